From an optimization exercise on the open Yosys and OpenROAD flow, aimed at small area, a short achievable clock period and few clock cycles per item; shortcuts taken in it are not production practice. At most, simulation tests tie the RTL to the original design; equivalence was not proved. Order is by start time. A run may have started before the one above it ended, and the first run may already hold edits. Not every run is shown, and edits may drop behaviour that the tests do not exercise. No functional check of the RTL was part of runs 3 to 6, 11 to 14 and 22 to 28. Power figures rest on the tool's default switching activity, not on a simulated workload.

==> flow/design.v <==
`timescale 1ns / 1ps
`default_nettype none
package imsp_pkg;
	localparam int CHAR_W = 16;
	localparam int KIND_W = 2;
	localparam int EV_W   = 2;
	localparam int STY_W  = 4;
	localparam int MAX_RES = 4;
	localparam int RIDX_W  = $clog2(MAX_RES);
	localparam int CNT_W   = $clog2(MAX_RES + 1);
	localparam int unsigned QUEUE_DEPTH = 4;
	localparam logic [KIND_W-1:0] KIND_CHAR = 2'd0;
	localparam logic [KIND_W-1:0] KIND_EOL  = 2'd1;
	localparam logic [KIND_W-1:0] KIND_EOF  = 2'd2;
	localparam logic [EV_W-1:0] EV_CHAR   = 2'd0;
	localparam logic [EV_W-1:0] EV_PARA   = 2'd1;
	localparam logic [EV_W-1:0] EV_CENTRE = 2'd2;
	localparam logic [EV_W-1:0] EV_ERROR  = 2'd3;
	localparam int ST_BOLD   = 0;
	localparam int ST_ITALIC = 1;
	localparam int ST_UNDER  = 2;
	localparam int ST_STRIKE = 3;
	localparam logic [CHAR_W-1:0] CH_BSLASH = 16'h005C;
	localparam logic [CHAR_W-1:0] CH_GT     = 16'h003E;
	localparam logic [CHAR_W-1:0] CH_LT     = 16'h003C;
	localparam logic [CHAR_W-1:0] CH_STAR   = 16'h002A;
	localparam logic [CHAR_W-1:0] CH_UNDER  = 16'h005F;
	localparam logic [CHAR_W-1:0] CH_TILDE  = 16'h007E;
	localparam int HDR_LEN = 9;
	localparam int BUNDLE_W = CNT_W + MAX_RES * (EV_W + CHAR_W + STY_W);
	localparam int RES_W    = EV_W + CHAR_W + STY_W;
	localparam int CNT_LSB  = MAX_RES * RES_W;
	function automatic logic [CHAR_W-1:0] hdr_unit(input logic [3:0] pos);
		logic [CHAR_W-1:0] u;
		case (pos)
			4'd0: u = 16'h002F;
			4'd1: u = 16'h002A;
			4'd2: u = 16'h004D;
			4'd3: u = 16'h0054;
			4'd4: u = 16'h0058;
			4'd5: u = 16'h0054;
			4'd6: u = 16'h0031;
			4'd7: u = 16'h002A;
			4'd8: u = 16'h002F;
			default: u = '0;
		endcase
		hdr_unit = u;
	endfunction
endpackage
`default_nettype wire
`timescale 1ns / 1ps
`default_nettype none
module imsp_queue #(
	parameter int unsigned Depth = imsp_pkg::QUEUE_DEPTH
) (
	input  wire logic                          clk,
	input  wire logic                          arst_n,
	input  wire logic                          wr_push,
	input  wire logic [imsp_pkg::BUNDLE_W-1:0] wr_data,
	input  wire logic                          pop,
	output logic                               full,
	output logic                               rd_empty,
	output logic [imsp_pkg::BUNDLE_W-1:0]      rd_data
);
	localparam int PW = (Depth > 1) ? $clog2(Depth) : 1;
	localparam int CW = $clog2(Depth + 1);
	logic [imsp_pkg::BUNDLE_W-1:0] mem_q [0:Depth-1];
	logic [PW-1:0]   wr_ptr_q, rd_ptr_q;
	logic [CW-1:0]   cnt_q;
	logic            do_push, do_pop;
	assign full     = (cnt_q == CW'(Depth));
	assign rd_empty = (cnt_q == '0);
	assign rd_data  = mem_q[rd_ptr_q];
	assign do_push  = wr_push && !full;
	assign do_pop   = pop && !rd_empty;
	always_ff @(posedge clk) begin
		if (do_push) mem_q[wr_ptr_q] <= wr_data;
	end
	always_ff @(posedge clk or negedge arst_n) begin
		if (!arst_n) begin
			wr_ptr_q <= '0;
			rd_ptr_q <= '0;
			cnt_q    <= '0;
		end else begin
			if (do_push) begin
				wr_ptr_q <= (wr_ptr_q == PW'(Depth - 1)) ? '0 : wr_ptr_q + PW'(1);
			end
			if (do_pop) begin
				rd_ptr_q <= (rd_ptr_q == PW'(Depth - 1)) ? '0 : rd_ptr_q + PW'(1);
			end
			if (do_push && !do_pop) begin
				cnt_q <= cnt_q + CW'(1);
			end else if (do_pop && !do_push) begin
				cnt_q <= cnt_q - CW'(1);
			end
		end
	end
endmodule
`default_nettype wire
`timescale 1ns / 1ps
`default_nettype none
module imsp_back (
	input  wire logic                          clk,
	input  wire logic                          arst_n,
	input  wire logic                          rd_empty,
	input  wire logic [imsp_pkg::BUNDLE_W-1:0] rd_data,
	output logic                               pop,
	output logic                               results_valid,
	input  wire logic                          results_ready,
	output logic [1:0]                         results_event_res,
	output logic [15:0]                        results_char_out,
	output logic                               results_bold,
	output logic                               results_italic,
	output logic                               results_underline,
	output logic                               results_strike,
	output logic                               results_last
);
	localparam int CNT_W   = imsp_pkg::CNT_W;
	localparam int RIDX_W  = imsp_pkg::RIDX_W;
	localparam int RES_W   = imsp_pkg::RES_W;
	localparam int CNT_LSB = imsp_pkg::CNT_LSB;
	localparam int STY_W   = imsp_pkg::STY_W;
	localparam int CHAR_W  = imsp_pkg::CHAR_W;
	logic [RIDX_W-1:0] idx_q;
	logic [RES_W-1:0]  cur;
	logic [CNT_W-1:0]  cnt;
	logic              is_last;
	logic              fire;
	assign cnt     = rd_data[CNT_LSB +: CNT_W];
	assign cur     = rd_data[RES_W * idx_q +: RES_W];
	assign is_last = (CNT_W'(idx_q) == cnt - CNT_W'(1));
	assign fire    = results_valid && results_ready;
	assign pop     = fire && is_last;
	assign results_valid     = !rd_empty;
	assign results_event_res = cur[STY_W + CHAR_W +: 2];
	assign results_char_out  = cur[STY_W +: CHAR_W];
	assign results_bold      = cur[imsp_pkg::ST_BOLD];
	assign results_italic    = cur[imsp_pkg::ST_ITALIC];
	assign results_underline = cur[imsp_pkg::ST_UNDER];
	assign results_strike    = cur[imsp_pkg::ST_STRIKE];
	assign results_last      = is_last;
	always_ff @(posedge clk or negedge arst_n) begin
		if (!arst_n) begin
			idx_q <= '0;
		end else if (fire) begin
			idx_q <= is_last ? '0 : idx_q + RIDX_W'(1);
		end
	end
endmodule
`default_nettype wire
`timescale 1ns / 1ps
`default_nettype none
module imsp_front
(
	input  wire logic           clk,
	input  wire logic           arst_n,
	input  wire logic           items_valid,
	output logic                items_ready,
	input  wire logic [15:0]    items_code,
	input  wire logic [1:0]     items_kind,
	input  wire logic           q_full,
	output logic                q_wr_push,
	output logic [imsp_pkg::BUNDLE_W-1:0] q_wr_data
);
	localparam int CNT_W = imsp_pkg::CNT_W;
	localparam logic [CNT_W-1:0] MAX_CNT = CNT_W'(imsp_pkg::MAX_RES);
	localparam logic [CNT_W-1:0] ONE_CNT = 1;
	typedef enum logic [3:0] {
		PH_HEADER = 4'b0001,
		PH_SKIP   = 4'b0010,
		PH_BODY   = 4'b0100,
		PH_ERROR  = 4'b1000
	} phase_t;
	phase_t            phase_q, phase_d;
	logic [3:0]        hdr_pos_q, hdr_pos_d;
	logic              first_line_q, first_line_d;
	logic              line_zero_q, line_zero_d;
	logic              centred_q, centred_d;
	logic [1:0]        pend_cnt_q, pend_cnt_d;
	logic [imsp_pkg::STY_W-1:0]  style_q, style_d;
	logic [imsp_pkg::CHAR_W-1:0] pend_q [0:1];
	logic [imsp_pkg::CHAR_W-1:0] pend_d [0:1];
	logic              accept;
	logic [imsp_pkg::BUNDLE_W-1:0] bnd;
	logic              rs_char, rs_endl, rs_eol, rs_stop;
	logic [imsp_pkg::CHAR_W-1:0] win [0:2];
	logic [1:0]        rs_n;
	logic [1:0]        used;
	logic [imsp_pkg::CHAR_W-1:0] c;
	function automatic logic [imsp_pkg::BUNDLE_W-1:0] put_res(
		input logic [imsp_pkg::BUNDLE_W-1:0] b, input logic [imsp_pkg::EV_W-1:0] ev,
		input logic [imsp_pkg::CHAR_W-1:0] ch, input logic [imsp_pkg::STY_W-1:0] sty);
		logic [imsp_pkg::BUNDLE_W-1:0] r;
		logic [CNT_W-1:0]              n;
		r = b;
		n = b[imsp_pkg::CNT_LSB +: CNT_W];
		if (n < MAX_CNT) begin
			for (int i = 0; i < imsp_pkg::MAX_RES; i++) begin
				if (n == CNT_W'(i)) r[imsp_pkg::RES_W * i +: imsp_pkg::RES_W] = {ev, ch, sty};
			end
			r[imsp_pkg::CNT_LSB +: CNT_W] = n + ONE_CNT;
		end
		put_res = r;
	endfunction
	assign items_ready = !q_full;
	assign accept      = items_valid && items_ready;
	always_comb begin
		phase_d      = phase_q;
		hdr_pos_d    = hdr_pos_q;
		first_line_d = first_line_q;
		line_zero_d  = line_zero_q;
		centred_d    = centred_q;
		pend_cnt_d   = pend_cnt_q;
		style_d      = style_q;
		pend_d[0]    = pend_q[0];
		pend_d[1]    = pend_q[1];
		bnd          = '0;
		rs_char      = 1'b0;
		rs_endl      = 1'b0;
		win[0]       = pend_q[0];
		win[1]       = pend_q[1];
		win[2]       = '0;
		rs_n         = pend_cnt_q;
		c            = '0;
		used         = 2'd0;
		case (items_kind)
			imsp_pkg::KIND_EOF: begin
				if (phase_q == PH_HEADER) begin
					bnd = put_res(bnd, imsp_pkg::EV_ERROR, '0, '0);
				end else if (phase_q == PH_BODY && !line_zero_q) begin
					rs_endl = 1'b1;
				end
			end
			imsp_pkg::KIND_EOL: begin
				case (phase_q)
					PH_HEADER: begin
						bnd     = put_res(bnd, imsp_pkg::EV_ERROR, '0, '0);
						phase_d = PH_ERROR;
					end
					PH_SKIP: phase_d = PH_BODY;
					PH_BODY: begin
						if (line_zero_q) begin
							if (!first_line_q) bnd = put_res(bnd, imsp_pkg::EV_PARA, '0, '0);
							first_line_d = 1'b0;
						end
						rs_endl = 1'b1;
					end
					default: ;
				endcase
			end
			imsp_pkg::KIND_CHAR: begin
				case (phase_q)
					PH_HEADER: begin
						if (items_code != imsp_pkg::hdr_unit(hdr_pos_q)) begin
							bnd     = put_res(bnd, imsp_pkg::EV_ERROR, '0, '0);
							phase_d = PH_ERROR;
						end else begin
							hdr_pos_d = hdr_pos_q + 4'd1;
							if (hdr_pos_q == 4'(imsp_pkg::HDR_LEN - 1)) phase_d = PH_SKIP;
						end
					end
					PH_BODY: begin
						if (line_zero_q) begin
							if (!first_line_q) bnd = put_res(bnd, imsp_pkg::EV_PARA, '0, '0);
							first_line_d = 1'b0;
							line_zero_d  = 1'b0;
						end
						if (line_zero_q && items_code == imsp_pkg::CH_GT) begin
							bnd       = put_res(bnd, imsp_pkg::EV_CENTRE, '0, '0);
							centred_d = 1'b1;
						end else begin
							rs_char          = 1'b1;
							win[pend_cnt_q]  = items_code;
							rs_n             = pend_cnt_q + 2'd1;
						end
					end
					default: ;
				endcase
			end
			default: ;
		endcase
		rs_eol  = rs_endl;
		rs_stop = !(rs_char || rs_endl);
		for (int k = 0; k < 3; k++) begin
			if (!rs_stop && rs_n != 2'd0) begin
				c    = win[0];
				used = 2'd0;
				if (c == imsp_pkg::CH_BSLASH) begin
					if (rs_n >= 2'd2) begin
						bnd  = put_res(bnd, imsp_pkg::EV_CHAR, win[1], style_d);
						used = 2'd2;
					end else if (rs_eol) begin
						bnd  = put_res(bnd, imsp_pkg::EV_CHAR, c, style_d);
						used = 2'd1;
					end
				end else if (c == imsp_pkg::CH_LT && centred_q) begin
					if (rs_n >= 2'd2) begin
						bnd  = put_res(bnd, imsp_pkg::EV_CHAR, c, style_d);
						used = 2'd1;
					end else if (rs_eol) begin
						used = 2'd1;
					end
				end else if (c == imsp_pkg::CH_STAR) begin
					if (rs_n == 2'd3 && win[1] == imsp_pkg::CH_STAR && win[2] == imsp_pkg::CH_STAR) begin
						style_d[imsp_pkg::ST_BOLD]   = ~style_d[imsp_pkg::ST_BOLD];
						style_d[imsp_pkg::ST_ITALIC] = ~style_d[imsp_pkg::ST_ITALIC];
						used = 2'd3;
					end else if (rs_n >= 2'd2 && win[1] == imsp_pkg::CH_STAR
						&& (rs_n == 2'd3 || rs_eol)) begin
						style_d[imsp_pkg::ST_BOLD] = ~style_d[imsp_pkg::ST_BOLD];
						used = 2'd2;
					end else if ((rs_n >= 2'd2 && win[1] != imsp_pkg::CH_STAR)
						|| (rs_n == 2'd1 && rs_eol)) begin
						style_d[imsp_pkg::ST_ITALIC] = ~style_d[imsp_pkg::ST_ITALIC];
						used = 2'd1;
					end
				end else if (c == imsp_pkg::CH_UNDER) begin
					style_d[imsp_pkg::ST_UNDER] = ~style_d[imsp_pkg::ST_UNDER];
					used = 2'd1;
				end else if (c == imsp_pkg::CH_TILDE) begin
					if (rs_n >= 2'd2) begin
						if (win[1] == imsp_pkg::CH_TILDE) begin
							style_d[imsp_pkg::ST_STRIKE] = ~style_d[imsp_pkg::ST_STRIKE];
							used = 2'd2;
						end else begin
							bnd  = put_res(bnd, imsp_pkg::EV_CHAR, c, style_d);
							used = 2'd1;
						end
					end else if (rs_eol) begin
						bnd  = put_res(bnd, imsp_pkg::EV_CHAR, c, style_d);
						used = 2'd1;
					end
				end else begin
					bnd  = put_res(bnd, imsp_pkg::EV_CHAR, c, style_d);
					used = 2'd1;
				end
				if (used == 2'd0) begin
					rs_stop = 1'b1;
				end else begin
					case (used)
						2'd1: begin
							win[0] = win[1];
							win[1] = win[2];
						end
						2'd2: win[0] = win[2];
						default: ;
					endcase
					rs_n = rs_n - used;
				end
			end
		end
		if (rs_char) begin
			pend_d[0]  = win[0];
			pend_d[1]  = win[1];
			pend_cnt_d = (rs_n == 2'd3) ? 2'd2 : rs_n;
		end
		if (rs_endl) begin
			pend_cnt_d  = 2'd0;
			style_d     = '0;
			centred_d   = 1'b0;
			line_zero_d = 1'b1;
		end
		if (items_kind == imsp_pkg::KIND_EOF) begin
			phase_d      = PH_HEADER;
			hdr_pos_d    = '0;
			first_line_d = 1'b1;
			line_zero_d  = 1'b1;
			centred_d    = 1'b0;
			pend_cnt_d   = 2'd0;
			style_d      = '0;
		end
	end
	always_ff @(posedge clk or negedge arst_n) begin
		if (!arst_n) begin
			phase_q      <= PH_HEADER;
			hdr_pos_q    <= '0;
			first_line_q <= 1'b1;
			line_zero_q  <= 1'b1;
			centred_q    <= 1'b0;
			pend_cnt_q   <= 2'd0;
			style_q      <= '0;
		end else if (accept) begin
			phase_q      <= phase_d;
			hdr_pos_q    <= hdr_pos_d;
			first_line_q <= first_line_d;
			line_zero_q  <= line_zero_d;
			centred_q    <= centred_d;
			pend_cnt_q   <= pend_cnt_d;
			style_q      <= style_d;
		end
	end
	always_ff @(posedge clk) begin
		if (accept) begin
			pend_q[0] <= pend_d[0];
			pend_q[1] <= pend_d[1];
		end
	end
	assign q_wr_push = accept && (bnd[imsp_pkg::CNT_LSB +: CNT_W] != '0);
	assign q_wr_data = bnd;
endmodule
`default_nettype wire
`timescale 1ns / 1ps
`default_nettype none
module inline_markup_style_parser_core
#(
	parameter int unsigned QDepth = imsp_pkg::QUEUE_DEPTH
) (
	input  wire logic   clk,
	input  wire logic   arst_n,
	input  wire logic        items_valid,
	output logic             items_ready,
	input  wire logic [15:0] items_code,
	input  wire logic [1:0]  items_kind,
	output logic             results_valid,
	input  wire logic        results_ready,
	output logic [1:0]       results_event_res,
	output logic [15:0]      results_char_out,
	output logic             results_bold,
	output logic             results_italic,
	output logic             results_underline,
	output logic             results_strike,
	output logic             results_last
);
	logic                          q_wr_push;
	logic [imsp_pkg::BUNDLE_W-1:0] q_wr_data;
	logic                          q_rd_empty;
	logic [imsp_pkg::BUNDLE_W-1:0] q_rd_data;
	logic  q_full;
	logic  q_pop;
	imsp_front u_front (
		.clk    (clk),
		.arst_n (arst_n),
		.items_valid (items_valid),
		.items_ready (items_ready),
		.items_code  (items_code),
		.items_kind  (items_kind),
		.q_full (q_full),
		.q_wr_push (q_wr_push),
		.q_wr_data (q_wr_data)
	);
	imsp_queue #(
		.Depth (QDepth)
	) u_queue (
		.clk    (clk),
		.arst_n (arst_n),
		.wr_push (q_wr_push),
		.wr_data (q_wr_data),
		.pop    (q_pop),
		.full   (q_full),
		.rd_empty (q_rd_empty),
		.rd_data  (q_rd_data)
	);
	imsp_back u_back (
		.clk     (clk),
		.arst_n  (arst_n),
		.rd_empty (q_rd_empty),
		.rd_data  (q_rd_data),
		.pop     (q_pop),
		.results_valid     (results_valid),
		.results_ready     (results_ready),
		.results_event_res (results_event_res),
		.results_char_out  (results_char_out),
		.results_bold      (results_bold),
		.results_italic    (results_italic),
		.results_underline (results_underline),
		.results_strike    (results_strike),
		.results_last      (results_last)
	);
endmodule
`default_nettype wire
==> flow/run.sh <==
#!/bin/bash
# synth_recipe.tcl (not shown) runs the flow's synth.tcl, then flattens the netlist and writes it again
# the make line also repeats each setting of config.mk as NAME=value (left out here)
make -C /OpenROAD-flow-scripts/flow DESIGN_CONFIG=/design/flow/config.mk WORK_HOME=/design/flow/orfs CLKGATE_MAP_FILE= SYNTH_SCRIPT=/design/flow/synth_recipe.tcl finish
==> flow/config.mk <==
export PLATFORM = sky130hd
export DESIGN_NAME = inline_markup_style_parser_core
export DESIGN_NICKNAME = inline_markup_style_parser_core
export VERILOG_FILES = /design/flow/design.v
export SDC_FILE = /design/flow/constraint.sdc
export NUM_CORES = 4
export LEC_CHECK = 0
export CAP_MARGIN = 20
export CORE_MARGIN = 2
export CORE_UTILIZATION = 40
export SLEW_MARGIN = 20
==> flow/constraint.sdc <==
create_clock -name core_clock -period 11.0 [get_ports {clk}]
set_input_delay 2.2000 -clock core_clock [delete_from_list [all_inputs] [get_ports {clk}]]
set_output_delay 2.2000 -clock core_clock [all_outputs]
set_load 0.01 [all_outputs]
==> metrics.yaml, run 1 <==
outcome:
  status: "no timing/DRC/antenna violations"
power:
  peakVddDrop_mv: 0.1207
  p_per_area_nw_per_um2: 120.8
  p_leak_nw: 12.55
drt:
  dr.pass1.iters: 9
  avgViaCountPerCell: 6.542
  drc_errors: 0
  num_vias: 28440
  postRouteAntennaNets: 0
  drt_iter0_markers: 3768
  wl_met3_um: 14230
  top_layer_used: "met5"
  met2_length_um: 62030
  drt-total-wl_um: 142400
  wl_met1_um: 56960
  wl_per_cell_um: 32.75
place:
  place_hpwl_um: 109800
  gp_congestion: 1.069
  io_buffers: 46
  dpl_worst_slack_ns: -0.5544
critical_path:
  slowest_stage: "or4_4"
  worstPathArrival_ns: 10.94
  path_buf_inv: 6
  crit_type: "in -> reg"
  reg2regPathDepth: 37
  end_kind: "flop"
  startpoint_type: "input port"
  ff2ff_setup_slack_ns: 2.00
  rr_startpoint: "u_front.pend_cnt_q[0]"
  path_max_fanout: 24
  critPathTopFamily: "simple AND/OR/NAND/NOR gates"
  critPathMaxStageDelay_ns: 0.59
  critical_path.reg2reg.endpoint: "u_front.pend_q[0][5]"
  worstPathRequired_ns: 11.33
floorplan:
  io-pin-count: 47
  num_rows: 97
  die_w_um: 268.6
  dieArea_sq_um: 72150
  initial_core_util: 0.4020
  die_h_um: 268.6
  coreArea_sq_um: 69660
timing:
  final.setup_skew_ns: 0.04285
  slew_viol_final: 0
  fin_worst_hold_slack_ns: 0.4926
  setup_violations: 0
  period_needed_ns: 10.61
  slew_headroom: 0.1886
  fin_crit_sh: 0.9643
  max_freq_ghz: 0.09428
  worstMarginPinSlew_ns: 1.209
  hold_violations: 0
  rsz0062_at_grt: "false"
  worst_slack_ns: 0.3931
synth:
  yosysTopAreaCell: "edfxtp_1"
  yosysWarnings: 6
  async_flop_share: 0.06468
  ys_ff_latch: 402
  synth_cells: 2868
  syn_area_per_cell_sq_um: 9.766
  synthesis.area_sq_um: 28010
  synth_cell_types: 109
  synth_fp_nets: 2938
  synth_area_leaders: "edfxtp_1, mux4_2, a21oi_1, o21ai_0, nand2_1"
  synth_edf_count: 376
  netlist.area_leader.share: 0.4031
  ys_seq_area_frac: 0.4265
  ys_top_cells_by_count: "edfxtp_1, nand2_1, a21oi_1, nor2_1, o21ai_0"
  synth_most_common_cell: "edfxtp_1"
  synthFlopType: "edfxtp_1"
worst_hold_path:
  holdPathStages: 1
  hold_path.class: "reg -> reg"
  whs_endpoint: "u_queue.cnt_q[2]"
  worstHoldStart: "u_queue.cnt_q[2]"
clock_network:
  numCtsBuffers: 44
  cts_tree: "built"
  htreeDepth: 2
  hold_buffers: 0
  root_buffer: "clkbuf_16"
  clk_pin_slew_ns: 0.06
  clock-sinks: 402
  clk_latency_ns: 0.60
  clock_path_buffers: 3
cells_and_area:
  fin_nets: 3441
  multiInputGateArea_sq_um: 15440
  layout-drive-gt1-share: 0.2709
  syn_to_final_growth_pct: 26.88
  nFillCells: 6437
  utilization: 0.5101
  register_area_sq_um: 11950
global_routing:
  grt_util_all_layers: 0.3888
  grt_max_degree: 61
  grt_pass1_wl_um: 199700
  antenna_found_initial: 6
  grt_pass1_vias: 27080
  grt-ovfl-total: 0
job:
  cap_viol_max_count: 0
-- where the power goes --
group / leakage [nW] / switching (W) / internal (W)
registers: 3.33 / 0.0000919 / 0.00172
clock network: 0.694 / 0.000621 / 0.000853
logic: 8.53 / 0.000488 / 0.000522
-- layer usage --
layer / global-route usage / up-vias
met4: 0.2111 / 8
met1: 0.5157 / 14000
met5: 0 / -
met2: 0.5925 / 1829
met3: 0.08539 / 428
li1: - / 12180
-- repair_timing --
action,CTS,global route
setup endpoints to repair,0,707
gates resized for setup,0,54
setup buffers,0,3
-- worst max path at each step --
| stage | start | end | slack, ns | cells past startpoint |
|---|---|---|---|---|
| floorplan | items_code[13] | u_queue.cnt_q[2] | 0.004 | 42 |
| global placement | items_code[13] | u_queue.cnt_q[2] | -0.45 | 39 |
| detailed placement | items_code[13] | u_front.pend_q[0][8] | -0.55 | 35 |
| CTS | items_code[13] | u_queue.mem_q[2][71] | 0.02 | 35 |
| global route | items_code[10] | u_front.pend_q[0][8] | 0.03 | 38 |
| finish | items_code[10] | u_front.pend_q[0][5] | 0.39 | 37 |
-- state kept, by name, indices dropped and copies added (netlist names) --
name / flops
u_back.idx_q: 2
u_front.centred_q: 1
u_front.first_line_q: 1
u_front.hdr_pos_q: 4
u_front.line_zero_q: 1
u_front.pend_cnt_q: 2
u_front.pend_q: 32
u_front.phase_q: 4
u_front.style_q: 4
u_queue.cnt_q: 3
u_queue.mem_q: 344
u_queue.rd_ptr_q: 2
u_queue.wr_ptr_q: 2
-- final cells by class --
cell class                      count  area share
Clock inverter                     22    0.007218
Antenna cell                        3   0.0002113
Tap cell                          940     0.03310
Inverter                           49    0.005211
Timing Repair Buffer              654      0.1506
Multi-Input combinational cell   2220      0.4344
Clock buffer                       57     0.03292
Sequential cell                   402      0.3364
-- layout by cell type, fill, tap and decap left out, types with 19 or more instances in the layout --
cell and instances:
nor3_1 53, nand3_1 54, ha_1 44, a22oi_1 48, nand2_1 310, clkbuf_16 44
nand2b_1 22, a31oi_1 33, dfrtp_1 20, and2_1 38, clkdlybuf4s50_1 46, a22o_1 23
edfxtp_1 376, inv_1 46, nor2b_1 22, mux4_2 106, a21oi_1 294, o21ai_1 21
o221ai_1 19, o211ai_1 22, mux2_2 19, nor2_1 277, buf_4 578, o21ai_0 225
o22ai_1 72, mux2i_1 65, buf_12 25
-- logic make-up (layout without fill, tap and decap cells) --
group | Yosys count | count (layout) | share of synthesized area
adder cells (fa/ha/maj) | 48 | 48 | 0.02171
other | 0 | 3 | 0
flip-flops | 402 | 402 | 0.4265
buffers and inverters | 246 | 782 | 0.03489
XOR/XNOR | 29 | 29 | 0.009068
multiplexers | 199 | 199 | 0.1200
AO/OA/AOI/OAI | 1011 | 1011 | 0.2314
AND/OR/NAND/NOR | 933 | 933 | 0.1564
-- through the flow --
stage	std cells	area, sq um	power (W)	setup TNS, ns
5_1_grt	4344	35530	0.004447	0
2_1_floorplan	2868	28040	0.002444	0
3_3_place_gp	4261	33780	0.002850	-110.91
3_5_place_dp	4262	33800	0.002859	-183.64
6_report	4347	35540	0.004293	0
4_1_cts	4341	35230	0.004331	0
Testbench counts, summed over its fixed seeds: cycles 40,240, items 40,240.
==> inputs of run 2 (changes only) <==
==> flow/design.v (replaced) <==
`timescale 1ns / 1ps
`default_nettype none
package imsp_pkg;
	localparam logic [1:0] KIND_CHAR = 2'd0;
	localparam logic [1:0] KIND_EOL  = 2'd1;
	localparam logic [1:0] KIND_EOF  = 2'd2;
	localparam logic [1:0] EV_CHAR   = 2'd0;
	localparam logic [1:0] EV_PARA   = 2'd1;
	localparam logic [1:0] EV_CENTRE = 2'd2;
	localparam logic [1:0] EV_ERROR  = 2'd3;
	localparam int ST_BOLD   = 0;
	localparam int ST_ITALIC = 1;
	localparam int ST_UNDER  = 2;
	localparam int ST_STRIKE = 3;
	localparam logic [15:0] CH_BSLASH = 16'h005C;
	localparam logic [15:0] CH_GT     = 16'h003E;
	localparam logic [15:0] CH_LT     = 16'h003C;
	localparam logic [15:0] CH_STAR   = 16'h002A;
	localparam logic [15:0] CH_UNDER  = 16'h005F;
	localparam logic [15:0] CH_TILDE  = 16'h007E;
	function automatic logic [15:0] hdr_unit(input logic [3:0] pos);
		logic [15:0] u;
		case (pos)
			4'd0: u = 16'h002F;
			4'd1: u = 16'h002A;
			4'd2: u = 16'h004D;
			4'd3: u = 16'h0054;
			4'd4: u = 16'h0058;
			4'd5: u = 16'h0054;
			4'd6: u = 16'h0031;
			4'd7: u = 16'h002A;
			4'd8: u = 16'h002F;
			default: u = '0;
		endcase
		hdr_unit = u;
	endfunction
endpackage
`default_nettype wire
`timescale 1ns / 1ps
`timescale 1ns / 1ps
`timescale 1ns / 1ps
`timescale 1ns / 1ps
`default_nettype none
module inline_markup_style_parser_core (
	input  wire logic        clk,
	input  wire logic        arst_n,
	input  wire logic        items_valid,
	output logic             items_ready,
	input  wire logic [15:0] items_code,
	input  wire logic [1:0]  items_kind,
	output logic             results_valid,
	input  wire logic        results_ready,
	output logic [1:0]       results_event_res,
	output logic [15:0]      results_char_out,
	output logic             results_bold,
	output logic             results_italic,
	output logic             results_underline,
	output logic             results_strike,
	output logic             results_last
);
	localparam logic [3:0] PH_SKIP = 4'd9;
	localparam logic [3:0] PH_BODY = 4'd10;
	localparam logic [3:0] PH_ERR  = 4'd11;
	localparam logic [2:0] P_NONE = 3'd0;
	localparam logic [2:0] P_BS   = 3'd1;
	localparam logic [2:0] P_LT   = 3'd2;
	localparam logic [2:0] P_TL   = 3'd3;
	localparam logic [2:0] P_ST1  = 3'd4;
	localparam logic [2:0] P_ST2  = 3'd5;
	localparam int SB = imsp_pkg::ST_BOLD;
	localparam int SI = imsp_pkg::ST_ITALIC;
	localparam int SU = imsp_pkg::ST_UNDER;
	localparam int SS = imsp_pkg::ST_STRIKE;
	logic        s_v, i_v;
	logic [15:0] s_code, i_code;
	logic [1:0]  s_kind, i_kind;
	logic [3:0]  ph_q;
	logic        first_q, zero_q, cent_q, step_q;
	logic [2:0]  pend_q;
	logic [3:0]  sty_q;
	logic        o_v, o_last;
	logic [1:0]  o_ev;
	logic [15:0] o_ch;
	logic [3:0]  o_sty;
	logic acc, or_free, consume, i_free;
	assign items_ready = !s_v;
	assign acc         = items_valid && !s_v && (items_kind != 2'd3);
	assign or_free     = !o_v || results_ready;
	logic k_char, k_eol, k_eof;
	logic in_hdr, in_skip, in_body;
	logic is_bs, is_lt, is_gt, is_st, is_ul, is_tl, hdr_ok;
	assign k_char  = (i_kind == imsp_pkg::KIND_CHAR);
	assign k_eol   = (i_kind == imsp_pkg::KIND_EOL);
	assign k_eof   = (i_kind == imsp_pkg::KIND_EOF);
	assign in_hdr  = (ph_q <= 4'd8);
	assign in_skip = (ph_q == PH_SKIP);
	assign in_body = (ph_q == PH_BODY);
	assign is_bs   = (i_code == imsp_pkg::CH_BSLASH);
	assign is_lt   = (i_code == imsp_pkg::CH_LT);
	assign is_gt   = (i_code == imsp_pkg::CH_GT);
	assign is_st   = (i_code == imsp_pkg::CH_STAR);
	assign is_ul   = (i_code == imsp_pkg::CH_UNDER);
	assign is_tl   = (i_code == imsp_pkg::CH_TILDE);
	assign hdr_ok  = (i_code == imsp_pkg::hdr_unit(ph_q));
	logic        a_para, a_tl, a_lt, has_a, two;
	logic        b_v;
	logic [1:0]  b_ev;
	logic [15:0] b_ch;
	logic [3:0]  b_sty, rs;
	logic        go;
	logic [3:0]  n_ph;
	logic        n_first, n_zero, n_cent;
	logic [2:0]  n_pend;
	logic [3:0]  n_sty;
	assign a_para = in_body && zero_q && !first_q && (k_eol || k_char);
	assign a_tl   = in_body && k_char && (pend_q == P_TL) && !is_tl;
	assign a_lt   = in_body && k_char && (pend_q == P_LT);
	assign has_a  = a_para || a_tl || a_lt;
	always_comb begin
		n_ph    = ph_q;
		n_first = first_q;
		n_zero  = zero_q;
		n_cent  = cent_q;
		n_pend  = pend_q;
		n_sty   = sty_q;
		b_v     = 1'b0;
		b_ev    = imsp_pkg::EV_CHAR;
		b_ch    = '0;
		b_sty   = '0;
		rs      = sty_q;
		go      = 1'b0;
		case (i_kind)
			imsp_pkg::KIND_EOF: begin
				if (in_hdr) begin
					b_v  = 1'b1;
					b_ev = imsp_pkg::EV_ERROR;
				end else if (in_body && !zero_q && (pend_q == P_BS || pend_q == P_TL)) begin
					b_v   = 1'b1;
					b_ch  = (pend_q == P_BS) ? imsp_pkg::CH_BSLASH : imsp_pkg::CH_TILDE;
					b_sty = sty_q;
				end
				n_ph    = 4'd0;
				n_first = 1'b1;
				n_zero  = 1'b1;
				n_cent  = 1'b0;
				n_pend  = P_NONE;
				n_sty   = '0;
			end
			imsp_pkg::KIND_EOL: begin
				if (in_hdr) begin
					b_v  = 1'b1;
					b_ev = imsp_pkg::EV_ERROR;
					n_ph = PH_ERR;
				end else if (in_skip) begin
					n_ph = PH_BODY;
				end else if (in_body) begin
					if (!zero_q && (pend_q == P_BS || pend_q == P_TL)) begin
						b_v   = 1'b1;
						b_ch  = (pend_q == P_BS) ? imsp_pkg::CH_BSLASH : imsp_pkg::CH_TILDE;
						b_sty = sty_q;
					end
					n_first = 1'b0;
					n_zero  = 1'b1;
					n_cent  = 1'b0;
					n_pend  = P_NONE;
					n_sty   = '0;
				end
			end
			imsp_pkg::KIND_CHAR: begin
				if (in_hdr) begin
					if (!hdr_ok) begin
						b_v  = 1'b1;
						b_ev = imsp_pkg::EV_ERROR;
						n_ph = PH_ERR;
					end else begin
						n_ph = (ph_q == 4'd8) ? PH_SKIP : ph_q + 4'd1;
					end
				end else if (in_body) begin
					n_first = 1'b0;
					n_zero  = 1'b0;
					if (zero_q && is_gt) begin
						b_v    = 1'b1;
						b_ev   = imsp_pkg::EV_CENTRE;
						n_cent = 1'b1;
					end else begin
						go = 1'b1;
						case (pend_q)
							P_BS: begin
								b_v    = 1'b1;
								b_ch   = i_code;
								b_sty  = sty_q;
								n_pend = P_NONE;
								go     = 1'b0;
							end
							P_TL: begin
								if (is_tl) begin
									n_sty[SS] = ~sty_q[SS];
									n_pend    = P_NONE;
									go        = 1'b0;
								end
							end
							P_ST1: begin
								if (is_st) begin
									n_pend = P_ST2;
									go     = 1'b0;
								end else begin
									rs[SI] = ~sty_q[SI];
								end
							end
							P_ST2: begin
								if (is_st) begin
									n_sty[SB] = ~sty_q[SB];
									n_sty[SI] = ~sty_q[SI];
									n_pend    = P_NONE;
									go        = 1'b0;
								end else begin
									rs[SB] = ~sty_q[SB];
								end
							end
							default: ;
						endcase
						if (go) begin
							n_pend = P_NONE;
							n_sty  = rs;
							if (is_bs) begin
								n_pend = P_BS;
							end else if (is_lt && cent_q) begin
								n_pend = P_LT;
							end else if (is_st) begin
								n_pend = P_ST1;
							end else if (is_ul) begin
								n_sty[SU] = ~rs[SU];
							end else if (is_tl) begin
								n_pend = P_TL;
							end else begin
								b_v   = 1'b1;
								b_ch  = i_code;
								b_sty = rs;
							end
						end
					end
				end
			end
			default: ;
		endcase
	end
	assign two     = has_a && b_v;
	assign consume = i_v && or_free && (step_q || !two);
	assign i_free  = !i_v || consume;
	logic        e_v, e_last, e_a;
	logic [1:0]  e_ev;
	logic [15:0] e_ch;
	logic [3:0]  e_sty;
	assign e_a    = has_a && !step_q;
	assign e_v    = i_v && (has_a || b_v);
	assign e_last = !e_a || !b_v;
	always_comb begin
		if (e_a) begin
			e_ev  = a_para ? imsp_pkg::EV_PARA : imsp_pkg::EV_CHAR;
			e_ch  = a_tl ? imsp_pkg::CH_TILDE : (a_lt ? imsp_pkg::CH_LT : 16'h0000);
			e_sty = a_para ? 4'h0 : sty_q;
		end else begin
			e_ev  = b_ev;
			e_ch  = b_ch;
			e_sty = b_sty;
		end
	end
	always_ff @(posedge clk or negedge arst_n) begin
		if (!arst_n) begin
			s_v     <= 1'b0;
			i_v     <= 1'b0;
			o_v     <= 1'b0;
			step_q  <= 1'b0;
			ph_q    <= 4'd0;
			first_q <= 1'b1;
			zero_q  <= 1'b1;
			cent_q  <= 1'b0;
			pend_q  <= P_NONE;
			sty_q   <= '0;
		end else begin
			s_v <= !i_free && (s_v || acc);
			if (i_free) i_v <= s_v || acc;
			if (or_free) begin
				o_v    <= e_v;
				step_q <= i_v && two && !step_q;
			end
			if (consume) begin
				ph_q    <= n_ph;
				first_q <= n_first;
				zero_q  <= n_zero;
				cent_q  <= n_cent;
				pend_q  <= n_pend;
				sty_q   <= n_sty;
			end
		end
	end
	always_ff @(posedge clk) begin
		if (!s_v) begin
			s_code <= items_code;
			s_kind <= items_kind;
		end
		if (i_free) begin
			i_code <= s_v ? s_code : items_code;
			i_kind <= s_v ? s_kind : items_kind;
		end
		if (or_free) begin
			o_last <= e_last;
			o_ev   <= e_ev;
			o_ch   <= e_ch;
			o_sty  <= e_sty;
		end
	end
	assign results_valid     = o_v;
	assign results_event_res = o_ev;
	assign results_char_out  = o_ch;
	assign results_bold      = o_sty[SB];
	assign results_italic    = o_sty[SI];
	assign results_underline = o_sty[SU];
	assign results_strike    = o_sty[SS];
	assign results_last      = o_last;
endmodule
`default_nettype wire
==> metrics.yaml, run 2 <==
power:
  p_per_area_nw_per_um2: 186.9
  sequentialPowerShare: 0.467
  internal_power_w: 0.0005758
  peakVddDrop_mv: 0.08999
  fin_total_pwr_w: 0.0008875
  switching_share: 0.3513
  p_leak_nw: 1.811
  clockPowerShare: 0.235
  p_comb_frac: 0.297
  power_switching_w: 0.0003118
timing:
  fin_worst_hold_slack_ns: 0.4790
  fin_crit_sh: 0.4055
  max_freq_ghz: 0.2242
  final.setup_skew_ns: 0.01476
  slew_viol_final: 0
  rsz0062_at_grt: "false"
  worstMarginPinSlew_ns: 0.9569
  period_needed_ns: 4.461
  slew_headroom: 0.3597
  tns_ns: 0
  setup_violations: 0
  hold_violations: 0
cells_and_area:
  fin_nets: 453
  nFillCells: 934
  final_cell_mix: "clkdlybuf4s50_1, edfxtp_1, nand2_1, nor2_1, o21ai_0"
  stdcell_count: 558
  syn_to_final_growth_pct: 17.74
  insertedDiodeCount: 0
  layout-drive-gt1-share: 0.1459
  utilization: 0.4859
  final_common_cell: "clkdlybuf4s50_1"
  reg_top3: "i_code (16), o_ch (16), s_code (16)"
synth:
  synth_area_leaders: "edfxtp_1, dfrtp_1, dfxtp_1, mux2_2, ha_1"
  syn_area_per_cell_sq_um: 10.64
  synth_most_common_cell: "edfxtp_1"
  synthFlopType: "edfxtp_1"
  ys_seq_area_frac: 0.5068
  synthesis.area_sq_um: 4034
  ys_top_cells_by_count: "edfxtp_1, nand2_1, nor2_1, o21ai_0"
  yosysTopAreaCell: "edfxtp_1"
  synth_cell_types: 75
  netlist.area_leader.share: 0.3052
  synth_cells: 379
  ys_ff_latch: 77
  synth_fp_nets: 412
  async_flop_share: 0.2338
  yosysWarnings: 1
  synth_edf_count: 41
drt:
  postRouteAntennaNets: 0
  num_vias: 3062
  wl_per_cell_um: 16.77
  dr.pass1.iters: 4
  avgViaCountPerCell: 5.487
  drt-total-wl_um: 9355
  drt_iter0_markers: 241
  drc_errors: 0
worst_hold_path:
  hold_path.class: "reg -> reg"
clock_network:
  cts_tree: "built"
  htreeDepth: 3
  clock_path_buffers: 2
  clock-sinks: 77
  numCtsBuffers: 9
  hold_buffers: 0
  root_buffer: "clkbuf_8"
  clk_pin_slew_ns: 0.09
  clk_latency_ns: 0.36
  cts-resized-gates: 0
  post_cts_buffers: 0
global_routing:
  grt_pass1_wl_um: 15630
  grt_max_degree: 29
  grt_pass1_vias: 3062
  antenna_found_initial: 0
  grt-ovfl-total: 0
  grt_util_all_layers: 0.1795
critical_path:
  crit_type: "in -> reg"
  end_kind: "flop"
  worstPathRequired_ns: 11.25
  path_max_fanout: 28
  startpoint_type: "input port"
  worstPathArrival_ns: 4.71
floorplan:
  die_w_um: 104.4
  die_h_um: 104.4
  coreArea_sq_um: 9774
  io-pin-count: 47
  initial_core_util: 0.4127
  num_rows: 36
  dieArea_sq_um: 10900
job:
  cap_viol_max_count: 0
place:
  place_hpwl_um: 6805
  io_buffers: 46
  dp.cells: 542
  gp_congestion: 0.8670
outcome:
  status: "no timing/DRC/antenna violations"
## run 2: changes by cell type after synthesis, moves of 134 or more
cell	before	now
edfxtp_1	376	41
a21oi_1	301	19
nand2_1	310	34
nor2_1	282	29
o21ai_0	233	21
clkbuf_1	143	9
## run 2: logic make-up after synthesis
| group | Yosys count | share of synthesized area |
|---|---|---|
| DFF | 77 | 0.5068 |
| adders and majority gates | 11 | 0.03412 |
| muxes | 24 | 0.06545 |
| and+or+nand+nor | 145 | 0.1960 |
| AOI/OAI and AO/OA | 86 | 0.1504 |
| xor gates and xnor gates | 2 | 0.004343 |
| buffers and inverters | 34 | 0.04280 |
## run 2: path summary, 6_finish.rpt
check | from | to | slack [ns] | cells after the start
hold / removal | s_code[7] | s_code[7] | 0.48 | 1
hold reg to reg | s_code[7] | s_code[7] | 0.48 | 1
setup / recovery | results_ready | sty_q[2] | 6.54 | 9
setup reg to reg | i_kind[1] | o_sty[1] | 7.23 | 9
min in group asynchronous | arst_n | i_v | 2.36 | 1
max in group asynchronous | arst_n | o_v | 8.06 | 1
## run 2: power by group through the flow
| stage | registers, W | logic (W) | clock network, W |
|---|---|---|---|
| CTS | 0.000415 | 0.000264 | 0.000215 |
| global placement | 0.000421 | 0.000258 | 0 |
| global route | 0.000424 | 0.000292 | 0.000227 |
| floorplan | 0.000408 | 0.000173 | 0 |
| detailed placement | 0.000422 | 0.000263 | 0 |
| finish | 0.000415 | 0.000264 | 0.000209 |
## run 2: stage by stage
stage | setup WS [ns] | instance area [sq um]
floorplan | 6.522 | 4034
CTS | 6.526 | 4750
finish | 6.539 | 4750
global route | 6.320 | 4750
detailed placement | 6.142 | 4563
global placement | 6.271 | 4563
## run 2: worst max-delay path, cell delays in order
cell and delay [ns]:
clkdlybuf4s50_1 0.45, nand2b_1 0.09, buf_4 0.32, nand3b_1 0.16, a211oi_1 0.50, o21ai_0 0.25, a211oi_2 0.32, nor2_2 0.16
a22o_1 0.26
## run 2: final cells by class
| class | count | area (sq um) | share of cell area |
|---|---|---|---|
| tap | 133 | 166.4 | 0.03504 |
| clock buffer | 9 | 123.9 | 0.02608 |
| inverter | 16 | 60.06 | 0.01264 |
| clock inverter | 7 | 62.56 | 0.01317 |
| sequential | 77 | 2044 | 0.4305 |
| timing repair buffer | 48 | 475.5 | 0.1001 |
| multi-input combinational | 268 | 1817 | 0.3825 |
## run 2: layer usage
layer / vias to the layer above / track usage / wire length [um]
met5: - / 0 / 0
met4: 0 / 0.05598 / 170
met3: 16 / 0.03697 / 442
met2: 97 / 0.2894 / 4390
met1: 1473 / 0.2423 / 4352
li1: 1476 / - / -
Testbench counts for the RTL of run 2, summed over its fixed seeds: cycles 40,978, items 40,240.
==> inputs of run 3 (changes only) <==
--- a/flow/design.v
+++ b/flow/design.v
@@ -82,9 +82,9 @@
 	logic [1:0]  o_ev;
 	logic [15:0] o_ch;
 	logic [3:0]  o_sty;
-	logic acc, or_free, consume, i_free;
-	assign items_ready = !s_v;
-	assign acc         = items_valid && !s_v && (items_kind != 2'd3);
+	logic acc, or_free, consume, i_free, rdy_q;
+	assign items_ready = rdy_q;
+	assign acc         = items_valid && rdy_q && (items_kind != 2'd3);
 	assign or_free     = !o_v || results_ready;
 	logic k_char, k_eol, k_eof;
 	logic in_hdr, in_skip, in_body;
@@ -244,18 +244,24 @@
 			default: ;
 		endcase
 	end
+	logic adv, bcent_q;
 	assign two     = has_a && b_v;
-	assign consume = i_v && or_free && (step_q || !two);
+	assign adv     = i_v && or_free;
+	assign consume = adv && (step_q || !two);
 	assign i_free  = !i_v || consume;
 	logic        e_v, e_last, e_a;
 	logic [1:0]  e_ev;
 	logic [15:0] e_ch;
 	logic [3:0]  e_sty;
 	assign e_a    = has_a && !step_q;
-	assign e_v    = i_v && (has_a || b_v);
-	assign e_last = !e_a || !b_v;
+	assign e_v    = i_v && (step_q || has_a || b_v);
+	assign e_last = step_q || !two;
 	always_comb begin
-		if (e_a) begin
+		if (step_q) begin
+			e_ev  = bcent_q ? imsp_pkg::EV_CENTRE : imsp_pkg::EV_CHAR;
+			e_ch  = bcent_q ? 16'h0000 : i_code;
+			e_sty = bcent_q ? 4'h0 : sty_q;
+		end else if (has_a) begin
 			e_ev  = a_para ? imsp_pkg::EV_PARA : imsp_pkg::EV_CHAR;
 			e_ch  = a_tl ? imsp_pkg::CH_TILDE : (a_lt ? imsp_pkg::CH_LT : 16'h0000);
 			e_sty = a_para ? 4'h0 : sty_q;
@@ -268,6 +274,7 @@
 	always_ff @(posedge clk or negedge arst_n) begin
 		if (!arst_n) begin
 			s_v     <= 1'b0;
+			rdy_q   <= 1'b1;
 			i_v     <= 1'b0;
 			o_v     <= 1'b0;
 			step_q  <= 1'b0;
@@ -278,13 +285,16 @@
 			pend_q  <= P_NONE;
 			sty_q   <= '0;
 		end else begin
-			s_v <= !i_free && (s_v || acc);
+			s_v   <= !i_free && (s_v || acc);
+			rdy_q <= !(!i_free && (s_v || acc));
 			if (i_free) i_v <= s_v || acc;
 			if (or_free) begin
-				o_v    <= e_v;
-				step_q <= i_v && two && !step_q;
+				o_v <= e_v;
 			end
-			if (consume) begin
+			if (adv) begin
+				step_q <= two && !step_q;
+			end
+			if (adv && !step_q) begin
 				ph_q    <= n_ph;
 				first_q <= n_first;
 				zero_q  <= n_zero;
@@ -295,7 +305,7 @@
 		end
 	end
 	always_ff @(posedge clk) begin
-		if (!s_v) begin
+		if (rdy_q) begin
 			s_code <= items_code;
 			s_kind <= items_kind;
 		end
@@ -303,6 +313,9 @@
 			i_code <= s_v ? s_code : items_code;
 			i_kind <= s_v ? s_kind : items_kind;
 		end
+		if (adv && !step_q) begin
+			bcent_q <= (b_ev == imsp_pkg::EV_CENTRE);
+		end
 		if (or_free) begin
 			o_last <= e_last;
 			o_ev   <= e_ev;
==> flow/flow/run.sh (new file) <==
#!/bin/bash
# Standard synthesis unchanged, then the standard layout steps with plain
# buffers (instead of delay cells) on the ports.
set -euo pipefail
bash standard.sh synth > synth.log 2>&1
bash standard.sh "BUFFER_PORTS_ARGS=-buffer_cell sky130_fd_sc_hd__buf_2" finish > layout.log 2>&1
==> flow/standard.sh (new file) <==
#!/bin/bash
# synth_recipe.tcl (not shown) runs the flow's synth.tcl, then flattens the netlist and writes it again
# the make line also repeats each setting of config.mk as NAME=value (left out here)
make -C /OpenROAD-flow-scripts/flow DESIGN_CONFIG=/design/flow/config.mk WORK_HOME=/design/flow/orfs CLKGATE_MAP_FILE= SYNTH_SCRIPT=/design/flow/synth_recipe.tcl "${@:-finish}"
removed: flow/run.sh
==> metrics.yaml, run 3 <==
clock_network:
  root_buffer: "clkbuf_8"
  cts_tree: "built"
  post_cts_buffers: 0
  hold_buffers: 0
  numCtsBuffers: 9
  clock-sinks: 79
  htreeDepth: 3
  cts-resized-gates: 0
  clk_pin_slew_ns: 0.09
  clock_path_buffers: 2
  clk_latency_ns: 0.36
cells_and_area:
  final_common_cell: "edfxtp_1"
  nFillCells: 958
  fin_nets: 459
  insertedDiodeCount: 0
  layout-drive-gt1-share: 0.2158
  multiInputGateArea_sq_um: 1862
  register_area_sq_um: 2281
  syn_to_final_growth_pct: 12.14
  reg_top3: "i_code (16), o_ch (16), s_code (16)"
  final_cell_mix: "edfxtp_1, buf_2, nor2_1, nand2_1, mux2_2"
drt:
  num_vias: 3121
  dr.pass1.iters: 4
  wl_per_cell_um: 16.20
  drt-total-wl_um: 9185
  drc_errors: 0
  postRouteAntennaNets: 0
  avgViaCountPerCell: 5.504
  drt_iter0_markers: 204
critical_path:
  worstPathArrival_ns: 4.29
  ff2ff_setup_slack_ns: 7.56
  crit_type: "in -> reg"
  end_kind: "flop"
  worstPathRequired_ns: 10.98
  path_max_fanout: 27
  startpoint_type: "input port"
synth:
  synth_area_leaders: "edfxtp_1, dfrtp_1, mux2_2, ha_1, nor2_1"
  yosysWarnings: 1
  synth_fp_nets: 418
  synth_cell_types: 66
  ys_top_cells_by_count: "edfxtp_1, nor2_1, nand2_1, mux2_2, a21oi_1"
  ys_seq_area_frac: 0.5360
  yosysTopAreaCell: "edfxtp_1"
  netlist.area_leader.share: 0.4234
  synth_cells: 385
  synth_most_common_cell: "edfxtp_1"
  syn_area_per_cell_sq_um: 11.05
  synthFlopType: "edfxtp_1"
  synthesis.area_sq_um: 4255
  async_flop_share: 0.2405
  synth_edf_count: 60
  ys_ff_latch: 79
timing:
  fin_crit_sh: 0.3913
  slew_viol_final: 0
  max_freq_ghz: 0.2324
  setup_violations: 0
  worst_slack_ns: 6.696
  rsz0062_at_grt: "false"
  slew_headroom: 0.3303
  tns_ns: 0
  hold_violations: 0
  worstMarginPinSlew_ns: 1.005
  period_needed_ns: 4.304
  final.setup_skew_ns: 0.01455
global_routing:
  grt_max_degree: 28
  grt_pass1_wl_um: 14790
  antenna_found_initial: 0
  grt_pass1_vias: 2883
  grt-ovfl-total: 0
  grt_util_all_layers: 0.1656
floorplan:
  io-pin-count: 47
  dieArea_sq_um: 11480
  die_w_um: 107.1
  initial_core_util: 0.4122
  num_rows: 37
  die_h_um: 107.1
  coreArea_sq_um: 10320
outcome:
  status: "no timing/DRC/antenna violations"
job:
  cap_viol_max_count: 0
power:
  clockPowerShare: 0.234
  p_per_area_nw_per_um2: 177.6
  p_comb_frac: 0.265
  power_switching_w: 0.0002923
  p_leak_nw: 1.880
  sequentialPowerShare: 0.501
  peakVddDrop_mv: 0.06311
  switching_share: 0.3450
  internal_power_w: 0.0005551
place:
  place_hpwl_um: 6783
  dpl_worst_slack_ns: 6.301
  gp_congestion: 0.8580
  io_buffers: 46
worst_hold_path:
  hold_path.class: "reg -> reg"
[run 3: cell count changes in the layout (fill, tap and decap cells not counted), moves of 8 or more]
cell / previous run / this run
dfxtp_1: 18 / 0
and2_1: 3 / 13
edfxtp_1: 41 / 60
clkdlybuf4s50_1: 46 / 0
and3_1: 10 / 1
a21o_1: 1 / 9
buf_2: 0 / 46
[run 3: critical path, cell delays in order]
cell     delay, ns
buf_2         0.08
nor2b_1       0.07
inv_1         0.66
o21ai_0       0.38
o31ai_4       0.89
[run 3: metrics by stage]
stage                     hold WS, ns  cells  utilization  instance area (sq um)  total power (W)
after global routing           0.5441    567       0.4622                   4772        0.0008993
final                          0.5385    567       0.4622                   4772        0.0008474
after detailed placement       0.5189    551       0.4448                   4592        0.0006561
after global placement         0.5137    551       0.4448                   4592        0.0006499
after floorplan                0.4661    385            -                   4255        0.0005827
after CTS                      0.5381    567       0.4622                   4772        0.0008548
[run 3: final timing paths]
check | startpoint | end | depth (start not counted)
worst max-delay path | results_ready | i_code[0] | 5
worst min-delay path | cent_q | cent_q | 2
worst max register to register | i_kind[0] | o_ch[1] | 9
worst min register to register | cent_q | cent_q | 2
max in group asynchronous | arst_n | rdy_q | 1
min in group asynchronous | arst_n | ph_q[0] | 1
[run 3: logic make-up (layout without fill, tap and decap cells)]
family                   count (synthesis)  after routing  synth area share
AND/OR/NAND/NOR                        153            153            0.1982
AO/OA/AOI/OAI                           84             84            0.1323
XOR/XNOR                                 5              5           0.01029
buffers and inverters                   29             75           0.02852
multiplexers                            24             24           0.06234
flip-flops                              79             79            0.5360
adder cells (fa/ha/maj)                 11             11           0.03234
[run 3: cell type report]
class / count / share of cell area
Sequential cell: 79 / 0.4780
Multi-Input combinational cell: 277 / 0.3901
Timing Repair Buffer: 46 / 0.04824
Tap cell: 136 / 0.03566
Clock buffer: 9 / 0.02596
Clock inverter: 7 / 0.01180
Inverter: 13 / 0.01023
[run 3: power groups by stage]
stage          Sequential (W)  Combinational (W)  Clock [W]
6_report             0.000425           0.000224   0.000198
5_1_grt              0.000434           0.000251   0.000214
4_1_cts              0.000425           0.000226   0.000204
3_5_place_dp         0.000432           0.000224          0
3_3_place_gp         0.000430           0.000220          0
2_1_floorplan        0.000421           0.000162          0
[run 3: routing by layer]
metal,part of all wire,vias up,GRT usage,routed length [um]
li1,-,1531,-,-
met3,0.047,14,0.02979,432
met4,0.022,0,0.07050,205
met1,0.47,1487,0.2302,4330
met2,0.46,89,0.2541,4216
met5,0,-,0,0
==> inputs of run 4 (changes only) <==
==> flow/run.sh (new file) <==
#!/bin/bash
# synth_recipe.tcl (not shown) runs the flow's synth.tcl, then flattens the netlist and writes it again
# the make line also repeats each setting of config.mk as NAME=value (left out here)
make -C /OpenROAD-flow-scripts/flow DESIGN_CONFIG=/design/flow/config.mk WORK_HOME=/design/flow/orfs CLKGATE_MAP_FILE= SYNTH_SCRIPT=/design/flow/synth_recipe.tcl finish
removed: flow/flow/run.sh
removed: flow/standard.sh
==> metrics.yaml, run 4 <==
floorplan:
  coreArea_sq_um: 10320
  num_rows: 37
  io-pin-count: 47
  die_h_um: 107.1
  dieArea_sq_um: 11480
  initial_core_util: 0.4122
  die_w_um: 107.1
cells_and_area:
  fin_nets: 459
  final_cell_mix: "edfxtp_1, clkdlybuf4s50_1, nor2_1, nand2_1, mux2_2"
  reg_top3: "i_code (16), o_ch (16), s_code (16)"
  layout-drive-gt1-share: 0.1047
  syn_to_final_growth_pct: 17.08
  insertedDiodeCount: 0
  final_common_cell: "edfxtp_1"
  nFillCells: 959
worst_hold_path:
  hold_path.class: "reg -> reg"
clock_network:
  clk_pin_slew_ns: 0.08
  post_cts_buffers: 0
  cts-resized-gates: 0
  numCtsBuffers: 9
  cts_tree: "built"
  htreeDepth: 3
  root_buffer: "clkbuf_8"
  clock-sinks: 79
  hold_buffers: 0
  clk_latency_ns: 0.36
  clock_path_buffers: 2
critical_path:
  slowest_stage: "o31ai_4"
  critPathTopFamily: "compound AO/OA/AOI/OAI gates"
  cp_cell_sequence: "clkdlybuf4s50_1 > nor2b_1 > inv_1 > o21ai_0 > o31ai_4"
  path_buf_inv: 2
  path_max_fanout: 27
  end_kind: "flop"
  critPathMaxStageDelay_ns: 0.86
  worstPathArrival_ns: 4.67
  crit_type: "in -> reg"
  startpoint_type: "input port"
  worstPathRequired_ns: 10.99
timing:
  period_needed_ns: 4.686
  setup_violations: 0
  max_freq_ghz: 0.2134
  slew_headroom: 0.3243
  final.setup_skew_ns: 0.008835
  tns_ns: 0
  slew_viol_final: 0
  fin_crit_sh: 0.4260
  hold_violations: 0
  rsz0062_at_grt: "false"
  worst_slack_ns: 6.314
  worstMarginPinSlew_ns: 1.004
synth:
  synth_cells: 385
  ys_ff_latch: 79
  synth_area_leaders: "edfxtp_1, dfrtp_1, mux2_2, ha_1, nor2_1"
  netlist.area_leader.share: 0.4234
  async_flop_share: 0.2405
  synth_most_common_cell: "edfxtp_1"
  ys_seq_area_frac: 0.5360
  synth_fp_nets: 418
  yosysTopAreaCell: "edfxtp_1"
  ys_top_cells_by_count: "edfxtp_1, nor2_1, nand2_1, mux2_2, a21oi_1"
  synth_cell_types: 66
  synth_edf_count: 60
  yosysWarnings: 1
  synthesis.area_sq_um: 4255
  synthFlopType: "edfxtp_1"
  syn_area_per_cell_sq_um: 11.05
drt:
  avgViaCountPerCell: 5.504
  drt_iter0_markers: 280
  drt-total-wl_um: 9330
  dr.pass1.iters: 5
  postRouteAntennaNets: 0
  drc_errors: 0
  wl_per_cell_um: 16.48
  num_vias: 3115
global_routing:
  grt_pass1_vias: 2933
  antenna_found_initial: 0
  grt_pass1_wl_um: 15190
  grt_max_degree: 28
  grt_util_all_layers: 0.1721
  grt-ovfl-total: 0
place:
  io_buffers: 46
  dpl_worst_slack_ns: 5.904
  gp_congestion: 0.8852
  place_hpwl_um: 6897
outcome:
  status: "no timing/DRC/antenna violations"
power:
  p_leak_nw: 1.836
  peakVddDrop_mv: 0.06497
  p_per_area_nw_per_um2: 172.3
job:
  cap_viol_max_count: 0
-- run 4: cell count changes in the layout (fill, tap and decap cells not counted), sizes merged --
| cell | before | now |
|---|---|---|
| buf | 46 | 0 |
| clkdlybuf4s50 | 0 | 46 |
| inv | 15 | 14 |
-- run 4: kinds of logic (layout without fill, tap and decap cells) --
| logic type | after synthesis | count (layout) | synth area share |
|---|---|---|---|
| AOI/OAI and AO/OA | 84 | 84 | 0.1323 |
| xor gates and xnor gates | 5 | 5 | 0.01029 |
| adders and majority gates | 11 | 11 | 0.03234 |
| buffers and inverters | 29 | 74 | 0.02852 |
| DFF | 79 | 79 | 0.5360 |
| muxes | 24 | 24 | 0.06234 |
| and+or+nand+nor | 153 | 153 | 0.1982 |
-- run 4: worst min-delay path: cells and delay by family (launching register included) --
family | cells | cell delay [ns]
flops | 1 | 0.38
simple gates | 2 | 0.13
-- run 4: area by class of cell --
type | count | area, sq um | area share
repair buffers | 46 | 460.4 | 0.09242
well taps | 136 | 170.2 | 0.03415
clock buffers | 9 | 123.9 | 0.02486
multi-input cells | 277 | 1862 | 0.3737
flip-flops and latches | 79 | 2281 | 0.4578
clock inverters | 6 | 36.28 | 0.007283
inverters | 13 | 48.80 | 0.009794
-- run 4: report_power, final --
part | switching (W) | internal, W
Sequential | 0.0000485 | 0.000378
Clock | 0.000105 | 0.0000793
Combinational | 0.000132 | 0.000116
-- run 4: metrics by stage --
stage,power (W),hold WS (ns),area [sq um],std cells,util
final,0.0008587,0.5435,4982,566,0.4826
after global routing,0.0009127,0.5724,4982,566,0.4826
after CTS,0.0008633,0.5459,4982,566,0.4826
after detailed placement,0.0006791,0.5277,4822,551,0.4671
after global placement,0.0006737,0.5164,4822,551,0.4671
after floorplan,0.0005827,0.4661,4255,385,-
-- run 4: path summary, 6_finish.rpt --
| path | startpoint | endpoint | slack [ns] | cells after the start |
|---|---|---|---|---|
| max | results_ready | i_kind[0] | 6.31 | 5 |
| min reg2reg | cent_q | cent_q | 0.54 | 2 |
| max in group asynchronous | arst_n | sty_q[3] | 8.00 | 1 |
| max reg2reg | i_kind[0] | o_ch[6] | 7.54 | 9 |
| min | cent_q | cent_q | 0.54 | 2 |
| min in group asynchronous | arst_n | ph_q[1] | 2.39 | 1 |
-- run 4: metal layers --
metal  up-vias  global-route usage  part of all wire  routed length [um]
met5         -                   0                 0                   0
met4         0             0.07236             0.023                 212
met3        17             0.02979             0.058                 537
met2        95              0.2645              0.46                4291
met1      1472              0.2398              0.46                4289
li1       1531                   -                 -                   -
==> inputs of run 5 (changes only) <==
--- a/flow/design.v
+++ b/flow/design.v
@@ -101,7 +101,24 @@
 	assign is_st   = (i_code == imsp_pkg::CH_STAR);
 	assign is_ul   = (i_code == imsp_pkg::CH_UNDER);
 	assign is_tl   = (i_code == imsp_pkg::CH_TILDE);
-	assign hdr_ok  = (i_code == imsp_pkg::hdr_unit(ph_q));
+	logic hi0, c_sl, c_m, c_t, c_x, c_1;
+	assign hi0    = (i_code[15:8] == 8'h00);
+	assign c_sl   = hi0 && (i_code[7:0] == 8'h2F);
+	assign c_m    = hi0 && (i_code[7:0] == 8'h4D);
+	assign c_t    = hi0 && (i_code[7:0] == 8'h54);
+	assign c_x    = hi0 && (i_code[7:0] == 8'h58);
+	assign c_1    = hi0 && (i_code[7:0] == 8'h31);
+	always_comb begin
+		case (ph_q)
+			4'd0, 4'd8: hdr_ok = c_sl;
+			4'd1, 4'd7: hdr_ok = is_st;
+			4'd2:       hdr_ok = c_m;
+			4'd3, 4'd5: hdr_ok = c_t;
+			4'd4:       hdr_ok = c_x;
+			4'd6:       hdr_ok = c_1;
+			default:    hdr_ok = 1'b0;
+		endcase
+	end
 	logic        a_para, a_tl, a_lt, has_a, two;
 	logic        b_v;
 	logic [1:0]  b_ev;
==> flow/flow/run.sh (new file) <==
#!/bin/bash
# Standard synthesis, unchanged; then the standard ORFS layout steps with
# plain buffers on the ports and timing repair aimed below the clock period.
set -euo pipefail
bash standard.sh synth > synth.log 2>&1
bash standard.sh \
  "BUFFER_PORTS_ARGS=-buffer_cell sky130_fd_sc_hd__buf_2" \
  "SETUP_SLACK_MARGIN=7.5" \
  finish > layout.log 2>&1
==> flow/standard.sh (new file) <==
#!/bin/bash
# synth_recipe.tcl (not shown) runs the flow's synth.tcl, then flattens the netlist and writes it again
# the make line also repeats each setting of config.mk as NAME=value (left out here)
make -C /OpenROAD-flow-scripts/flow DESIGN_CONFIG=/design/flow/config.mk WORK_HOME=/design/flow/orfs CLKGATE_MAP_FILE= SYNTH_SCRIPT=/design/flow/synth_recipe.tcl "${@:-finish}"
--- a/flow/config.mk
+++ b/flow/config.mk
@@ -7,5 +7,5 @@
 export LEC_CHECK = 0
 export CAP_MARGIN = 20
 export CORE_MARGIN = 2
-export CORE_UTILIZATION = 40
+export CORE_UTILIZATION = 60
 export SLEW_MARGIN = 20
removed: flow/run.sh
==> metrics.yaml, run 5 <==
outcome:
  status: "no timing/DRC/antenna violations"
cells_and_area:
  final_area_sq_um: 4791
  final_cell_mix: "edfxtp_1, buf_2, nand2_1, nor2_1, mux2_2"
  reg_top3: "i_code (16), o_ch (16), s_code (16)"
  syn_to_final_growth_pct: 15.02
  insertedDiodeCount: 0
  final_common_cell: "edfxtp_1"
  fin_nets: 449
  layout-drive-gt1-share: 0.2642
synth:
  synth_cells: 366
  yosysWarnings: 1
  synth_area_leaders: "edfxtp_1, dfrtp_1, mux2_2, nand2_1, ha_1"
  netlist.area_leader.share: 0.4326
  ys_ff_latch: 79
  synth_most_common_cell: "edfxtp_1"
  ys_top_cells_by_count: "edfxtp_1, nand2_1, nor2_1, mux2_2, inv_1"
  ys_seq_area_frac: 0.5476
  synthFlopType: "edfxtp_1"
  async_flop_share: 0.2405
  syn_area_per_cell_sq_um: 11.38
  synth_fp_nets: 396
  synth_cell_types: 72
  yosysTopAreaCell: "edfxtp_1"
  synth_edf_count: 60
  synthesis.area_sq_um: 4165
drt:
  wl_per_cell_um: 17.98
  wl_met1_um: 4109
  drt-total-wl_um: 9064
  drc_errors: 0
  postRouteAntennaNets: 0
  dr.pass1.iters: 5
  drt_iter0_markers: 278
  wl_met3_um: 581
  num_vias: 3097
  top_layer_used: "met4"
  met2_length_um: 4226
  avgViaCountPerCell: 6.145
power:
  switching_share: 0.3493
  sequentialPowerShare: 0.463
  p_per_area_nw_per_um2: 193.6
  p_comb_frac: 0.292
  clockPowerShare: 0.245
  power_switching_w: 0.0003239
  p_leak_nw: 1.945
  peakVddDrop_mv: 0.1287
  internal_power_w: 0.0006035
critical_path:
  critPathTopFamily: "flip-flops"
  path_buf_inv: 1
  worstPathArrival_ns: 1.23
  end_kind: "output pin"
  worstPathRequired_ns: 8.80
  startpoint: "rdy_q"
  path_max_fanout: 11
  critPathMaxStageDelay_ns: 0.71
  crit_type: "reg -> out"
  startpoint_type: "flop"
  cp_cell_sequence: "buf_2"
  rr_startpoint: "ph_q[0]"
  slowest_stage: "dfstp_4"
timing:
  rsz0062_at_grt: "false"
  final.setup_skew_ns: 0.009380
  worstMarginPinSlew_ns: 0.7577
  period_needed_ns: 3.426
  slew_viol_final: 0
  tns_ns: 0
  hold_violations: 0
  setup_violations: 0
  max_freq_ghz: 0.2919
  fin_crit_sh: 0.3115
  slew_headroom: 0.4869
floorplan:
  die_w_um: 87.32
  io-pin-count: 47
  num_rows: 30
  initial_core_util: 0.6165
  dieArea_sq_um: 7625
  die_h_um: 87.32
  coreArea_sq_um: 6756
global_routing:
  grt_pass1_vias: 2827
  grt_max_degree: 21
  grt_util_all_layers: 0.2477
  grt-ovfl-total: 0
  grt_pass1_wl_um: 14230
  antenna_found_initial: 0
worst_hold_path:
  hold_path.class: "reg -> reg"
  worstHoldStart: "zero_q"
clock_network:
  numCtsBuffers: 9
  root_buffer: "clkbuf_8"
  clk_latency_ns: 0.36
  htreeDepth: 3
  clk_pin_slew_ns: 0.08
  clock-sinks: 79
  cts_tree: "built"
  hold_buffers: 0
  clock_path_buffers: 2
place:
  place_hpwl_um: 6211
  gp_congestion: 0.9342
  io_buffers: 46
  dpl_cell_area_sq_um: 4467
job:
  cap_viol_max_count: 0
run 5: per-stage QoR:
stage / hold slack, ns / worst slack [ns] / utilization / cells / total power, W
after floorplan: 0.4518 / 7.405 / - / 366 / 0.0006127
after global placement: 0.4962 / 7.104 / 0.6611 / 478 / 0.0006852
after detailed placement: 0.4924 / 7.079 / 0.6611 / 478 / 0.0006890
after CTS: 0.5049 / 7.466 / 0.6974 / 496 / 0.0009175
after global routing: 0.5372 / 7.517 / 0.7091 / 504 / 0.0009799
final: 0.5040 / 7.574 / 0.7091 / 504 / 0.0009274
run 5: final timing paths:
kind / cells after the start / to / slack (ns)
max: 1 / items_ready / 7.57
min in group asynchronous: 1 / s_v / 1.78
max in group asynchronous: 1 / zero_q / 8.87
min: 2 / zero_q / 0.50
min reg2reg: 2 / zero_q / 0.50
max reg2reg: 9 / i_code[9] / 7.74
run 5: layout make-up:
cell class              instances  area, sq um
well taps                      80        100.1
multi-input cells             258         1821
repair buffers                 54        309.0
flip-flops and latches         79         2285
fillers                       495         1966
inverters                      17        63.81
clock buffers                   9        123.9
clock inverters                 7        88.84
run 5: logic make-up after synthesis:
kind of cell             synth area share
flip-flops                         0.5476
adder cells (fa/ha/maj)           0.02403
multiplexers                      0.05587
AND/OR/NAND/NOR                    0.1977
XOR/XNOR                         0.006309
AO/OA/AOI/OAI                      0.1355
buffers and inverters             0.03304
run 5: what timing repair did:
item / 4_1_cts / 5_1_grt
cloned: 2 / 0
setup endpoints to repair: 22 / 23
resized for setup: 2 / 0
setup buffers: 0 / 8
pin swaps: 1 / 2
run 5: power by group through the flow:
stage               Combinational (W)  Clock, W  Sequential (W)
floorplan                    0.000181         0        0.000432
global placement             0.000251         0        0.000434
detailed placement           0.000254         0        0.000435
CTS                          0.000258  0.000230        0.000429
global route                 0.000301  0.000242        0.000437
finish                       0.000271  0.000227        0.000429
run 5: per-layer routing:
metal	up-vias	track usage
li1	1494	-
met1	1459	0.3488
met2	127	0.3829
met3	17	0.05308
met4	0	0.08392
met5	-	0
==> inputs of run 6 (changes only) <==
--- a/flow/flow/run.sh
+++ b/flow/flow/run.sh
@@ -5,5 +5,5 @@
 bash standard.sh synth > synth.log 2>&1
 bash standard.sh \
   "BUFFER_PORTS_ARGS=-buffer_cell sky130_fd_sc_hd__buf_2" \
-  "SETUP_SLACK_MARGIN=7.5" \
+  "SETUP_SLACK_MARGIN=8.2" \
   finish > layout.log 2>&1
==> metrics.yaml, run 6 <==
global_routing:
  use_met3: 0.04171
  grt_pass1_wl_um: 15120
  grt.busiest_layer: "met2"
  met1_usage: 0.3774
  grt-ovfl-total: 0
  grt_util_all_layers: 0.2625
  antenna_found_initial: 0
  grt_max_degree: 20
  grt_use_met2: 0.4105
  grt_pass1_vias: 2984
floorplan:
  coreArea_sq_um: 6756
  initial_core_util: 0.6165
  die_h_um: 87.32
  num_rows: 30
  die_w_um: 87.32
  io-pin-count: 47
  dieArea_sq_um: 7625
critical_path:
  critPathMaxStageDelay_ns: 0.64
  critPathTopFamily: "flip-flops"
  path_buf_inv: 1
  crit_type: "reg -> out"
  worstPathArrival_ns: 1.08
  slowest_stage: "dfstp_4"
  startpoint_type: "flop"
  worstPathRequired_ns: 8.80
  cp_cell_sequence: "buf_6"
  end_kind: "output pin"
  path_max_fanout: 2
cells_and_area:
  final_common_cell: "edfxtp_1"
  stdcell_count: 530
  fin_nets: 475
  layout-drive-gt1-share: 0.4022
  insertedDiodeCount: 0
  reg_top3: "i_code (16), o_ch (16), s_code (16)"
  final_cell_mix: "edfxtp_1, buf_2, nand2_1, mux2_2"
  utilization: 0.7972
  syn_to_final_growth_pct: 29.32
power:
  p_per_area_nw_per_um2: 197.4
  peakVddDrop_mv: 0.1570
  p_leak_nw: 2.158
synth:
  yosysTopAreaCell: "edfxtp_1"
  ys_ff_latch: 79
  synth_mux_area_frac: 0.05587
  yosysWarnings: 1
  synth_simple_gate_area_share: 0.1977
  synth_fp_nets: 396
  synth_xor_xnor_area_share: 0.006308
  async_flop_share: 0.2405
  ys_top_cells_by_count: "edfxtp_1, nand2_1, nor2_1, mux2_2, inv_1"
  synthAdderAreaFrac: 0.02403
  synthesis.area_sq_um: 4165
  synth_comb_area_leader: "simple AND/OR/NAND/NOR gates"
  synth_cell_types: 72
  synth_edf_count: 60
  synth_most_common_cell: "edfxtp_1"
  netlist.area_leader.share: 0.4326
  ys_seq_area_frac: 0.5476
  synth_compound_area_frac: 0.1355
  syn_area_per_cell_sq_um: 11.38
  synth_cells: 366
  synthFlopType: "edfxtp_1"
  synth_area_leaders: "edfxtp_1, dfrtp_1, mux2_2, nand2_1, ha_1"
timing:
  tns_ns: 0
  slew_viol_final: 0
  worst_slack_ns: 7.715
  setup_violations: 0
  hold_violations: 0
  worstMarginPinSlew_ns: 0.7411
  fin_crit_sh: 0.2986
  max_freq_ghz: 0.3044
  final.setup_skew_ns: 0.01164
  period_needed_ns: 3.285
  slew_headroom: 0.5014
  rsz0062_at_grt: "true"
outcome:
  status: "no timing/DRC/antenna violations"
job:
  cap_viol_max_count: 0
clock_network:
  root_buffer: "clkbuf_8"
  clock-sinks: 79
  numCtsBuffers: 9
  hold_buffers: 0
  htreeDepth: 3
  clk_latency_ns: 0.35
  clk_pin_slew_ns: 0.09
  cts_tree: "built"
  clock_path_buffers: 2
place:
  dp.cells: 478
  dpl_worst_slack_ns: 7.090
  place_hpwl_um: 6179
  io_buffers: 46
  gp_congestion: 0.9551
drt:
  drt-total-wl_um: 10110
  drc_errors: 0
  avgViaCountPerCell: 6.321
  drt_iter0_markers: 379
  num_vias: 3350
  postRouteAntennaNets: 0
  dr.pass1.iters: 5
  wl_per_cell_um: 19.07
worst_hold_path:
  hold_path.class: "reg -> reg"
## run 6: through the flow
stage	cell area, sq um	power (W)	hold WS (ns)
2_1_floorplan	4218	0.0006128	0.4518
3_3_place_gp	4471	0.0006850	0.4984
3_5_place_dp	4471	0.0006884	0.4913
4_1_cts	5031	0.0009815	0.5028
5_1_grt	5386	0.001112	0.4998
6_report	5386	0.001063	0.4892
## run 6: worst paths after layout
| check | startpoint | endpoint | slack [ns] | cells past startpoint |
|---|---|---|---|---|
| min reg2reg | zero_q | zero_q | 0.49 | 2 |
| max reg2reg | ph_q[1] | i_code[6] | 8.07 | 9 |
| max | rdy_q | items_ready | 7.72 | 1 |
| max in group asynchronous | arst_n | rdy_q | 8.85 | 1 |
| min | zero_q | zero_q | 0.49 | 2 |
| min in group asynchronous | arst_n | cent_q | 1.80 | 1 |
## run 6: what timing repair did
| item | CTS | global route |
|---|---|---|
| cloned | 4 | 0 |
| setup buffers | 15 | 17 |
| setup endpoints to repair | 81 | 83 |
| pin swaps | 8 | 15 |
| resized for setup | 40 | 47 |
## run 6: kinds of logic (layout without fill, tap and decap cells)
logic type	count (synthesis)	in the layout
xor+xnor	3	3
simple gates	143	144
buf+inv	31	113
fa+ha+maj	8	8
flops	79	79
mux	21	21
compound gates	81	82
## run 6: layout make-up
class / count / area [sq um]
multi-input cells: 258 / 2092
inverters: 17 / 63.81
repair buffers: 80 / 613.1
fillers: 404 / 1370
clock inverters: 7 / 103.9
well taps: 80 / 100.1
flip-flops and latches: 79 / 2290
clock buffers: 9 / 123.9
## run 6: metal layers
layer / wire (um) / part of all wire
met1: 4472 / 0.44
met3: 588 / 0.058
met4: 183 / 0.018
met5: 0 / 0
met2: 4860 / 0.48
## run 6: power by group
part,internal [W],total [W],switching [W]
combinational,0.000171,0.000384,0.000213
clock,0.000131,0.000246,0.000116
sequential,0.000389,0.000433,0.0000438
total,0.000690,0.00106,0.000373
==> inputs of run 7 (changes only) <==
--- a/flow/design.v
+++ b/flow/design.v
@@ -58,9 +58,8 @@
 	output logic             results_strike,
 	output logic             results_last
 );
-	localparam logic [3:0] PH_SKIP = 4'd9;
-	localparam logic [3:0] PH_BODY = 4'd10;
-	localparam logic [3:0] PH_ERR  = 4'd11;
+	localparam logic [3:0] PH_SKIP = 4'd12;
+	localparam logic [3:0] PH_ERR  = 4'd13;
 	localparam logic [2:0] P_NONE = 3'd0;
 	localparam logic [2:0] P_BS   = 3'd1;
 	localparam logic [2:0] P_LT   = 3'd2;
@@ -75,6 +74,7 @@
 	logic [15:0] s_code, i_code;
 	logic [1:0]  s_kind, i_kind;
 	logic [3:0]  ph_q;
+	logic        body_q;
 	logic        first_q, zero_q, cent_q, step_q;
 	logic [2:0]  pend_q;
 	logic [3:0]  sty_q;
@@ -92,9 +92,9 @@
 	assign k_char  = (i_kind == imsp_pkg::KIND_CHAR);
 	assign k_eol   = (i_kind == imsp_pkg::KIND_EOL);
 	assign k_eof   = (i_kind == imsp_pkg::KIND_EOF);
-	assign in_hdr  = (ph_q <= 4'd8);
-	assign in_skip = (ph_q == PH_SKIP);
-	assign in_body = (ph_q == PH_BODY);
+	assign in_hdr  = !body_q && !(ph_q[3] && ph_q[2]);
+	assign in_skip = !body_q && ph_q[3] && ph_q[2] && !ph_q[0];
+	assign in_body = body_q;
 	assign is_bs   = (i_code == imsp_pkg::CH_BSLASH);
 	assign is_lt   = (i_code == imsp_pkg::CH_LT);
 	assign is_gt   = (i_code == imsp_pkg::CH_GT);
@@ -126,6 +126,7 @@
 	logic [3:0]  b_sty, rs;
 	logic        go;
 	logic [3:0]  n_ph;
+	logic        n_body;
 	logic        n_first, n_zero, n_cent;
 	logic [2:0]  n_pend;
 	logic [3:0]  n_sty;
@@ -135,6 +136,7 @@
 	assign has_a  = a_para || a_tl || a_lt;
 	always_comb begin
 		n_ph    = ph_q;
+		n_body  = body_q;
 		n_first = first_q;
 		n_zero  = zero_q;
 		n_cent  = cent_q;
@@ -157,6 +159,7 @@
 					b_sty = sty_q;
 				end
 				n_ph    = 4'd0;
+				n_body  = 1'b0;
 				n_first = 1'b1;
 				n_zero  = 1'b1;
 				n_cent  = 1'b0;
@@ -169,7 +172,7 @@
 					b_ev = imsp_pkg::EV_ERROR;
 					n_ph = PH_ERR;
 				end else if (in_skip) begin
-					n_ph = PH_BODY;
+					n_body = 1'b1;
 				end else if (in_body) begin
 					if (!zero_q && (pend_q == P_BS || pend_q == P_TL)) begin
 						b_v   = 1'b1;
@@ -291,11 +294,12 @@
 	always_ff @(posedge clk or negedge arst_n) begin
 		if (!arst_n) begin
 			s_v     <= 1'b0;
-			rdy_q   <= 1'b1;
+			rdy_q   <= 1'b0;
 			i_v     <= 1'b0;
 			o_v     <= 1'b0;
 			step_q  <= 1'b0;
 			ph_q    <= 4'd0;
+			body_q  <= 1'b0;
 			first_q <= 1'b1;
 			zero_q  <= 1'b1;
 			cent_q  <= 1'b0;
@@ -313,6 +317,7 @@
 			end
 			if (adv && !step_q) begin
 				ph_q    <= n_ph;
+				body_q  <= n_body;
 				first_q <= n_first;
 				zero_q  <= n_zero;
 				cent_q  <= n_cent;
@@ -322,7 +327,7 @@
 		end
 	end
 	always_ff @(posedge clk) begin
-		if (rdy_q) begin
+		if (!s_v) begin
 			s_code <= items_code;
 			s_kind <= items_kind;
 		end
--- a/flow/flow/run.sh
+++ b/flow/flow/run.sh
@@ -5,5 +5,5 @@
 bash standard.sh synth > synth.log 2>&1
 bash standard.sh \
   "BUFFER_PORTS_ARGS=-buffer_cell sky130_fd_sc_hd__buf_2" \
-  "SETUP_SLACK_MARGIN=8.2" \
+  "SETUP_SLACK_MARGIN=7.5" \
   finish > layout.log 2>&1
==> metrics.yaml, run 7 <==
global_routing:
  grt_use_met2: 0.3828
  met1_usage: 0.3490
  grt-ovfl-total: 0
  grt_util_all_layers: 0.2453
  grt_pass1_wl_um: 13830
  antenna_found_initial: 0
  grt.busiest_layer: "met2"
  grt_max_degree: 26
  grt_pass1_vias: 2752
  use_met3: 0.03891
timing:
  setup_violations: 0
  tns_ns: 0
  slew_viol_final: 0
  slew_headroom: 0.4849
  fin_crit_sh: 0.3056
  worstMarginPinSlew_ns: 0.7702
  rsz0062_at_grt: "false"
  final.setup_skew_ns: 0.007868
  worst_slack_ns: 7.639
  max_freq_ghz: 0.2975
  hold_violations: 0
  period_needed_ns: 3.361
floorplan:
  die_h_um: 85.28
  num_rows: 29
  io-pin-count: 47
  coreArea_sq_um: 6386
  dieArea_sq_um: 7273
  initial_core_util: 0.6207
  die_w_um: 85.28
worst_hold_path:
  hold_path.class: "reg -> reg"
place:
  place_hpwl_um: 6000
  dpl_worst_slack_ns: 7.113
  gp_congestion: 0.8497
  io_buffers: 46
critical_path:
  end_kind: "flop"
  path_max_fanout: 21
  worstPathRequired_ns: 10.99
  startpoint_type: "flop"
  crit_type: "reg -> reg"
  worstPathArrival_ns: 3.35
synth:
  netlist.area_leader.share: 0.3182
  ys_ff_latch: 80
  yosysTopAreaCell: "edfxtp_1"
  yosysWarnings: 1
  ys_top_cells_by_count: "edfxtp_1, nand2_1, nor2_1"
  async_flop_share: 0.2500
  synthesis.area_sq_um: 3964
  synth_cell_types: 61
  syn_area_per_cell_sq_um: 10.68
  synth_area_leaders: "edfxtp_1, dfrtp_1, dfxtp_1, mux2_2, nand2_1"
  synth_cells: 371
  synth_most_common_cell: "edfxtp_1"
  synthFlopType: "edfxtp_1"
  ys_seq_area_frac: 0.5360
  synth_fp_nets: 401
  synth_edf_count: 42
cells_and_area:
  nFillCells: 483
  reg_top3: "i_code (16), o_ch (16), s_code (16)"
  final_cell_mix: "buf_2, edfxtp_1, nand2_1, nor2_1"
  multiInputGateArea_sq_um: 1769
  insertedDiodeCount: 0
  final_common_cell: "buf_2"
  register_area_sq_um: 2125
  syn_to_final_growth_pct: 13.13
  fin_nets: 444
  layout-drive-gt1-share: 0.2315
drt:
  num_vias: 2951
  dr.pass1.iters: 4
  drt_iter0_markers: 218
  avgViaCountPerCell: 5.950
  drt-total-wl_um: 8362
  drc_errors: 0
  wl_per_cell_um: 16.86
  postRouteAntennaNets: 0
clock_network:
  cts_tree: "built"
  root_buffer: "clkbuf_8"
  clock-sinks: 80
  clk_latency_ns: 0.36
  clk_pin_slew_ns: 0.09
  clock_path_buffers: 2
  numCtsBuffers: 9
  htreeDepth: 3
  hold_buffers: 0
power:
  peakVddDrop_mv: 0.1367
  p_leak_nw: 1.829
  p_per_area_nw_per_um2: 197.5
outcome:
  status: "no timing/DRC/antenna violations"
job:
  cap_viol_max_count: 0
-- run 7: per-stage QoR --
| stage | util | instances | total power, W | hold slack, ns | cell area [sq um] |
|---|---|---|---|---|---|
| CTS | 0.7004 | 495 | 0.0008830 | 0.4827 | 4473 |
| floorplan | - | 371 | 0.0005855 | 0.4461 | 4001 |
| detailed placement | 0.6675 | 479 | 0.0006571 | 0.4558 | 4263 |
| global route | 0.7022 | 496 | 0.0009342 | 0.4908 | 4484 |
| finish | 0.7022 | 496 | 0.0008857 | 0.4813 | 4484 |
| global placement | 0.6675 | 479 | 0.0006515 | 0.4566 | 4263 |
-- run 7: cells by family after synthesis --
family	Yosys count	synth area share
AO/OA/AOI/OAI	76	0.1266
XOR/XNOR	2	0.004420
AND/OR/NAND/NOR	155	0.2162
adder cells (fa/ha/maj)	8	0.02525
multiplexers	23	0.06376
buffers and inverters	27	0.02777
flip-flops	80	0.5360
-- run 7: power breakdown --
group	switching, W	total, W	internal (W)	leakage, nW
Clock	0.000120	0.000231	0.000110	0.105
Combinational	0.000132	0.000222	0.0000902	0.857
Sequential	0.0000522	0.000433	0.000380	0.868
Total	0.000305	0.000886	0.000581	1.83
-- run 7: worst max-delay path, stage by stage, from the launching register on --
cell and delay, ns:
edfxtp_1 0.41, or4b_4 0.60, nor4_1 0.62, o21ai_1 0.19, a31oi_1 0.34, o21ai_1 0.21
a41oi_4 0.62
-- run 7: routing by layer --
layer | part of all wire | wire [um]
met1 | 0.48 | 3994
met2 | 0.46 | 3871
met4 | 0.014 | 113
met5 | 0 | 0
met3 | 0.046 | 383
-- run 7: final timing paths --
path	startpoint	to	slack, ns	cells past startpoint
hold reg to reg	s_code[12]	s_code[12]	0.48	1
setup / recovery	i_code[13]	i_code[9]	7.64	6
max in group asynchronous	arst_n	first_q	8.87	1
setup reg to reg	i_code[13]	i_code[9]	7.64	6
hold / removal	s_code[12]	s_code[12]	0.48	1
min in group asynchronous	arst_n	pend_q[0]	1.78	1
-- run 7: cell type report --
type	count	share of cell area
clock buffers	9	0.02762
repair inverters	1	0.001116
inverters	12	0.01088
clock inverters	7	0.01925
well taps	77	0.02148
flip-flops and latches	80	0.4738
multi-input cells	264	0.3945
repair buffers	46	0.05134
-- run 7: repair_timing --
item | in CTS | in global routing
endpoints found under the setup margin | 0 | 28
setup buffers | 0 | 0
endpoints found under the hold margin | 0 | 0
gates resized for setup | 0 | 1
Testbench counts for the RTL of run 7, summed over its fixed seeds: cycles 40,978, items 40,240.
==> inputs of run 8 (changes only) <==
--- a/flow/flow/run.sh
+++ b/flow/flow/run.sh
@@ -5,5 +5,5 @@
 bash standard.sh synth > synth.log 2>&1
 bash standard.sh \
   "BUFFER_PORTS_ARGS=-buffer_cell sky130_fd_sc_hd__buf_2" \
-  "SETUP_SLACK_MARGIN=7.5" \
+  "SETUP_SLACK_MARGIN=7.9" \
   finish > layout.log 2>&1
==> metrics.yaml, run 8 <==
timing:
  tns_ns: 0
  worstMarginPinSlew_ns: 0.7449
  worst_slack_ns: 7.888
  slew_viol_final: 0
  setup_violations: 0
  final.setup_skew_ns: 0.009583
  period_needed_ns: 3.112
  slew_headroom: 0.5001
  fin_crit_sh: 0.2829
  max_freq_ghz: 0.3213
  hold_violations: 0
  rsz0062_at_grt: "true"
synth:
  synth_area_leaders: "edfxtp_1, dfrtp_1, dfxtp_1, mux2_2, nand2_1"
  ys_seq_area_frac: 0.5360
  synth_cells: 371
  netlist.area_leader.share: 0.3182
  synthFlopType: "edfxtp_1"
  ys_ff_latch: 80
  synthesis.area_sq_um: 3964
  syn_area_per_cell_sq_um: 10.68
  ys_top_cells_by_count: "edfxtp_1, nand2_1, nor2_1"
  synth_cell_types: 61
  yosysWarnings: 1
  yosysTopAreaCell: "edfxtp_1"
  async_flop_share: 0.2500
  synth_fp_nets: 401
  synth_edf_count: 42
  synth_most_common_cell: "edfxtp_1"
place:
  place_hpwl_um: 6041
  dp.cells: 479
  gp_congestion: 0.8507
  dpl_worst_slack_ns: 7.135
  io_buffers: 46
critical_path:
  worstPathArrival_ns: 0.91
  path_buf_inv: 1
  critPathMaxStageDelay_ns: 0.41
  slowest_stage: "dfrtp_1"
  startpoint_type: "flop"
  cp_cell_sequence: "buf_2"
  worstPathRequired_ns: 8.80
  critPathTopFamily: "flip-flops"
  crit_type: "reg -> out"
  path_max_fanout: 2
  end_kind: "output pin"
global_routing:
  grt_pass1_vias: 2835
  grt_max_degree: 21
  grt_util_all_layers: 0.2519
  antenna_found_initial: 0
  grt-ovfl-total: 0
  grt_pass1_wl_um: 14100
cells_and_area:
  register_area_sq_um: 2125
  insertedDiodeCount: 0
  syn_to_final_growth_pct: 18.75
  final_cell_mix: "buf_2, edfxtp_1, nand2_1, nor2_1"
  nFillCells: 470
  reg_top3: "i_code (16), o_ch (16), s_code (16)"
  utilization: 0.7371
  fin_nets: 458
  final_common_cell: "buf_2"
  stdcell_count: 510
  multiInputGateArea_sq_um: 1902
  layout-drive-gt1-share: 0.2864
clock_network:
  clk_latency_ns: 0.36
  numCtsBuffers: 9
  clk_pin_slew_ns: 0.09
  clock-sinks: 80
  cts_tree: "built"
  hold_buffers: 0
  clock_path_buffers: 2
  htreeDepth: 3
  root_buffer: "clkbuf_8"
job:
  cap_viol_max_count: 0
power:
  p_leak_nw: 1.897
  sequentialPowerShare: 0.489
  switching_share: 0.3565
  clockPowerShare: 0.230
  p_comb_frac: 0.281
  peakVddDrop_mv: 0.1591
  power_switching_w: 0.0003165
  internal_power_w: 0.0005712
  p_per_area_nw_per_um2: 188.6
drt:
  num_vias: 3097
  wl_per_cell_um: 17.61
  postRouteAntennaNets: 0
  drt-total-wl_um: 8979
  drt_iter0_markers: 285
  avgViaCountPerCell: 6.073
  dr.pass1.iters: 6
  drc_errors: 0
floorplan:
  coreArea_sq_um: 6386
  initial_core_util: 0.6207
  die_h_um: 85.28
  num_rows: 29
  dieArea_sq_um: 7273
  io-pin-count: 47
  die_w_um: 85.28
worst_hold_path:
  hold_path.class: "reg -> reg"
outcome:
  status: "no timing/DRC/antenna violations"
run 8: power groups by stage:
stage	clock, W	combinational [W]	sequential, W
global placement	0	0.000214	0.000438
CTS	0.000207	0.000230	0.000433
detailed placement	0	0.000217	0.000440
floorplan	0	0.000159	0.000427
finish	0.000204	0.000250	0.000434
global route	0.000217	0.000276	0.000442
run 8: what timing repair did:
item                                    in CTS  in global routing
gates cloned                                 2                  1
endpoints found under the setup margin      36                 76
setup buffers                                2                 10
gates resized for setup                      3                 19
hold endpoints to repair                     0                  0
pin swaps                                    1                  7
run 8: final timing paths:
kind | start | end | slack, ns | depth (start not counted)
min | s_code[12] | s_code[12] | 0.48 | 1
min reg2reg | s_code[12] | s_code[12] | 0.48 | 1
max | rdy_q | items_ready | 7.89 | 1
min in group asynchronous | arst_n | sty_q[1] | 1.78 | 1
max in group asynchronous | arst_n | first_q | 8.87 | 1
max reg2reg | i_code[15] | i_code[3] | 8.01 | 7
run 8: kinds of logic after synthesis:
family                   Yosys count  share of synthesized area
XOR/XNOR                           2                   0.004420
adder cells (fa/ha/maj)            8                    0.02525
AND/OR/NAND/NOR                  155                     0.2162
multiplexers                      23                    0.06376
AO/OA/AOI/OAI                     76                     0.1266
flip-flops                        80                     0.5360
buffers and inverters             27                    0.02777
run 8: stage by stage:
stage,hold WS [ns],area [sq um],total power (W)
after detailed placement,0.4576,4263,0.0006566
after global routing,0.4907,4707,0.0009340
after CTS,0.4872,4521,0.0008699
after floorplan,0.4461,4001,0.0005855
after global placement,0.4567,4263,0.0006517
final,0.4832,4707,0.0008877
run 8: final cells by class:
type                            count  area share
Clock buffer                        9     0.02632
Clock inverter                      7     0.01302
Inverter                           12     0.01037
Multi-Input combinational cell    266      0.4040
Sequential cell                    80      0.4514
Tap cell                           77     0.02047
Timing Repair Buffer               58     0.07283
Timing Repair inverter              1    0.001595
run 8: layer usage:
metal / GRT usage / vias up / part of all wire
li1: - / 1486 / -
met1: 0.3518 / 1478 / 0.44
met2: 0.4055 / 113 / 0.48
met3: 0.03988 / 20 / 0.059
met4: 0.08225 / 0 / 0.022
met5: 0 / - / 0
==> inputs of run 9 (changes only) <==
==> flow/flow/run.sh (replaced) <==
#!/bin/bash
# Standard synthesis, unchanged; then the standard ORFS layout steps with
# the settings below.
set -euo pipefail
bash standard.sh synth > synth.log 2>&1
bash standard.sh \
  BUFFER_PORTS_ARGS=-buffer_cell\ sky130_fd_sc_hd__buf_2 \
  SETUP_SLACK_MARGIN=7.9 \
  finish > layout.log 2>&1
--- a/flow/config.mk
+++ b/flow/config.mk
@@ -8,4 +8,6 @@
 export CAP_MARGIN = 20
 export CORE_MARGIN = 2
 export CORE_UTILIZATION = 60
+export CTS_CLUSTER_DIAMETER = 60
+export CTS_CLUSTER_SIZE = 30
 export SLEW_MARGIN = 20
==> metrics.yaml, run 9 <==
synth:
  yosysTopAreaCell: "edfxtp_1"
  ys_ff_latch: 80
  synth_edf_count: 42
  synth_area_leaders: "edfxtp_1, dfrtp_1, dfxtp_1, mux2_2, nand2_1"
  synthFlopType: "edfxtp_1"
  synth_cells: 371
  synthesis.area_sq_um: 3964
  ys_top_cells_by_count: "edfxtp_1, nand2_1, nor2_1"
  syn_area_per_cell_sq_um: 10.68
  synth_most_common_cell: "edfxtp_1"
  synth_cell_types: 61
  ys_seq_area_frac: 0.5360
  synth_fp_nets: 401
  async_flop_share: 0.2500
  yosysWarnings: 1
  netlist.area_leader.share: 0.3182
clock_network:
  clk_pin_slew_ns: 0.09
  clk_latency_ns: 0.36
  numCtsBuffers: 9
  cts_tree: "built"
  htreeDepth: 3
  clock_path_buffers: 2
  root_buffer: "clkbuf_8"
  clock-sinks: 80
cells_and_area:
  insertedDiodeCount: 0
  final_cell_mix: "buf_2, edfxtp_1, nand2_1, nor2_1"
  final_common_cell: "buf_2"
  fin_nets: 458
  reg_top3: "i_code (16), o_ch (16), s_code (16)"
  final_area_sq_um: 4707
  syn_to_final_growth_pct: 18.75
  layout-drive-gt1-share: 0.2864
floorplan:
  dieArea_sq_um: 7273
  die_w_um: 85.28
  initial_core_util: 0.6207
  io-pin-count: 47
  die_h_um: 85.28
  num_rows: 29
  coreArea_sq_um: 6386
global_routing:
  grt_util_all_layers: 0.2519
  grt_pass1_vias: 2835
  antenna_found_initial: 0
  grt-ovfl-total: 0
  grt_max_degree: 21
  grt_pass1_wl_um: 14100
critical_path:
  cp_cell_sequence: "buf_2"
  startpoint_type: "flop"
  critPathTopFamily: "flip-flops"
  worstPathArrival_ns: 0.91
  worstPathRequired_ns: 8.80
  crit_type: "reg -> out"
  critPathMaxStageDelay_ns: 0.41
  end_kind: "output pin"
  path_max_fanout: 2
  path_buf_inv: 1
  slowest_stage: "dfrtp_1"
drt:
  drt-total-wl_um: 8979
  dr.pass1.iters: 6
  wl_per_cell_um: 17.61
  num_vias: 3097
  drc_errors: 0
  postRouteAntennaNets: 0
  drt_iter0_markers: 285
  avgViaCountPerCell: 6.073
timing:
  hold_violations: 0
  slew_viol_final: 0
  worstMarginPinSlew_ns: 0.7449
  slew_headroom: 0.5001
  fin_crit_sh: 0.2829
  tns_ns: 0
  fin_worst_hold_slack_ns: 0.4832
  final.setup_skew_ns: 0.009583
  rsz0062_at_grt: "true"
  period_needed_ns: 3.112
  max_freq_ghz: 0.3213
  setup_violations: 0
power:
  switching_share: 0.3565
  clockPowerShare: 0.230
  sequentialPowerShare: 0.489
  peakVddDrop_mv: 0.1591
  p_leak_nw: 1.897
  power_switching_w: 0.0003165
  p_comb_frac: 0.281
  internal_power_w: 0.0005712
  p_per_area_nw_per_um2: 188.6
worst_hold_path:
  hold_path.class: "reg -> reg"
place:
  dpl_cell_area_sq_um: 4263
  gp_congestion: 0.8507
  place_hpwl_um: 6041
  io_buffers: 46
job:
  cap_viol_max_count: 0
outcome:
  status: "no timing/DRC/antenna violations"
[run 9: final cells by class]
class,instances,area [sq um]
Clock buffer,9,123.9
Clock inverter,7,61.31
Fill cell,470,1679
Inverter,12,48.80
Multi-Input combinational cell,266,1902
Sequential cell,80,2125
Tap cell,77,96.34
Timing Repair Buffer,58,342.8
Timing Repair inverter,1,7.507
[run 9: metal layers]
metal  part of all wire  vias to the layer above  wire [um]  GRT usage
li1                   -                     1486          -          -
met1               0.44                     1478       3949     0.3518
met2               0.48                      113       4298     0.4055
met3              0.059                       20        530    0.03988
met4              0.022                        0        201    0.08225
met5                  0                        -          0          0
[run 9: final timing paths]
kind / depth (start not counted) / from / slack (ns) / to
max in group asynchronous: 1 / arst_n / 8.87 / first_q
min in group asynchronous: 1 / arst_n / 1.78 / sty_q[1]
max: 1 / rdy_q / 7.89 / items_ready
min reg2reg: 1 / s_code[12] / 0.48 / s_code[12]
max reg2reg: 7 / i_code[15] / 8.01 / i_code[3]
min: 1 / s_code[12] / 0.48 / s_code[12]
[run 9: cells by family after synthesis]
logic type      share of synthesized area
xor+xnor                         0.004420
compound gates                     0.1266
flops                              0.5360
simple gates                       0.2162
buf+inv                           0.02777
fa+ha+maj                         0.02525
mux                               0.06376
[run 9: power by group through the flow]
stage | Sequential, W | Clock, W | Combinational (W)
after detailed placement | 0.000440 | 0 | 0.000217
final | 0.000434 | 0.000204 | 0.000250
after floorplan | 0.000427 | 0 | 0.000159
after global routing | 0.000442 | 0.000217 | 0.000276
after global placement | 0.000438 | 0 | 0.000214
after CTS | 0.000433 | 0.000207 | 0.000230
[run 9: timing repair]
action / in CTS / in global routing
endpoints found under the setup margin: 36 / 76
gates resized for setup: 3 / 19
setup buffers: 2 / 10
gates cloned: 2 / 1
pin swaps: 1 / 7
hold buffers: 0 / 0
[run 9: per-stage QoR]
| step | std cells | power, W | setup WS, ns | util |
|---|---|---|---|---|
| global placement | 479 | 0.0006517 | 7.194 | 0.6675 |
| detailed placement | 479 | 0.0006566 | 7.135 | 0.6675 |
| floorplan | 371 | 0.0005855 | 7.523 | - |
| global route | 510 | 0.0009340 | 7.878 | 0.7371 |
| CTS | 499 | 0.0008699 | 7.820 | 0.7079 |
| finish | 510 | 0.0008877 | 7.888 | 0.7371 |
==> inputs of run 10 (changes only) <==
--- a/flow/flow/run.sh
+++ b/flow/flow/run.sh
@@ -6,4 +6,5 @@
 bash standard.sh \
   BUFFER_PORTS_ARGS=-buffer_cell\ sky130_fd_sc_hd__buf_2 \
   SETUP_SLACK_MARGIN=7.9 \
+  CTS_ARGS=-sink_clustering_enable\ -repair_clock_nets\ -sink_clustering_size\ 40\ -sink_clustering_max_diameter\ 80\ -dont_use_dummy_load \
   finish > layout.log 2>&1
--- a/flow/config.mk
+++ b/flow/config.mk
@@ -8,6 +8,4 @@
 export CAP_MARGIN = 20
 export CORE_MARGIN = 2
 export CORE_UTILIZATION = 60
-export CTS_CLUSTER_DIAMETER = 60
-export CTS_CLUSTER_SIZE = 30
 export SLEW_MARGIN = 20
==> metrics.yaml, run 10 <==
cells_and_area:
  syn_to_final_growth_pct: 15.53
  final_area_sq_um: 4579
  utilization: 0.7171
  final_cell_mix: "buf_2, edfxtp_1, nand2_1, nor2_1"
  insertedDiodeCount: 0
  layout-drive-gt1-share: 0.2571
  final_common_cell: "buf_2"
  reg_top3: "i_code (16), o_ch (16), s_code (16)"
  fin_nets: 452
power:
  peakVddDrop_mv: 0.1437
  p_per_area_nw_per_um2: 183.5
  p_leak_nw: 1.844
  fin_total_pwr_w: 0.0008401
critical_path:
  critPathTopFamily: "simple AND/OR/NAND/NOR gates"
  worstPathArrival_ns: 3.32
  ff2ff_setup_slack_ns: 8.02
  slowest_stage: "or2_1"
  worstPathRequired_ns: 11.22
  startpoint_type: "input port"
  path_buf_inv: 2
  crit_type: "in -> reg"
  end_kind: "flop"
  rr_startpoint: "i_kind[1]"
  critPathMaxStageDelay_ns: 0.31
  cp_cell_sequence: "buf_6 > nor2b_4 > clkinvlp_4 > nor2_4 > a41oi_4 > or2_1"
  cp_num_cells: 6
  critical_path.reg2reg.endpoint: "rdy_q"
  startpoint: "results_ready"
  reg2regPathDepth: 7
  path_max_fanout: 5
  cp-endpoint: "rdy_q"
synth:
  yosysWarnings: 1
  ys_seq_area_frac: 0.5360
  yosysTopAreaCell: "edfxtp_1"
  synth_area_leaders: "edfxtp_1, dfrtp_1, dfxtp_1, mux2_2, nand2_1"
  async_flop_share: 0.2500
  synth_most_common_cell: "edfxtp_1"
  synth_edf_count: 42
  ys_top_cells_by_count: "edfxtp_1, nand2_1, nor2_1"
  syn_area_per_cell_sq_um: 10.68
  synth_cells: 371
  synth_cell_types: 61
  synthesis.area_sq_um: 3964
  netlist.area_leader.share: 0.3182
  ys_ff_latch: 80
  synth_fp_nets: 401
  synthFlopType: "edfxtp_1"
timing:
  fin_crit_sh: 0.2826
  tns_ns: 0
  final.setup_skew_ns: 0.02594
  slew_viol_final: 0
  hold_violations: 0
  period_needed_ns: 3.109
  max_freq_ghz: 0.3217
  setup_violations: 0
  rsz0062_at_grt: "true"
  slew_headroom: 0.4848
  worstMarginPinSlew_ns: 0.7728
  worst_slack_ns: 7.891
place:
  dpl_cell_area_sq_um: 4263
  gp_congestion: 0.8507
  place_hpwl_um: 6041
  io_buffers: 46
  dpl_worst_slack_ns: 7.135
drt:
  drc_errors: 0
  wl_per_cell_um: 17.81
  avgViaCountPerCell: 6.165
  drt_iter0_markers: 273
  num_vias: 3064
  dr.pass1.iters: 5
  postRouteAntennaNets: 0
  drt-total-wl_um: 8851
floorplan:
  dieArea_sq_um: 7273
  die_w_um: 85.28
  io-pin-count: 47
  die_h_um: 85.28
  num_rows: 29
  initial_core_util: 0.6207
  coreArea_sq_um: 6386
global_routing:
  grt_max_degree: 21
  grt_util_all_layers: 0.2493
  grt_pass1_wl_um: 13990
  antenna_found_initial: 0
  grt_pass1_vias: 2804
  grt-ovfl-total: 0
clock_network:
  hold_buffers: 0
  numCtsBuffers: 9
  clock_path_buffers: 2
  clk_pin_slew_ns: 0.07
  htreeDepth: 3
  root_buffer: "clkbuf_8"
  clock-sinks: 80
  cts_tree: "built"
  clk_latency_ns: 0.36
outcome:
  status: "no timing/DRC/antenna violations"
worst_hold_path:
  worstHoldStart: "s_kind[0]"
  hold_path.class: "reg -> reg"
job:
  cap_viol_max_count: 0
[run 10: cell counts after synthesis]
Identical to the previous run, type by type.
[run 10: how the worst min path moves through the flow]
stage | slack (ns) | cells past startpoint | end
after floorplan | 0.45 | 1 | s_code[0]
after global placement | 0.46 | 1 | s_code[2]
after detailed placement | 0.46 | 1 | s_code[2]
after CTS | 0.48 | 1 | s_code[2]
after global routing | 0.49 | 1 | s_code[6]
final | 0.48 | 1 | s_kind[0]
[run 10: metal layers]
metal,track usage,up-vias,wire length [um]
met2,0.3970,120,4187
met3,0.03794,13,548
met4,0.07648,0,146
li1,-,1468,-
met5,0,-,0
met1,0.3552,1463,3968
[run 10: timing repair]
action,in CTS,in global routing
gates resized for setup,5,16
setup buffers,3,3
setup endpoints to repair,34,61
hold endpoints to repair,0,0
pin swaps,1,4
gates cloned,2,1
[run 10: worst register-to-register path: cells and delay by family (launching register included)]
family,cells,cell delay (ns)
compound gates,2,0.79
fa+ha+maj,1,0.53
flops,1,0.43
buf+inv,1,0.14
simple gates,3,0.98
[run 10: cells by family (layout without fill, tap and decap cells)]
family,after synthesis,in the layout,share of synthesized area
AOI/OAI and AO/OA,76,78,0.1266
buffers and inverters,27,74,0.02777
DFF,80,80,0.5360
and+or+nand+nor,155,155,0.2162
muxes,23,23,0.06376
adders and majority gates,8,8,0.02525
xor gates and xnor gates,2,2,0.004420
[run 10: final cells by class]
type	count	area, sq um
tap	77	96.34
timing repair inverter	1	7.507
multi-input combinational	266	1889
sequential	80	2125
inverter	12	48.80
timing repair buffer	52	289.0
clock buffer	9	123.9
fill	492	1807
[run 10: stage by stage]
step / cells / hold WS [ns]
final: 497 / 0.4790
after global routing: 497 / 0.4917
after CTS: 493 / 0.4835
after detailed placement: 479 / 0.4576
after global placement: 479 / 0.4567
after floorplan: 371 / 0.4461
[run 10: report_power, final]
group | total, W | internal (W) | switching (W) | leakage, nW
sequential | 0.000435 | 0.000381 | 0.0000541 | 0.868
combinational | 0.000243 | 0.000100 | 0.000142 | 0.911
clock | 0.000162 | 0.0000731 | 0.0000892 | 0.0647
==> inputs of run 11 (changes only) <==
--- a/flow/design.v
+++ b/flow/design.v
@@ -72,7 +72,8 @@
 	localparam int SS = imsp_pkg::ST_STRIKE;
 	logic        s_v, i_v;
 	logic [15:0] s_code, i_code;
-	logic [1:0]  s_kind, i_kind;
+	logic        s_nc, i_nc;
+	logic [1:0]  i_kind;
 	logic [3:0]  ph_q;
 	logic        body_q;
 	logic        first_q, zero_q, cent_q, step_q;
@@ -86,9 +87,14 @@
 	assign items_ready = rdy_q;
 	assign acc         = items_valid && rdy_q && (items_kind != 2'd3);
 	assign or_free     = !o_v || results_ready;
+	logic [15:0] u_code;
+	logic        u_nc;
+	assign u_nc   = (items_kind != imsp_pkg::KIND_CHAR);
+	assign u_code = {items_code[15:1], u_nc ? items_kind[1] : items_code[0]};
 	logic k_char, k_eol, k_eof;
 	logic in_hdr, in_skip, in_body;
 	logic is_bs, is_lt, is_gt, is_st, is_ul, is_tl, hdr_ok;
+	assign i_kind  = !i_nc ? imsp_pkg::KIND_CHAR : (i_code[0] ? imsp_pkg::KIND_EOF : imsp_pkg::KIND_EOL);
 	assign k_char  = (i_kind == imsp_pkg::KIND_CHAR);
 	assign k_eol   = (i_kind == imsp_pkg::KIND_EOL);
 	assign k_eof   = (i_kind == imsp_pkg::KIND_EOF);
@@ -328,12 +334,12 @@
 	end
 	always_ff @(posedge clk) begin
 		if (!s_v) begin
-			s_code <= items_code;
-			s_kind <= items_kind;
+			s_code <= u_code;
+			s_nc   <= u_nc;
 		end
 		if (i_free) begin
-			i_code <= s_v ? s_code : items_code;
-			i_kind <= s_v ? s_kind : items_kind;
+			i_code <= s_v ? s_code : u_code;
+			i_nc   <= s_v ? s_nc : u_nc;
 		end
 		if (adv && !step_q) begin
 			bcent_q <= (b_ev == imsp_pkg::EV_CENTRE);
==> flow/flow/run.sh (replaced) <==
#!/bin/bash
# Standard synthesis, unchanged; then the standard ORFS layout steps with
# the settings below.
set -euo pipefail
bash standard.sh synth > synth.log 2>&1
bash standard.sh \
  BUFFER_PORTS_ARGS=-buffer_cell\ sky130_fd_sc_hd__buf_2 \
  SETUP_SLACK_MARGIN=8.0 \
  CTS_ARGS=-sink_clustering_enable\ -repair_clock_nets\ -dont_use_dummy_load \
  finish > layout.log 2>&1
==> metrics.yaml, run 11 <==
outcome:
  status: "no timing/DRC/antenna violations"
worst_hold_path:
  holdPathStages: 1
  hold_path.class: "reg -> reg"
  whs_endpoint: "s_code[1]"
  worstHoldStart: "s_code[1]"
cells_and_area:
  multiInputGateArea_sq_um: 1838
  nFillCells: 493
  syn_to_final_growth_pct: 14.10
  layout-drive-gt1-share: 0.2993
  insertedDiodeCount: 0
  stdcell_count: 508
  fin_nets: 459
  reg_top3: "i_code (16), o_ch (16), s_code (16)"
  register_area_sq_um: 2074
  utilization: 0.7142
  final_common_cell: "buf_2"
  final_cell_mix: "buf_2, edfxtp_1, nor2_1, nand2_1, a21oi_1"
synth:
  synth_fp_nets: 407
  async_flop_share: 0.2564
  synthFlopType: "edfxtp_1"
  synth_compound_area_frac: 0.1541
  synth_area_leaders: "edfxtp_1, dfrtp_1, dfxtp_1, mux2_2, nor2_1"
  yosysWarnings: 1
  yosysTopAreaCell: "edfxtp_1"
  synth_simple_gate_area_share: 0.1979
  synth_cells: 381
  synth_most_common_cell: "edfxtp_1"
  synthAdderAreaFrac: 0.01245
  synth_cell_types: 72
  synth_comb_area_leader: "simple AND/OR/NAND/NOR gates"
  synth_xor_xnor_area_share: 0.006536
  syn_area_per_cell_sq_um: 10.55
  synth_mux_area_frac: 0.05696
  synthesis.area_sq_um: 4020
  ys_top_cells_by_count: "edfxtp_1, nor2_1, nand2_1, a21oi_1"
  netlist.area_leader.share: 0.3063
  ys_ff_latch: 78
  synth_edf_count: 41
  ys_seq_area_frac: 0.5160
power:
  peakVddDrop_mv: 0.1393
  p_leak_nw: 1.819
  p_per_area_nw_per_um2: 193.7
clock_network:
  root_buffer: "clkbuf_8"
  clk_latency_ns: 0.36
  numCtsBuffers: 9
  clock-sinks: 78
  cts_tree: "built"
  clk_pin_slew_ns: 0.06
  htreeDepth: 3
  clock_path_buffers: 2
floorplan:
  dieArea_sq_um: 7371
  num_rows: 29
  coreArea_sq_um: 6422
  die_h_um: 85.86
  initial_core_util: 0.6259
  die_w_um: 85.86
  io-pin-count: 47
critical_path:
  reg2regPathDepth: 6
  end_kind: "flop"
  worstPathArrival_ns: 3.03
  ff2ff_setup_slack_ns: 8.16
  crit_type: "in -> reg"
  rr_startpoint: "i_code[11]"
  path_max_fanout: 13
  critical_path.reg2reg.endpoint: "i_code[13]"
  startpoint_type: "input port"
  worstPathRequired_ns: 10.90
place:
  dp.cells: 481
  io_buffers: 46
  dpl_worst_slack_ns: 6.731
  gp_congestion: 0.9118
  place_hpwl_um: 6245
timing:
  fin_worst_hold_slack_ns: 0.4735
  rsz0062_at_grt: "true"
  max_freq_ghz: 0.3196
  fin_crit_sh: 0.2845
  setup_violations: 0
  period_needed_ns: 3.129
  final.setup_skew_ns: 0.03024
  tns_ns: 0
  hold_violations: 0
  worst_slack_ns: 7.871
  slew_viol_final: 0
  worstMarginPinSlew_ns: 0.7874
  slew_headroom: 0.4751
drt:
  num_vias: 3144
  postRouteAntennaNets: 0
  drc_errors: 0
  drt-total-wl_um: 9175
  avgViaCountPerCell: 6.189
  wl_per_cell_um: 18.06
  drt_iter0_markers: 242
  dr.pass1.iters: 23
global_routing:
  grt-ovfl-total: 0
  grt_util_all_layers: 0.2590
  grt_max_degree: 22
  antenna_found_initial: 0
  grt_pass1_wl_um: 14530
  grt_pass1_vias: 2863
job:
  cap_viol_max_count: 0
run 11: changes by cell type after synthesis, moves of 5 or more:
cell,delta
o21ai_0,+5
nor3_1,-7
o21ai_1,-5
a21oi_1,+10
and2_1,-13
nor2_1,+10
nand2_1,-5
run 11: layer usage:
layer	share of wire	track usage
met1	0.45	0.3791
met2	0.47	0.3920
met3	0.061	0.04812
met4	0.014	0.08658
met5	0	0
run 11: what timing repair did:
action,CTS,global route
setup buffers,11,5
pin swaps,6,3
resized for setup,22,6
endpoints found under the hold margin,0,0
gates cloned,2,0
setup endpoints to repair,86,74
hold buffers,0,0
run 11: worst max path at each step:
stage | from | to | cells after the start
2_1_floorplan | results_ready | sty_q[1] | 9
3_3_place_gp | results_ready | sty_q[3] | 9
3_5_place_dp | results_ready | sty_q[1] | 9
4_1_cts | results_ready | i_code[13] | 3
5_1_grt | results_ready | sty_q[1] | 10
6_report | results_ready | o_ch[1] | 3
run 11: area by class of cell:
class,count,area share
timing repair buffer,62,0.08320
clock buffer,9,0.02700
timing repair inverter,1,0.001091
tap,77,0.02100
multi-input combinational,266,0.4007
sequential,78,0.4523
inverter,15,0.01473
run 11: kinds of logic (layout without fill, tap and decap cells):
kind of cell	Yosys count	count (layout)
buffers and inverters	38	87
adder cells (fa/ha/maj)	4	4
multiplexers	21	21
AND/OR/NAND/NOR	148	148
XOR/XNOR	3	3
flip-flops	78	78
AO/OA/AOI/OAI	89	90
run 11: through the flow:
step	power, W	cell area, sq um
after floorplan	0.0006100	4056
after global placement	0.0006653	4208
after detailed placement	0.0006721	4208
after CTS	0.0008729	4518
after global routing	0.0009347	4587
final	0.0008884	4587
run 11: critical path, stage by stage:
cell	delay, ns
buf_6	0.10
nor2b_4	0.18
clkinvlp_2	0.55
run 11: power breakdown:
group          switching (W)  internal [W]
sequential         0.0000622      0.000375
clock              0.0000895     0.0000731
combinational       0.000160      0.000128
total               0.000312      0.000577
==> inputs of run 12 (changes only) <==
--- a/flow/design.v
+++ b/flow/design.v
@@ -136,7 +136,7 @@
 	logic        n_first, n_zero, n_cent;
 	logic [2:0]  n_pend;
 	logic [3:0]  n_sty;
-	assign a_para = in_body && zero_q && !first_q && (k_eol || k_char);
+	assign a_para = in_body && zero_q && !first_q && (k_eol || k_char) && !pp_q;
 	assign a_tl   = in_body && k_char && (pend_q == P_TL) && !is_tl;
 	assign a_lt   = in_body && k_char && (pend_q == P_LT);
 	assign has_a  = a_para || a_tl || a_lt;
@@ -271,6 +271,13 @@
 		endcase
 	end
 	logic adv, bcent_q;
+	logic pre_para, pp_q, pp_last;
+	assign pre_para = adv && !step_q && in_body && k_eol && !zero_q
+		&& (pend_q != P_BS) && (pend_q != P_TL)
+		&& acc && (items_kind == imsp_pkg::KIND_CHAR || items_kind == imsp_pkg::KIND_EOL);
+	assign pp_last  = (items_kind == imsp_pkg::KIND_EOL)
+		|| (items_code == imsp_pkg::CH_BSLASH) || (items_code == imsp_pkg::CH_STAR)
+		|| (items_code == imsp_pkg::CH_UNDER) || (items_code == imsp_pkg::CH_TILDE);
 	assign two     = has_a && b_v;
 	assign adv     = i_v && or_free;
 	assign consume = adv && (step_q || !two);
@@ -303,6 +310,7 @@
 			rdy_q   <= 1'b0;
 			i_v     <= 1'b0;
 			o_v     <= 1'b0;
+			pp_q    <= 1'b0;
 			step_q  <= 1'b0;
 			ph_q    <= 4'd0;
 			body_q  <= 1'b0;
@@ -314,9 +322,12 @@
 		end else begin
 			s_v   <= !i_free && (s_v || acc);
 			rdy_q <= !(!i_free && (s_v || acc));
-			if (i_free) i_v <= s_v || acc;
+			if (i_free) begin
+				i_v  <= s_v || acc;
+				pp_q <= pre_para;
+			end
 			if (or_free) begin
-				o_v <= e_v;
+				o_v <= e_v || pre_para;
 			end
 			if (adv) begin
 				step_q <= two && !step_q;
@@ -345,8 +356,8 @@
 			bcent_q <= (b_ev == imsp_pkg::EV_CENTRE);
 		end
 		if (or_free) begin
-			o_last <= e_last;
-			o_ev   <= e_ev;
+			o_last <= pre_para ? pp_last : e_last;
+			o_ev   <= pre_para ? imsp_pkg::EV_PARA : e_ev;
 			o_ch   <= e_ch;
 			o_sty  <= e_sty;
 		end
--- a/flow/flow/run.sh
+++ b/flow/flow/run.sh
@@ -5,6 +5,6 @@
 bash standard.sh synth > synth.log 2>&1
 bash standard.sh \
   BUFFER_PORTS_ARGS=-buffer_cell\ sky130_fd_sc_hd__buf_2 \
-  SETUP_SLACK_MARGIN=8.0 \
+  SETUP_SLACK_MARGIN=7.9 \
   CTS_ARGS=-sink_clustering_enable\ -repair_clock_nets\ -dont_use_dummy_load \
   finish > layout.log 2>&1
==> metrics.yaml, run 12 <==
outcome:
  status: "no timing/DRC/antenna violations"
drt:
  drc_errors: 0
  dr.pass1.iters: 5
  drt_iter0_markers: 283
  drt-total-wl_um: 9859
  postRouteAntennaNets: 0
  avgViaCountPerCell: 6.555
  num_vias: 3330
  wl_per_cell_um: 19.41
worst_hold_path:
  hold_path.class: "reg -> reg"
cells_and_area:
  stdcell_count: 508
  syn_to_final_growth_pct: 15.74
  final_common_cell: "buf_2"
  insertedDiodeCount: 0
  fin_nets: 459
  reg_top3: "i_code (16), o_ch (16), s_code (16)"
  final_cell_mix: "buf_2, edfxtp_1, nand2_1, nor2_1, dfrtp_1"
  layout-drive-gt1-share: 0.2599
synth:
  synthesis.area_sq_um: 4054
  ys_top_cells_by_count: "edfxtp_1, nand2_1, nor2_1, dfrtp_1, o21ai_0"
  yosysTopAreaCell: "edfxtp_1"
  synth_area_leaders: "edfxtp_1, dfrtp_1, dfxtp_1, mux2_2, nand2_1"
  synthFlopType: "edfxtp_1"
  ys_seq_area_frac: 0.5179
  netlist.area_leader.share: 0.3037
  synth_edf_count: 41
  ys_ff_latch: 79
  synth_fp_nets: 408
  synth_cells: 382
  synth_most_common_cell: "edfxtp_1"
  synth_cell_types: 74
  async_flop_share: 0.2658
  syn_area_per_cell_sq_um: 10.61
  yosysWarnings: 1
timing:
  setup_violations: 0
  worstMarginPinSlew_ns: 0.8025
  hold_violations: 0
  tns_ns: 0
  rsz0062_at_grt: "true"
  period_needed_ns: 3.116
  fin_worst_hold_slack_ns: 0.4702
  fin_crit_sh: 0.2833
  max_freq_ghz: 0.3209
  slew_headroom: 0.4650
  slew_viol_final: 0
  final.setup_skew_ns: 0.03512
power:
  switching_share: 0.3905
  clockPowerShare: 0.156
  p_comb_frac: 0.362
  sequentialPowerShare: 0.482
  power_switching_w: 0.0004184
  peakVddDrop_mv: 0.1721
  p_per_area_nw_per_um2: 228.4
  p_leak_nw: 1.841
  internal_power_w: 0.0006531
global_routing:
  grt-ovfl-total: 0
  grt_max_degree: 31
  grt_pass1_vias: 2919
  antenna_found_initial: 0
  grt_util_all_layers: 0.2676
  grt_pass1_wl_um: 15160
clock_network:
  clock_path_buffers: 2
  hold_buffers: 0
  htreeDepth: 3
  clk_latency_ns: 0.37
  root_buffer: "clkbuf_8"
  clk_pin_slew_ns: 0.07
  clock-sinks: 79
  cts_tree: "built"
  numCtsBuffers: 9
critical_path:
  worstPathRequired_ns: 11.09
  end_kind: "flop"
  reg2regPathDepth: 8
  cp-endpoint: "o_last"
  crit_type: "in -> reg"
  path_max_fanout: 4
  worstPathArrival_ns: 3.21
  critical_path.reg2reg.endpoint: "i_code[8]"
  rr_startpoint: "ph_q[0]"
  startpoint: "items_kind[1]"
  ff2ff_setup_slack_ns: 7.97
  startpoint_type: "input port"
place:
  gp_congestion: 0.8641
  dp.cells: 486
  io_buffers: 46
  place_hpwl_um: 6559
floorplan:
  coreArea_sq_um: 6459
  num_rows: 29
  die_w_um: 86.20
  die_h_um: 86.20
  initial_core_util: 0.6277
  dieArea_sq_um: 7430
  io-pin-count: 47
job:
  cap_viol_max_count: 0
## run 12: cell types whose count changed after synthesis, moves of 4 or more
cell	before	now
a21oi_1	21	13
and2_1	3	13
nor2b_1	12	6
a31oi_1	4	8
a32oi_1	0	4
nor3_1	8	12
nor2_1	37	26
buf_2	3	7
## run 12: worst max-delay path, stage by stage
cell	delay, ns
buf_6	0.10
nor3_2	0.10
nand4_1	0.19
buf_4	0.20
nor2_4	0.14
o311a_1	0.22
a21oi_2	0.05
## run 12: cell type report
type,count,area [sq um]
multi-input cells,272,1958
fillers,471,1767
well taps,77,96.34
flip-flops and latches,79,2100
clock buffers,9,123.9
inverters,13,61.31
repair buffers,58,352.8
## run 12: logic make-up after synthesis
kind of cell,count (synthesis),share of synthesized area
flip-flops,79,0.5179
AND/OR/NAND/NOR,148,0.2031
XOR/XNOR,2,0.004322
multiplexers,17,0.04630
AO/OA/AOI/OAI,99,0.1790
adder cells (fa/ha/maj),5,0.01482
buffers and inverters,32,0.03457
## run 12: layer usage
layer  vias to the layer above  track usage  wire length (um)
met4                         0      0.07528               104
met3                        12      0.06571               636
met5                         -            0                 0
li1                       1561            -                 -
met2                       143       0.4116              4585
met1                      1614       0.3829              4533
## run 12: how the worst min path moves through the flow
stage,startpoint,end,slack [ns],cells after the start
floorplan,s_code[0],s_code[0],0.43,2
global placement,s_nc,s_nc,0.45,2
detailed placement,first_q,first_q,0.45,2
CTS,first_q,first_q,0.46,2
global route,cent_q,cent_q,0.48,1
finish,cent_q,cent_q,0.47,1
## run 12: metrics by stage
stage | instance area [sq um] | setup slack [ns] | utilization | total power [W]
2_1_floorplan | 4115 | 7.428 | - | 0.0007480
3_3_place_gp | 4340 | 7.191 | 0.6720 | 0.0008420
3_5_place_dp | 4340 | 7.127 | 0.6720 | 0.0008537
4_1_cts | 4568 | 7.832 | 0.7073 | 0.001041
5_1_grt | 4692 | 7.818 | 0.7265 | 0.001128
6_report | 4692 | 7.884 | 0.7265 | 0.001071
## run 12: power by group through the flow
| stage | registers [W] | clock network, W | logic, W |
|---|---|---|---|
| after floorplan | 0.000478 | 0 | 0.000270 |
| after global placement | 0.000512 | 0 | 0.000330 |
| after detailed placement | 0.000516 | 0 | 0.000338 |
| after CTS | 0.000511 | 0.000168 | 0.000362 |
| after global routing | 0.000525 | 0.000179 | 0.000424 |
| final | 0.000516 | 0.000167 | 0.000388 |
## run 12: what timing repair did
action,in CTS,in global routing
setup buffers,9,3
cloned,0,1
pin swaps,5,10
setup endpoints to repair,30,33
gates resized for setup,6,17
==> inputs of run 13 (changes only) <==
--- a/flow/design.v
+++ b/flow/design.v
@@ -278,7 +278,11 @@
 	assign pp_last  = (items_kind == imsp_pkg::KIND_EOL)
 		|| (items_code == imsp_pkg::CH_BSLASH) || (items_code == imsp_pkg::CH_STAR)
 		|| (items_code == imsp_pkg::CH_UNDER) || (items_code == imsp_pkg::CH_TILDE);
-	assign two     = has_a && b_v;
+	logic plain;
+	assign plain = !(is_bs || (is_lt && cent_q) || is_st || is_ul || is_tl);
+	assign two   = in_body && k_char && (
+		(zero_q && !first_q && !pp_q && (is_gt || plain))
+		|| ((pend_q == P_TL || pend_q == P_LT) && plain));
 	assign adv     = i_v && or_free;
 	assign consume = adv && (step_q || !two);
 	assign i_free  = !i_v || consume;
==> metrics.yaml, run 13 <==
worst_hold_path:
  hold_path.class: "reg -> reg"
cells_and_area:
  layout-drive-gt1-share: 0.2500
  final_cell_mix: "buf_2, edfxtp_1, nand2_1, nor2_1, o21ai_0"
  final_area_sq_um: 4536
  fin_nets: 456
  utilization: 0.7062
  stdcell_count: 505
  reg_top3: "i_code (16), o_ch (16), s_code (16)"
  final_common_cell: "buf_2"
  syn_to_final_growth_pct: 13.07
  nFillCells: 478
  insertedDiodeCount: 0
  register_area_sq_um: 2100
  multiInputGateArea_sq_um: 1858
critical_path:
  crit_type: "in -> reg"
  startpoint_type: "input port"
  path_max_fanout: 4
  end_kind: "flop"
  cp_cell_sequence: "buf_6 > nor2b_4 > or3_4 > inv_6 > nand2_4 > nor4_4 > a311o_1 > nor3_2 > a32oi_1"
  slowest_stage: "a311o_1"
  worstPathArrival_ns: 3.44
  critPathMaxStageDelay_ns: 0.31
  worstPathRequired_ns: 11.16
timing:
  setup_violations: 0
  final.setup_skew_ns: 0.02211
  hold_violations: 0
  fin_crit_sh: 0.2981
  slew_viol_final: 0
  tns_ns: 0
  slew_headroom: 0.3225
  max_freq_ghz: 0.3049
  period_needed_ns: 3.280
  worstMarginPinSlew_ns: 1.016
  rsz0062_at_grt: "true"
drt:
  wl_per_cell_um: 17.67
  drc_errors: 0
  num_vias: 3169
  drt_iter0_markers: 241
  dr.pass1.iters: 22
  avgViaCountPerCell: 6.275
  drt-total-wl_um: 8925
  postRouteAntennaNets: 0
clock_network:
  htreeDepth: 3
  clock-sinks: 79
  root_buffer: "clkbuf_8"
  numCtsBuffers: 9
  clk_pin_slew_ns: 0.06
  clock_path_buffers: 2
  clk_latency_ns: 0.35
  cts_tree: "built"
  hold_buffers: 0
global_routing:
  grt_pass1_wl_um: 14080
  antenna_found_initial: 0
  grt_max_degree: 26
  grt-ovfl-total: 0
  grt_pass1_vias: 2871
  grt_util_all_layers: 0.2508
synth:
  syn_area_per_cell_sq_um: 10.34
  async_flop_share: 0.2658
  synth_cells: 388
  netlist.area_leader.share: 0.3069
  ys_seq_area_frac: 0.5234
  synth_edf_count: 41
  synthesis.area_sq_um: 4011
  synthFlopType: "edfxtp_1"
  ys_top_cells_by_count: "edfxtp_1, nand2_1, nor2_1, o21ai_0, dfrtp_1"
  synth_most_common_cell: "edfxtp_1"
  synth_cell_types: 71
  yosysTopAreaCell: "edfxtp_1"
  synth_area_leaders: "edfxtp_1, dfrtp_1, dfxtp_1, mux2_2, o21ai_0"
  ys_ff_latch: 79
  yosysWarnings: 1
  synth_fp_nets: 414
power:
  fin_total_pwr_w: 0.0008900
  peakVddDrop_mv: 0.1511
  p_leak_nw: 1.828
  p_per_area_nw_per_um2: 196.2
place:
  dpl_cell_area_sq_um: 4290
  dp.cells: 489
  io_buffers: 46
  place_hpwl_um: 6278
  gp_congestion: 0.9634
floorplan:
  initial_core_util: 0.6246
  dieArea_sq_um: 7356
  num_rows: 29
  io-pin-count: 47
  coreArea_sq_um: 6422
  die_h_um: 85.77
  die_w_um: 85.77
job:
  cap_viol_max_count: 0
outcome:
  status: "no timing/DRC/antenna violations"
-- run 13: cell types whose count changed in the layout (fill, tap and decap cells not counted), sizes merged, moves of 5 or more --
cell   previous run  this run
nor2b             6        19
buf              58        52
inv              12        18
and2             13         2
o21ai            23        33
o31ai             7         2
-- run 13: logic make-up (layout without fill, tap and decap cells) --
group | after synthesis | count (layout) | synth area share
DFF | 79 | 79 | 0.5234
and+or+nand+nor | 145 | 145 | 0.2018
xor gates and xnor gates | 2 | 2 | 0.004368
muxes | 19 | 19 | 0.05209
adders and majority gates | 5 | 5 | 0.01497
AOI/OAI and AO/OA | 97 | 98 | 0.1631
buffers and inverters | 41 | 80 | 0.04024
-- run 13: repair_timing --
action	CTS	global route
pin swaps	6	9
setup endpoints to repair	36	35
hold endpoints to repair	0	0
setup buffers	5	1
gates cloned	0	1
resized for setup	6	8
-- run 13: cell type report --
| cell class | instances | share of cell area |
|---|---|---|
| Sequential cell | 79 | 0.4629 |
| Timing Repair Buffer | 52 | 0.06207 |
| Inverter | 19 | 0.01683 |
| Clock buffer | 9 | 0.02731 |
| Multi-Input combinational cell | 269 | 0.4097 |
| Tap cell | 77 | 0.02124 |
-- run 13: critical path, delay by kind of cell --
family	cells	cell delay (ns)
AOI/OAI and AO/OA	2	0.45
buffers and inverters	2	0.14
and+or+nand+nor	5	0.66
-- run 13: per-stage QoR --
stage | hold slack, ns | setup slack [ns]
4_1_cts | 0.4767 | 7.784
6_report | 0.4726 | 7.720
2_1_floorplan | 0.4307 | 7.555
3_3_place_gp | 0.4453 | 7.236
5_1_grt | 0.4940 | 7.689
3_5_place_dp | 0.4584 | 7.168
-- run 13: path summary, 6_finish.rpt --
kind                       slack (ns)           from   endpoint  cells after the start
max reg2reg                      8.09      i_code[6]  i_code[8]                      5
max                              7.72  results_ready        o_v                      9
max in group asynchronous        8.81         arst_n    first_q                      1
min in group asynchronous        1.82         arst_n  pend_q[0]                      1
min reg2reg                      0.47           s_nc       s_nc                      2
min                              0.47           s_nc       s_nc                      2
-- run 13: power breakdown --
part	switching, W	internal, W	total [W]
clock	0.0000911	0.0000732	0.000164
combinational	0.000158	0.000118	0.000275
sequential	0.0000649	0.000385	0.000450
total	0.000314	0.000576	0.000890
-- run 13: layer usage --
metal,part of all wire,track usage,routed length [um],vias up
met3,0.065,0.05871,578,25
met2,0.45,0.3821,4032,136
met4,0.029,0.1068,262,0
met5,0,0,0,-
li1,-,-,-,1505
met1,0.45,0.3470,4052,1503
==> inputs of run 14 (changes only) <==
--- a/flow/design.v
+++ b/flow/design.v
@@ -37,7 +37,37 @@
 endpackage
 `default_nettype wire
 `timescale 1ns / 1ps
+`default_nettype none
+module imsp_queue (
+	input  wire logic results_ready,
+	input  wire logic o_v,
+	input  wire logic i_v,
+	input  wire logic step_q,
+	input  wire logic two,
+	output logic      or_free,
+	output logic      adv,
+	output logic      adv0,
+	output logic      i_free
+);
+	assign or_free = !o_v || results_ready;
+	assign adv     = i_v && or_free;
+	assign adv0    = adv && !step_q;
+	assign i_free  = !i_v || (or_free && (step_q || !two));
+endmodule
+`default_nettype wire
 `timescale 1ns / 1ps
+`default_nettype none
+module imsp_back #(
+	parameter int W = 1
+) (
+	input  wire logic         sel,
+	input  wire logic [W-1:0] d_new,
+	input  wire logic [W-1:0] d_old,
+	output logic      [W-1:0] d
+);
+	assign d = sel ? d_new : d_old;
+endmodule
+`default_nettype wire
 `timescale 1ns / 1ps
 `timescale 1ns / 1ps
 `default_nettype none
@@ -86,7 +116,6 @@
 	logic acc, or_free, consume, i_free, rdy_q;
 	assign items_ready = rdy_q;
 	assign acc         = items_valid && rdy_q && (items_kind != 2'd3);
-	assign or_free     = !o_v || results_ready;
 	logic [15:0] u_code;
 	logic        u_nc;
 	assign u_nc   = (items_kind != imsp_pkg::KIND_CHAR);
@@ -272,7 +301,7 @@
 	end
 	logic adv, bcent_q;
 	logic pre_para, pp_q, pp_last;
-	assign pre_para = adv && !step_q && in_body && k_eol && !zero_q
+	assign pre_para = i_v && !step_q && in_body && k_eol && !zero_q
 		&& (pend_q != P_BS) && (pend_q != P_TL)
 		&& acc && (items_kind == imsp_pkg::KIND_CHAR || items_kind == imsp_pkg::KIND_EOL);
 	assign pp_last  = (items_kind == imsp_pkg::KIND_EOL)
@@ -283,9 +312,18 @@
 	assign two   = in_body && k_char && (
 		(zero_q && !first_q && !pp_q && (is_gt || plain))
 		|| ((pend_q == P_TL || pend_q == P_LT) && plain));
-	assign adv     = i_v && or_free;
-	assign consume = adv && (step_q || !two);
-	assign i_free  = !i_v || consume;
+	logic adv0;
+	imsp_queue u_ctl (
+		.results_ready (results_ready),
+		.o_v     (o_v),
+		.i_v     (i_v),
+		.step_q  (step_q),
+		.two     (two),
+		.or_free (or_free),
+		.adv     (adv),
+		.adv0    (adv0),
+		.i_free  (i_free)
+	);
 	logic        e_v, e_last, e_a;
 	logic [1:0]  e_ev;
 	logic [15:0] e_ch;
@@ -308,6 +346,15 @@
 			e_sty = b_sty;
 		end
 	end
+	logic [14:0] st_d;
+	imsp_back #(
+		.W (15)
+	) u_commit (
+		.sel   (adv0),
+		.d_new ({n_ph, n_body, n_first, n_zero, n_cent, n_pend, n_sty}),
+		.d_old ({ph_q, body_q, first_q, zero_q, cent_q, pend_q, sty_q}),
+		.d     (st_d)
+	);
 	always_ff @(posedge clk or negedge arst_n) begin
 		if (!arst_n) begin
 			s_v     <= 1'b0;
@@ -336,15 +383,7 @@
 			if (adv) begin
 				step_q <= two && !step_q;
 			end
-			if (adv && !step_q) begin
-				ph_q    <= n_ph;
-				body_q  <= n_body;
-				first_q <= n_first;
-				zero_q  <= n_zero;
-				cent_q  <= n_cent;
-				pend_q  <= n_pend;
-				sty_q   <= n_sty;
-			end
+			{ph_q, body_q, first_q, zero_q, cent_q, pend_q, sty_q} <= st_d;
 		end
 	end
 	always_ff @(posedge clk) begin
@@ -356,7 +395,7 @@
 			i_code <= s_v ? s_code : u_code;
 			i_nc   <= s_v ? s_nc : u_nc;
 		end
-		if (adv && !step_q) begin
+		if (adv0) begin
 			bcent_q <= (b_ev == imsp_pkg::EV_CENTRE);
 		end
 		if (or_free) begin
--- a/flow/config.mk
+++ b/flow/config.mk
@@ -9,3 +9,5 @@
 export CORE_MARGIN = 2
 export CORE_UTILIZATION = 60
 export SLEW_MARGIN = 20
+export SYNTH_HIERARCHICAL = 1
+export SYNTH_MINIMUM_KEEP_SIZE = 0
==> metrics.yaml, run 14 <==
outcome:
  status: "no timing/DRC/antenna violations"
critical_path:
  critical_path.reg2reg.endpoint: "ph_q[3]"
  end_kind: "flop"
  rr_startpoint: "ph_q[0]"
  crit_type: "in -> reg"
  path_max_fanout: 3
  ff2ff_setup_slack_ns: 8.12
  worstPathArrival_ns: 3.44
  reg2regPathDepth: 9
  startpoint_type: "input port"
  worstPathRequired_ns: 11.09
timing:
  max_freq_ghz: 0.2988
  tns_ns: 0
  worstMarginPinSlew_ns: 0.7920
  period_needed_ns: 3.347
  worst_slack_ns: 7.653
  slew_headroom: 0.4680
  final.setup_skew_ns: 0.02536
  fin_crit_sh: 0.3043
  slew_viol_final: 0
  setup_violations: 0
  hold_violations: 0
  rsz0062_at_grt: "true"
power:
  peakVddDrop_mv: 0.1622
  p_per_area_nw_per_um2: 186.1
  fin_total_pwr_w: 0.0008823
  p_leak_nw: 1.907
drt:
  dr.pass1.iters: 5
  drt_iter0_markers: 287
  avgViaCountPerCell: 6.129
  drt-total-wl_um: 9535
  wl_per_cell_um: 17.79
  num_vias: 3285
  postRouteAntennaNets: 0
  drc_errors: 0
cells_and_area:
  final_common_cell: "buf_2"
  final_cell_mix: "buf_2, edfxtp_1, nand2_1, a21oi_1, nor2_1"
  final_area_sq_um: 4741
  multiInputGateArea_sq_um: 2044
  fin_nets: 468
  insertedDiodeCount: 0
  nFillCells: 560
  register_area_sq_um: 2100
  syn_to_final_growth_pct: 11.18
  reg_top3: "i_code (16), o_ch (16), s_code (16)"
  layout-drive-gt1-share: 0.2455
clock_network:
  clk_pin_slew_ns: 0.07
  numCtsBuffers: 9
  cts_tree: "built"
  clk_latency_ns: 0.35
  root_buffer: "clkbuf_8"
  clock-sinks: 79
  htreeDepth: 3
  clock_path_buffers: 2
  hold_buffers: 0
floorplan:
  die_h_um: 88.30
  coreArea_sq_um: 6832
  dieArea_sq_um: 7797
  io-pin-count: 47
  num_rows: 30
  initial_core_util: 0.6242
  die_w_um: 88.30
global_routing:
  grt_pass1_wl_um: 15360
  grt-ovfl-total: 0
  grt_max_degree: 27
  grt_util_all_layers: 0.2578
  grt_pass1_vias: 3126
  antenna_found_initial: 0
worst_hold_path:
  hold_path.class: "reg -> reg"
  worstHoldStart: "s_code[0]"
  whs_endpoint: "s_code[0]"
  holdPathStages: 2
synth:
  ys_ff_latch: 79
  ys_seq_area_frac: 0.4924
  synth_edf_count: 41
  synth_cells: 398
  yosysWarnings: 7
  async_flop_share: 0.2658
  synthFlopType: "edfxtp_1"
  synth_fp_nets: 424
  synth_most_common_cell: "edfxtp_1"
  ys_top_cells_by_count: "edfxtp_1, nand2_1, a21oi_1, nor2_1"
  yosysTopAreaCell: "edfxtp_1"
  synth_area_leaders: "edfxtp_1, dfrtp_1, dfxtp_1, mux2_2, mux2_4"
  netlist.area_leader.share: 0.2887
  synthesis.area_sq_um: 4264
  synth_cell_types: 69
  syn_area_per_cell_sq_um: 10.71
place:
  dpl_worst_slack_ns: 7.264
  gp_congestion: 1.001
  io_buffers: 46
  dpl_cell_area_sq_um: 4531
  place_hpwl_um: 6745
job:
  cap_viol_max_count: 0
[run 14: Yosys stat by module, one instance, submodules excluded, a selection]
module / cells / cell area [sq um] / copies in the design / flops+latches
imsp_queue: 6 / 42.54 / 1 / 0
inline_markup_style_parser_core: 375 / 3984 / 1 / 79
[run 14: layer usage]
metal / up-vias / track usage / wire length, um
li1: 1580 / - / -
met1: 1576 / 0.3570 / 4372
met4: 0 / 0.09504 / 147
met2: 114 / 0.4115 / 4464
met3: 15 / 0.04291 / 551
met5: - / 0 / 0
[run 14: layout make-up]
type                       count  area share
clock buffer                   9     0.02613
inverter                      17     0.01346
multi-input combinational    283      0.4312
sequential                    79      0.4429
tap                           96     0.02534
timing repair buffer          52     0.06097
[run 14: kinds of logic after synthesis]
kind of cell	after synthesis	synth area share
buffers and inverters	37	0.04137
muxes	33	0.09478
DFF	79	0.4924
adders and majority gates	5	0.01409
and+or+nand+nor	150	0.2089
xor gates and xnor gates	4	0.008217
AOI/OAI and AO/OA	90	0.1403
[run 14: worst max-delay path by stage]
stage | from | endpoint | slack [ns]
2_1_floorplan | items_kind[1] | o_last | 7.42
3_3_place_gp | items_kind[1] | o_last | 7.27
3_5_place_dp | items_kind[1] | o_last | 7.26
4_1_cts | items_kind[1] | o_last | 7.67
5_1_grt | items_kind[1] | o_last | 7.63
6_report | items_kind[1] | o_last | 7.65
[run 14: what timing repair did]
action,CTS,global route
pin swaps,3,2
endpoints found under the setup margin,5,29
setup buffers,2,3
cloned,1,0
gates resized for setup,3,4
[run 14: critical path, cell delays in order]
cell,delay [ns]
buf_8,0.10
or4b_1,0.45
or3_4,0.36
o32a_1,0.33
[run 14: metrics by stage]
| step | hold slack (ns) | cells | utilization |
|---|---|---|---|
| CTS | 0.4717 | 533 | 0.6870 |
| global route | 0.4928 | 536 | 0.6940 |
| floorplan | 0.4307 | 398 | - |
| detailed placement | 0.4547 | 521 | 0.6632 |
| global placement | 0.4451 | 521 | 0.6632 |
| finish | 0.4752 | 536 | 0.6940 |
[run 14: power breakdown]
| part | switching, W | internal, W | leakage [nW] | total, W |
|---|---|---|---|---|
| logic | 0.000152 | 0.000123 | 0.982 | 0.000275 |
| clock network | 0.0000901 | 0.0000731 | 0.0647 | 0.000163 |
| registers | 0.0000697 | 0.000374 | 0.860 | 0.000444 |
==> inputs of run 15 (changes only) <==
--- a/flow/design.v
+++ b/flow/design.v
@@ -37,37 +37,7 @@
 endpackage
 `default_nettype wire
 `timescale 1ns / 1ps
-`default_nettype none
-module imsp_queue (
-	input  wire logic results_ready,
-	input  wire logic o_v,
-	input  wire logic i_v,
-	input  wire logic step_q,
-	input  wire logic two,
-	output logic      or_free,
-	output logic      adv,
-	output logic      adv0,
-	output logic      i_free
-);
-	assign or_free = !o_v || results_ready;
-	assign adv     = i_v && or_free;
-	assign adv0    = adv && !step_q;
-	assign i_free  = !i_v || (or_free && (step_q || !two));
-endmodule
-`default_nettype wire
 `timescale 1ns / 1ps
-`default_nettype none
-module imsp_back #(
-	parameter int W = 1
-) (
-	input  wire logic         sel,
-	input  wire logic [W-1:0] d_new,
-	input  wire logic [W-1:0] d_old,
-	output logic      [W-1:0] d
-);
-	assign d = sel ? d_new : d_old;
-endmodule
-`default_nettype wire
 `timescale 1ns / 1ps
 `timescale 1ns / 1ps
 `default_nettype none
@@ -116,6 +86,7 @@
 	logic acc, or_free, consume, i_free, rdy_q;
 	assign items_ready = rdy_q;
 	assign acc         = items_valid && rdy_q && (items_kind != 2'd3);
+	assign or_free     = !o_v || results_ready;
 	logic [15:0] u_code;
 	logic        u_nc;
 	assign u_nc   = (items_kind != imsp_pkg::KIND_CHAR);
@@ -300,30 +271,21 @@
 		endcase
 	end
 	logic adv, bcent_q;
-	logic pre_para, pp_q, pp_last;
-	assign pre_para = i_v && !step_q && in_body && k_eol && !zero_q
-		&& (pend_q != P_BS) && (pend_q != P_TL)
-		&& acc && (items_kind == imsp_pkg::KIND_CHAR || items_kind == imsp_pkg::KIND_EOL);
-	assign pp_last  = (items_kind == imsp_pkg::KIND_EOL)
-		|| (items_code == imsp_pkg::CH_BSLASH) || (items_code == imsp_pkg::CH_STAR)
-		|| (items_code == imsp_pkg::CH_UNDER) || (items_code == imsp_pkg::CH_TILDE);
+	logic pre_ok, pre_para, pp_q, pp_last;
+	assign pre_ok   = i_v && !step_q && in_body && k_eol && !zero_q
+		&& (pend_q != P_BS) && (pend_q != P_TL);
+	assign pre_para = pre_ok && items_valid && rdy_q && !items_kind[1];
+	assign pp_last  = items_kind[0]
+		|| ((items_code[15:8] == 8'h00) && (items_code[7:0] == 8'h5C || items_code[7:0] == 8'h2A
+		|| items_code[7:0] == 8'h5F || items_code[7:0] == 8'h7E));
 	logic plain;
 	assign plain = !(is_bs || (is_lt && cent_q) || is_st || is_ul || is_tl);
 	assign two   = in_body && k_char && (
 		(zero_q && !first_q && !pp_q && (is_gt || plain))
 		|| ((pend_q == P_TL || pend_q == P_LT) && plain));
-	logic adv0;
-	imsp_queue u_ctl (
-		.results_ready (results_ready),
-		.o_v     (o_v),
-		.i_v     (i_v),
-		.step_q  (step_q),
-		.two     (two),
-		.or_free (or_free),
-		.adv     (adv),
-		.adv0    (adv0),
-		.i_free  (i_free)
-	);
+	assign adv     = i_v && or_free;
+	assign consume = adv && (step_q || !two);
+	assign i_free  = !i_v || consume;
 	logic        e_v, e_last, e_a;
 	logic [1:0]  e_ev;
 	logic [15:0] e_ch;
@@ -346,15 +308,6 @@
 			e_sty = b_sty;
 		end
 	end
-	logic [14:0] st_d;
-	imsp_back #(
-		.W (15)
-	) u_commit (
-		.sel   (adv0),
-		.d_new ({n_ph, n_body, n_first, n_zero, n_cent, n_pend, n_sty}),
-		.d_old ({ph_q, body_q, first_q, zero_q, cent_q, pend_q, sty_q}),
-		.d     (st_d)
-	);
 	always_ff @(posedge clk or negedge arst_n) begin
 		if (!arst_n) begin
 			s_v     <= 1'b0;
@@ -383,7 +336,15 @@
 			if (adv) begin
 				step_q <= two && !step_q;
 			end
-			{ph_q, body_q, first_q, zero_q, cent_q, pend_q, sty_q} <= st_d;
+			if (adv && !step_q) begin
+				ph_q    <= n_ph;
+				body_q  <= n_body;
+				first_q <= n_first;
+				zero_q  <= n_zero;
+				cent_q  <= n_cent;
+				pend_q  <= n_pend;
+				sty_q   <= n_sty;
+			end
 		end
 	end
 	always_ff @(posedge clk) begin
@@ -395,12 +356,12 @@
 			i_code <= s_v ? s_code : u_code;
 			i_nc   <= s_v ? s_nc : u_nc;
 		end
-		if (adv0) begin
+		if (adv && !step_q) begin
 			bcent_q <= (b_ev == imsp_pkg::EV_CENTRE);
 		end
 		if (or_free) begin
-			o_last <= pre_para ? pp_last : e_last;
-			o_ev   <= pre_para ? imsp_pkg::EV_PARA : e_ev;
+			o_last <= pre_ok ? pp_last : e_last;
+			o_ev   <= {e_ev[1], e_ev[0] || pre_para};
 			o_ch   <= e_ch;
 			o_sty  <= e_sty;
 		end
--- a/flow/config.mk
+++ b/flow/config.mk
@@ -9,5 +9,3 @@
 export CORE_MARGIN = 2
 export CORE_UTILIZATION = 60
 export SLEW_MARGIN = 20
-export SYNTH_HIERARCHICAL = 1
-export SYNTH_MINIMUM_KEEP_SIZE = 0
==> metrics.yaml, run 15 <==
outcome:
  status: "no timing/DRC/antenna violations"
global_routing:
  grt-ovfl-total: 0
  grt_use_met2: 0.3937
  grt_pass1_wl_um: 14550
  grt.busiest_layer: "met2"
  grt_util_all_layers: 0.2607
  grt_max_degree: 22
  grt_pass1_vias: 2838
  antenna_found_initial: 0
  use_met3: 0.04183
  met1_usage: 0.3812
power:
  power_switching_w: 0.0002916
  p_per_area_nw_per_um2: 191.8
  clockPowerShare: 0.191
  p_comb_frac: 0.291
  sequentialPowerShare: 0.518
  peakVddDrop_mv: 0.1217
  p_leak_nw: 1.795
  internal_power_w: 0.0005681
  switching_share: 0.3392
place:
  gp_congestion: 0.9656
  io_buffers: 46
  dpl_cell_area_sq_um: 4238
  place_hpwl_um: 6363
critical_path:
  path_buf_inv: 1
  rr_startpoint: "i_code[8]"
  cp_cell_sequence: "buf_6 > or4_4 > a2111oi_4 > a311oi_2 > nor2_1"
  critPathTopFamily: "simple AND/OR/NAND/NOR gates"
  path_max_fanout: 2
  end_kind: "flop"
  critical_path.reg2reg.endpoint: "pp_q"
  reg2regPathDepth: 7
  worstPathRequired_ns: 11.20
  slowest_stage: "or4_4"
  critPathMaxStageDelay_ns: 0.54
  crit_type: "in -> reg"
  worstPathArrival_ns: 3.30
  ff2ff_setup_slack_ns: 7.97
  startpoint_type: "input port"
timing:
  slew_viol_final: 0
  final.setup_skew_ns: 0.03371
  fin_crit_sh: 0.2816
  setup_violations: 0
  slew_headroom: 0.4824
  period_needed_ns: 3.097
  rsz0062_at_grt: "true"
  tns_ns: 0
  max_freq_ghz: 0.3229
  worstMarginPinSlew_ns: 0.7764
  hold_violations: 0
clock_network:
  htreeDepth: 3
  numCtsBuffers: 9
  cts_tree: "built"
  root_buffer: "clkbuf_8"
  clock_path_buffers: 2
  hold_buffers: 0
  clk_pin_slew_ns: 0.07
  clk_latency_ns: 0.37
  clock-sinks: 79
worst_hold_path:
  hold_path.class: "reg -> reg"
  worstHoldStart: "s_code[5]"
  whs_endpoint: "s_code[5]"
  holdPathStages: 1
cells_and_area:
  layout-drive-gt1-share: 0.2536
  final_common_cell: "buf_2"
  insertedDiodeCount: 0
  nFillCells: 479
  reg_top3: "i_code (16), o_ch (16), s_code (16)"
  fin_nets: 446
  multiInputGateArea_sq_um: 1792
  register_area_sq_um: 2100
  final_area_sq_um: 4482
  syn_to_final_growth_pct: 14.15
  final_cell_mix: "buf_2, edfxtp_1, nand2_1, nor2_1, dfrtp_1"
synth:
  synth_most_common_cell: "edfxtp_1"
  yosysTopAreaCell: "edfxtp_1"
  ys_ff_latch: 79
  syn_area_per_cell_sq_um: 10.55
  synth_edf_count: 41
  synth_cell_types: 70
  synth_cells: 372
  synth_area_leaders: "edfxtp_1, dfrtp_1, dfxtp_1, mux2_2, nand2_1"
  ys_top_cells_by_count: "edfxtp_1, nand2_1, nor2_1, dfrtp_1, dfxtp_1"
  netlist.area_leader.share: 0.3136
  async_flop_share: 0.2658
  synth_fp_nets: 398
  yosysWarnings: 1
  ys_seq_area_frac: 0.5347
  synthesis.area_sq_um: 3926
  synthFlopType: "edfxtp_1"
floorplan:
  die_w_um: 84.90
  io-pin-count: 47
  num_rows: 29
  dieArea_sq_um: 7207
  initial_core_util: 0.6183
  die_h_um: 84.90
  coreArea_sq_um: 6350
drt:
  drc_errors: 0
  wl_per_cell_um: 18.17
  dr.pass1.iters: 5
  avgViaCountPerCell: 6.081
  num_vias: 3010
  drt_iter0_markers: 210
  postRouteAntennaNets: 0
  drt-total-wl_um: 8994
job:
  cap_viol_max_count: 0
[run 15: changes by cell type in the layout (fill, tap and decap cells not counted), moves of 9 or more]
cell     change
a21oi_1     -11
mux2_4       -9
nor2_1       +9
nor2b_1     -15
and2_1      +10
nand2_1     +11
[run 15: cell type report]
class                   count  share of cell area
repair inverters            1            0.001675
clock buffers               9             0.02764
multi-input cells         260              0.3998
well taps                  77             0.02150
flip-flops and latches     79              0.4685
inverters                  16             0.01424
repair buffers             53             0.06672
[run 15: cell families after synthesis]
family / after synthesis / synth area share
simple gates: 149 / 0.2065
compound gates: 84 / 0.1504
flops: 79 / 0.5347
buf+inv: 33 / 0.03314
mux: 19 / 0.05354
xor+xnor: 4 / 0.008922
fa+ha+maj: 4 / 0.01275
[run 15: timing repair]
item	CTS	global route
endpoints found under the setup margin	27	14
cloned	1	0
pin swaps	1	3
setup buffers	2	5
resized for setup	2	8
[run 15: worst register-to-register path, cell delays in order, from the launching register on]
cell      delay (ns)
edfxtp_1        0.44
or4_1           0.63
or3_4           0.41
a21oi_2         0.21
nor2_2          0.11
nor4b_4         0.18
o21ai_4         0.58
mux2_4          0.36
[run 15: how the worst max path moves through the flow]
stage	from	end	slack, ns	depth (start not counted)
after floorplan	results_ready	sty_q[3]	7.70	7
after global placement	results_ready	sty_q[3]	7.44	7
after detailed placement	results_ready	sty_q[3]	7.40	7
after CTS	results_ready	ph_q[2]	7.90	6
after global routing	results_ready	ph_q[2]	7.83	6
final	items_code[13]	o_last	7.90	5
[run 15: power by group through the flow]
stage,sequential (W),combinational (W),clock [W]
2_1_floorplan,0.000430,0.000173,0
3_3_place_gp,0.000447,0.000224,0
3_5_place_dp,0.000448,0.000229,0
4_1_cts,0.000443,0.000237,0.000164
5_1_grt,0.000454,0.000276,0.000174
6_report,0.000445,0.000250,0.000164
[run 15: per-layer routing]
| layer | vias up | wire length [um] |
|---|---|---|
| met2 | 107 | 4204 |
| met5 | - | 0 |
| met4 | 0 | 170 |
| met3 | 16 | 450 |
| li1 | 1473 | - |
| met1 | 1414 | 4169 |
[run 15: stage by stage]
stage | hold slack [ns] | util | instances | total power [W] | setup slack, ns
global placement | 0.4516 | 0.6674 | 478 | 0.0006712 | 7.442
finish | 0.4759 | 0.7058 | 495 | 0.0008597 | 7.903
CTS | 0.4779 | 0.6922 | 490 | 0.0008438 | 7.897
global route | 0.4963 | 0.7058 | 495 | 0.0009035 | 7.829
floorplan | 0.4307 | - | 372 | 0.0006028 | 7.704
detailed placement | 0.4580 | 0.6674 | 478 | 0.0006769 | 7.395
Testbench counts for the RTL of run 15, summed over its fixed seeds: cycles 40,349, items 40,240.
==> inputs of run 16 (changes only) <==
--- a/flow/flow/run.sh
+++ b/flow/flow/run.sh
@@ -6,5 +6,5 @@
 bash standard.sh \
   BUFFER_PORTS_ARGS=-buffer_cell\ sky130_fd_sc_hd__buf_2 \
   SETUP_SLACK_MARGIN=7.9 \
-  CTS_ARGS=-sink_clustering_enable\ -repair_clock_nets\ -dont_use_dummy_load \
+  CTS_ARGS=-sink_clustering_enable\ -repair_clock_nets\ -dont_use_dummy_load\ -buf_list\ sky130_fd_sc_hd__clkbuf_4\ -root_buf\ sky130_fd_sc_hd__clkbuf_8 \
   finish > layout.log 2>&1
==> metrics.yaml, run 16 <==
clock_network:
  cts_tree: "built"
  root_buffer: "clkbuf_8"
  hold_buffers: 0
  clock_path_buffers: 2
  clk_pin_slew_ns: 0.07
  numCtsBuffers: 9
  clk_latency_ns: 0.37
  clock-sinks: 79
  htreeDepth: 3
timing:
  rsz0062_at_grt: "true"
  tns_ns: 0
  setup_violations: 0
  worstMarginPinSlew_ns: 0.7764
  period_needed_ns: 3.097
  final.setup_skew_ns: 0.03371
  fin_crit_sh: 0.2816
  max_freq_ghz: 0.3229
  slew_headroom: 0.4824
  worst_slack_ns: 7.903
  slew_viol_final: 0
  hold_violations: 0
drt:
  num_vias: 3010
  drt_iter0_markers: 210
  drc_errors: 0
  drt-total-wl_um: 8994
  wl_per_cell_um: 18.17
  dr.pass1.iters: 5
  postRouteAntennaNets: 0
  avgViaCountPerCell: 6.081
synth:
  synth_cell_types: 70
  yosysWarnings: 1
  synthFlopType: "edfxtp_1"
  synth_most_common_cell: "edfxtp_1"
  synth_fp_nets: 398
  ys_ff_latch: 79
  synth_area_leaders: "edfxtp_1, dfrtp_1, dfxtp_1, mux2_2, nand2_1"
  yosysTopAreaCell: "edfxtp_1"
  ys_seq_area_frac: 0.5347
  synthesis.area_sq_um: 3926
  synth_edf_count: 41
  ys_top_cells_by_count: "edfxtp_1, nand2_1, nor2_1, dfrtp_1, dfxtp_1"
  syn_area_per_cell_sq_um: 10.55
  async_flop_share: 0.2658
  synth_cells: 372
  netlist.area_leader.share: 0.3136
power:
  internal_power_w: 0.0005681
  switching_share: 0.3392
  fin_total_pwr_w: 0.0008597
  p_per_area_nw_per_um2: 191.8
  p_leak_nw: 1.795
  p_comb_frac: 0.291
  peakVddDrop_mv: 0.1217
  power_switching_w: 0.0002916
  clockPowerShare: 0.191
  sequentialPowerShare: 0.518
global_routing:
  grt_util_all_layers: 0.2607
  grt-ovfl-total: 0
  grt_max_degree: 22
  grt_pass1_vias: 2838
  antenna_found_initial: 0
  grt_pass1_wl_um: 14550
cells_and_area:
  layout-drive-gt1-share: 0.2536
  fin_nets: 446
  syn_to_final_growth_pct: 14.15
  final_area_sq_um: 4482
  insertedDiodeCount: 0
  nFillCells: 479
  final_cell_mix: "buf_2, edfxtp_1, nand2_1, nor2_1, dfrtp_1"
  reg_top3: "i_code (16), o_ch (16), s_code (16)"
  final_common_cell: "buf_2"
  stdcell_count: 495
critical_path:
  startpoint_type: "input port"
  worstPathArrival_ns: 3.30
  crit_type: "in -> reg"
  path_max_fanout: 2
  worstPathRequired_ns: 11.20
  end_kind: "flop"
  reg2regPathDepth: 7
floorplan:
  die_w_um: 84.90
  io-pin-count: 47
  initial_core_util: 0.6183
  num_rows: 29
  dieArea_sq_um: 7207
  coreArea_sq_um: 6350
  die_h_um: 84.90
place:
  dpl_worst_slack_ns: 7.395
  dp.cells: 478
  gp_congestion: 0.9656
  place_hpwl_um: 6363
  io_buffers: 46
  dpl_cell_area_sq_um: 4238
worst_hold_path:
  holdPathStages: 1
  hold_path.class: "reg -> reg"
outcome:
  status: "no timing/DRC/antenna violations"
job:
  cap_viol_max_count: 0
==> run 16: layout make-up <==
| cell class | count | area (sq um) | share of cell area |
|---|---|---|---|
| Clock buffer | 9 | 123.9 | 0.02764 |
| Inverter | 16 | 63.81 | 0.01424 |
| Multi-Input combinational cell | 260 | 1792 | 0.3998 |
| Sequential cell | 79 | 2100 | 0.4685 |
| Tap cell | 77 | 96.34 | 0.02150 |
| Timing Repair Buffer | 53 | 299.0 | 0.06672 |
| Timing Repair inverter | 1 | 7.507 | 0.001675 |
==> run 16: final timing paths <==
| check | startpoint | to | slack (ns) |
|---|---|---|---|
| setup / recovery | items_code[13] | o_last | 7.90 |
| hold / removal | s_code[5] | s_code[5] | 0.48 |
| setup reg to reg | i_code[8] | pp_q | 7.97 |
| hold reg to reg | s_code[5] | s_code[5] | 0.48 |
| max in group asynchronous | arst_n | zero_q | 8.83 |
| min in group asynchronous | arst_n | rdy_q | 1.79 |
==> run 16: power groups by stage <==
stage	Clock, W	Sequential [W]	Combinational [W]
floorplan	0	0.000430	0.000173
global placement	0	0.000447	0.000224
detailed placement	0	0.000448	0.000229
CTS	0.000164	0.000443	0.000237
global route	0.000174	0.000454	0.000276
finish	0.000164	0.000445	0.000250
==> run 16: worst max-delay path: stages <==
cell and delay, ns:
buf_6 0.09, or4_4 0.54, a2111oi_4 0.21, a311oi_2 0.13, nor2_1 0.12
==> run 16: logic make-up (layout without fill, tap and decap cells) <==
kind of cell / count (synthesis) / in the layout / synth area share
compound gates: 84 / 84 / 0.1504
xor+xnor: 4 / 4 / 0.008922
fa+ha+maj: 4 / 4 / 0.01275
buf+inv: 33 / 79 / 0.03314
flops: 79 / 79 / 0.5347
mux: 19 / 19 / 0.05354
simple gates: 149 / 149 / 0.2065
==> run 16: what timing repair did <==
item | in CTS | in global routing
cloned | 1 | 0
setup buffers | 2 | 5
pin swaps | 1 | 3
setup endpoints to repair | 27 | 14
resized for setup | 2 | 8
==> run 16: stage by stage <==
stage          hold slack (ns)  utilization
2_1_floorplan           0.4307            -
3_3_place_gp            0.4516       0.6674
3_5_place_dp            0.4580       0.6674
4_1_cts                 0.4779       0.6922
5_1_grt                 0.4963       0.7058
6_report                0.4759       0.7058
==> run 16: per-layer routing <==
layer  GRT usage  vias to the layer above  wire (um)
met5           0                        -          0
met4      0.1025                        0        170
met3     0.04183                       16        450
met2      0.3937                      107       4204
met1      0.3812                     1414       4169
li1            -                     1473          -
==> inputs of run 17 (changes only) <==
==> flow/flow/run.sh (replaced) <==
#!/bin/bash
# Standard synthesis, unchanged; then the standard ORFS layout steps with
# the settings below.
set -euo pipefail
bash standard.sh synth > synth.log 2>&1
bash standard.sh \
  BUFFER_PORTS_ARGS=-buffer_cell\ sky130_fd_sc_hd__buf_2 \
  SETUP_SLACK_MARGIN=7.9 \
  CTS_ARGS=-sink_clustering_enable\ -repair_clock_nets\ -dont_use_dummy_load \
  finish > layout.log 2>&1
--- a/flow/config.mk
+++ b/flow/config.mk
@@ -7,5 +7,5 @@
 export LEC_CHECK = 0
 export CAP_MARGIN = 20
 export CORE_MARGIN = 2
-export CORE_UTILIZATION = 60
+export CORE_UTILIZATION = 70
 export SLEW_MARGIN = 20
==> metrics.yaml, run 17 <==
timing:
  slew_headroom: 0.5189
  tns_ns: 0
  max_freq_ghz: 0.3196
  fin_worst_hold_slack_ns: 0.4724
  period_needed_ns: 3.129
  slew_viol_final: 0
  rsz0062_at_grt: "true"
  final.setup_skew_ns: 0.01478
  fin_crit_sh: 0.2845
  setup_violations: 0
  worstMarginPinSlew_ns: 0.7216
  hold_violations: 0
synth:
  async_flop_share: 0.2658
  synth_fp_nets: 398
  synth_edf_count: 41
  synth_cell_types: 70
  synthesis.area_sq_um: 3926
  ys_seq_area_frac: 0.5347
  ys_top_cells_by_count: "edfxtp_1, nand2_1, nor2_1, dfrtp_1, dfxtp_1"
  yosysTopAreaCell: "edfxtp_1"
  synthFlopType: "edfxtp_1"
  synth_most_common_cell: "edfxtp_1"
  netlist.area_leader.share: 0.3136
  ys_ff_latch: 79
  syn_area_per_cell_sq_um: 10.55
  synth_cells: 372
  synth_area_leaders: "edfxtp_1, dfrtp_1, dfxtp_1, mux2_2, nand2_1"
  yosysWarnings: 1
drt:
  drc_errors: 0
  num_vias: 3127
  met2_length_um: 4382
  top_layer_used: "met4"
  dr.pass1.iters: 5
  drt_iter0_markers: 349
  postRouteAntennaNets: 0
  drt-total-wl_um: 8960
  wl_met3_um: 735
  wl_met1_um: 3646
  wl_per_cell_um: 18.32
  avgViaCountPerCell: 6.395
worst_hold_path:
  hold_path.class: "reg -> reg"
critical_path:
  path_max_fanout: 2
  startpoint_type: "input port"
  worstPathArrival_ns: 3.34
  crit_type: "in -> reg"
  worstPathRequired_ns: 11.21
  end_kind: "flop"
floorplan:
  coreArea_sq_um: 5473
  dieArea_sq_um: 6224
  die_h_um: 78.89
  die_w_um: 78.89
  num_rows: 27
  initial_core_util: 0.7174
  io-pin-count: 47
cells_and_area:
  final_cell_mix: "buf_2, edfxtp_1, nand2_1, nor2_1, dfrtp_1"
  syn_to_final_growth_pct: 13.45
  reg_top3: "i_code (16), o_ch (16), s_code (16)"
  fin_nets: 445
  insertedDiodeCount: 0
  multiInputGateArea_sq_um: 1788
  final_common_cell: "buf_2"
  register_area_sq_um: 2100
  layout-drive-gt1-share: 0.2518
  nFillCells: 361
job:
  cap_viol_max_count: 0
global_routing:
  grt_max_degree: 22
  grt_util_all_layers: 0.3142
  grt-ovfl-total: 0
  antenna_found_initial: 0
  grt_pass1_wl_um: 14810
  grt_pass1_vias: 3044
power:
  p_leak_nw: 1.783
  peakVddDrop_mv: 0.1254
  p_per_area_nw_per_um2: 191.5
clock_network:
  clock-sinks: 79
  clk_latency_ns: 0.35
  root_buffer: "clkbuf_8"
  cts_tree: "built"
  htreeDepth: 3
  clock_path_buffers: 2
  numCtsBuffers: 9
  clk_pin_slew_ns: 0.08
place:
  place_hpwl_um: 6331
  io_buffers: 46
  gp_congestion: 0.9751
outcome:
  status: "no timing/DRC/antenna violations"
[run 17: cell counts after synthesis]
No cell type changed its count.
[run 17: logic make-up after synthesis]
group	after synthesis	share of synthesized area
AND/OR/NAND/NOR	149	0.2065
AO/OA/AOI/OAI	84	0.1504
flip-flops	79	0.5347
buffers and inverters	33	0.03314
multiplexers	19	0.05354
XOR/XNOR	4	0.008922
adder cells (fa/ha/maj)	4	0.01275
[run 17: area by class of cell]
class | count | share of cell area
timing repair buffer | 52 | 0.06320
timing repair inverter | 1 | 0.001685
multi-input combinational | 260 | 0.4014
inverter | 16 | 0.01433
clock buffer | 9 | 0.02781
sequential | 79 | 0.4713
tap | 72 | 0.02022
[run 17: worst max-delay path, cell delays in order]
cell and delay (ns):
buf_2 0.11, or4_4 0.54, a2111oi_4 0.21, a311oi_2 0.15, nor2_1 0.12
[run 17: path summary, 6_finish.rpt]
kind / cells after the start / to / slack (ns) / start
worst min-delay path: 1 / s_code[7] / 0.47 / s_code[7]
worst min register to register: 1 / s_code[7] / 0.47 / s_code[7]
worst max register to register: 7 / pp_q / 8.01 / i_code[8]
min in group asynchronous: 1 / o_v / 1.82 / arst_n
max in group asynchronous: 1 / first_q / 8.79 / arst_n
worst max-delay path: 5 / o_last / 7.87 / items_code[13]
[run 17: per-layer routing]
metal,vias up,GRT usage
li1,1467,-
met1,1470,0.4168
met2,162,0.5068
met3,28,0.06818
met4,0,0.1310
met5,-,0
[run 17: per-stage QoR]
stage          instances  instance area, sq um  worst slack [ns]  power [W]  utilization
2_1_floorplan        372                  3991             7.704  0.0006028            -
3_3_place_gp         473                  4232             7.452  0.0006668       0.7732
3_5_place_dp         473                  4232             7.406  0.0006762       0.7732
4_1_cts              485                  4389             7.903  0.0008427       0.8020
5_1_grt              489                  4454             7.824  0.0009006       0.8139
6_report             489                  4454             7.871  0.0008532       0.8139
[run 17: report_power, final]
part | total (W) | switching (W) | leakage (nW) | internal (W)
logic | 0.000244 | 0.000136 | 0.862 | 0.000108
registers | 0.000447 | 0.0000636 | 0.856 | 0.000384
clock network | 0.000162 | 0.0000889 | 0.0647 | 0.0000731
total | 0.000853 | 0.000289 | 1.78 | 0.000564
[run 17: what timing repair did]
| item | 4_1_cts | 5_1_grt |
|---|---|---|
| hold buffers | 0 | 0 |
| setup endpoints to repair | 26 | 16 |
| gates resized for setup | 2 | 6 |
| gates cloned | 1 | 0 |
| pin swaps | 0 | 4 |
| setup buffers | 2 | 4 |
==> inputs of run 18 (changes only) <==
--- a/flow/design.v
+++ b/flow/design.v
@@ -286,28 +286,34 @@
 	assign adv     = i_v && or_free;
 	assign consume = adv && (step_q || !two);
 	assign i_free  = !i_v || consume;
-	logic        e_v, e_last, e_a;
+	logic        e_v, e_last;
 	logic [1:0]  e_ev;
 	logic [15:0] e_ch;
 	logic [3:0]  e_sty;
-	assign e_a    = has_a && !step_q;
-	assign e_v    = i_v && (step_q || has_a || b_v);
+	logic flush_bs, flush_tl, b_code, b_cen, b_err, bv;
+	logic x_emit, sel_code, c_tl, c_lt, c_bs, e_para, e_cen, e_err;
+	logic [3:0] tog;
+	assign flush_bs = in_body && !k_char && !zero_q && (pend_q == P_BS);
+	assign flush_tl = in_body && !k_char && !zero_q && (pend_q == P_TL);
+	assign b_code   = in_body && k_char && !(zero_q && is_gt) && ((pend_q == P_BS) || plain);
+	assign b_cen    = in_body && k_char && zero_q && is_gt;
+	assign b_err    = in_hdr && (!k_char || !hdr_ok);
+	assign bv       = b_code || b_cen || b_err || flush_bs || flush_tl;
+	assign x_emit   = !step_q && !has_a && b_code;
+	assign sel_code = (step_q && !bcent_q) || x_emit;
+	assign c_tl     = !step_q && (a_tl || flush_tl);
+	assign c_lt     = !step_q && a_lt;
+	assign c_bs     = !step_q && flush_bs;
+	assign e_para   = !step_q && a_para;
+	assign e_cen    = (step_q && bcent_q) || (!step_q && !has_a && b_cen);
+	assign e_err    = !step_q && b_err;
+	assign tog      = {2'b00, pend_q == P_ST1, pend_q == P_ST2};
+	assign e_v    = i_v && (step_q || has_a || bv);
 	assign e_last = step_q || !two;
-	always_comb begin
-		if (step_q) begin
-			e_ev  = bcent_q ? imsp_pkg::EV_CENTRE : imsp_pkg::EV_CHAR;
-			e_ch  = bcent_q ? 16'h0000 : i_code;
-			e_sty = bcent_q ? 4'h0 : sty_q;
-		end else if (has_a) begin
-			e_ev  = a_para ? imsp_pkg::EV_PARA : imsp_pkg::EV_CHAR;
-			e_ch  = a_tl ? imsp_pkg::CH_TILDE : (a_lt ? imsp_pkg::CH_LT : 16'h0000);
-			e_sty = a_para ? 4'h0 : sty_q;
-		end else begin
-			e_ev  = b_ev;
-			e_ch  = b_ch;
-			e_sty = b_sty;
-		end
-	end
+	assign e_ev   = {e_cen || e_err, e_para || e_err};
+	assign e_ch   = ({16{sel_code}} & i_code) | ({16{c_tl}} & imsp_pkg::CH_TILDE)
+		| ({16{c_lt}} & imsp_pkg::CH_LT) | ({16{c_bs}} & imsp_pkg::CH_BSLASH);
+	assign e_sty  = (sel_code || c_tl || c_lt || c_bs) ? (sty_q ^ (x_emit ? tog : 4'h0)) : 4'h0;
 	always_ff @(posedge clk or negedge arst_n) begin
 		if (!arst_n) begin
 			s_v     <= 1'b0;
@@ -357,7 +363,7 @@
 			i_nc   <= s_v ? s_nc : u_nc;
 		end
 		if (adv && !step_q) begin
-			bcent_q <= (b_ev == imsp_pkg::EV_CENTRE);
+			bcent_q <= b_cen;
 		end
 		if (or_free) begin
 			o_last <= pre_ok ? pp_last : e_last;
--- a/flow/config.mk
+++ b/flow/config.mk
@@ -7,5 +7,5 @@
 export LEC_CHECK = 0
 export CAP_MARGIN = 20
 export CORE_MARGIN = 2
-export CORE_UTILIZATION = 70
+export CORE_UTILIZATION = 60
 export SLEW_MARGIN = 20
==> metrics.yaml, run 18 <==
outcome:
  status: "no timing/DRC/antenna violations"
job:
  cap_viol_max_count: 0
cells_and_area:
  final_cell_mix: "buf_2, edfxtp_1, nand2_1, inv_1, dfrtp_1"
  reg_top3: "i_code (16), o_ch (16), s_code (16)"
  register_area_sq_um: 2100
  fin_nets: 447
  nFillCells: 495
  multiInputGateArea_sq_um: 1794
  layout-drive-gt1-share: 0.2506
  insertedDiodeCount: 0
  utilization: 0.7025
  final_common_cell: "buf_2"
  syn_to_final_growth_pct: 13.14
power:
  p_per_area_nw_per_um2: 193.6
  p_leak_nw: 1.767
  peakVddDrop_mv: 0.1557
critical_path:
  worstPathArrival_ns: 0.87
  critPathMaxStageDelay_ns: 0.37
  path_max_fanout: 1
  critPathTopFamily: "flip-flops"
  end_kind: "output pin"
  slowest_stage: "edfxtp_1"
  path_buf_inv: 1
  cp_cell_sequence: "buf_2"
  startpoint_type: "flop"
  worstPathRequired_ns: 8.80
  crit_type: "reg -> out"
clock_network:
  hold_buffers: 0
  clk_latency_ns: 0.36
  root_buffer: "clkbuf_8"
  clock-sinks: 79
  numCtsBuffers: 9
  cts_tree: "built"
  clock_path_buffers: 2
  htreeDepth: 3
  clk_pin_slew_ns: 0.08
synth:
  synthesis.area_sq_um: 3943
  yosysTopAreaCell: "edfxtp_1"
  synth_area_leaders: "edfxtp_1, dfrtp_1, dfxtp_1, mux2_2, nand2_1"
  ys_seq_area_frac: 0.5325
  synthFlopType: "edfxtp_1"
  synth_most_common_cell: "edfxtp_1"
  synth_fp_nets: 401
  ys_top_cells_by_count: "edfxtp_1, nand2_1, inv_1"
  yosysWarnings: 1
  synth_cell_types: 72
  netlist.area_leader.share: 0.3123
  synth_edf_count: 41
  syn_area_per_cell_sq_um: 10.51
  async_flop_share: 0.2658
  synth_cells: 375
  ys_ff_latch: 79
drt:
  dr.pass1.iters: 5
  drt-total-wl_um: 8831
  wl_per_cell_um: 17.80
  num_vias: 3088
  avgViaCountPerCell: 6.226
  drc_errors: 0
  drt_iter0_markers: 288
  postRouteAntennaNets: 0
timing:
  slew_viol_final: 0
  tns_ns: 0
  period_needed_ns: 3.070
  fin_worst_hold_slack_ns: 0.4735
  final.setup_skew_ns: 0.03049
  fin_crit_sh: 0.2791
  max_freq_ghz: 0.3257
  worstMarginPinSlew_ns: 1.068
  worst_slack_ns: 7.930
  rsz0062_at_grt: "true"
  slew_headroom: 0.2825
  setup_violations: 0
  hold_violations: 0
floorplan:
  die_h_um: 85.06
  num_rows: 29
  io-pin-count: 47
  initial_core_util: 0.6209
  coreArea_sq_um: 6350
  dieArea_sq_um: 7235
  die_w_um: 85.06
global_routing:
  grt_max_degree: 22
  grt_pass1_vias: 2838
  grt_util_all_layers: 0.2518
  grt_pass1_wl_um: 13960
  grt-ovfl-total: 0
  antenna_found_initial: 0
place:
  gp_congestion: 0.8767
  dpl_worst_slack_ns: 7.268
  io_buffers: 46
  place_hpwl_um: 6109
worst_hold_path:
  hold_path.class: "reg -> reg"
## run 18: cell types whose count changed in the layout (fill, tap and decap cells not counted), moves of 4 or more
cell / previous run / this run
inv_1: 15 / 21
nor2_1: 29 / 18
nor2b_1: 2 / 14
a21oi_1: 13 / 17
nand3_1: 6 / 12
and2_1: 14 / 1
## run 18: layout make-up
| cell class | count | share of cell area |
|---|---|---|
| flip-flops and latches | 79 | 0.4707 |
| multi-input cells | 259 | 0.4022 |
| clock buffers | 9 | 0.02777 |
| inverters | 22 | 0.01935 |
| repair buffers | 49 | 0.05666 |
| well taps | 77 | 0.02160 |
| repair inverters | 1 | 0.001683 |
## run 18: cell families after synthesis
family | synth area share
AND/OR/NAND/NOR | 0.2193
AO/OA/AOI/OAI | 0.1396
flip-flops | 0.5325
buffers and inverters | 0.03872
multiplexers | 0.04792
adder cells (fa/ha/maj) | 0.01523
XOR/XNOR | 0.006666
## run 18: where the power goes
part / switching [W] / internal (W) / leakage (nW)
clock network: 0.0000902 / 0.0000731 / 0.0647
registers: 0.0000670 / 0.000389 / 0.846
logic: 0.000140 / 0.000104 / 0.857
total: 0.000297 / 0.000566 / 1.77
## run 18: what timing repair did
item,in CTS,in global routing
endpoints found under the setup margin,28,40
resized for setup,2,6
cloned,1,1
setup buffers,3,0
pin swaps,2,2
## run 18: worst paths after layout
| check | endpoint | cells past startpoint | start | slack [ns] |
|---|---|---|---|---|
| max | results_last | 1 | o_last | 7.93 |
| min | s_code[11] | 1 | s_code[11] | 0.47 |
| max reg2reg | o_ch[5] | 6 | i_code[11] | 8.08 |
| min reg2reg | s_code[11] | 1 | s_code[11] | 0.47 |
| max in group asynchronous | first_q | 1 | arst_n | 8.78 |
| min in group asynchronous | sty_q[0] | 1 | arst_n | 1.83 |
## run 18: layer usage
| layer | track usage | share of wire |
|---|---|---|
| met3 | 0.03891 | 0.063 |
| met1 | 0.3612 | 0.46 |
| met4 | 0.1126 | 0.028 |
| met2 | 0.3814 | 0.45 |
| met5 | 0 | 0 |
## run 18: metrics by stage
step                std cells  cell area (sq um)  total power [W]
floorplan                 375               4016        0.0006162
global placement          482               4257        0.0006822
detailed placement        482               4257        0.0006899
CTS                       495               4418        0.0008612
global route              496               4461        0.0009099
finish                    496               4461        0.0008636
Testbench counts for the RTL of run 18, summed over its fixed seeds: cycles 40,349, items 40,240.
==> inputs of run 19 (changes only) <==
--- a/flow/flow/run.sh
+++ b/flow/flow/run.sh
@@ -5,6 +5,6 @@
 bash standard.sh synth > synth.log 2>&1
 bash standard.sh \
   BUFFER_PORTS_ARGS=-buffer_cell\ sky130_fd_sc_hd__buf_2 \
-  SETUP_SLACK_MARGIN=7.9 \
+  SETUP_SLACK_MARGIN=8.1 \
   CTS_ARGS=-sink_clustering_enable\ -repair_clock_nets\ -dont_use_dummy_load \
   finish > layout.log 2>&1
==> metrics.yaml, run 19 <==
outcome:
  status: "no timing/DRC/antenna violations"
critical_path:
  cp_cell_sequence: "buf_2"
  slowest_stage: "edfxtp_1"
  end_kind: "output pin"
  path_buf_inv: 1
  ff2ff_setup_slack_ns: 8.29
  crit_type: "reg -> out"
  worstPathRequired_ns: 8.80
  startpoint_type: "flop"
  critPathMaxStageDelay_ns: 0.37
  critPathTopFamily: "flip-flops"
  worstPathArrival_ns: 0.86
  path_max_fanout: 1
worst_hold_path:
  hold_path.class: "reg -> reg"
drt:
  postRouteAntennaNets: 0
  dr.pass1.iters: 4
  drc_errors: 0
  wl_per_cell_um: 17.09
  drt-total-wl_um: 8684
  drt_iter0_markers: 293
  num_vias: 3039
  avgViaCountPerCell: 5.982
synth:
  ys_seq_area_frac: 0.5325
  synth_cells: 375
  ys_ff_latch: 79
  synthesis.area_sq_um: 3943
  synth_cell_types: 72
  yosysTopAreaCell: "edfxtp_1"
  synth_fp_nets: 401
  yosysWarnings: 1
  synth_edf_count: 41
  synth_area_leaders: "edfxtp_1, dfrtp_1, dfxtp_1, mux2_2, nand2_1"
  synthFlopType: "edfxtp_1"
  async_flop_share: 0.2658
  ys_top_cells_by_count: "edfxtp_1, nand2_1, inv_1"
  netlist.area_leader.share: 0.3123
  syn_area_per_cell_sq_um: 10.51
  synth_most_common_cell: "edfxtp_1"
timing:
  slew_headroom: 0.3965
  tns_ns: 0
  worstMarginPinSlew_ns: 0.8970
  rsz0062_at_grt: "true"
  worst_slack_ns: 7.939
  fin_crit_sh: 0.2783
  final.setup_skew_ns: 0.02285
  hold_violations: 0
  period_needed_ns: 3.061
  max_freq_ghz: 0.3267
  slew_viol_final: 0
  setup_violations: 0
clock_network:
  htreeDepth: 3
  root_buffer: "clkbuf_8"
  hold_buffers: 0
  clk_pin_slew_ns: 0.08
  cts_tree: "built"
  clock-sinks: 79
  clk_latency_ns: 0.34
  clock_path_buffers: 2
  numCtsBuffers: 9
global_routing:
  grt-ovfl-total: 0
  grt_max_degree: 22
  grt_util_all_layers: 0.2492
  grt_use_met2: 0.3807
  met1_usage: 0.3491
  grt_pass1_wl_um: 14010
  grt_pass1_vias: 2906
  use_met3: 0.06128
  grt.busiest_layer: "met2"
  antenna_found_initial: 0
cells_and_area:
  fin_nets: 459
  final_area_sq_um: 4637
  layout-drive-gt1-share: 0.2900
  multiInputGateArea_sq_um: 1847
  reg_top3: "i_code (16), o_ch (16), s_code (16)"
  register_area_sq_um: 2100
  nFillCells: 481
  final_cell_mix: "buf_2, edfxtp_1, nand2_1, inv_1, dfrtp_1"
  syn_to_final_growth_pct: 17.61
  insertedDiodeCount: 0
  final_common_cell: "buf_2"
place:
  dpl_worst_slack_ns: 7.264
  dpl_cell_area_sq_um: 4259
  place_hpwl_um: 5989
  gp_congestion: 0.8671
  io_buffers: 46
floorplan:
  num_rows: 29
  die_h_um: 85.06
  io-pin-count: 47
  coreArea_sq_um: 6350
  initial_core_util: 0.6209
  dieArea_sq_um: 7235
  die_w_um: 85.06
job:
  cap_viol_max_count: 0
power:
  p_per_area_nw_per_um2: 192.0
  fin_total_pwr_w: 0.0008905
  peakVddDrop_mv: 0.1300
  p_leak_nw: 1.848
==> run 19: cell types whose count changed in the layout (fill, tap and decap cells not counted), sizes merged <==
cell,change
buf,+11
clkinvlp,+1
==> run 19: cell type report <==
class,instances,share of cell area
Multi-Input combinational cell,259,0.3983
Timing Repair inverter,2,0.003238
Clock buffer,9,0.02671
Tap cell,77,0.02078
Sequential cell,79,0.4528
Timing Repair Buffer,60,0.07960
Inverter,22,0.01862
==> run 19: logic make-up (layout without fill, tap and decap cells) <==
| logic type | count (synthesis) | count (layout) | share of synthesized area |
|---|---|---|---|
| muxes | 17 | 17 | 0.04792 |
| xor gates and xnor gates | 3 | 3 | 0.006666 |
| AOI/OAI and AO/OA | 81 | 82 | 0.1396 |
| adders and majority gates | 5 | 5 | 0.01523 |
| and+or+nand+nor | 152 | 152 | 0.2193 |
| buffers and inverters | 38 | 93 | 0.03872 |
| DFF | 79 | 79 | 0.5325 |
==> run 19: path summary, 6_finish.rpt <==
kind                       depth (start not counted)                   to  startpoint
max                                                1  results_char_out[8]     o_ch[8]
min                                                2            s_code[0]   s_code[0]
max reg2reg                                        5              o_ev[0]   i_code[2]
min reg2reg                                        2            s_code[0]   s_code[0]
max in group asynchronous                          1              first_q      arst_n
min in group asynchronous                          1               step_q      arst_n
==> run 19: layer usage <==
layer / vias to the layer above / wire [um]
li1: 1500 / -
met2: 104 / 3960
met4: 0 / 125
met1: 1421 / 3962
met3: 14 / 635
met5: - / 0
==> run 19: power breakdown <==
group          leakage, nW  total, W  internal, W  switching [W]
Combinational        0.938  0.000274     0.000125       0.000149
Sequential           0.846  0.000456     0.000389      0.0000667
Clock               0.0647  0.000161    0.0000731      0.0000879
==> run 19: through the flow <==
| stage | std cells | utilization | hold WS (ns) |
|---|---|---|---|
| 2_1_floorplan | 375 | - | 0.4266 |
| 3_3_place_gp | 482 | 0.6707 | 0.4420 |
| 3_5_place_dp | 482 | 0.6707 | 0.4550 |
| 4_1_cts | 502 | 0.7100 | 0.4707 |
| 5_1_grt | 508 | 0.7302 | 0.4872 |
| 6_report | 508 | 0.7302 | 0.4620 |
==> run 19: worst min-delay path, cell delays in order (launching register included) <==
cell and delay [ns]:
dfxtp_1 0.31, nand2_1 0.04, o21ai_0 0.08
==> run 19: what timing repair did <==
action                     in CTS  in global routing
cloned                          2                  1
setup buffers                   9                  5
pin swaps                       5                  6
resized for setup               8                 17
setup endpoints to repair      96                 68
==> inputs of run 20 (changes only) <==
--- a/flow/flow/run.sh
+++ b/flow/flow/run.sh
@@ -5,6 +5,6 @@
 bash standard.sh synth > synth.log 2>&1
 bash standard.sh \
   BUFFER_PORTS_ARGS=-buffer_cell\ sky130_fd_sc_hd__buf_2 \
-  SETUP_SLACK_MARGIN=8.1 \
+  SETUP_SLACK_MARGIN=7.9 \
   CTS_ARGS=-sink_clustering_enable\ -repair_clock_nets\ -dont_use_dummy_load \
   finish > layout.log 2>&1
--- a/flow/config.mk
+++ b/flow/config.mk
@@ -7,5 +7,5 @@
 export LEC_CHECK = 0
 export CAP_MARGIN = 20
 export CORE_MARGIN = 2
-export CORE_UTILIZATION = 60
+export CORE_UTILIZATION = 50
 export SLEW_MARGIN = 20
==> metrics.yaml, run 20 <==
outcome:
  status: "no timing/DRC/antenna violations"
critical_path:
  rr_startpoint: "i_code[11]"
  worstPathArrival_ns: 0.88
  startpoint: "o_last"
  end_kind: "output pin"
  slowest_stage: "edfxtp_1"
  cp-endpoint: "results_last"
  critPathMaxStageDelay_ns: 0.37
  path_max_fanout: 1
  reg2regPathDepth: 6
  critPathTopFamily: "flip-flops"
  path_buf_inv: 1
  crit_type: "reg -> out"
  cp_cell_sequence: "buf_2"
  startpoint_type: "flop"
  worstPathRequired_ns: 8.80
  cp_num_cells: 1
  critical_path.reg2reg.endpoint: "o_ch[5]"
  ff2ff_setup_slack_ns: 8.08
synth:
  synth_cells: 375
  netlist.area_leader.share: 0.3123
  synth_fp_nets: 401
  synth_area_leaders: "edfxtp_1, dfrtp_1, dfxtp_1, mux2_2, nand2_1"
  synthFlopType: "edfxtp_1"
  yosysWarnings: 1
  ys_ff_latch: 79
  ys_top_cells_by_count: "edfxtp_1, nand2_1, inv_1"
  async_flop_share: 0.2658
  yosysTopAreaCell: "edfxtp_1"
  synth_cell_types: 72
  synth_most_common_cell: "edfxtp_1"
  synthesis.area_sq_um: 3943
  synth_edf_count: 41
  ys_seq_area_frac: 0.5325
  syn_area_per_cell_sq_um: 10.51
floorplan:
  initial_core_util: 0.5129
  coreArea_sq_um: 7687
  die_h_um: 92.80
  num_rows: 32
  io-pin-count: 47
  die_w_um: 92.80
  dieArea_sq_um: 8611
timing:
  worst_slack_ns: 7.923
  setup_violations: 0
  period_needed_ns: 3.077
  final.setup_skew_ns: 0.02925
  tns_ns: 0
  rsz0062_at_grt: "true"
  fin_crit_sh: 0.2797
  max_freq_ghz: 0.3250
  slew_headroom: 0.3858
  worstMarginPinSlew_ns: 0.9129
  hold_violations: 0
  slew_viol_final: 0
drt:
  drc_errors: 0
  dr.pass1.iters: 4
  num_vias: 2987
  postRouteAntennaNets: 0
  avgViaCountPerCell: 5.700
  wl_per_cell_um: 16.90
  drt-total-wl_um: 8855
  drt_iter0_markers: 202
power:
  clockPowerShare: 0.188
  power_switching_w: 0.0002970
  internal_power_w: 0.0005735
  p_comb_frac: 0.289
  peakVddDrop_mv: 0.1769
  sequentialPowerShare: 0.523
  p_per_area_nw_per_um2: 192.6
  p_leak_nw: 1.793
  switching_share: 0.3411
cells_and_area:
  layout-drive-gt1-share: 0.2536
  nFillCells: 673
  final_common_cell: "buf_2"
  syn_to_final_growth_pct: 14.63
  insertedDiodeCount: 0
  final_cell_mix: "buf_2, edfxtp_1, nand2_1, inv_1, dfrtp_1"
  reg_top3: "i_code (16), o_ch (16), s_code (16)"
  fin_nets: 450
global_routing:
  grt_pass1_wl_um: 14520
  grt_util_all_layers: 0.2188
  grt_pass1_vias: 2786
  grt-ovfl-total: 0
  antenna_found_initial: 0
  grt_max_degree: 22
clock_network:
  htreeDepth: 3
  root_buffer: "clkbuf_8"
  clock_path_buffers: 2
  hold_buffers: 0
  clk_pin_slew_ns: 0.09
  cts_tree: "built"
  clk_latency_ns: 0.36
  clock-sinks: 79
  numCtsBuffers: 9
place:
  place_hpwl_um: 6326
  gp_congestion: 0.8594
  dpl_worst_slack_ns: 7.245
  io_buffers: 46
job:
  cap_viol_max_count: 0
worst_hold_path:
  hold_path.class: "reg -> reg"
run 20: cell counts after synthesis:
No cell type changed its count.
run 20: layout make-up:
class	instances	area, sq um	area share
clock buffers	9	123.9	0.02741
well taps	102	127.6	0.02824
repair buffers	53	295.3	0.06534
multi-input cells	258	1779	0.3937
flip-flops and latches	79	2100	0.4646
repair inverters	1	7.507	0.001661
inverters	22	86.33	0.01910
run 20: routing by layer:
| metal | GRT usage | up-vias | part of all wire |
|---|---|---|---|
| met5 | 0 | - | 0 |
| met4 | 0.07353 | 0 | 0.012 |
| met3 | 0.04801 | 9 | 0.051 |
| met2 | 0.3285 | 80 | 0.45 |
| met1 | 0.3143 | 1408 | 0.48 |
| li1 | - | 1490 | - |
run 20: worst min-delay path by stage:
stage	start	end	slack [ns]	cells past startpoint
floorplan	s_code[0]	s_code[0]	0.43	2
global route	s_code[12]	s_code[12]	0.50	1
global placement	s_nc	s_nc	0.44	2
CTS	s_nc	s_nc	0.48	2
finish	s_nc	s_nc	0.47	2
detailed placement	s_nc	s_nc	0.46	2
run 20: repair_timing:
action / CTS / global route
gates cloned: 1 / 0
setup endpoints to repair: 29 / 26
setup buffers: 3 / 4
pin swaps: 1 / 2
resized for setup: 4 / 4
run 20: per-stage QoR:
| step | cell area [sq um] | power (W) | hold WS, ns | instances | util |
|---|---|---|---|---|---|
| after floorplan | 4016 | 0.0006162 | 0.4266 | 375 | - |
| after global placement | 4288 | 0.0006893 | 0.4443 | 507 | 0.5578 |
| after detailed placement | 4288 | 0.0006923 | 0.4590 | 507 | 0.5578 |
| after CTS | 4456 | 0.0008636 | 0.4772 | 520 | 0.5796 |
| after global routing | 4519 | 0.0009222 | 0.4965 | 524 | 0.5879 |
| final | 4519 | 0.0008705 | 0.4701 | 524 | 0.5879 |
run 20: kinds of logic (layout without fill, tap and decap cells):
| logic type | count (synthesis) | in the layout | synth area share |
|---|---|---|---|
| fa+ha+maj | 5 | 5 | 0.01523 |
| buf+inv | 38 | 85 | 0.03872 |
| compound gates | 81 | 81 | 0.1396 |
| flops | 79 | 79 | 0.5325 |
| mux | 17 | 17 | 0.04792 |
| xor+xnor | 3 | 3 | 0.006666 |
| simple gates | 152 | 152 | 0.2193 |
run 20: tightest hold or removal path, delay by kind of cell (launching register included):
family,cells,cell delay (ns)
AND/OR/NAND/NOR,1,0.04
AO/OA/AOI/OAI,1,0.08
flip-flops,1,0.31
run 20: power groups by stage:
stage	logic, W	registers (W)	clock network [W]
floorplan	0.000176	0.000440	0
global placement	0.000229	0.000460	0
detailed placement	0.000231	0.000461	0
CTS	0.000242	0.000455	0.000167
global route	0.000278	0.000466	0.000178
finish	0.000251	0.000455	0.000164
==> inputs of run 21 (changes only) <==
--- a/flow/flow/run.sh
+++ b/flow/flow/run.sh
@@ -5,6 +5,6 @@
 bash standard.sh synth > synth.log 2>&1
 bash standard.sh \
   BUFFER_PORTS_ARGS=-buffer_cell\ sky130_fd_sc_hd__buf_2 \
-  SETUP_SLACK_MARGIN=7.9 \
+  SETUP_SLACK_MARGIN=7.7 \
   CTS_ARGS=-sink_clustering_enable\ -repair_clock_nets\ -dont_use_dummy_load \
   finish > layout.log 2>&1
--- a/flow/config.mk
+++ b/flow/config.mk
@@ -7,5 +7,5 @@
 export LEC_CHECK = 0
 export CAP_MARGIN = 20
 export CORE_MARGIN = 2
-export CORE_UTILIZATION = 50
+export CORE_UTILIZATION = 60
 export SLEW_MARGIN = 20
==> metrics.yaml, run 21 <==
critical_path:
  ff2ff_setup_slack_ns: 8.05
  worstPathRequired_ns: 11.26
  rr_startpoint: "i_code[11]"
  path_max_fanout: 12
  worstPathArrival_ns: 3.46
  critical_path.reg2reg.endpoint: "o_ch[5]"
  reg2regPathDepth: 6
  slowest_stage: "nor2b_4"
  cpMostUsedCell: "o21ai_2"
  end_kind: "flop"
  crit_type: "in -> reg"
  cp_cell_sequence: "buf_2 > nor2b_4 > nor2_4 > o21a_2 > o21ai_2 > o21ai_2 > a221oi_2"
  critPathMaxStageDelay_ns: 0.31
  startpoint_type: "input port"
clock_network:
  clk_latency_ns: 0.36
  cts_tree: "built"
  numCtsBuffers: 9
  clock-sinks: 79
  root_buffer: "clkbuf_8"
  clk_pin_slew_ns: 0.08
  htreeDepth: 3
  clock_path_buffers: 2
timing:
  hold_violations: 0
  tns_ns: 0
  slew_headroom: 0.4769
  final.setup_skew_ns: 0.02511
  fin_crit_sh: 0.2910
  setup_violations: 0
  rsz0062_at_grt: "false"
  slew_viol_final: 0
  fin_worst_hold_slack_ns: 0.4707
  worstMarginPinSlew_ns: 0.7774
  period_needed_ns: 3.201
  max_freq_ghz: 0.3124
cells_and_area:
  reg_top3: "i_code (16), o_ch (16), s_code (16)"
  syn_to_final_growth_pct: 11.58
  final_cell_mix: "buf_2, edfxtp_1, nand2_1, inv_1, dfrtp_1"
  final_common_cell: "buf_2"
  multiInputGateArea_sq_um: 1748
  utilization: 0.6928
  insertedDiodeCount: 0
  nFillCells: 496
  fin_nets: 444
  register_area_sq_um: 2100
  layout-drive-gt1-share: 0.2356
synth:
  synthesis.area_sq_um: 3943
  synth_fp_nets: 401
  async_flop_share: 0.2658
  ys_ff_latch: 79
  synth_most_common_cell: "edfxtp_1"
  synth_cell_types: 72
  synthFlopType: "edfxtp_1"
  yosysWarnings: 1
  yosysTopAreaCell: "edfxtp_1"
  netlist.area_leader.share: 0.3123
  synth_cells: 375
  ys_top_cells_by_count: "edfxtp_1, nand2_1, inv_1"
  syn_area_per_cell_sq_um: 10.51
  synth_area_leaders: "edfxtp_1, dfrtp_1, dfxtp_1, mux2_2, nand2_1"
  ys_seq_area_frac: 0.5325
  synth_edf_count: 41
power:
  sequentialPowerShare: 0.530
  p_leak_nw: 1.753
  internal_power_w: 0.0005614
  fin_total_pwr_w: 0.0008545
  p_per_area_nw_per_um2: 194.2
  peakVddDrop_mv: 0.1426
  switching_share: 0.3430
  clockPowerShare: 0.193
  power_switching_w: 0.0002931
  p_comb_frac: 0.277
floorplan:
  io-pin-count: 47
  dieArea_sq_um: 7235
  initial_core_util: 0.6209
  die_w_um: 85.06
  die_h_um: 85.06
  coreArea_sq_um: 6350
  num_rows: 29
drt:
  num_vias: 3037
  avgViaCountPerCell: 6.160
  drt_iter0_markers: 236
  dr.pass1.iters: 5
  drc_errors: 0
  postRouteAntennaNets: 0
  wl_per_cell_um: 17.40
  drt-total-wl_um: 8577
worst_hold_path:
  worstHoldStart: "s_code[0]"
  whs_endpoint: "s_code[0]"
  holdPathStages: 2
  hold_path.class: "reg -> reg"
global_routing:
  grt_util_all_layers: 0.2497
  antenna_found_initial: 0
  grt_pass1_wl_um: 14020
  grt-ovfl-total: 0
  grt_pass1_vias: 2785
  grt_max_degree: 22
place:
  io_buffers: 46
  gp_congestion: 0.8862
  place_hpwl_um: 6189
outcome:
  status: "no timing/DRC/antenna violations"
job:
  cap_viol_max_count: 0
[run 21: cell count changes in the layout (fill, tap and decap cells not counted)]
cell / change
buf_4: -5
o21ai_0: +3
o21ai_1: -2
a41oi_1: +1
a41oi_2: -1
buf_12: -1
nor4_1: +1
nor4_2: -1
o21a_2: +1
o21a_4: -1
o21ai_4: -1
[run 21: worst max path at each step]
| stage | to | from | cells past startpoint | slack [ns] |
|---|---|---|---|---|
| global placement | step_q | results_ready | 5 | 6.88 |
| CTS | i_code[0] | i_code[11] | 5 | 7.70 |
| floorplan | step_q | results_ready | 5 | 7.61 |
| detailed placement | step_q | results_ready | 5 | 6.78 |
| global route | o_last | items_code[1] | 7 | 7.72 |
| finish | pend_q[2] | results_ready | 7 | 7.80 |
[run 21: power by group through the flow]
stage / Combinational, W / Clock, W / Sequential, W
6_report: 0.000236 / 0.000165 / 0.000453
5_1_grt: 0.000259 / 0.000180 / 0.000463
3_5_place_dp: 0.000229 / 0 / 0.000458
4_1_cts: 0.000233 / 0.000167 / 0.000452
2_1_floorplan: 0.000172 / 0 / 0.000440
3_3_place_gp: 0.000223 / 0 / 0.000456
[run 21: layout make-up]
type / count / area share
Tap cell: 77 / 0.02190
Timing Repair inverter: 1 / 0.001706
Timing Repair Buffer: 47 / 0.05404
Clock buffer: 9 / 0.02816
Sequential cell: 79 / 0.4772
Multi-Input combinational cell: 258 / 0.3973
Inverter: 22 / 0.01962
[run 21: per-stage QoR]
stage	instances	area [sq um]	setup WS, ns
floorplan	375	3988	7.607
global placement	482	4234	6.876
detailed placement	482	4234	6.783
CTS	492	4373	7.700
global route	493	4399	7.719
finish	493	4399	7.799
[run 21: cells by family (layout without fill, tap and decap cells)]
family	count (synthesis)	after routing	synth area share
compound gates	81	81	0.1396
flops	79	79	0.5325
buf+inv	38	79	0.03872
simple gates	152	152	0.2193
mux	17	17	0.04792
xor+xnor	3	3	0.006666
fa+ha+maj	5	5	0.01523
[run 21: routing by layer]
layer | GRT usage | vias up | routed length, um
li1 | - | 1468 | -
met1 | 0.3699 | 1410 | 3946
met2 | 0.3686 | 142 | 3823
met3 | 0.05253 | 17 | 666
met4 | 0.08514 | 0 | 140
met5 | 0 | - | 0
[run 21: critical path: cells and delay by family]
kind	cells	cell delay, ns
AO/OA/AOI/OAI	4	0.73
buffers and inverters	1	0.11
AND/OR/NAND/NOR	2	0.41
[run 21: timing repair]
action,4_1_cts,5_1_grt
setup buffers,0,1
pin swaps,0,1
hold buffers,0,0
gates resized for setup,3,4
gates cloned,1,0
endpoints found under the setup margin,52,24
==> inputs of run 22 (changes only) <==
--- a/flow/design.v
+++ b/flow/design.v
@@ -126,11 +126,6 @@
 		endcase
 	end
 	logic        a_para, a_tl, a_lt, has_a, two;
-	logic        b_v;
-	logic [1:0]  b_ev;
-	logic [15:0] b_ch;
-	logic [3:0]  b_sty, rs;
-	logic        go;
 	logic [3:0]  n_ph;
 	logic        n_body;
 	logic        n_first, n_zero, n_cent;
@@ -140,135 +135,59 @@
 	assign a_tl   = in_body && k_char && (pend_q == P_TL) && !is_tl;
 	assign a_lt   = in_body && k_char && (pend_q == P_LT);
 	assign has_a  = a_para || a_tl || a_lt;
+	logic res_ch, go;
+	logic p_bs, p_lt, p_tl, p_st1, p_st2;
+	logic [2:0] xr_pend;
+	assign p_bs  = (pend_q == P_BS);
+	assign p_lt  = (pend_q == P_LT);
+	assign p_tl  = (pend_q == P_TL);
+	assign p_st1 = (pend_q == P_ST1);
+	assign p_st2 = (pend_q == P_ST2);
+	assign res_ch = in_body && k_char && !(zero_q && is_gt);
+	assign go     = !(p_bs || (p_tl && is_tl) || (p_st1 && is_st) || (p_st2 && is_st));
 	always_comb begin
-		n_ph    = ph_q;
-		n_body  = body_q;
-		n_first = first_q;
-		n_zero  = zero_q;
-		n_cent  = cent_q;
-		n_pend  = pend_q;
-		n_sty   = sty_q;
-		b_v     = 1'b0;
-		b_ev    = imsp_pkg::EV_CHAR;
-		b_ch    = '0;
-		b_sty   = '0;
-		rs      = sty_q;
-		go      = 1'b0;
-		case (i_kind)
-			imsp_pkg::KIND_EOF: begin
-				if (in_hdr) begin
-					b_v  = 1'b1;
-					b_ev = imsp_pkg::EV_ERROR;
-				end else if (in_body && !zero_q && (pend_q == P_BS || pend_q == P_TL)) begin
-					b_v   = 1'b1;
-					b_ch  = (pend_q == P_BS) ? imsp_pkg::CH_BSLASH : imsp_pkg::CH_TILDE;
-					b_sty = sty_q;
-				end
-				n_ph    = 4'd0;
-				n_body  = 1'b0;
-				n_first = 1'b1;
-				n_zero  = 1'b1;
-				n_cent  = 1'b0;
-				n_pend  = P_NONE;
-				n_sty   = '0;
-			end
-			imsp_pkg::KIND_EOL: begin
-				if (in_hdr) begin
-					b_v  = 1'b1;
-					b_ev = imsp_pkg::EV_ERROR;
-					n_ph = PH_ERR;
-				end else if (in_skip) begin
-					n_body = 1'b1;
-				end else if (in_body) begin
-					if (!zero_q && (pend_q == P_BS || pend_q == P_TL)) begin
-						b_v   = 1'b1;
-						b_ch  = (pend_q == P_BS) ? imsp_pkg::CH_BSLASH : imsp_pkg::CH_TILDE;
-						b_sty = sty_q;
-					end
-					n_first = 1'b0;
-					n_zero  = 1'b1;
-					n_cent  = 1'b0;
-					n_pend  = P_NONE;
-					n_sty   = '0;
-				end
-			end
-			imsp_pkg::KIND_CHAR: begin
-				if (in_hdr) begin
-					if (!hdr_ok) begin
-						b_v  = 1'b1;
-						b_ev = imsp_pkg::EV_ERROR;
-						n_ph = PH_ERR;
-					end else begin
-						n_ph = (ph_q == 4'd8) ? PH_SKIP : ph_q + 4'd1;
-					end
-				end else if (in_body) begin
-					n_first = 1'b0;
-					n_zero  = 1'b0;
-					if (zero_q && is_gt) begin
-						b_v    = 1'b1;
-						b_ev   = imsp_pkg::EV_CENTRE;
-						n_cent = 1'b1;
-					end else begin
-						go = 1'b1;
-						case (pend_q)
-							P_BS: begin
-								b_v    = 1'b1;
-								b_ch   = i_code;
-								b_sty  = sty_q;
-								n_pend = P_NONE;
-								go     = 1'b0;
-							end
-							P_TL: begin
-								if (is_tl) begin
-									n_sty[SS] = ~sty_q[SS];
-									n_pend    = P_NONE;
-									go        = 1'b0;
-								end
-							end
-							P_ST1: begin
-								if (is_st) begin
-									n_pend = P_ST2;
-									go     = 1'b0;
-								end else begin
-									rs[SI] = ~sty_q[SI];
-								end
-							end
-							P_ST2: begin
-								if (is_st) begin
-									n_sty[SB] = ~sty_q[SB];
-									n_sty[SI] = ~sty_q[SI];
-									n_pend    = P_NONE;
-									go        = 1'b0;
-								end else begin
-									rs[SB] = ~sty_q[SB];
-								end
-							end
-							default: ;
-						endcase
-						if (go) begin
-							n_pend = P_NONE;
-							n_sty  = rs;
-							if (is_bs) begin
-								n_pend = P_BS;
-							end else if (is_lt && cent_q) begin
-								n_pend = P_LT;
-							end else if (is_st) begin
-								n_pend = P_ST1;
-							end else if (is_ul) begin
-								n_sty[SU] = ~rs[SU];
-							end else if (is_tl) begin
-								n_pend = P_TL;
-							end else begin
-								b_v   = 1'b1;
-								b_ch  = i_code;
-								b_sty = rs;
-							end
-						end
-					end
-				end
-			end
-			default: ;
-		endcase
+		if (is_bs)                xr_pend = P_BS;
+		else if (is_lt && cent_q) xr_pend = P_LT;
+		else if (is_st)           xr_pend = P_ST1;
+		else if (is_tl)           xr_pend = P_TL;
+		else                      xr_pend = P_NONE;
+	end
+	always_comb begin
+		n_body = body_q;
+		n_ph   = ph_q;
+		if (k_eof) begin
+			n_body = 1'b0;
+			n_ph   = 4'd0;
+		end else if (in_skip && k_eol) begin
+			n_body = 1'b1;
+		end else if (in_hdr) begin
+			if (k_eol || !hdr_ok) n_ph = PH_ERR;
+			else                  n_ph = (ph_q == 4'd8) ? PH_SKIP : ph_q + 4'd1;
+		end
+		n_first = k_eof || (first_q && !in_body);
+		n_zero  = k_eof || (in_body ? k_eol : zero_q);
+		n_cent  = in_body && k_char && (cent_q || (zero_q && is_gt));
+		if (!in_body || !k_char)
+			n_pend = P_NONE;
+		else if (!res_ch)
+			n_pend = pend_q;
+		else if (p_st1 && is_st)
+			n_pend = P_ST2;
+		else if (go)
+			n_pend = xr_pend;
+		else
+			n_pend = P_NONE;
+		if (!in_body || !k_char)
+			n_sty = 4'h0;
+		else if (!res_ch)
+			n_sty = sty_q;
+		else begin
+			n_sty = sty_q;
+			n_sty[SB] = sty_q[SB] ^ p_st2;
+			n_sty[SI] = sty_q[SI] ^ ((p_st1 && !is_st) || (p_st2 && is_st));
+			n_sty[SU] = sty_q[SU] ^ (go && is_ul);
+			n_sty[SS] = sty_q[SS] ^ (p_tl && is_tl);
+		end
 	end
 	logic adv, bcent_q;
 	logic pre_ok, pre_para, pp_q, pp_last;
--- a/flow/flow/run.sh
+++ b/flow/flow/run.sh
@@ -5,6 +5,6 @@
 bash standard.sh synth > synth.log 2>&1
 bash standard.sh \
   BUFFER_PORTS_ARGS=-buffer_cell\ sky130_fd_sc_hd__buf_2 \
-  SETUP_SLACK_MARGIN=7.7 \
+  SETUP_SLACK_MARGIN=7.9 \
   CTS_ARGS=-sink_clustering_enable\ -repair_clock_nets\ -dont_use_dummy_load \
   finish > layout.log 2>&1
==> metrics.yaml, run 22 <==
outcome:
  status: "no timing/DRC/antenna violations"
power:
  p_leak_nw: 1.746
  peakVddDrop_mv: 0.1150
  fin_total_pwr_w: 0.0008871
  p_per_area_nw_per_um2: 200.5
floorplan:
  initial_core_util: 0.6191
  num_rows: 29
  io-pin-count: 47
  die_w_um: 84.71
  coreArea_sq_um: 6314
  die_h_um: 84.71
  dieArea_sq_um: 7176
timing:
  setup_violations: 0
  max_freq_ghz: 0.3238
  worst_slack_ns: 7.912
  period_needed_ns: 3.088
  worstMarginPinSlew_ns: 0.8418
  fin_crit_sh: 0.2807
  hold_violations: 0
  slew_viol_final: 0
  tns_ns: 0
  slew_headroom: 0.4377
  rsz0062_at_grt: "true"
  final.setup_skew_ns: 0.02519
critical_path:
  cp-endpoint: "o_last"
  startpoint: "items_code[4]"
  worstPathRequired_ns: 11.19
  end_kind: "flop"
  critPathMaxStageDelay_ns: 0.35
  path_buf_inv: 1
  slowest_stage: "or3_1"
  worstPathArrival_ns: 3.27
  rr_startpoint: "i_code[8]"
  reg2regPathDepth: 7
  cp_num_cells: 7
  path_max_fanout: 4
  critical_path.reg2reg.endpoint: "pp_q"
  crit_type: "in -> reg"
  critPathTopFamily: "simple AND/OR/NAND/NOR gates"
  ff2ff_setup_slack_ns: 8.06
  startpoint_type: "input port"
  cp_cell_sequence: "buf_8 > or3_1 > nand2_1 > a31oi_1 > o22ai_1 > a311oi_1 > nor2_1"
clock_network:
  clock_path_buffers: 2
  clock-sinks: 79
  clk_pin_slew_ns: 0.06
  htreeDepth: 3
  root_buffer: "clkbuf_8"
  cts_tree: "built"
  hold_buffers: 0
  clk_latency_ns: 0.35
  numCtsBuffers: 9
global_routing:
  antenna_found_initial: 0
  grt_pass1_vias: 2782
  grt_util_all_layers: 0.2485
  grt_pass1_wl_um: 14040
  grt_max_degree: 22
  grt-ovfl-total: 0
drt:
  wl_per_cell_um: 17.83
  postRouteAntennaNets: 0
  num_vias: 3030
  drt_iter0_markers: 296
  drt-total-wl_um: 8718
  dr.pass1.iters: 5
  drc_errors: 0
  avgViaCountPerCell: 6.196
synth:
  ys_top_cells_by_count: "edfxtp_1, nor2_1, nand2_1, dfrtp_1"
  synth_cells: 368
  ys_seq_area_frac: 0.5371
  yosysTopAreaCell: "edfxtp_1"
  synth_most_common_cell: "edfxtp_1"
  ys_ff_latch: 79
  yosysWarnings: 1
  netlist.area_leader.share: 0.3150
  synth_area_leaders: "edfxtp_1, dfrtp_1, dfxtp_1, mux2_2, nor2_1"
  async_flop_share: 0.2658
  synthesis.area_sq_um: 3909
  synthFlopType: "edfxtp_1"
  synth_fp_nets: 394
  syn_area_per_cell_sq_um: 10.62
  synth_edf_count: 41
  synth_cell_types: 64
cells_and_area:
  nFillCells: 486
  insertedDiodeCount: 0
  final_area_sq_um: 4424
  multiInputGateArea_sq_um: 1740
  fin_nets: 440
  reg_top3: "i_code (16), o_ch (16), s_code (16)"
  layout-drive-gt1-share: 0.2451
  final_common_cell: "buf_2"
  utilization: 0.7008
  final_cell_mix: "buf_2, edfxtp_1, nor2_1, nand2_1, dfrtp_1"
  syn_to_final_growth_pct: 13.19
  register_area_sq_um: 2100
place:
  io_buffers: 46
  place_hpwl_um: 6149
  gp_congestion: 0.9380
  dpl_cell_area_sq_um: 4203
  dpl_worst_slack_ns: 7.057
job:
  cap_viol_max_count: 0
worst_hold_path:
  hold_path.class: "reg -> reg"
  holdPathStages: 1
==> run 22: cell count changes after synthesis, moves of 5 or more <==
cell,delta
nand2_1,-13
nor2_1,+13
and2_1,+10
inv_1,-9
nor2b_1,-9
a21o_1,+8
a31oi_1,+5
o21ai_0,-5
==> run 22: metrics by stage <==
stage / std cells / hold slack (ns)
after floorplan: 368 / 0.4307
after global placement: 472 / 0.4487
after detailed placement: 472 / 0.4551
after CTS: 485 / 0.4726
after global routing: 489 / 0.4968
final: 489 / 0.4735
==> run 22: layout make-up <==
cell class / count / share of cell area
Multi-Input combinational cell: 256 / 0.3934
Clock buffer: 9 / 0.02800
Timing Repair inverter: 1 / 0.001697
Sequential cell: 79 / 0.4745
Timing Repair Buffer: 52 / 0.06589
Tap cell: 77 / 0.02178
Inverter: 15 / 0.01471
==> run 22: layer usage <==
layer,GRT usage,vias to the layer above,routed length [um]
met3,0.06096,12,500
li1,-,1455,-
met2,0.3644,117,4059
met5,0,-,0
met1,0.3693,1446,4030
met4,0.07504,0,127
==> run 22: report_power, final <==
| part | internal [W] | total, W | switching, W |
|---|---|---|---|
| logic | 0.000113 | 0.000264 | 0.000151 |
| clock network | 0.0000731 | 0.000161 | 0.0000875 |
| registers | 0.000391 | 0.000462 | 0.0000713 |
==> run 22: how the worst min path moves through the flow <==
stage | start | endpoint
global placement | s_code[0] | s_code[0]
CTS | s_nc | s_nc
detailed placement | s_nc | s_nc
global route | s_code[9] | s_code[9]
floorplan | s_code[0] | s_code[0]
finish | s_code[1] | s_code[1]
==> run 22: cell families (layout without fill, tap and decap cells) <==
group                      after synthesis  after routing  synth area share
buffers and inverters                   34             77           0.03521
and+or+nand+nor                        140            140            0.1953
AOI/OAI and AO/OA                       86             87            0.1514
muxes                                   20             20           0.05698
DFF                                     79             79            0.5371
xor gates and xnor gates                 5              5           0.01120
adders and majority gates                4              4           0.01280
==> run 22: repair_timing <==
action,CTS,global route
setup buffers,3,3
setup endpoints to repair,38,26
resized for setup,3,7
gates cloned,1,1
pin swaps,1,7
==> inputs of run 23 (changes only) <==
--- a/flow/flow/run.sh
+++ b/flow/flow/run.sh
@@ -5,6 +5,6 @@
 bash standard.sh synth > synth.log 2>&1
 bash standard.sh \
   BUFFER_PORTS_ARGS=-buffer_cell\ sky130_fd_sc_hd__buf_2 \
-  SETUP_SLACK_MARGIN=7.9 \
+  SETUP_SLACK_MARGIN=8.0 \
   CTS_ARGS=-sink_clustering_enable\ -repair_clock_nets\ -dont_use_dummy_load \
   finish > layout.log 2>&1
==> metrics.yaml, run 23 <==
outcome:
  status: "no timing/DRC/antenna violations"
clock_network:
  clock-sinks: 79
  root_buffer: "clkbuf_8"
  hold_buffers: 0
  clk_pin_slew_ns: 0.07
  htreeDepth: 3
  cts_tree: "built"
  clk_latency_ns: 0.34
  clock_path_buffers: 2
  numCtsBuffers: 9
synth:
  async_flop_share: 0.2658
  yosysWarnings: 1
  syn_area_per_cell_sq_um: 10.62
  ys_seq_area_frac: 0.5371
  synth_cells: 368
  synthFlopType: "edfxtp_1"
  synth_edf_count: 41
  ys_ff_latch: 79
  synth_cell_types: 64
  netlist.area_leader.share: 0.3150
  synth_area_leaders: "edfxtp_1, dfrtp_1, dfxtp_1, mux2_2, nor2_1"
  synthesis.area_sq_um: 3909
  ys_top_cells_by_count: "edfxtp_1, nor2_1, nand2_1, dfrtp_1"
  synth_most_common_cell: "edfxtp_1"
  yosysTopAreaCell: "edfxtp_1"
  synth_fp_nets: 394
floorplan:
  dieArea_sq_um: 7176
  initial_core_util: 0.6191
  coreArea_sq_um: 6314
  die_h_um: 84.71
  num_rows: 29
  io-pin-count: 47
  die_w_um: 84.71
drt:
  drt-total-wl_um: 9047
  drt_iter0_markers: 253
  avgViaCountPerCell: 6.208
  dr.pass1.iters: 4
  num_vias: 3110
  wl_per_cell_um: 18.06
  postRouteAntennaNets: 0
  wl_met1_um: 3894
  wl_met3_um: 643
  drc_errors: 0
  met2_length_um: 4380
  top_layer_used: "met4"
place:
  io_buffers: 46
  dpl_cell_area_sq_um: 4203
  place_hpwl_um: 6245
  gp_congestion: 0.9379
global_routing:
  grt-ovfl-total: 0
  grt_util_all_layers: 0.2596
  grt_pass1_vias: 2875
  grt_max_degree: 22
  grt_pass1_wl_um: 14500
  antenna_found_initial: 0
power:
  peakVddDrop_mv: 0.1209
  p_per_area_nw_per_um2: 200.9
  p_leak_nw: 1.839
  fin_total_pwr_w: 0.0009300
timing:
  slew_headroom: 0.4634
  slew_viol_final: 0
  fin_crit_sh: 0.2814
  max_freq_ghz: 0.3231
  final.setup_skew_ns: 0.02500
  rsz0062_at_grt: "true"
  setup_violations: 0
  worstMarginPinSlew_ns: 0.8033
  tns_ns: 0
  hold_violations: 0
  period_needed_ns: 3.095
cells_and_area:
  fin_nets: 452
  utilization: 0.7333
  layout-drive-gt1-share: 0.2948
  final_cell_mix: "buf_2, edfxtp_1, nor2_1, nand2_1, dfrtp_1"
  nFillCells: 470
  multiInputGateArea_sq_um: 1805
  final_common_cell: "buf_2"
  register_area_sq_um: 2100
  insertedDiodeCount: 0
  reg_top3: "i_code (16), o_ch (16), s_code (16)"
  final_area_sq_um: 4629
  syn_to_final_growth_pct: 18.44
critical_path:
  worstPathArrival_ns: 3.30
  rr_startpoint: "i_code[13]"
  crit_type: "in -> reg"
  worstPathRequired_ns: 11.21
  ff2ff_setup_slack_ns: 8.17
  path_max_fanout: 2
  critical_path.reg2reg.endpoint: "o_ch[1]"
  end_kind: "flop"
  reg2regPathDepth: 7
  startpoint_type: "input port"
worst_hold_path:
  whs_endpoint: "s_nc"
  worstHoldStart: "s_nc"
  holdPathStages: 2
  hold_path.class: "reg -> reg"
job:
  cap_viol_max_count: 0
-- run 23: metrics by stage --
stage               setup slack (ns)  cells  hold slack, ns
global placement               7.129    472          0.4489
floorplan                      7.482    368          0.4307
global route                   7.848    501          0.4972
CTS                            7.884    494          0.4715
detailed placement             7.055    472          0.4540
finish                         7.905    501          0.4726
-- run 23: timing repair --
| action | CTS | global route |
|---|---|---|
| resized for setup | 18 | 15 |
| pin swaps | 12 | 10 |
| cloned | 2 | 0 |
| setup endpoints to repair | 88 | 65 |
| setup buffers | 11 | 7 |
-- run 23: worst max-delay path, cell delays in order --
cell and delay [ns]:
buf_6 0.10, nor2b_4 0.13, buf_12 0.12, clkinvlp_4 0.11, buf_4 0.16, buf_8 0.11, nand2_1 0.06, mux2_2 0.32
-- run 23: logic make-up (layout without fill, tap and decap cells) --
family	after synthesis	after routing	share of synthesized area
simple gates	140	140	0.1953
compound gates	86	87	0.1514
flops	79	79	0.5371
buf+inv	34	89	0.03521
mux	20	20	0.05698
xor+xnor	5	5	0.01120
fa+ha+maj	4	4	0.01280
-- run 23: worst max-delay path by stage --
| stage | start | end | slack [ns] | cells past startpoint |
|---|---|---|---|---|
| floorplan | results_ready | sty_q[2] | 7.48 | 8 |
| global placement | results_ready | sty_q[2] | 7.13 | 9 |
| finish | results_ready | step_q | 7.90 | 8 |
| CTS | results_ready | sty_q[1] | 7.88 | 10 |
| detailed placement | results_ready | sty_q[2] | 7.05 | 9 |
| global route | results_ready | ph_q[2] | 7.85 | 10 |
-- run 23: per-layer routing --
metal | global-route usage | vias to the layer above
met5 | 0 | -
met4 | 0.08369 | 0
met3 | 0.05900 | 14
met2 | 0.4023 | 118
met1 | 0.3667 | 1501
li1 | - | 1477
-- run 23: where the power goes --
part	internal (W)	switching [W]	total, W	leakage [nW]
sequential	0.000391	0.0000718	0.000463	0.845
combinational	0.000143	0.000163	0.000307	0.929
clock	0.0000731	0.0000874	0.000161	0.0647
total	0.000608	0.000323	0.000930	1.84
-- run 23: cell type report --
type | count | area share
Clock buffer | 9 | 0.02676
Timing Repair inverter | 1 | 0.001622
Inverter | 15 | 0.01405
Multi-Input combinational cell | 256 | 0.3900
Tap cell | 77 | 0.02081
Timing Repair Buffer | 64 | 0.09324
Sequential cell | 79 | 0.4535
==> inputs of run 24 (changes only) <==
--- a/flow/design.v
+++ b/flow/design.v
@@ -66,6 +66,8 @@
 	localparam logic [2:0] P_TL   = 3'd3;
 	localparam logic [2:0] P_ST1  = 3'd4;
 	localparam logic [2:0] P_ST2  = 3'd5;
+	localparam logic [2:0] P_Z1   = 3'd6;
+	localparam logic [2:0] P_Z0   = 3'd7;
 	localparam int SB = imsp_pkg::ST_BOLD;
 	localparam int SI = imsp_pkg::ST_ITALIC;
 	localparam int SU = imsp_pkg::ST_UNDER;
@@ -77,6 +79,8 @@
 	logic [3:0]  ph_q;
 	logic        body_q;
 	logic        first_q, zero_q, cent_q, step_q;
+	assign zero_q  = pend_q[2] && pend_q[1];
+	assign first_q = zero_q && !pend_q[0];
 	logic [2:0]  pend_q;
 	logic [3:0]  sty_q;
 	logic        o_v, o_last;
@@ -128,7 +132,7 @@
 	logic        a_para, a_tl, a_lt, has_a, two;
 	logic [3:0]  n_ph;
 	logic        n_body;
-	logic        n_first, n_zero, n_cent;
+	logic        n_cent;
 	logic [2:0]  n_pend;
 	logic [3:0]  n_sty;
 	assign a_para = in_body && zero_q && !first_q && (k_eol || k_char) && !pp_q;
@@ -164,13 +168,15 @@
 			if (k_eol || !hdr_ok) n_ph = PH_ERR;
 			else                  n_ph = (ph_q == 4'd8) ? PH_SKIP : ph_q + 4'd1;
 		end
-		n_first = k_eof || (first_q && !in_body);
-		n_zero  = k_eof || (in_body ? k_eol : zero_q);
 		n_cent  = in_body && k_char && (cent_q || (zero_q && is_gt));
-		if (!in_body || !k_char)
-			n_pend = P_NONE;
-		else if (!res_ch)
+		if (k_eof)
+			n_pend = P_Z1;
+		else if (!in_body)
 			n_pend = pend_q;
+		else if (k_eol)
+			n_pend = P_Z0;
+		else if (!res_ch)
+			n_pend = P_NONE;
 		else if (p_st1 && is_st)
 			n_pend = P_ST2;
 		else if (go)
@@ -243,10 +249,8 @@
 			step_q  <= 1'b0;
 			ph_q    <= 4'd0;
 			body_q  <= 1'b0;
-			first_q <= 1'b1;
-			zero_q  <= 1'b1;
 			cent_q  <= 1'b0;
-			pend_q  <= P_NONE;
+			pend_q  <= P_Z1;
 			sty_q   <= '0;
 		end else begin
 			s_v   <= !i_free && (s_v || acc);
@@ -264,8 +268,6 @@
 			if (adv && !step_q) begin
 				ph_q    <= n_ph;
 				body_q  <= n_body;
-				first_q <= n_first;
-				zero_q  <= n_zero;
 				cent_q  <= n_cent;
 				pend_q  <= n_pend;
 				sty_q   <= n_sty;
--- a/flow/flow/run.sh
+++ b/flow/flow/run.sh
@@ -5,6 +5,6 @@
 bash standard.sh synth > synth.log 2>&1
 bash standard.sh \
   BUFFER_PORTS_ARGS=-buffer_cell\ sky130_fd_sc_hd__buf_2 \
-  SETUP_SLACK_MARGIN=8.0 \
+  SETUP_SLACK_MARGIN=7.9 \
   CTS_ARGS=-sink_clustering_enable\ -repair_clock_nets\ -dont_use_dummy_load \
   finish > layout.log 2>&1
==> metrics.yaml, run 24 <==
timing:
  fin_worst_hold_slack_ns: 0.4746
  rsz0062_at_grt: "true"
  period_needed_ns: 3.108
  final.setup_skew_ns: 0.03139
  fin_crit_sh: 0.2825
  hold_violations: 0
  tns_ns: 0
  slew_headroom: 0.5086
  max_freq_ghz: 0.3218
  slew_viol_final: 0
  setup_violations: 0
  worstMarginPinSlew_ns: 0.7371
synth:
  yosysWarnings: 1
  ys_ff_latch: 77
  synth_cell_types: 72
  synth_most_common_cell: "edfxtp_1"
  synth_fp_nets: 405
  synth_cells: 379
  netlist.area_leader.share: 0.3129
  synthesis.area_sq_um: 3935
  yosysTopAreaCell: "edfxtp_1"
  async_flop_share: 0.2468
  synth_edf_count: 41
  ys_seq_area_frac: 0.5208
  syn_area_per_cell_sq_um: 10.38
  synthFlopType: "edfxtp_1"
  synth_area_leaders: "edfxtp_1, dfrtp_1, dfxtp_1, mux2_2, nor2_1"
  ys_top_cells_by_count: "edfxtp_1, nor2_1, a21oi_1, inv_1, o21ai_0"
outcome:
  status: "no timing/DRC/antenna violations"
critical_path:
  cp_cell_sequence: "buf_6 > nor2b_4 > clkinvlp_4 > nand3_4 > a31oi_4 > buf_6 > nand4_1 > xor2_1 > nor2_1"
  crit_type: "in -> reg"
  worstPathRequired_ns: 11.21
  path_max_fanout: 5
  reg2regPathDepth: 6
  path_buf_inv: 3
  startpoint_type: "input port"
  critical_path.reg2reg.endpoint: "pp_q"
  critPathTopFamily: "simple AND/OR/NAND/NOR gates"
  ff2ff_setup_slack_ns: 8.03
  cpMostUsedCell: "buf_6"
  cp_num_cells: 9
  end_kind: "flop"
  startpoint: "results_ready"
  rr_startpoint: "i_code[0]"
  critPathMaxStageDelay_ns: 0.18
  slowest_stage: "nor2b_4"
  worstPathArrival_ns: 3.32
floorplan:
  io-pin-count: 47
  dieArea_sq_um: 7222
  initial_core_util: 0.6197
  die_w_um: 84.99
  coreArea_sq_um: 6350
  die_h_um: 84.99
  num_rows: 29
drt:
  drc_errors: 0
  wl_per_cell_um: 17.67
  postRouteAntennaNets: 0
  drt-total-wl_um: 8943
  avgViaCountPerCell: 6.287
  drt_iter0_markers: 302
  dr.pass1.iters: 5
  num_vias: 3181
global_routing:
  grt_max_degree: 22
  grt_pass1_wl_um: 14430
  grt_util_all_layers: 0.2554
  grt_pass1_vias: 2916
  antenna_found_initial: 0
  grt-ovfl-total: 0
cells_and_area:
  final_cell_mix: "buf_2, edfxtp_1, nor2_1, a21oi_1, inv_1"
  insertedDiodeCount: 0
  layout-drive-gt1-share: 0.2541
  syn_to_final_growth_pct: 14.50
  stdcell_count: 506
  utilization: 0.7096
  fin_nets: 457
  reg_top3: "i_code (16), o_ch (16), s_code (16)"
  final_common_cell: "buf_2"
place:
  place_hpwl_um: 6252
  gp_congestion: 0.9240
  io_buffers: 46
  dp.cells: 482
worst_hold_path:
  worstHoldStart: "s_code[2]"
  hold_path.class: "reg -> reg"
  holdPathStages: 1
  whs_endpoint: "s_code[2]"
clock_network:
  clk_pin_slew_ns: 0.08
  clock-sinks: 77
  clk_latency_ns: 0.35
  numCtsBuffers: 9
  root_buffer: "clkbuf_8"
  cts_tree: "built"
  clock_path_buffers: 2
  htreeDepth: 3
power:
  p_leak_nw: 1.803
  peakVddDrop_mv: 0.1152
  p_per_area_nw_per_um2: 155.4
job:
  cap_viol_max_count: 0
==> run 24: changes by cell type in the layout (fill, tap and decap cells not counted), moves of 5 or more <==
| cell | delta |
|---|---|
| nor2b_1 | +10 |
| a21o_1 | -9 |
| and2_1 | -8 |
| a21oi_1 | +7 |
| inv_1 | +6 |
| nand2_1 | -6 |
| nor2_1 | +6 |
| o21ai_1 | +6 |
| a31oi_1 | -5 |
| buf_6 | -5 |
| o211ai_1 | +5 |
==> run 24: per-stage QoR <==
step	instance area, sq um	total power, W	setup WS [ns]
2_1_floorplan	3981	0.0004814	7.455
3_3_place_gp	4210	0.0005244	6.936
3_5_place_dp	4210	0.0005271	6.874
4_1_cts	4379	0.0006878	7.764
5_1_grt	4506	0.0007373	7.806
6_report	4506	0.0007004	7.892
==> run 24: what timing repair did <==
item / in CTS / in global routing
pin swaps: 1 / 3
resized for setup: 3 / 3
hold endpoints to repair: 0 / 0
hold buffers: 0 / 0
cloned: 1 / 0
setup endpoints to repair: 36 / 13
setup buffers: 3 / 11
==> run 24: final cells by class <==
class                           instances  area (sq um)
Sequential cell                        77          2049
Fill cell                             485          1844
Multi-Input combinational cell        262          1777
Timing Repair Buffer                   60         370.4
Clock buffer                            9         123.9
Tap cell                               77         96.34
Inverter                               20         81.33
Timing Repair inverter                  1         7.507
==> run 24: power breakdown <==
part / total (W) / switching, W / internal [W]
clock network: 0.000160 / 0.0000871 / 0.0000731
registers: 0.000378 / 0.0000375 / 0.000340
logic: 0.000162 / 0.0000937 / 0.0000686
total: 0.000700 / 0.000218 / 0.000482
==> run 24: metal layers <==
layer	GRT usage	up-vias	wire, um
met4	0.09668	0	192
met1	0.3563	1500	3881
met3	0.05447	21	658
li1	-	1499	-
met2	0.3949	161	4210
met5	0	-	0
==> run 24: worst max path at each step <==
stage	slack [ns]	to
floorplan	7.46	ph_q[0]
global placement	6.94	sty_q[2]
detailed placement	6.87	sty_q[2]
CTS	7.76	sty_q[2]
global route	7.81	sty_q[2]
finish	7.89	sty_q[3]
==> run 24: cell families (layout without fill, tap and decap cells) <==
| group | count (synthesis) | count (layout) | synth area share |
|---|---|---|---|
| compound gates | 91 | 91 | 0.1599 |
| xor+xnor | 4 | 4 | 0.008905 |
| fa+ha+maj | 5 | 5 | 0.01526 |
| buf+inv | 40 | 90 | 0.04133 |
| flops | 77 | 77 | 0.5208 |
| mux | 17 | 17 | 0.04833 |
| simple gates | 145 | 145 | 0.2054 |
==> inputs of run 25 (changes only) <==
--- a/flow/design.v
+++ b/flow/design.v
@@ -66,8 +66,6 @@
 	localparam logic [2:0] P_TL   = 3'd3;
 	localparam logic [2:0] P_ST1  = 3'd4;
 	localparam logic [2:0] P_ST2  = 3'd5;
-	localparam logic [2:0] P_Z1   = 3'd6;
-	localparam logic [2:0] P_Z0   = 3'd7;
 	localparam int SB = imsp_pkg::ST_BOLD;
 	localparam int SI = imsp_pkg::ST_ITALIC;
 	localparam int SU = imsp_pkg::ST_UNDER;
@@ -79,8 +77,6 @@
 	logic [3:0]  ph_q;
 	logic        body_q;
 	logic        first_q, zero_q, cent_q, step_q;
-	assign zero_q  = pend_q[2] && pend_q[1];
-	assign first_q = zero_q && !pend_q[0];
 	logic [2:0]  pend_q;
 	logic [3:0]  sty_q;
 	logic        o_v, o_last;
@@ -132,7 +128,7 @@
 	logic        a_para, a_tl, a_lt, has_a, two;
 	logic [3:0]  n_ph;
 	logic        n_body;
-	logic        n_cent;
+	logic        n_first, n_zero, n_cent;
 	logic [2:0]  n_pend;
 	logic [3:0]  n_sty;
 	assign a_para = in_body && zero_q && !first_q && (k_eol || k_char) && !pp_q;
@@ -168,15 +164,13 @@
 			if (k_eol || !hdr_ok) n_ph = PH_ERR;
 			else                  n_ph = (ph_q == 4'd8) ? PH_SKIP : ph_q + 4'd1;
 		end
+		n_first = k_eof || (first_q && !in_body);
+		n_zero  = k_eof || (in_body ? k_eol : zero_q);
 		n_cent  = in_body && k_char && (cent_q || (zero_q && is_gt));
-		if (k_eof)
-			n_pend = P_Z1;
-		else if (!in_body)
-			n_pend = pend_q;
-		else if (k_eol)
-			n_pend = P_Z0;
-		else if (!res_ch)
+		if (!in_body || !k_char)
 			n_pend = P_NONE;
+		else if (!res_ch)
+			n_pend = pend_q;
 		else if (p_st1 && is_st)
 			n_pend = P_ST2;
 		else if (go)
@@ -249,8 +243,10 @@
 			step_q  <= 1'b0;
 			ph_q    <= 4'd0;
 			body_q  <= 1'b0;
+			first_q <= 1'b1;
+			zero_q  <= 1'b1;
 			cent_q  <= 1'b0;
-			pend_q  <= P_Z1;
+			pend_q  <= P_NONE;
 			sty_q   <= '0;
 		end else begin
 			s_v   <= !i_free && (s_v || acc);
@@ -268,6 +264,8 @@
 			if (adv && !step_q) begin
 				ph_q    <= n_ph;
 				body_q  <= n_body;
+				first_q <= n_first;
+				zero_q  <= n_zero;
 				cent_q  <= n_cent;
 				pend_q  <= n_pend;
 				sty_q   <= n_sty;
--- a/flow/flow/run.sh
+++ b/flow/flow/run.sh
@@ -6,5 +6,5 @@
 bash standard.sh \
   BUFFER_PORTS_ARGS=-buffer_cell\ sky130_fd_sc_hd__buf_2 \
   SETUP_SLACK_MARGIN=7.9 \
-  CTS_ARGS=-sink_clustering_enable\ -repair_clock_nets\ -dont_use_dummy_load \
+  CTS_ARGS=-sink_clustering_enable\ -repair_clock_nets\ -dont_use_dummy_load\ -sink_clustering_size\ 24\ -sink_clustering_max_diameter\ 300\ -sink_clustering_levels\ 1\ -buf_list\ sky130_fd_sc_hd__clkbuf_16\ -root_buf\ sky130_fd_sc_hd__clkbuf_16 \
   finish > layout.log 2>&1
==> metrics.yaml, run 25 <==
outcome:
  status: "no timing/DRC/antenna violations"
synth:
  ys_seq_area_frac: 0.5371
  yosysWarnings: 1
  synth_cells: 368
  syn_area_per_cell_sq_um: 10.62
  synth_most_common_cell: "edfxtp_1"
  netlist.area_leader.share: 0.3150
  synth_area_leaders: "edfxtp_1, dfrtp_1, dfxtp_1, mux2_2, nor2_1"
  synth_mux_area_frac: 0.05698
  async_flop_share: 0.2658
  synth_xor_xnor_area_share: 0.01120
  synth_fp_nets: 394
  synth_simple_gate_area_share: 0.1953
  synthFlopType: "edfxtp_1"
  synth_cell_types: 64
  yosysTopAreaCell: "edfxtp_1"
  synth_compound_area_frac: 0.1514
  synthAdderAreaFrac: 0.01280
  ys_ff_latch: 79
  synth_comb_area_leader: "simple AND/OR/NAND/NOR gates"
  synth_edf_count: 41
  synthesis.area_sq_um: 3909
  ys_top_cells_by_count: "edfxtp_1, nor2_1, nand2_1, dfrtp_1"
timing:
  period_needed_ns: 3.092
  max_freq_ghz: 0.3235
  worst_slack_ns: 7.908
  worstMarginPinSlew_ns: 0.7978
  rsz0062_at_grt: "true"
  fin_worst_hold_slack_ns: 0.4702
  fin_crit_sh: 0.2811
  slew_headroom: 0.4671
  slew_viol_final: 0
  tns_ns: 0
  final.setup_skew_ns: 0.01751
  setup_violations: 0
  hold_violations: 0
floorplan:
  die_w_um: 84.71
  die_h_um: 84.71
  io-pin-count: 47
  num_rows: 29
  coreArea_sq_um: 6314
  initial_core_util: 0.6191
  dieArea_sq_um: 7176
cells_and_area:
  fin_nets: 444
  multiInputGateArea_sq_um: 1740
  stdcell_count: 493
  insertedDiodeCount: 0
  final_common_cell: "buf_2"
  syn_to_final_growth_pct: 16.55
  reg_top3: "i_code (16), o_ch (16), s_code (16)"
  register_area_sq_um: 2100
  utilization: 0.7216
  final_cell_mix: "buf_2, edfxtp_1, nor2_1, nand2_1, dfrtp_1"
  layout-drive-gt1-share: 0.2524
  nFillCells: 471
clock_network:
  root_buffer: "clkbuf_16"
  clock_path_buffers: 2
  numCtsBuffers: 9
  cts_tree: "built"
  clock-sinks: 79
  clk_latency_ns: 0.33
  htreeDepth: 3
  clk_pin_slew_ns: 0.05
critical_path:
  end_kind: "flop"
  critPathMaxStageDelay_ns: 0.35
  slowest_stage: "or3_1"
  cp_cell_sequence: "buf_8 > or3_1 > nand2_1 > a31oi_1 > o22ai_1 > a311oi_1 > nor2_1"
  worstPathRequired_ns: 11.18
  critPathTopFamily: "simple AND/OR/NAND/NOR gates"
  worstPathArrival_ns: 3.27
  path_buf_inv: 1
  crit_type: "in -> reg"
  startpoint_type: "input port"
  path_max_fanout: 4
drt:
  drt_iter0_markers: 309
  wl_per_cell_um: 17.67
  postRouteAntennaNets: 0
  avgViaCountPerCell: 6.233
  num_vias: 3073
  drc_errors: 0
  drt-total-wl_um: 8713
  dr.pass1.iters: 5
global_routing:
  grt_pass1_wl_um: 14190
  grt-ovfl-total: 0
  grt_max_degree: 22
  grt_util_all_layers: 0.2501
  antenna_found_initial: 0
  grt_pass1_vias: 2804
place:
  dp.cells: 472
  gp_congestion: 0.9380
  io_buffers: 46
  place_hpwl_um: 6149
  dpl_worst_slack_ns: 7.057
job:
  cap_viol_max_count: 0
power:
  peakVddDrop_mv: 0.1475
  p_leak_nw: 1.811
  p_per_area_nw_per_um2: 213.9
worst_hold_path:
  hold_path.class: "reg -> reg"
## run 25: cell count changes in the layout (fill, tap and decap cells not counted), moves of 5 or more
| cell | change |
|---|---|
| clkbuf_8 | -9 |
| o21ai_1 | -8 |
| a21o_1 | +9 |
| a21oi_1 | -7 |
| o211ai_1 | -5 |
| inv_1 | -6 |
| nand2_1 | +8 |
| a31oi_1 | +5 |
| clkbuf_16 | +9 |
| nor2_1 | -5 |
| and2_1 | +8 |
| nor2b_1 | -10 |
## run 25: cells by family (layout without fill, tap and decap cells)
family / count (synthesis) / after routing
simple gates: 140 / 140
xor+xnor: 5 / 5
compound gates: 86 / 87
buf+inv: 34 / 81
flops: 79 / 79
mux: 20 / 20
fa+ha+maj: 4 / 4
## run 25: layout make-up
cell class,count,share of cell area
inverter,15,0.01428
timing repair buffer,56,0.07058
clock buffer,9,0.04944
timing repair inverter,1,0.001648
sequential,79,0.4609
multi-input combinational,256,0.3820
tap,77,0.02115
## run 25: where the power goes
| part | total [W] | switching [W] | internal [W] |
|---|---|---|---|
| sequential | 0.000463 | 0.0000715 | 0.000392 |
| combinational | 0.000270 | 0.000151 | 0.000119 |
| clock | 0.000241 | 0.0000977 | 0.000143 |
| total | 0.000975 | 0.000320 | 0.000654 |
## run 25: final timing paths
kind	start	end	slack (ns)	cells past startpoint
setup / recovery	items_code[4]	o_last	7.91	7
max in group asynchronous	arst_n	first_q	8.81	1
setup reg to reg	i_code[8]	pp_q	8.09	7
min in group asynchronous	arst_n	rdy_q	1.83	1
hold / removal	s_code[1]	s_code[1]	0.47	1
hold reg to reg	s_code[1]	s_code[1]	0.47	1
## run 25: routing by layer
layer	routed length, um	share of wire	global-route usage
met1	3992	0.46	0.3728
met2	4025	0.46	0.3658
met3	528	0.061	0.06096
met4	167	0.019	0.07504
met5	0	0	0
## run 25: stage by stage
step | cell area, sq um | power [W]
4_1_cts | 4474 | 0.0009626
5_1_grt | 4556 | 0.001031
6_report | 4556 | 0.0009746
2_1_floorplan | 3958 | 0.0006306
3_3_place_gp | 4203 | 0.0007068
3_5_place_dp | 4203 | 0.0007127
## run 25: what timing repair did
item / CTS / global route
gates resized for setup: 3 / 7
gates cloned: 1 / 1
endpoints found under the setup margin: 38 / 27
pin swaps: 1 / 7
setup buffers: 4 / 6
hold buffers: 0 / 0
==> inputs of run 26 (changes only) <==
==> flow/flow/run.sh (replaced) <==
#!/bin/bash
# Standard synthesis, unchanged; then the standard ORFS layout steps with
# plain port buffers, no dummy clock loads, and timing repair aimed below
# the clock period (a smaller aim in the floorplan step than later).
set -euo pipefail
B="BUFFER_PORTS_ARGS=-buffer_cell sky130_fd_sc_hd__buf_2"
C="CTS_ARGS=-sink_clustering_enable -repair_clock_nets -dont_use_dummy_load"
bash standard.sh synth > synth.log 2>&1
bash standard.sh "$B" "$C" SETUP_SLACK_MARGIN=5 floorplan > floorplan.log 2>&1
bash standard.sh "$B" "$C" SETUP_SLACK_MARGIN=7.9 finish > layout.log 2>&1
==> metrics.yaml, run 26 <==
timing:
  slew_viol_final: 0
  final.setup_skew_ns: 0.03302
  hold_violations: 0
  rsz0062_at_grt: "true"
  slew_headroom: 0.4807
  fin_worst_hold_slack_ns: 0.4704
  period_needed_ns: 3.091
  fin_crit_sh: 0.2810
  worst_slack_ns: 7.909
  tns_ns: 0
  setup_violations: 0
  worstMarginPinSlew_ns: 0.7790
  max_freq_ghz: 0.3235
global_routing:
  grt_pass1_vias: 2910
  grt-ovfl-total: 0
  antenna_found_initial: 0
  grt_util_all_layers: 0.2642
  grt_pass1_wl_um: 14760
  grt_max_degree: 22
floorplan:
  initial_core_util: 0.6191
  coreArea_sq_um: 6314
  io-pin-count: 47
  num_rows: 29
  die_h_um: 84.71
  dieArea_sq_um: 7176
  die_w_um: 84.71
synth:
  synth_area_leaders: "edfxtp_1, dfrtp_1, dfxtp_1, mux2_2, nor2_1"
  syn_area_per_cell_sq_um: 10.62
  async_flop_share: 0.2658
  synth_cells: 368
  synth_edf_count: 41
  yosysWarnings: 1
  yosysTopAreaCell: "edfxtp_1"
  synth_fp_nets: 394
  netlist.area_leader.share: 0.3150
  ys_seq_area_frac: 0.5371
  synthesis.area_sq_um: 3909
  synthFlopType: "edfxtp_1"
  synth_most_common_cell: "edfxtp_1"
  synth_cell_types: 64
  ys_ff_latch: 79
  ys_top_cells_by_count: "edfxtp_1, nor2_1, nand2_1, dfrtp_1"
drt:
  avgViaCountPerCell: 6.389
  num_vias: 3124
  dr.pass1.iters: 5
  drc_errors: 0
  drt_iter0_markers: 353
  postRouteAntennaNets: 0
  drt-total-wl_um: 9084
  wl_per_cell_um: 18.58
place:
  gp_congestion: 0.9133
  dpl_worst_slack_ns: 6.351
  place_hpwl_um: 6346
  io_buffers: 46
cells_and_area:
  final_common_cell: "buf_2"
  fin_nets: 440
  nFillCells: 483
  syn_to_final_growth_pct: 13.35
  reg_top3: "i_code (16), o_ch (16), s_code (16)"
  insertedDiodeCount: 0
  final_cell_mix: "buf_2, edfxtp_1, nor2_1, nand2_1, dfrtp_1"
  layout-drive-gt1-share: 0.2500
  utilization: 0.7017
power:
  p_leak_nw: 1.747
  peakVddDrop_mv: 0.1174
  sequentialPowerShare: 0.520
  power_switching_w: 0.0003095
  clockPowerShare: 0.182
  p_per_area_nw_per_um2: 200.3
  p_comb_frac: 0.298
  internal_power_w: 0.0005779
  switching_share: 0.3488
clock_network:
  clock_path_buffers: 2
  clk_latency_ns: 0.35
  root_buffer: "clkbuf_8"
  numCtsBuffers: 9
  cts_tree: "built"
  clock-sinks: 79
  htreeDepth: 3
  clk_pin_slew_ns: 0.07
  hold_buffers: 0
worst_hold_path:
  hold_path.class: "reg -> reg"
  holdPathStages: 2
  worstHoldStart: "s_nc"
  whs_endpoint: "s_nc"
job:
  cap_viol_max_count: 0
outcome:
  status: "no timing/DRC/antenna violations"
critical_path:
  critical_path.reg2reg.endpoint: "o_ch[1]"
  slowest_stage: "or4b_4"
  end_kind: "flop"
  ff2ff_setup_slack_ns: 8.02
  path_buf_inv: 1
  rr_startpoint: "i_code[8]"
  cp_cell_sequence: "buf_2 > or4b_4 > nor3_2 > a311oi_1 > nor2_1"
  critPathMaxStageDelay_ns: 0.54
  path_max_fanout: 2
  worstPathRequired_ns: 11.20
  startpoint_type: "input port"
  worstPathArrival_ns: 3.29
  reg2regPathDepth: 7
  critPathTopFamily: "simple AND/OR/NAND/NOR gates"
  crit_type: "in -> reg"
[run 26: logic make-up (layout without fill, tap and decap cells)]
logic type                 Yosys count  count (layout)  synth area share
DFF                                 79              79            0.5371
xor gates and xnor gates             5               5           0.01120
AOI/OAI and AO/OA                   86              87            0.1514
adders and majority gates            4               4           0.01280
buffers and inverters               34              77           0.03521
and+or+nand+nor                    140             140            0.1953
muxes                               20              20           0.05698
[run 26: worst max-delay path by stage]
stage | startpoint | to | slack [ns] | cells after the start
2_1_floorplan | results_ready | sty_q[2] | 6.97 | 8
3_5_place_dp | results_ready | sty_q[2] | 6.35 | 9
5_1_grt | results_ready | pend_q[2] | 7.83 | 10
3_3_place_gp | results_ready | sty_q[2] | 6.53 | 9
6_report | items_code[8] | o_last | 7.91 | 5
4_1_cts | results_ready | i_code[8] | 7.85 | 4
[run 26: cell type report]
cell class,count,area (sq um),share of cell area
sequential,79,2100,0.4739
tap,77,96.34,0.02175
multi-input combinational,256,1743,0.3934
clock buffer,9,123.9,0.02796
timing repair buffer,52,297.8,0.06721
timing repair inverter,1,5.005,0.001130
inverter,15,65.06,0.01469
[run 26: power by group through the flow]
stage	Sequential (W)	Clock [W]	Combinational, W
3_5_place_dp	0.000465	0	0.000241
4_1_cts	0.000460	0.000163	0.000257
3_3_place_gp	0.000462	0	0.000236
5_1_grt	0.000472	0.000175	0.000294
2_1_floorplan	0.000441	0	0.000183
6_report	0.000461	0.000162	0.000264
[run 26: layer usage]
metal  vias up  GRT usage  wire (um)
li1       1451          -          -
met1      1505     0.3725       4012
met2       142     0.4059       4286
met3        26    0.04916        573
met4         0     0.1097        212
met5         -          0          0
[run 26: timing repair]
| item | CTS | global route |
|---|---|---|
| pin swaps | 2 | 7 |
| endpoints found under the setup margin | 63 | 30 |
| setup buffers | 4 | 2 |
| gates cloned | 2 | 0 |
| gates resized for setup | 13 | 10 |
[run 26: worst reg2reg max path, stage by stage, from the launching register on]
cell and delay (ns):
edfxtp_1 0.44, or4_4 0.60, nor3_1 0.39, nand2_1 0.22, o21ai_1 0.34, a211o_1 0.30
o21ai_4 0.18, a22o_1 0.27
[run 26: metrics by stage]
stage | power (W) | cells | instance area [sq um]
floorplan | 0.0006232 | 368 | 3909
global route | 0.0009413 | 489 | 4431
finish | 0.0008874 | 489 | 4431
detailed placement | 0.0007059 | 472 | 4154
CTS | 0.0008795 | 487 | 4372
global placement | 0.0006983 | 472 | 4154
==> inputs of run 27 (changes only) <==
--- a/flow/flow/run.sh
+++ b/flow/flow/run.sh
@@ -6,5 +6,5 @@
 B="BUFFER_PORTS_ARGS=-buffer_cell sky130_fd_sc_hd__buf_2"
 C="CTS_ARGS=-sink_clustering_enable -repair_clock_nets -dont_use_dummy_load"
 bash standard.sh synth > synth.log 2>&1
-bash standard.sh "$B" "$C" SETUP_SLACK_MARGIN=5 floorplan > floorplan.log 2>&1
+bash standard.sh "$B" "$C" SETUP_SLACK_MARGIN=0 floorplan > floorplan.log 2>&1
 bash standard.sh "$B" "$C" SETUP_SLACK_MARGIN=7.9 finish > layout.log 2>&1
==> metrics.yaml, run 27 <==
clock_network:
  numCtsBuffers: 9
  hold_buffers: 0
  clk_pin_slew_ns: 0.07
  clk_latency_ns: 0.35
  root_buffer: "clkbuf_8"
  htreeDepth: 3
  cts_tree: "built"
  clock-sinks: 79
  clock_path_buffers: 2
timing:
  tns_ns: 0
  fin_crit_sh: 0.2810
  final.setup_skew_ns: 0.03302
  period_needed_ns: 3.091
  slew_headroom: 0.4807
  hold_violations: 0
  slew_viol_final: 0
  max_freq_ghz: 0.3235
  rsz0062_at_grt: "true"
  worstMarginPinSlew_ns: 0.7790
  setup_violations: 0
critical_path:
  reg2regPathDepth: 7
  rr_startpoint: "i_code[8]"
  path_max_fanout: 2
  end_kind: "flop"
  startpoint: "items_code[8]"
  worstPathRequired_ns: 11.20
  startpoint_type: "input port"
  slowest_stage: "or4b_4"
  critPathTopFamily: "simple AND/OR/NAND/NOR gates"
  path_buf_inv: 1
  cp_num_cells: 5
  cp_cell_sequence: "buf_2 > or4b_4 > nor3_2 > a311oi_1 > nor2_1"
  worstPathArrival_ns: 3.29
  crit_type: "in -> reg"
  critPathMaxStageDelay_ns: 0.54
global_routing:
  grt-ovfl-total: 0
  antenna_found_initial: 0
  grt_max_degree: 22
  grt_pass1_vias: 2910
  grt_pass1_wl_um: 14760
  grt_util_all_layers: 0.2642
synth:
  synth_area_leaders: "edfxtp_1, dfrtp_1, dfxtp_1, mux2_2, nor2_1"
  synthesis.area_sq_um: 3909
  synth_edf_count: 41
  yosysWarnings: 1
  synth_fp_nets: 394
  synth_most_common_cell: "edfxtp_1"
  syn_area_per_cell_sq_um: 10.62
  async_flop_share: 0.2658
  synth_cells: 368
  synthFlopType: "edfxtp_1"
  ys_ff_latch: 79
  ys_seq_area_frac: 0.5371
  synth_cell_types: 64
  netlist.area_leader.share: 0.3150
  yosysTopAreaCell: "edfxtp_1"
  ys_top_cells_by_count: "edfxtp_1, nor2_1, nand2_1, dfrtp_1"
floorplan:
  die_h_um: 84.71
  dieArea_sq_um: 7176
  initial_core_util: 0.6191
  coreArea_sq_um: 6314
  die_w_um: 84.71
  io-pin-count: 47
  num_rows: 29
cells_and_area:
  fin_nets: 440
  multiInputGateArea_sq_um: 1743
  nFillCells: 483
  final_cell_mix: "buf_2, edfxtp_1, nor2_1, nand2_1, dfrtp_1"
  insertedDiodeCount: 0
  final_common_cell: "buf_2"
  layout-drive-gt1-share: 0.2500
  register_area_sq_um: 2100
  syn_to_final_growth_pct: 13.35
  reg_top3: "i_code (16), o_ch (16), s_code (16)"
outcome:
  status: "no timing/DRC/antenna violations"
worst_hold_path:
  hold_path.class: "reg -> reg"
  holdPathStages: 2
  worstHoldStart: "s_nc"
place:
  gp_congestion: 0.9133
  io_buffers: 46
  place_hpwl_um: 6346
drt:
  num_vias: 3124
  drt_iter0_markers: 353
  drt-total-wl_um: 9084
  drc_errors: 0
  dr.pass1.iters: 5
  avgViaCountPerCell: 6.389
  postRouteAntennaNets: 0
  wl_per_cell_um: 18.58
job:
  cap_viol_max_count: 0
power:
  p_leak_nw: 1.747
  fin_total_pwr_w: 0.0008874
  peakVddDrop_mv: 0.1174
  p_per_area_nw_per_um2: 200.3
-- run 27: cell counts in the layout (fill, tap and decap cells not counted) --
No cell type changed its count.
-- run 27: area by class of cell --
class / instances / area share
clock buffers: 9 / 0.02796
inverters: 15 / 0.01469
multi-input cells: 256 / 0.3934
flip-flops and latches: 79 / 0.4739
well taps: 77 / 0.02175
repair buffers: 52 / 0.06721
repair inverters: 1 / 0.001130
-- run 27: worst register-to-register path, cell delays in order (launching register included) --
cell	delay, ns
edfxtp_1	0.44
or4_4	0.60
nor3_1	0.39
nand2_1	0.22
o21ai_1	0.34
a211o_1	0.30
o21ai_4	0.18
a22o_1	0.27
-- run 27: power breakdown --
part	total (W)	internal [W]	switching [W]
registers	0.000461	0.000391	0.0000701
logic	0.000264	0.000114	0.000151
clock network	0.000162	0.0000730	0.0000885
-- run 27: worst paths after layout --
check | end | slack [ns]
max | o_last | 7.91
min | s_nc | 0.47
max reg2reg | o_ch[1] | 8.02
min reg2reg | s_nc | 0.47
max in group asynchronous | first_q | 8.80
min in group asynchronous | sty_q[1] | 1.81
-- run 27: through the flow --
| step | cell area [sq um] | util | instances | hold WS [ns] | setup WS (ns) |
|---|---|---|---|---|---|
| 4_1_cts | 4372 | 0.6924 | 487 | 0.4787 | 7.850 |
| 3_5_place_dp | 4154 | 0.6579 | 472 | 0.4591 | 6.351 |
| 5_1_grt | 4431 | 0.7017 | 489 | 0.4918 | 7.831 |
| 2_1_floorplan | 3909 | - | 368 | 0.4307 | 6.974 |
| 3_3_place_gp | 4154 | 0.6579 | 472 | 0.4459 | 6.530 |
| 6_report | 4431 | 0.7017 | 489 | 0.4704 | 7.909 |
-- run 27: cells by family (layout without fill, tap and decap cells) --
group                      after synthesis  count (layout)  synth area share
and+or+nand+nor                        140             140            0.1953
AOI/OAI and AO/OA                       86              87            0.1514
DFF                                     79              79            0.5371
buffers and inverters                   34              77           0.03521
muxes                                   20              20           0.05698
xor gates and xnor gates                 5               5           0.01120
adders and majority gates                4               4           0.01280
-- run 27: what timing repair did --
item	in CTS	in global routing
gates cloned	2	0
setup buffers	4	2
pin swaps	2	7
resized for setup	13	10
endpoints found under the setup margin	63	30
-- run 27: metal layers --
metal  up-vias  part of all wire  global-route usage  wire (um)
li1       1451                 -                   -          -
met1      1505              0.44              0.3725       4012
met2       142              0.47              0.4059       4286
met3        26             0.063             0.04916        573
met4         0             0.023              0.1097        212
met5         -                 0                   0          0
==> inputs of run 28 (changes only) <==
==> flow/flow/run.sh (replaced) <==
#!/bin/bash
# Standard synthesis, unchanged; then the standard ORFS layout steps with
# the settings below.
set -euo pipefail
bash standard.sh synth > synth.log 2>&1
bash standard.sh \
  BUFFER_PORTS_ARGS=-buffer_cell\ sky130_fd_sc_hd__buf_1 \
  SETUP_SLACK_MARGIN=7.9 \
  CTS_ARGS=-sink_clustering_enable\ -repair_clock_nets\ -dont_use_dummy_load \
  finish > layout.log 2>&1
==> metrics.yaml, run 28 <==
floorplan:
  initial_core_util: 0.6191
  coreArea_sq_um: 6314
  io-pin-count: 47
  die_w_um: 84.71
  die_h_um: 84.71
  dieArea_sq_um: 7176
  num_rows: 29
timing:
  final.setup_skew_ns: 0.02875
  period_needed_ns: 3.125
  slew_viol_final: 0
  tns_ns: 0
  max_freq_ghz: 0.3200
  worstMarginPinSlew_ns: 0.8577
  slew_headroom: 0.4271
  hold_violations: 0
  setup_violations: 0
  fin_crit_sh: 0.2841
  rsz0062_at_grt: "true"
synth:
  synthesis.area_sq_um: 3909
  synth_cell_types: 64
  async_flop_share: 0.2658
  ys_seq_area_frac: 0.5371
  yosysWarnings: 1
  syn_area_per_cell_sq_um: 10.62
  synthFlopType: "edfxtp_1"
  ys_top_cells_by_count: "edfxtp_1, nor2_1, nand2_1, dfrtp_1"
  synth_fp_nets: 394
  netlist.area_leader.share: 0.3150
  synth_edf_count: 41
  synth_most_common_cell: "edfxtp_1"
  synth_cells: 368
  yosysTopAreaCell: "edfxtp_1"
  synth_area_leaders: "edfxtp_1, dfrtp_1, dfxtp_1, mux2_2, nor2_1"
  ys_ff_latch: 79
cells_and_area:
  insertedDiodeCount: 0
  syn_to_final_growth_pct: 13.16
  fin_nets: 445
  layout-drive-gt1-share: 0.1559
  nFillCells: 511
  final_cell_mix: "buf_1, edfxtp_1, nor2_1, nand2_1, dfrtp_1"
  reg_top3: "i_code (16), o_ch (16), s_code (16)"
  final_common_cell: "buf_1"
  final_area_sq_um: 4423
critical_path:
  startpoint_type: "input port"
  critPathTopFamily: "simple AND/OR/NAND/NOR gates"
  rr_startpoint: "i_code[8]"
  worstPathArrival_ns: 3.30
  slowest_stage: "or3_1"
  reg2regPathDepth: 7
  worstPathRequired_ns: 11.18
  cp_cell_sequence: "buf_1 > or3_1 > nand2_1 > a31oi_1 > o22ai_1 > a311oi_1 > nor2_1"
  path_max_fanout: 4
  end_kind: "flop"
  critical_path.reg2reg.endpoint: "pp_q"
  path_buf_inv: 1
  ff2ff_setup_slack_ns: 8.04
  crit_type: "in -> reg"
  critPathMaxStageDelay_ns: 0.35
clock_network:
  clock-sinks: 79
  htreeDepth: 3
  clk_latency_ns: 0.35
  root_buffer: "clkbuf_8"
  clk_pin_slew_ns: 0.09
  numCtsBuffers: 9
  cts_tree: "built"
  clock_path_buffers: 2
power:
  sequentialPowerShare: 0.520
  clockPowerShare: 0.181
  p_leak_nw: 1.640
  fin_total_pwr_w: 0.0008921
  p_comb_frac: 0.299
  internal_power_w: 0.0005772
  switching_share: 0.3530
  peakVddDrop_mv: 0.1233
  p_per_area_nw_per_um2: 201.7
  power_switching_w: 0.0003149
outcome:
  status: "no timing/DRC/antenna violations"
place:
  gp_congestion: 0.9924
  dpl_cell_area_sq_um: 4153
  io_buffers: 46
  place_hpwl_um: 6400
drt:
  num_vias: 3100
  postRouteAntennaNets: 0
  dr.pass1.iters: 5
  avgViaCountPerCell: 6.275
  drc_errors: 0
  drt-total-wl_um: 9107
  wl_per_cell_um: 18.44
  drt_iter0_markers: 255
global_routing:
  grt_pass1_wl_um: 14560
  antenna_found_initial: 0
  grt-ovfl-total: 0
  grt_pass1_vias: 2885
  grt_max_degree: 22
  grt_util_all_layers: 0.2597
job:
  cap_viol_max_count: 0
worst_hold_path:
  worstHoldStart: "s_code[6]"
  holdPathStages: 1
  hold_path.class: "reg -> reg"
  whs_endpoint: "s_code[6]"
[run 28: cell counts after synthesis]
Identical to the previous run, type by type.
[run 28: kinds of logic after synthesis]
group	share of synthesized area
AO/OA/AOI/OAI	0.1514
XOR/XNOR	0.01120
adder cells (fa/ha/maj)	0.01280
buffers and inverters	0.03521
flip-flops	0.5371
multiplexers	0.05698
AND/OR/NAND/NOR	0.1953
[run 28: metal layers]
| metal | global-route usage | vias up | share of wire |
|---|---|---|---|
| met5 | 0 | - | 0 |
| met4 | 0.09524 | 0 | 0.021 |
| met3 | 0.05310 | 16 | 0.068 |
| met2 | 0.4102 | 102 | 0.48 |
| met1 | 0.3581 | 1512 | 0.43 |
| li1 | - | 1470 | - |
[run 28: repair_timing]
action | CTS | global route
hold buffers | 0 | 0
setup buffers | 4 | 6
resized for setup | 7 | 8
pin swaps | 6 | 5
setup endpoints to repair | 40 | 43
cloned | 1 | 1
[run 28: layout make-up]
class,instances,area [sq um],area share
multi-input combinational,256,1748,0.3952
inverter,15,65.06,0.01471
timing repair inverter,1,7.507,0.001697
sequential,79,2100,0.4747
tap,77,96.34,0.02178
clock buffer,9,123.9,0.02801
timing repair buffer,57,282.8,0.06393
[run 28: worst reg2reg max path, delay by kind of cell (launching register included)]
kind | cells | cell delay, ns
AO/OA/AOI/OAI | 3 | 0.87
AND/OR/NAND/NOR | 3 | 1.16
flip-flops | 1 | 0.43
multiplexers | 1 | 0.37
[run 28: how the worst max path moves through the flow]
stage,start,end,slack (ns),cells after the start
4_1_cts,results_ready,o_last,7.83,3
3_5_place_dp,results_ready,sty_q[2],7.06,9
3_3_place_gp,results_ready,sty_q[1],7.13,9
5_1_grt,items_code[6],o_last,7.82,7
2_1_floorplan,results_ready,sty_q[2],7.48,8
6_report,items_code[6],o_last,7.88,7
[run 28: power by group through the flow]
stage | combinational [W] | sequential (W) | clock [W]
CTS | 0.000250 | 0.000462 | 0.000163
detailed placement | 0.000240 | 0.000468 | 0
global placement | 0.000233 | 0.000465 | 0
floorplan | 0.000190 | 0.000441 | 0
global route | 0.000294 | 0.000472 | 0.000178
finish | 0.000267 | 0.000464 | 0.000162
[run 28: through the flow]
stage | std cells | hold WS [ns] | util | worst slack (ns)
3_5_place_dp | 473 | 0.4594 | 0.6577 | 7.059
5_1_grt | 494 | 0.4883 | 0.7006 | 7.820
6_report | 494 | 0.4767 | 0.7006 | 7.875
3_3_place_gp | 473 | 0.4510 | 0.6577 | 7.132
4_1_cts | 487 | 0.4799 | 0.6869 | 7.825
2_1_floorplan | 368 | 0.4307 | - | 7.482

[static timing again, ports no longer ideal]
The results above use ideal ports. As a check the final layouts listed here were re-extracted and re-timed, cells and wires unchanged. Step 1: set_driving_cell puts a clkbuf_16 on clk and a buf_2 on each other input, an assumption about the parent block. Step 2 also shifts input and output timing later by t, the mid clock arrival at the registers, as if the neighbouring blocks saw the same clock. a / b / c = no drivers / after step 1 / after step 2; a / b = the first two.
run	t (ns)	setup WS [ns]	hold slack, ns	latest minus earliest clock arrival (ns)	slew at the worst register clock pin (ns)
run 1	0.657	0.393 / 0.447 / -0.210	0.493 / 0.493 / 0.493	0.043 / 0.043	0.06 / 0.06
run 2	0.383	6.539 / 6.549 / 6.166	0.479 / 0.479 / 0.479	0.017 / 0.017	0.10 / 0.10
run 3	0.383	6.696 / 6.704 / 6.321	0.539 / 0.539 / 0.539	0.015 / 0.015	0.09 / 0.09
run 4	0.386	6.314 / 6.319 / 5.933	0.543 / 0.543 / 0.543	0.009 / 0.009	0.08 / 0.08
run 5	0.386	7.574 / 7.544 / 7.341	0.504 / 0.504 / 0.504	0.010 / 0.010	0.09 / 0.09
run 6	0.375	7.715 / 7.686 / 7.473	0.489 / 0.489 / 0.489	0.011 / 0.012	0.09 / 0.09
run 7	0.384	7.639 / 7.639 / 7.272	0.481 / 0.481 / 0.481	0.008 / 0.008	0.09 / 0.09
run 8	0.384	7.888 / 7.858 / 7.569	0.483 / 0.483 / 0.483	0.010 / 0.010	0.09 / 0.09
run 9	0.384	7.888 / 7.858 / 7.569	0.483 / 0.483 / 0.483	0.010 / 0.010	0.09 / 0.09
run 10	0.374	7.891 / 7.885 / 7.511	0.479 / 0.479 / 0.479	0.026 / 0.026	0.09 / 0.09
run 11	0.373	7.871 / 7.866 / 7.492	0.473 / 0.473 / 0.473	0.030 / 0.031	0.09 / 0.09
run 12	0.380	7.884 / 7.874 / 7.503	0.470 / 0.470 / 0.470	0.036 / 0.036	0.10 / 0.10
run 13	0.373	7.720 / 7.721 / 7.348	0.473 / 0.473 / 0.473	0.022 / 0.022	0.09 / 0.09
run 14	0.369	7.653 / 7.638 / 7.269	0.475 / 0.475 / 0.475	0.026 / 0.026	0.08 / 0.08
run 15	0.381	7.903 / 7.872 / 7.519	0.476 / 0.476 / 0.476	0.034 / 0.034	0.09 / 0.09
run 16	0.381	7.903 / 7.872 / 7.519	0.476 / 0.476 / 0.476	0.034 / 0.034	0.09 / 0.09
run 17	0.365	7.871 / 7.864 / 7.498	0.472 / 0.472 / 0.472	0.015 / 0.015	0.08 / 0.08
run 18	0.372	7.930 / 7.900 / 7.580	0.474 / 0.474 / 0.474	0.030 / 0.031	0.09 / 0.09
run 19	0.361	7.939 / 7.908 / 7.604	0.462 / 0.462 / 0.462	0.023 / 0.023	0.08 / 0.08
run 20	0.378	7.923 / 7.892 / 7.568	0.470 / 0.470 / 0.470	0.029 / 0.029	0.09 / 0.09
run 21	0.377	7.799 / 7.808 / 7.432	0.471 / 0.471 / 0.471	0.026 / 0.025	0.09 / 0.09
run 22	0.363	7.912 / 7.892 / 7.532	0.473 / 0.473 / 0.473	0.025 / 0.025	0.09 / 0.09
run 23	0.360	7.905 / 7.900 / 7.540	0.473 / 0.473 / 0.473	0.025 / 0.025	0.09 / 0.09
run 24	0.360	7.892 / 7.882 / 7.521	0.475 / 0.475 / 0.475	0.032 / 0.031	0.09 / 0.09
run 25	0.355	7.908 / 7.893 / 7.538	0.470 / 0.470 / 0.470	0.018 / 0.018	0.06 / 0.06
run 26	0.367	7.909 / 7.896 / 7.535	0.470 / 0.470 / 0.470	0.033 / 0.033	0.09 / 0.09
run 27	0.367	7.909 / 7.896 / 7.535	0.470 / 0.470 / 0.470	0.033 / 0.033	0.09 / 0.09
run 28	0.364	7.875 / 7.869 / 7.504	0.477 / 0.477 / 0.477	0.029 / 0.029	0.09 / 0.09
With both steps, setup timing fails in run 1, where it was met with ideal ports. The setup slack of run 1, which loses most, moves by +0.054 ns with the drivers and by -0.603 ns with both steps.
